Background: an optimization exercise with open tools, aiming at small area. Do not read the settings as production practice.
RTL that was checked went through simulation tests only; none was proved equivalent to the original.
Runs are listed by start time; runs that overlapped did not see each other's results, and the first one shown may already differ from the original design.
The series may have gaps, and a smaller design here may also do less where the tests do not look.
The RTL of runs 15, 16 and 25 was laid out without a check of its function.

$ cat constraint.sdc
create_clock -name core_clock -period 7.0 [get_ports {clk}]
set_input_delay 1.4000 -clock core_clock [delete_from_list [all_inputs] [get_ports {clk}]]
set_output_delay 1.4000 -clock core_clock [all_outputs]
set_load 0.01 [all_outputs]
$ cat design.v
`timescale 1ns/1ps
module rl_lj_force_accumulator #(
  parameter int DATA_WIDTH              = 32,
  parameter int REF_PARTICLE_NUM        = 100,
  parameter int REF_RAM_ADDR_WIDTH      = 7,
  parameter int NEIGHBOR_PARTICLE_NUM   = 100,
  parameter int NEIGHBOR_RAM_ADDR_WIDTH = 7,
  parameter int ACC_WIDTH               = 48,
  parameter int FRAC_BITS               = 24
) (
  input  logic                          clk,
  input  logic                          rst,
  input  logic                          start,
  input  logic                          force_valid,
  input  logic [DATA_WIDTH-1:0]         force_x,
  input  logic [DATA_WIDTH-1:0]         force_y,
  input  logic [DATA_WIDTH-1:0]         force_z,
  input  logic                          pipeline_done,
  output logic [ACC_WIDTH-1:0]          acc_x,
  output logic [ACC_WIDTH-1:0]          acc_y,
  output logic [ACC_WIDTH-1:0]          acc_z,
  output logic [REF_RAM_ADDR_WIDTH-1:0] acc_addr,
  output logic                          acc_wren,
  output logic                          overflow,
  output logic                          count_error,
  output logic                          done
);
  typedef enum logic [1:0] {IDLE = 2'd0, ACCUM = 2'd1, DONE = 2'd2} state_t;
  localparam logic [ACC_WIDTH-1:0] MAX_POS = {1'b0, {(ACC_WIDTH-1){1'b1}}};
  localparam logic [ACC_WIDTH-1:0] MAX_NEG = {1'b1, {(ACC_WIDTH-2){1'b0}}, 1'b1};
  localparam logic signed [ACC_WIDTH:0] SUM_MAX = {2'b00, {(ACC_WIDTH-1){1'b1}}};
  localparam logic signed [ACC_WIDTH:0] SUM_MIN = {2'b11, {(ACC_WIDTH-2){1'b0}}, 1'b1};
  localparam logic [NEIGHBOR_RAM_ADDR_WIDTH-1:0] NBR_LAST =
    NEIGHBOR_RAM_ADDR_WIDTH'(NEIGHBOR_PARTICLE_NUM - 1);
  localparam logic [REF_RAM_ADDR_WIDTH-1:0] REF_LAST =
    REF_RAM_ADDR_WIDTH'(REF_PARTICLE_NUM - 1);
  function automatic logic [ACC_WIDTH:0] to_fixed(input logic [DATA_WIDTH-1:0] f);
    logic [7:0]           e;
    logic [23:0]          mant;
    logic [ACC_WIDTH-1:0] mag;
    logic                 sat;
    int                   sh;
    e    = f[30:23];
    mant = {1'b1, f[22:0]};
    mag  = '0;
    sat  = 1'b0;
    sh   = int'({24'd0, e}) - 32'sd150 + FRAC_BITS;
    if (e == 8'd0) begin
      mag = '0;
    end else if (e == 8'hFF || sh >= ACC_WIDTH - 32'sd24) begin
      sat = 1'b1;
    end else if (sh >= 32'sd0) begin
      mag = {{(ACC_WIDTH-24){1'b0}}, mant} << sh;
    end else if (sh > -32'sd24) begin
      mag = {{(ACC_WIDTH-24){1'b0}}, mant >> (-sh)};
    end else begin
      mag = '0;
    end
    if (sat) begin
      mag = MAX_POS;
    end else begin
      mag = mag;
    end
    to_fixed = {sat, (f[31] ? -mag : mag)};
  endfunction
  function automatic logic [ACC_WIDTH:0] sat_add(input logic [ACC_WIDTH-1:0] a,
                                                 input logic [ACC_WIDTH-1:0] b);
    logic signed [ACC_WIDTH:0] s;
    s = $signed({a[ACC_WIDTH-1], a}) + $signed({b[ACC_WIDTH-1], b});
    if (s > SUM_MAX) begin
      sat_add = {1'b1, MAX_POS};
    end else if (s < SUM_MIN) begin
      sat_add = {1'b1, MAX_NEG};
    end else begin
      sat_add = {1'b0, s[ACC_WIDTH-1:0]};
    end
  endfunction
  state_t                             state_r;
  logic [NEIGHBOR_RAM_ADDR_WIDTH-1:0] nbr_cnt_r;
  logic [REF_RAM_ADDR_WIDTH-1:0]      ref_cnt_r;
  logic                               all_counted_r;
  logic                               early_r;
  logic                               s1_valid_r, s1_first_r, s1_last_r, s1_ovf_r;
  logic [REF_RAM_ADDR_WIDTH-1:0]      s1_ref_r;
  logic [ACC_WIDTH-1:0]               s1_x_r, s1_y_r, s1_z_r;
  logic [ACC_WIDTH-1:0]               acc_x_r, acc_y_r, acc_z_r;
  logic [REF_RAM_ADDR_WIDTH-1:0]      acc_addr_r;
  logic                               acc_wren_r, overflow_r, count_error_r, done_r;
  logic [ACC_WIDTH:0]                 conv_x_s, conv_y_s, conv_z_s;
  logic [ACC_WIDTH:0]                 next_x_s, next_y_s, next_z_s;
  logic                               early_done_s;
  always_comb begin
    conv_x_s     = to_fixed(force_x);
    conv_y_s     = to_fixed(force_y);
    conv_z_s     = to_fixed(force_z);
    early_done_s = (state_r == ACCUM) && pipeline_done && !all_counted_r;
    if (s1_first_r) begin
      next_x_s = {1'b0, s1_x_r};
      next_y_s = {1'b0, s1_y_r};
      next_z_s = {1'b0, s1_z_r};
    end else begin
      next_x_s = sat_add(acc_x_r, s1_x_r);
      next_y_s = sat_add(acc_y_r, s1_y_r);
      next_z_s = sat_add(acc_z_r, s1_z_r);
    end
  end
  always_ff @(posedge clk) begin
    if (rst || start) begin
      state_r       <= rst ? IDLE : ACCUM;
      nbr_cnt_r     <= '0;
      ref_cnt_r     <= '0;
      all_counted_r <= 1'b0;
      early_r       <= 1'b0;
      s1_valid_r    <= 1'b0;
      s1_first_r    <= 1'b0;
      s1_last_r     <= 1'b0;
      s1_ovf_r      <= 1'b0;
      s1_ref_r      <= '0;
      s1_x_r        <= '0;
      s1_y_r        <= '0;
      s1_z_r        <= '0;
      acc_x_r       <= '0;
      acc_y_r       <= '0;
      acc_z_r       <= '0;
      acc_addr_r    <= '0;
      acc_wren_r    <= 1'b0;
      overflow_r    <= 1'b0;
      count_error_r <= 1'b0;
      done_r        <= 1'b0;
    end else begin
      acc_wren_r <= 1'b0;
      done_r     <= 1'b0;
      s1_valid_r <= 1'b0;
      case (state_r)
        IDLE: state_r <= IDLE;
        ACCUM: begin
          if (early_done_s) begin
            count_error_r <= 1'b1;
            early_r       <= 1'b1;
            done_r        <= 1'b1;
            acc_x_r       <= '0;
            acc_y_r       <= '0;
            acc_z_r       <= '0;
            state_r       <= DONE;
          end else begin
            if (force_valid && !all_counted_r) begin
              s1_valid_r <= 1'b1;
              s1_first_r <= (nbr_cnt_r == '0);
              s1_last_r  <= (nbr_cnt_r == NBR_LAST);
              s1_ref_r   <= ref_cnt_r;
              s1_x_r     <= conv_x_s[ACC_WIDTH-1:0];
              s1_y_r     <= conv_y_s[ACC_WIDTH-1:0];
              s1_z_r     <= conv_z_s[ACC_WIDTH-1:0];
              s1_ovf_r   <= conv_x_s[ACC_WIDTH] | conv_y_s[ACC_WIDTH] | conv_z_s[ACC_WIDTH];
              if (nbr_cnt_r == NBR_LAST) begin
                nbr_cnt_r     <= '0;
                ref_cnt_r     <= ref_cnt_r + 1'b1;
                all_counted_r <= (ref_cnt_r == REF_LAST);
              end else begin
                nbr_cnt_r <= nbr_cnt_r + 1'b1;
              end
            end
            if (s1_valid_r) begin
              acc_x_r    <= next_x_s[ACC_WIDTH-1:0];
              acc_y_r    <= next_y_s[ACC_WIDTH-1:0];
              acc_z_r    <= next_z_s[ACC_WIDTH-1:0];
              overflow_r <= overflow_r | s1_ovf_r | next_x_s[ACC_WIDTH]
                            | next_y_s[ACC_WIDTH] | next_z_s[ACC_WIDTH];
              acc_addr_r <= s1_ref_r;
              acc_wren_r <= s1_last_r;
              if (s1_last_r && (s1_ref_r == REF_LAST)) begin
                state_r <= DONE;
              end
            end
          end
        end
        DONE: begin
          done_r  <= !early_r;
          early_r <= 1'b0;
          state_r <= IDLE;
        end
        default: state_r <= IDLE;
      endcase
    end
  end
  assign acc_x       = acc_x_r;
  assign acc_y       = acc_y_r;
  assign acc_z       = acc_z_r;
  assign acc_addr    = acc_addr_r;
  assign acc_wren    = acc_wren_r;
  assign overflow    = overflow_r;
  assign count_error = count_error_r;
  assign done        = done_r;
endmodule
$ cat run.sh
#!/bin/bash
# synth_recipe.tcl (not shown) runs the flow's synth.tcl, then flattens the netlist and writes it again
# the make line also repeats each setting of config.mk as NAME=value (left out here)
make -C /OpenROAD-flow-scripts/flow DESIGN_CONFIG=/design/flow/config.mk WORK_HOME=/design/flow/orfs CLKGATE_MAP_FILE= SYNTH_SCRIPT=/design/flow/synth_recipe.tcl finish
$ cat config.mk
export PLATFORM = sky130hd
export DESIGN_NAME = rl_lj_force_accumulator
export DESIGN_NICKNAME = rl_lj_force_accumulator
export VERILOG_FILES = /design/flow/design.v
export SDC_FILE = /design/flow/constraint.sdc
export NUM_CORES = 4
export LEC_CHECK = 0
export CAP_MARGIN = 20
export CORE_MARGIN = 2
export CORE_UTILIZATION = 40
export SLEW_MARGIN = 20
==> results.py, run 1 <==
metrics = {
    "cells_and_area": {
        "area_delta_synth_final_pct": 18.06,
        "drive_above_1_share": 0.1314,
        "nets": 6128,
        "num_antenna_cells": 0,
    },
    "clocking": {
        "post_cts_buffers": 0,
        "ctsRootBufferMaster": "clkbuf_16",
        "clk_path_buf_depth": 3,
        "htree_levels": 2,
        "clk_pin_slew_ns": 0.06,
        "cts_tree": "done",
        "clk_latency_ns": 0.60,
        "cts-buffers-inserted": 41,
        "clock-sinks": 328,
    },
    "timing": {
        "slew_violations": 0,
        "clock.fmax_ghz": 0.1481,
        "worst_clock_skew_ns": 0.03789,
        "final.setup.worst_slack_ns": 0.2481,
        "slew_headroom": 0.2831,
        "finalSetupViolCount": 0,
        "fin_crit_sh": 0.9646,
        "post-route-min-period_ns": 6.752,
        "worst_pin_slew_ns": 1.069,
        "hold_violations": 0,
    },
    "detailed_routing": {
        "drt_iter0_drc": 4153,
        "first_pass_iters": 6,
        "avgRoutedWirePerCell_um": 23.57,
        "drt-vias-per-instance": 6.266,
        "vias": 44780,
        "route.detailed.drc": 0,
        "final_antenna_net_count": 0,
        "wirelength_mm": 168.5,
    },
    "global_route": {
        "antenna_found_initial": 1,
        "grt_max_degree": 75,
        "grt_usage": 0.3152,
        "grt_pass1_wl_mm": 256.4,
        "gr-total-overflow": 0,
        "grt_pass1_vias": 41780,
    },
    "synthesis": {
        "syn_inst": 5539,
        "synthesis.area_um2": 39940,
        "synth_fa_ha_area_frac": 0.06655,
        "synth_edf_count": 2,
        "ys_dominant_reg_cell": "dfxtp_1",
        "yosys.area_share.simple": 0.2300,
        "syn_nets": 5837,
        "yosys_register_bits": 328,
        "synthMuxAreaShare": 0.1119,
        "synthArstFlopShare": 0,
        "yosysUniqueCellTypes": 115,
        "synth_compound_area_frac": 0.3152,
        "synth_comb_area_leader": "compound AO/OA/AOI/OAI gates",
        "ys_seq_area_frac": 0.1649,
        "syn_avg_cell_area_um2": 7.210,
        "synthXorXnorAreaFrac": 0.06401,
        "yosys_warnings": 1,
    },
    "setup_path": {
        "crit_required_ns": 7.43,
        "cp_max_fo": 6,
        "r2r_cells": 16,
        "crit_path_start": "force_x[25]",
        "rr_endpoint": "acc_x_r[7]",
        "worstPathArrival_ns": 7.18,
        "rrSetupSlack_ns": 1.34,
        "crit_type": "in2reg",
        "rr_startpoint": "acc_x_r[0]",
        "end_kind": "flip-flop",
        "critPathCapture": "s1_x_r[29]",
        "startpoint_type": "input pin",
    },
    "flow_run": {
        "maxCapViolCount": 0,
    },
    "placed_design": {
        "pre_cts_ws_ns": -0.3585,
        "dp_hpwl_mm": 132.9,
        "gp_congestion": 1.035,
        "io_buffers": 255,
    },
    "floorplanning": {
        "start_util": 0.4046,
        "fp.dieArea_um2": 102400,
        "fp.coreArea_um2": 98710,
        "die_width_um": 320.0,
        "ioPinCount": 256,
        "rows": 115,
        "dieHeight_um": 320.0,
    },
    "status": {
        "status": "no timing/DRC/antenna violations",
    },
    "hold_path": {
        "hp-class": "reg2reg",
    },
}
-- state kept, by name, indices dropped and copies added, names as in the netlist, 2 cells and up --
signal / flops
acc_addr_r: 7
acc_x_r: 48
acc_y_r: 48
acc_z_r: 48
nbr_cnt_r: 7
ref_cnt_r: 7
s1_ref_r: 7
s1_x_r: 48
s1_y_r: 48
s1_z_r: 48
state_r: 2
-- stage by stage --
step                std cells   TNS, ns  instance area (um^2)    util  hold slack [ns]
finish                   7147         0                 47150  0.4776           0.4586
global route             7147  -0.04540                 47150  0.4776           0.4712
CTS                      7147         0                 47070  0.4769           0.4584
detailed placement       7074    -10.37                 45740  0.4633           0.4485
global placement         7074   -0.1810                 45740  0.4633           0.4490
floorplan                5539         0                 40230       -           0.4349
-- kinds of logic (layout without fill, tap and decap cells) --
family / Yosys count / count (layout)
compound gates: 1968 / 1968
simple gates: 1951 / 1951
buf+inv: 486 / 807
flops: 328 / 328
mux: 306 / 306
xor+xnor: 286 / 286
fa+ha+maj: 214 / 214
-- area by class of cell --
type / instances / area, um^2
Fill cell: 10190 / 51560
Multi-Input combinational cell: 4725 / 31870
Sequential cell: 328 / 6588
Timing Repair Buffer: 631 / 5353
Tap cell: 1287 / 1610
Clock buffer: 49 / 1077
Inverter: 103 / 390.4
Clock inverter: 24 / 256.5
-- repair_timing --
| item | 4_1_cts | 5_1_grt |
|---|---|---|
| hold buffers | 0 | 0 |
| endpoints found under the setup margin | 0 | 49 |
| gates resized for setup | 0 | 14 |
-- synth_stat cells (90+ instances only) --
| cell type | n | area, um^2 |
|---|---|---|
| a21oi_1 | 425 | 2127 |
| a31oi_1 | 90 | 563.0 |
| clkbuf_1 | 306 | 1149 |
| dfxtp_1 | 326 | 6526 |
| ha_1 | 194 | 2427 |
| inv_1 | 97 | 364.1 |
| mux2i_1 | 137 | 1371 |
| mux4_2 | 106 | 2387 |
| nand2_1 | 793 | 2977 |
| nand3_1 | 124 | 620.6 |
| nor2_1 | 427 | 1603 |
| nor3_1 | 114 | 570.6 |
| o21ai_0 | 614 | 3073 |
| xnor2_1 | 148 | 1296 |
| xor2_1 | 134 | 1174 |
-- worst max-delay path, stage by stage --
cell and delay [ns]:
clkdlybuf4s50_1 0.49, ha_1 0.27, xnor2_4 0.15, inv_2 0.06, ha_4 0.16, nand4b_1 0.17
nor4_2 0.31, nor2_1 0.09, o31a_1 0.34, or3_1 0.38, ha_1 0.31, nand4_1 0.16
nor4_4 0.07, and2_1 0.17, a2bb2oi_2 0.43, a21oi_2 0.13, o211ai_1 0.31, o21ai_0 0.21
nor4_4 0.52, nand3_2 0.17, buf_4 0.18, nor4bb_1 0.37, mux2i_1 0.24, a21oi_1 0.08
-- cells in the final DEF (no fill, tap or decap), drive strengths merged, types with 60 or more instances in the layout --
| master | instances |
|---|---|
| xor2 | 134 |
| inv | 103 |
| nor2 | 427 |
| nor3 | 115 |
| a211oi | 83 |
| mux2 | 63 |
| nand4 | 73 |
| o21a | 88 |
| o211ai | 74 |
| buf | 383 |
| ha | 194 |
| mux4 | 106 |
| dfxtp | 326 |
| a21oi | 427 |
| o21ai | 624 |
| a21o | 83 |
| xnor2 | 149 |
| mux2i | 137 |
| a31oi | 91 |
| nand3 | 125 |
| nand2 | 793 |
| o31ai | 60 |
| clkdlybuf4s50 | 248 |
-- per-layer routing --
layer	vias up	share of wire	track usage	routed length (um)
met2	1770	0.45	0.5178	76640
met1	21370	0.44	0.4278	74770
met3	304	0.063	0.03565	10680
li1	21340	-	-	-
met5	-	0	0	0
met4	0	0.038	0.1071	6367
-- how the worst min path moves through the flow --
| stage | start | to | slack, ns | cells after the start |
|---|---|---|---|---|
| 6_report | acc_addr_r[1] | acc_addr_r[1] | 0.46 | 2 |
| 4_1_cts | acc_addr_r[3] | acc_addr_r[3] | 0.46 | 2 |
| 5_1_grt | acc_addr_r[5] | acc_addr_r[5] | 0.47 | 2 |
| 2_1_floorplan | s1_y_r[47] | s1_y_r[47] | 0.43 | 2 |
| 3_3_place_gp | acc_z_r[43] | acc_z_r[43] | 0.45 | 2 |
| 3_5_place_dp | acc_addr_r[5] | acc_addr_r[5] | 0.45 | 2 |
Power of run 1 is not shown: the default activity estimate is doubtful for this run.
==> inputs of run 2 (changes only) <==
==> design.v (replaced) <==
`timescale 1ns/1ps
module rl_lj_force_accumulator #(
  parameter int DATA_WIDTH              = 32,
  parameter int REF_PARTICLE_NUM        = 100,
  parameter int REF_RAM_ADDR_WIDTH      = 7,
  parameter int NEIGHBOR_PARTICLE_NUM   = 100,
  parameter int NEIGHBOR_RAM_ADDR_WIDTH = 7,
  parameter int ACC_WIDTH               = 48,
  parameter int FRAC_BITS               = 24
) (
  input  logic                          clk,
  input  logic                          rst,
  input  logic                          start,
  input  logic                          force_valid,
  input  logic [DATA_WIDTH-1:0]         force_x,
  input  logic [DATA_WIDTH-1:0]         force_y,
  input  logic [DATA_WIDTH-1:0]         force_z,
  input  logic                          pipeline_done,
  output logic [ACC_WIDTH-1:0]          acc_x,
  output logic [ACC_WIDTH-1:0]          acc_y,
  output logic [ACC_WIDTH-1:0]          acc_z,
  output logic [REF_RAM_ADDR_WIDTH-1:0] acc_addr,
  output logic                          acc_wren,
  output logic                          overflow,
  output logic                          count_error,
  output logic                          done
);
  localparam logic [NEIGHBOR_RAM_ADDR_WIDTH-1:0] NBR_LAST =
    NEIGHBOR_RAM_ADDR_WIDTH'(NEIGHBOR_PARTICLE_NUM - 1);
  localparam logic [REF_RAM_ADDR_WIDTH-1:0] REF_LAST =
    REF_RAM_ADDR_WIDTH'(REF_PARTICLE_NUM - 1);
  logic                               run_r;
  logic [NEIGHBOR_RAM_ADDR_WIDTH-1:0] nbr_r;
  logic [REF_RAM_ADDR_WIDTH-1:0]      wref_r;
  logic                               v_r, first_r, last_r, chk_r;
  logic                               wren_r, ovf_r, cerr_r, done_r;
  logic                               accept, early, nbr_last;
  logic [2:0]                         sat_c, sum_o;
  logic [ACC_WIDTH-1:0]               clamped [3];
  assign accept   = run_r & force_valid & ~pipeline_done;
  assign early    = run_r & pipeline_done;
  assign nbr_last = (nbr_r == NBR_LAST);
  lj_axis u_x (.clk, .accept, .first(first_r), .f(force_x), .sat(sat_c[0]),
               .out_of_range(sum_o[0]), .acc(clamped[0]));
  lj_axis u_y (.clk, .accept, .first(first_r), .f(force_y), .sat(sat_c[1]),
               .out_of_range(sum_o[1]), .acc(clamped[1]));
  lj_axis u_z (.clk, .accept, .first(first_r), .f(force_z), .sat(sat_c[2]),
               .out_of_range(sum_o[2]), .acc(clamped[2]));
  always_ff @(posedge clk) begin
    if (rst || start) begin
      run_r   <= !rst;
      nbr_r   <= '0;
      wref_r  <= '0;
      v_r     <= 1'b0;
      first_r <= 1'b0;
      last_r  <= 1'b0;
      chk_r   <= 1'b0;
      wren_r  <= 1'b0;
      ovf_r   <= 1'b0;
      cerr_r  <= 1'b0;
      done_r  <= 1'b0;
    end else begin
      v_r     <= accept;
      first_r <= accept & (nbr_r == '0);
      last_r  <= accept & nbr_last;
      chk_r   <= v_r & ~early;
      wren_r  <= v_r & last_r & ~early;
      ovf_r   <= overflow | (v_r & ~early & (|sat_c));
      cerr_r  <= cerr_r | early;
      done_r  <= early | (wren_r & (wref_r == REF_LAST));
      wref_r  <= wref_r + REF_RAM_ADDR_WIDTH'(wren_r);
      if (early) begin
        run_r <= 1'b0;
      end else if (accept) begin
        if (nbr_last) begin
          nbr_r <= '0;
          if (wref_r == REF_LAST) run_r <= 1'b0;
        end else begin
          nbr_r <= nbr_r + 1'b1;
        end
      end
    end
  end
  assign acc_x       = clamped[0];
  assign acc_y       = clamped[1];
  assign acc_z       = clamped[2];
  assign acc_addr    = wref_r;
  assign acc_wren    = wren_r;
  assign overflow    = ovf_r | (chk_r & (|sum_o));
  assign count_error = cerr_r;
  assign done        = done_r;
endmodule
module lj_axis (
  input  logic        clk,
  input  logic        accept,         
  input  logic        first,          
  input  logic [31:0] f,
  output logic        sat,            
  output logic        out_of_range,   
  output logic [47:0] acc             
);
  logic [7:0]  e;
  logic [5:0]  r_in, r_r;
  logic        s_r;
  logic [22:0] m_r;
  logic [47:0] wide;
  logic [48:0] a_r, base, t, sum;
  logic        pos, neg;
  assign e = f[30:23];
  always_comb begin
    if (!accept || e <= 8'd102) r_in = 6'd47;
    else if (e >= 8'd150)       r_in = 6'd63;
    else                        r_in = 6'(8'd149 - e);
  end
  always_ff @(posedge clk) begin
    r_r <= r_in;
    s_r <= f[31];
    m_r <= f[22:0];
  end
  assign sat  = r_r[5] & r_r[4];
  assign wide = {1'b0, 1'b1, m_r, 23'd0} >> r_r;
  assign t    = {s_r, s_r, (sat ? {47{1'b1}} : wide[46:0]) ^ {47{s_r}}};
  assign pos = ~a_r[48] & a_r[47];
  assign neg = a_r[48] & (~a_r[47] | (a_r[46:0] == 47'd0));
  assign out_of_range = pos | neg;
  assign acc  = pos ? {1'b0, {47{1'b1}}} : neg ? {1'b1, {46{1'b0}}, 1'b1} : a_r[47:0];
  assign base = first ? 49'd0 : {acc[47], acc};
  lj_add #(.N(49)) u_add (.a(base), .b(t), .cin(s_r), .s(sum));
  always_ff @(posedge clk) a_r <= sum;
endmodule
module lj_add #(parameter int N = 49) (
  input  logic [N-1:0] a,
  input  logic [N-1:0] b,
  input  logic         cin,
  output logic [N-1:0] s
);
  localparam int M = N + 1;
  localparam int L = 6;   
  logic [M-1:0] g, p;
  logic [M-1:0] gg [0:2*L];
  logic [M-1:0] pp [0:2*L];
  always_comb begin
    g = {a & b, cin};
    p = {a ^ b, 1'b0};
    gg[0] = g;
    pp[0] = p;
    for (int l = 0; l < L; l++) begin
      gg[l+1] = gg[l];
      pp[l+1] = pp[l];
      for (int i = 0; i < M; i++)
        if (((i + 1) % (2 << l)) == 0) begin
          gg[l+1][i] = gg[l][i] | (pp[l][i] & gg[l][i - (1 << l)]);
          pp[l+1][i] = pp[l][i] & pp[l][i - (1 << l)];
        end
    end
    for (int l = L - 2; l >= 0; l--) begin
      gg[2*L-1-l] = gg[2*L-2-l];
      pp[2*L-1-l] = pp[2*L-2-l];
      for (int i = 0; i < M; i++)
        if (((i + 1) % (2 << l)) == (1 << l) && i >= (2 << l)) begin
          gg[2*L-1-l][i] = gg[2*L-2-l][i] | (pp[2*L-2-l][i] & gg[2*L-2-l][i - (1 << l)]);
          pp[2*L-1-l][i] = pp[2*L-2-l][i] & pp[2*L-2-l][i - (1 << l)];
        end
    end
    for (int i = 0; i < N; i++) s[i] = p[i+1] ^ gg[2*L-1][i];
  end
endmodule
==> results.py, run 2 <==
metrics = {
    "status": {
        "status": "no timing/DRC/antenna violations",
    },
    "synthesis": {
        "syn_inst": 2599,
        "synthesis.area_um2": 21040,
        "synth_top_area_frac": 0.2465,
        "yosys_register_bits": 260,
        "yosys_warnings": 6,
        "yosys.area.top_type": "dfxtp_1",
        "synthTopCellsByArea": "dfxtp_1 25%, ha_1 8.7%, nor2_1 7.3%",
        "ys_seq_area_frac": 0.2479,
        "yosysUniqueCellTypes": 84,
        "synthArstFlopShare": 0,
        "synthTopCellsByCount": "407 x nor2_1, 259 x dfxtp_1, 206 x a21oi_1, 171 x xnor2_1, 164 x nor3_1",
        "syn_nets": 2921,
        "synth_edf_count": 1,
        "ys_dominant_reg_cell": "dfxtp_1",
        "synth_most_common_cell": "nor2_1",
        "syn_avg_cell_area_um2": 8.094,
    },
    "timing": {
        "hold_violations": 0,
        "worst_pin_slew_ns": 1.175,
        "post-route-min-period_ns": 6.100,
        "fin_hold_ws_ns": 0.4370,
        "finalSetupViolCount": 0,
        "slew_headroom": 0.2138,
        "clock.fmax_ghz": 0.1639,
        "worst_clock_skew_ns": 0.03172,
        "fin_crit_sh": 0.8714,
        "rsz0062_at_grt": "false",
        "tns_ns": 0,
        "slew_violations": 0,
    },
    "detailed_routing": {
        "drt-vias-per-instance": 5.583,
        "avgRoutedWirePerCell_um": 19.42,
        "first_pass_iters": 5,
        "route.detailed.drc": 0,
        "final_antenna_net_count": 0,
        "wirelength_mm": 67.37,
        "drt_iter0_drc": 1567,
        "vias": 19370,
    },
    "floorplanning": {
        "die_width_um": 233.3,
        "fp.dieArea_um2": 54440,
        "ioPinCount": 256,
        "fp.coreArea_um2": 52240,
        "dieHeight_um": 233.3,
        "rows": 84,
        "start_util": 0.4027,
    },
    "setup_path": {
        "r2r_cells": 19,
        "critical_path_buf_inv_count": 2,
        "worstPathArrival_ns": 6.57,
        "crit_type": "reg2reg",
        "cp_top_family": "compound AO/OA/AOI/OAI gates",
        "worstPathCellList": "clkinv_1, buf_4, nor3_1, a21oi_1, a21oi_1, a21oi_1, a21oi_1, xnor2_1, ha_1, a21o_1, a221o_1, a211o_2, o211ai_2, o21bai_1, a21oi_1, o21ai_0, a31o_2, fa_1, xor2_1",
        "crit_required_ns": 7.47,
        "cp_max_fo": 25,
        "rr_startpoint": "u_x.r_r[2]",
        "cpMaxStageDelayCell": "dfxtp_1",
        "rr_endpoint": "u_x.a_r[30]",
        "crit_top_cell": "a21oi_1",
        "startpoint_type": "flip-flop",
        "cpPeakStageDelay_ns": 0.90,
        "end_kind": "flip-flop",
        "rrSetupSlack_ns": 0.90,
    },
    "hold_path": {
        "worstHoldEndpoint": "wren_r",
        "holdPathStages": 1,
        "hp-start": "last_r",
        "hp-class": "reg2reg",
    },
    "placed_design": {
        "gp_congestion": 0.9776,
        "placed_area_um2": 24170,
        "dp_hpwl_mm": 53.53,
        "io_buffers": 255,
    },
    "global_route": {
        "grt_max_degree": 52,
        "grt_pass1_vias": 18740,
        "gr-total-overflow": 0,
        "antenna_found_initial": 0,
        "grt_pass1_wl_mm": 104.5,
        "grt_usage": 0.2423,
    },
    "clocking": {
        "ctsRootBufferMaster": "clkbuf_16",
        "cts-buffers-inserted": 31,
        "clk_latency_ns": 0.61,
        "post_cts_buffers": 0,
        "ctsResizeCount": 0,
        "clk_pin_slew_ns": 0.06,
        "htree_levels": 1,
        "cts_tree": "done",
        "hold_buffers": 0,
        "clk_path_buf_depth": 3,
        "clock-sinks": 260,
    },
    "cells_and_area": {
        "drive_above_1_share": 0.07117,
        "nets": 3082,
        "final_cell_mix": "404 x nor2_1, 256 x dfxtp_1, 255 x clkdlybuf4s50_1",
        "nFillCells": 5097,
        "final_common_cell": "nor2_1",
        "final_area_um2": 25260,
        "largestRegisters": "u_x.a_r (49), u_y.a_r (49), u_z.a_r (49)",
        "area_delta_synth_final_pct": 20.08,
        "num_antenna_cells": 0,
    },
    "flow_run": {
        "maxCapViolCount": 0,
    },
}
run 2: cell count changes after synthesis, moves of 72 or more:
cell	delta
a21oi_1	-219
nand3_1	-106
xor2_1	-76
nand2_1	-653
o21a_1	-76
fa_1	+72
mux4_2	-84
a31oi_1	-85
o21ai_0	-461
clkbuf_1	-170
run 2: cell families after synthesis:
family                     count (synthesis)  share of synthesized area
xor gates and xnor gates                 229                    0.09535
buffers and inverters                    283                    0.05216
adders and majority gates                221                     0.1582
AOI/OAI and AO/OA                        574                     0.1689
and+or+nand+nor                          885                     0.1890
muxes                                    147                    0.08851
DFF                                      260                     0.2479
run 2: how the worst max path moves through the flow:
stage | startpoint | endpoint | cells after the start
2_1_floorplan | u_y.r_r[0] | u_y.a_r[46] | 22
3_3_place_gp | u_x.r_r[2] | u_x.a_r[30] | 19
3_5_place_dp | u_x.r_r[2] | u_x.a_r[30] | 19
4_1_cts | u_x.r_r[2] | u_x.a_r[30] | 19
5_1_grt | u_x.r_r[2] | u_x.a_r[30] | 19
6_report | u_x.r_r[2] | u_x.a_r[30] | 19
run 2: metal layers:
| layer | share of wire | track usage | vias up | wire [um] |
|---|---|---|---|---|
| li1 | - | - | 9397 | - |
| met3 | 0.055 | 0.02869 | 113 | 3699 |
| met1 | 0.45 | 0.3266 | 9233 | 30080 |
| met5 | 0 | 0 | - | 0 |
| met2 | 0.46 | 0.4007 | 631 | 31190 |
| met4 | 0.036 | 0.08221 | 0 | 2405 |
run 2: cell type report:
cell class	count	area [um^2]	share of cell area
multi-input cells	2056	14760	0.5842
inverters	114	427.9	0.01694
clock inverters	12	167.7	0.006638
flip-flops and latches	260	5221	0.2067
repair buffers	297	2905	0.1150
well taps	688	860.8	0.03408
clock buffers	43	920.9	0.03646
run 2: metrics by stage:
stage          utilization  setup slack, ns  instances
2_1_floorplan            -            1.764       2599
3_5_place_dp        0.4627           0.9613       3415
3_3_place_gp        0.4627            1.002       3415
6_report            0.4836           0.9003       3470
5_1_grt             0.4836           0.4537       3470
4_1_cts             0.4836           0.9303       3470
Power of run 2 is not shown: the default activity estimate is doubtful for this run.
==> inputs of run 3 (changes only) <==
--- a/config.mk
+++ b/config.mk
@@ -7,5 +7,7 @@
 export LEC_CHECK = 0
 export CAP_MARGIN = 20
 export CORE_MARGIN = 2
-export CORE_UTILIZATION = 40
+export CORE_UTILIZATION = 60
+export CTS_BUF_LIST = sky130_fd_sc_hd__clkbuf_2 sky130_fd_sc_hd__clkbuf_4
+export CTS_CLUSTER_SIZE = 40
 export SLEW_MARGIN = 20
==> results.py, run 3 <==
metrics = {
    "global_route": {
        "grt_use_met3": 0.08427,
        "grt_pass1_wl_mm": 100.8,
        "grt_usage": 0.3494,
        "grt_pass1_vias": 19470,
        "gr-total-overflow": 0,
        "met1_usage": 0.4497,
        "antenna_found_initial": 3,
        "grt-busiest-layer": "met2",
        "grt_max_degree": 72,
        "grt_use_met2": 0.5462,
    },
    "synthesis": {
        "synthTopCellsByArea": "dfxtp_1 25%, ha_1 8.7%, nor2_1 7.3%",
        "yosys_register_bits": 260,
        "ys_seq_area_frac": 0.2479,
        "yosysUniqueCellTypes": 84,
        "synthTopCellsByCount": "407 x nor2_1, 259 x dfxtp_1, 206 x a21oi_1, 171 x xnor2_1, 164 x nor3_1",
        "synthesis.area_um2": 21040,
        "yosys_warnings": 6,
        "synth_edf_count": 1,
        "synth_most_common_cell": "nor2_1",
        "yosys.area.top_type": "dfxtp_1",
        "syn_avg_cell_area_um2": 8.094,
        "ys_dominant_reg_cell": "dfxtp_1",
        "syn_inst": 2599,
        "synthArstFlopShare": 0,
        "syn_nets": 2921,
        "synth_top_area_frac": 0.2465,
    },
    "clocking": {
        "clock-sinks": 260,
        "cts-buffers-inserted": 72,
        "ctsRootBufferMaster": "clkbuf_4",
        "ctsResizeCount": 0,
        "post_cts_buffers": 0,
        "clk_pin_slew_ns": 0.07,
        "cts_tree": "done",
        "hold_buffers": 0,
        "clk_path_buf_depth": 3,
        "clk_latency_ns": 0.80,
        "htree_levels": 3,
    },
    "cells_and_area": {
        "area_delta_synth_final_pct": 17.54,
        "final_common_cell": "nor2_1",
        "final_cell_mix": "403 x nor2_1, 256 x dfxtp_1, 255 x clkdlybuf4s50_1",
        "nFillCells": 2837,
        "nets": 3121,
        "largestRegisters": "u_x.a_r (49), u_y.a_r (49), u_z.a_r (49)",
        "drive_above_1_share": 0.08883,
        "final_core_util": 0.7158,
    },
    "setup_path": {
        "cp_max_fo": 23,
        "end_kind": "flip-flop",
        "crit_top_cell": "a21oi_1",
        "rrSetupSlack_ns": 0.94,
        "cpMaxStageDelayCell": "dfxtp_1",
        "rr_endpoint": "u_z.a_r[38]",
        "crit_path_start": "u_z.r_r[1]",
        "worstPathArrival_ns": 6.71,
        "startpoint_type": "flip-flop",
        "r2r_cells": 20,
        "rr_startpoint": "u_z.r_r[1]",
        "critPathCapture": "u_z.a_r[38]",
        "crit_required_ns": 7.65,
        "crit_type": "reg2reg",
        "worstPathCellList": "inv_2, mux2i_1, mux2i_1, o21ai_0, a21oi_1, a21oi_1, xnor2_1, ha_1, a21o_1, a21o_1, a211oi_1, nor3_1, o21ai_0, o31a_1, nor3_2, a21oi_1, o21ai_2, a31o_1, fa_1, xor2_1",
        "cpPeakStageDelay_ns": 0.85,
    },
    "hold_path": {
        "hp-class": "reg2reg",
    },
    "detailed_routing": {
        "route.detailed.drc": 0,
        "final_antenna_net_count": 0,
        "avgRoutedWirePerCell_um": 19.45,
        "drt_iter0_drc": 1709,
        "wirelength_mm": 64.31,
        "drt-vias-per-instance": 6.054,
        "first_pass_iters": 5,
        "vias": 20020,
    },
    "timing": {
        "tns_ns": 0,
        "fin_crit_sh": 0.8657,
        "worst_clock_skew_ns": 0.05182,
        "hold_violations": 0,
        "finalSetupViolCount": 0,
        "slew_headroom": 0.2990,
        "post-route-min-period_ns": 6.060,
        "rsz0062_at_grt": "false",
        "clock.fmax_ghz": 0.1650,
        "worst_pin_slew_ns": 1.048,
        "slew_violations": 0,
    },
    "floorplanning": {
        "fp.dieArea_um2": 36570,
        "start_util": 0.6090,
        "die_width_um": 191.2,
        "rows": 68,
        "fp.coreArea_um2": 34540,
        "dieHeight_um": 191.2,
        "ioPinCount": 256,
    },
    "status": {
        "status": "no timing/DRC/antenna violations",
    },
    "placed_design": {
        "io_buffers": 255,
        "dp_hpwl_mm": 49.67,
        "gp_congestion": 0.9813,
    },
    "flow_run": {
        "maxCapViolCount": 0,
    },
}
-- run 3: cell families after synthesis --
group / synth area share
and+or+nand+nor: 0.1890
AOI/OAI and AO/OA: 0.1689
buffers and inverters: 0.05216
DFF: 0.2479
xor gates and xnor gates: 0.09535
adders and majority gates: 0.1582
muxes: 0.08851
-- run 3: area by class of cell --
type / instances / area, um^2 / area share
clock inverter: 21 / 125.1 / 0.005060
multi-input combinational: 2056 / 14750 / 0.5967
clock buffer: 102 / 765.7 / 0.03097
tap: 455 / 569.3 / 0.02303
timing repair buffer: 295 / 2853 / 0.1154
inverter: 114 / 427.9 / 0.01731
sequential: 260 / 5221 / 0.2112
antenna: 4 / 10.01 / 0.0004048
-- run 3: per-stage QoR --
stage | setup WS (ns) | std cells | instance area [um^2] | hold WS, ns
after global placement | 1.032 | 3180 | 23820 | 0.4164
after floorplan | 1.764 | 2599 | 21040 | 0.4057
after global routing | 0.6073 | 3306 | 24720 | 0.4856
after CTS | 0.8459 | 3303 | 24710 | 0.4490
final | 0.9400 | 3307 | 24730 | 0.4453
after detailed placement | 0.9003 | 3180 | 23820 | 0.4192
-- run 3: how the worst min path moves through the flow --
stage	depth (start not counted)	slack, ns	startpoint	to
global route	1	0.49	last_r	wren_r
finish	1	0.45	last_r	wren_r
floorplan	1	0.41	last_r	wren_r
global placement	1	0.42	last_r	wren_r
CTS	1	0.45	last_r	wren_r
detailed placement	1	0.42	last_r	wren_r
-- run 3: metal layers --
metal	wire, um	part of all wire	vias up
li1	-	-	9509
met1	26990	0.42	9478
met2	29000	0.45	848
met3	5324	0.083	186
met4	2998	0.047	0
met5	0	0	-
-- run 3: worst max-delay path, delay by kind of cell, from the launching register on --
kind | cells | cell delay (ns)
buffers and inverters | 1 | 0.22
adder cells (fa/ha/maj) | 2 | 0.75
flip-flops | 1 | 0.85
XOR/XNOR | 2 | 0.35
multiplexers | 2 | 0.62
AND/OR/NAND/NOR | 2 | 0.18
AO/OA/AOI/OAI | 11 | 2.93
Power of run 3 is not shown: the default activity estimate is doubtful for this run.
==> inputs of run 4 (changes only) <==
--- a/config.mk
+++ b/config.mk
@@ -8,6 +8,5 @@
 export CAP_MARGIN = 20
 export CORE_MARGIN = 2
 export CORE_UTILIZATION = 60
-export CTS_BUF_LIST = sky130_fd_sc_hd__clkbuf_2 sky130_fd_sc_hd__clkbuf_4
-export CTS_CLUSTER_SIZE = 40
+export CTS_BUF_LIST = sky130_fd_sc_hd__clkbuf_4
 export SLEW_MARGIN = 20
==> results.py, run 4 <==
metrics = {
    "global_route": {
        "gr-total-overflow": 0,
        "grt_usage": 0.3494,
        "antenna_found_initial": 3,
        "grt_pass1_wl_mm": 100.8,
        "grt_max_degree": 72,
        "grt_pass1_vias": 19470,
    },
    "synthesis": {
        "ys_dominant_reg_cell": "dfxtp_1",
        "synth_edf_count": 1,
        "yosysUniqueCellTypes": 84,
        "synthArstFlopShare": 0,
        "syn_avg_cell_area_um2": 8.094,
        "ys_seq_area_frac": 0.2479,
        "syn_inst": 2599,
        "yosys.area.top_type": "dfxtp_1",
        "synth_most_common_cell": "nor2_1",
        "yosys_register_bits": 260,
        "yosys_warnings": 6,
        "synth_top_area_frac": 0.2465,
        "synthesis.area_um2": 21040,
        "synthTopCellsByArea": "dfxtp_1 25%, ha_1 8.7%, nor2_1 7.3%",
        "synthTopCellsByCount": "407 x nor2_1, 259 x dfxtp_1, 206 x a21oi_1, 171 x xnor2_1, 164 x nor3_1",
        "syn_nets": 2921,
    },
    "flow_run": {
        "maxCapViolCount": 0,
    },
    "placed_design": {
        "gp_congestion": 0.9813,
        "io_buffers": 255,
        "dp_hpwl_mm": 49.67,
        "placed_area_um2": 23820,
    },
    "floorplanning": {
        "rows": 68,
        "fp.dieArea_um2": 36570,
        "fp.coreArea_um2": 34540,
        "ioPinCount": 256,
        "start_util": 0.6090,
        "die_width_um": 191.2,
        "dieHeight_um": 191.2,
    },
    "timing": {
        "rsz0062_at_grt": "false",
        "worst_clock_skew_ns": 0.05412,
        "fin_crit_sh": 0.8656,
        "worst_pin_slew_ns": 1.048,
        "finalSetupViolCount": 0,
        "post-route-min-period_ns": 6.059,
        "hold_violations": 0,
        "slew_headroom": 0.2989,
        "tns_ns": 0,
        "clock.fmax_ghz": 0.1650,
        "slew_violations": 0,
    },
    "detailed_routing": {
        "wirelength_mm": 64.16,
        "first_pass_iters": 5,
        "route.detailed.drc": 0,
        "final_antenna_net_count": 0,
        "drt-vias-per-instance": 6.028,
        "vias": 19930,
        "drt_iter0_drc": 1706,
        "avgRoutedWirePerCell_um": 19.40,
    },
    "clocking": {
        "ctsResizeCount": 0,
        "cts_tree": "done",
        "cts-buffers-inserted": 72,
        "clk_path_buf_depth": 3,
        "ctsRootBufferMaster": "clkbuf_4",
        "htree_levels": 3,
        "clk_latency_ns": 0.80,
        "clk_pin_slew_ns": 0.07,
        "hold_buffers": 0,
        "post_cts_buffers": 0,
        "clock-sinks": 260,
    },
    "cells_and_area": {
        "largestRegisters": "u_x.a_r (49), u_y.a_r (49), u_z.a_r (49)",
        "final_cell_mix": "403 x nor2_1, 256 x dfxtp_1, 255 x clkdlybuf4s50_1",
        "area_delta_synth_final_pct": 17.54,
        "final_common_cell": "nor2_1",
        "nFillCells": 2837,
        "final_area_um2": 24730,
        "nets": 3121,
        "drive_above_1_share": 0.08883,
    },
    "hold_path": {
        "hp-class": "reg2reg",
        "holdPathStages": 1,
    },
    "setup_path": {
        "crit_required_ns": 7.65,
        "startpoint_type": "flip-flop",
        "crit_type": "reg2reg",
        "end_kind": "flip-flop",
        "r2r_cells": 20,
        "worstPathArrival_ns": 6.71,
        "cp_max_fo": 23,
    },
    "status": {
        "status": "no timing/DRC/antenna violations",
    },
}
## run 4: logic make-up after synthesis
kind of cell,share of synthesized area
and+or+nand+nor,0.1890
buffers and inverters,0.05216
adders and majority gates,0.1582
xor gates and xnor gates,0.09535
muxes,0.08851
DFF,0.2479
AOI/OAI and AO/OA,0.1689
## run 4: layout make-up
| type | count | area, um^2 | share of cell area |
|---|---|---|---|
| diodes | 4 | 10.01 | 0.0004048 |
| clock buffers | 102 | 765.7 | 0.03097 |
| clock inverters | 21 | 125.1 | 0.005060 |
| inverters | 114 | 427.9 | 0.01731 |
| multi-input cells | 2056 | 14750 | 0.5967 |
| flip-flops and latches | 260 | 5221 | 0.2112 |
| well taps | 455 | 569.3 | 0.02303 |
| repair buffers | 295 | 2853 | 0.1154 |
## run 4: path summary, 6_finish.rpt
check,startpoint,end,slack [ns]
setup / recovery,u_z.r_r[1],u_z.a_r[38],0.94
hold reg to reg,last_r,wren_r,0.45
hold / removal,last_r,wren_r,0.45
setup reg to reg,u_z.r_r[1],u_z.a_r[38],0.94
## run 4: worst max-delay path, cell delays in order (launching register included)
cell and delay, ns:
dfxtp_1 0.85, inv_2 0.23, mux2i_1 0.41, mux2i_1 0.20, o21ai_0 0.51, a21oi_1 0.14
a21oi_1 0.38, xnor2_1 0.18, ha_1 0.37, a21o_1 0.17, a21o_1 0.17, a211oi_1 0.36
nor3_1 0.07, o21ai_0 0.15, o31a_1 0.34, nor3_2 0.10, a21oi_1 0.35, o21ai_2 0.11
a31o_1 0.25, fa_1 0.38, xor2_1 0.17
## run 4: metal layers
layer / track usage / vias to the layer above / wire (um)
met4: 0.1766 / 0 / 3032
met1: 0.4497 / 9401 / 26590
met2: 0.5462 / 850 / 29050
met3: 0.08427 / 191 / 5488
li1: - / 9492 / -
met5: 0 / - / 0
## run 4: per-stage QoR
stage	worst slack, ns	cells	util	hold WS (ns)
floorplan	1.764	2599	-	0.4057
global placement	1.032	3180	0.6895	0.4164
detailed placement	0.9003	3180	0.6895	0.4192
CTS	0.8459	3303	0.7153	0.4490
global route	0.6073	3306	0.7157	0.4856
finish	0.9411	3307	0.7158	0.4453
Power of run 4 is not shown: the default activity estimate is doubtful for this run.
==> inputs of run 5 (changes only) <==
==> flow/run.sh (new file) <==
#!/bin/bash
set -euo pipefail
bash standard.sh "BUFFER_PORTS_ARGS=-buffer_cell sky130_fd_sc_hd__buf_1" finish > make_finish.log 2>&1
==> standard.sh (new file) <==
#!/bin/bash
# synth_recipe.tcl (not shown) runs the flow's synth.tcl, then flattens the netlist and writes it again
# the make line also repeats each setting of config.mk as NAME=value (left out here)
make -C /OpenROAD-flow-scripts/flow DESIGN_CONFIG=/design/flow/config.mk WORK_HOME=/design/flow/orfs CLKGATE_MAP_FILE= SYNTH_SCRIPT=/design/flow/synth_recipe.tcl "${@:-finish}"
--- a/config.mk
+++ b/config.mk
@@ -7,6 +7,5 @@
 export LEC_CHECK = 0
 export CAP_MARGIN = 20
 export CORE_MARGIN = 2
-export CORE_UTILIZATION = 60
-export CTS_BUF_LIST = sky130_fd_sc_hd__clkbuf_4
+export CORE_UTILIZATION = 40
 export SLEW_MARGIN = 20
removed: run.sh
==> results.py, run 5 <==
metrics = {
    "setup_path": {
        "crit_type": "reg2reg",
        "cpMaxStageDelayCell": "dfxtp_1",
        "cp_top_family": "compound AO/OA/AOI/OAI gates",
        "crit_required_ns": 7.42,
        "cp_max_fo": 18,
        "end_kind": "flip-flop",
        "rrSetupSlack_ns": 0.83,
        "rr_startpoint": "u_x.r_r[0]",
        "startpoint_type": "flip-flop",
        "worstPathCellList": "buf_4, mux4_1, mux2i_1, nor2_1, a31oi_1, nor2_1, o22a_1, xnor2_1, ha_1, a21o_1, a21o_1, a221o_1, a211o_2, o211ai_2, o21bai_1, a21oi_1, o21ai_0, a31o_2, fa_1, xor2_1",
        "critical_path_buf_inv_count": 1,
        "r2r_cells": 20,
        "cpPeakStageDelay_ns": 0.87,
        "rr_endpoint": "u_x.a_r[30]",
        "worstPathArrival_ns": 6.59,
    },
    "detailed_routing": {
        "vias": 19060,
        "drt_iter0_drc": 1423,
        "wirelength_mm": 65.75,
        "avgRoutedWirePerCell_um": 18.95,
        "final_antenna_net_count": 0,
        "first_pass_iters": 5,
        "route.detailed.drc": 0,
        "drt-vias-per-instance": 5.494,
    },
    "floorplanning": {
        "start_util": 0.4027,
        "fp.coreArea_um2": 52240,
        "ioPinCount": 256,
        "die_width_um": 233.3,
        "dieHeight_um": 233.3,
        "fp.dieArea_um2": 54440,
        "rows": 84,
    },
    "hold_path": {
        "hp-class": "reg2reg",
        "worstHoldEndpoint": "wren_r",
        "hp-start": "last_r",
        "holdPathStages": 1,
    },
    "timing": {
        "worst_clock_skew_ns": 0.02585,
        "worst_pin_slew_ns": 1.004,
        "finalSetupViolCount": 0,
        "slew_headroom": 0.3284,
        "rsz0062_at_grt": "false",
        "tns_ns": 0,
        "fin_crit_sh": 0.8818,
        "clock.fmax_ghz": 0.1620,
        "hold_violations": 0,
        "slew_violations": 0,
        "post-route-min-period_ns": 6.173,
    },
    "clocking": {
        "htree_levels": 2,
        "post_cts_buffers": 0,
        "ctsResizeCount": 0,
        "clk_pin_slew_ns": 0.06,
        "cts-buffers-inserted": 34,
        "cts_tree": "done",
        "hold_buffers": 0,
        "clock-sinks": 260,
        "clk_latency_ns": 0.55,
        "clk_path_buf_depth": 3,
        "ctsRootBufferMaster": "clkbuf_16",
    },
    "placed_design": {
        "dp_hpwl_mm": 51.62,
        "io_buffers": 255,
        "gp_congestion": 0.9626,
    },
    "global_route": {
        "grt_pass1_wl_mm": 102.6,
        "antenna_found_initial": 1,
        "gr-total-overflow": 0,
        "grt_pass1_vias": 18430,
        "grt_max_degree": 64,
        "grt_usage": 0.2376,
    },
    "synthesis": {
        "syn_avg_cell_area_um2": 8.094,
        "synthTopCellsByArea": "dfxtp_1 25%, ha_1 8.7%, nor2_1 7.3%",
        "ys_seq_area_frac": 0.2479,
        "syn_nets": 2921,
        "synth_top_area_frac": 0.2465,
        "yosys_warnings": 6,
        "ys_dominant_reg_cell": "dfxtp_1",
        "yosysUniqueCellTypes": 84,
        "synth_edf_count": 1,
        "yosys.area.top_type": "dfxtp_1",
        "synthArstFlopShare": 0,
        "synthesis.area_um2": 21040,
        "yosys_register_bits": 260,
        "synth_most_common_cell": "nor2_1",
        "syn_inst": 2599,
        "synthTopCellsByCount": "407 x nor2_1, 259 x dfxtp_1, 206 x a21oi_1, 171 x xnor2_1, 164 x nor3_1",
    },
    "cells_and_area": {
        "num_antenna_cells": 0,
        "final_cell_mix": "403 x nor2_1, 257 x dfxtp_1, 255 x buf_1",
        "area_delta_synth_final_pct": 12.65,
        "drive_above_1_share": 0.07012,
        "final_common_cell": "nor2_1",
        "nets": 3078,
        "largestRegisters": "u_x.a_r (49), u_y.a_r (49), u_z.a_r (49)",
    },
    "status": {
        "status": "no timing/DRC/antenna violations",
    },
    "flow_run": {
        "maxCapViolCount": 0,
    },
}
-- run 5: cell counts after synthesis --
No cell type changed its count.
-- run 5: logic make-up (layout without fill, tap and decap cells) --
group,count (synthesis),after routing,share of synthesized area
XOR/XNOR,229,229,0.09535
AO/OA/AOI/OAI,574,574,0.1689
multiplexers,147,147,0.08851
AND/OR/NAND/NOR,885,885,0.1890
adder cells (fa/ha/maj),221,221,0.1582
buffers and inverters,283,465,0.05216
flip-flops,260,260,0.2479
-- run 5: area by class of cell --
class / count / area, um^2
inverters: 114 / 427.9
fillers: 5245 / 28540
flip-flops and latches: 260 / 5220
clock buffers: 42 / 943.4
multi-input cells: 2056 / 14760
repair buffers: 290 / 1232
clock inverters: 19 / 246.5
well taps: 688 / 860.8
-- run 5: routing by layer --
layer | global-route usage | part of all wire | vias up
li1 | - | - | 9368
met4 | 0.08479 | 0.033 | 0
met3 | 0.03137 | 0.052 | 99
met5 | 0 | 0 | -
met2 | 0.3783 | 0.45 | 540
met1 | 0.3286 | 0.46 | 9053
-- run 5: stage by stage --
| stage | util | worst slack, ns | hold WS (ns) | cell area (um^2) | cells |
|---|---|---|---|---|---|
| after CTS | 0.4536 | 0.8540 | 0.4400 | 23690 | 3469 |
| after detailed placement | 0.4308 | 0.8734 | 0.4125 | 22500 | 3408 |
| after global placement | 0.4308 | 1.015 | 0.4197 | 22500 | 3408 |
| final | 0.4536 | 0.8271 | 0.4370 | 23700 | 3469 |
| after floorplan | - | 1.764 | 0.4057 | 21040 | 2599 |
| after global routing | 0.4536 | 0.4298 | 0.4671 | 23700 | 3469 |
-- run 5: how the worst max path moves through the flow --
stage	start	endpoint	slack, ns	cells after the start
after floorplan	u_y.r_r[0]	u_y.a_r[46]	1.76	22
after global placement	u_x.r_r[0]	u_x.a_r[30]	1.01	20
after detailed placement	u_x.r_r[0]	u_x.a_r[30]	0.87	20
after CTS	u_x.r_r[0]	u_x.a_r[30]	0.85	20
after global routing	u_x.r_r[0]	u_x.a_r[30]	0.43	20
final	u_x.r_r[0]	u_x.a_r[30]	0.83	20
Power of run 5 is not shown: the default activity estimate is doubtful for this run.
==> inputs of run 6 (changes only) <==
==> flow/run.sh (replaced) <==
#!/bin/bash
# The standard layout (standard.sh) with two changes:
#  * synthesis maps the logic with an area-oriented ABC script (flow/area.abc);
#  * the port buffers use the smallest buffer cell, sky130_fd_sc_hd__buf_1.
# Each make run's full output goes to its own log file in the work folder.
set -euo pipefail
export MY_ABC_SCRIPT="$PWD/flow/area.abc"
bash standard.sh "SYNTH_SCRIPT=$PWD/flow/synth.tcl" \
  "BUFFER_PORTS_ARGS=-buffer_cell sky130_fd_sc_hd__buf_1" finish > make_finish.log 2>&1
==> flow/area.abc (new file) <==
strash
&get -n
&st
&dch -f
&nf -p -a -F 8 -A 8
&put
strash
dch -f
amap -F 4 -A 8
topo
stime -c
buffer -c
upsize -c
dnsize -c
==> flow/synth.tcl (new file) <==
# The standard synthesis script (synth_recipe.tcl), except that Yosys's abc call
# uses the area-oriented ABC script in MY_ABC_SCRIPT instead of ORFS's speed script.
proc synth {args} { yosys synth -nofsm -noshare {*}$args }
proc abc {args} {
  set i [lsearch -exact $args -script]
  if { $i >= 0 } { set args [lreplace $args $i [expr {$i + 1}] -script $::env(MY_ABC_SCRIPT)] }
  yosys abc {*}$args
}
source $::env(SCRIPTS_DIR)/synth.tcl
# left out here: clear keep_hierarchy, flatten, clean up, hide names made inside functions, write 1_2_yosys.v
--- a/config.mk
+++ b/config.mk
@@ -7,5 +7,6 @@
 export LEC_CHECK = 0
 export CAP_MARGIN = 20
 export CORE_MARGIN = 2
-export CORE_UTILIZATION = 40
+export CORE_UTILIZATION = 60
+export CTS_BUF_LIST = sky130_fd_sc_hd__clkbuf_4
 export SLEW_MARGIN = 20
==> results.py, run 6 <==
metrics = {
    "status": {
        "status": "no timing/DRC/antenna violations",
    },
    "synthesis": {
        "yosysUniqueCellTypes": 63,
        "synth_edf_count": 1,
        "ys_seq_area_frac": 0.2623,
        "syn_inst": 2742,
        "synthArstFlopShare": 0,
        "synth_top_area_frac": 0.2608,
        "syn_nets": 3064,
        "yosys.area.top_type": "dfxtp_1",
        "synthesis.area_um2": 19880,
        "yosys_register_bits": 260,
        "synth_most_common_cell": "o21ai_0",
        "synthTopCellsByArea": "dfxtp_1 26%, ha_1 9.2%, o21ai_0 8.9%",
        "syn_avg_cell_area_um2": 7.252,
        "ys_dominant_reg_cell": "dfxtp_1",
        "yosys_warnings": 6,
        "synthTopCellsByCount": "355 x o21ai_0, 308 x nor2_1, 273 x nand2_1, 259 x dfxtp_1, 228 x inv_1",
    },
    "timing": {
        "fin_hold_ws_ns": 0.4459,
        "slew_violations": 0,
        "slew_headroom": 0.3848,
        "clock.fmax_ghz": 0.1593,
        "finalSetupViolCount": 0,
        "hold_violations": 0,
        "rsz0062_at_grt": "false",
        "fin_crit_sh": 0.8970,
        "tns_ns": 0,
        "worst_clock_skew_ns": 0.06696,
        "worst_pin_slew_ns": 0.9215,
        "post-route-min-period_ns": 6.279,
    },
    "cells_and_area": {
        "final_common_cell": "o21ai_0",
        "area_delta_synth_final_pct": 10.87,
        "nets": 3257,
        "final_area_um2": 22040,
        "multi_input_area_um2": 13110,
        "ff_latch_area_um2": 5220,
        "nFillCells": 2955,
        "largestRegisters": "u_x.a_r (49), u_y.a_r (49), u_z.a_r (49)",
        "drive_above_1_share": 0.07006,
        "final_cell_mix": "355 x o21ai_0, 307 x nor2_1, 273 x nand2_1",
    },
    "floorplanning": {
        "fp.coreArea_um2": 32620,
        "ioPinCount": 256,
        "die_width_um": 186.0,
        "rows": 66,
        "fp.dieArea_um2": 34610,
        "dieHeight_um": 186.0,
        "start_util": 0.6096,
    },
    "clocking": {
        "clk_path_buf_depth": 3,
        "post_cts_buffers": 0,
        "hold_buffers": 0,
        "clk_latency_ns": 0.81,
        "cts-buffers-inserted": 72,
        "clk_pin_slew_ns": 0.07,
        "ctsRootBufferMaster": "clkbuf_4",
        "htree_levels": 3,
        "clock-sinks": 260,
        "cts_tree": "done",
        "ctsResizeCount": 0,
    },
    "global_route": {
        "antenna_found_initial": 2,
        "grt_usage": 0.3543,
        "grt_pass1_wl_mm": 97.22,
        "grt_pass1_vias": 19250,
        "gr-total-overflow": 0,
        "grt_max_degree": 56,
    },
    "hold_path": {
        "hp-class": "reg2reg",
    },
    "detailed_routing": {
        "route.detailed.drc": 0,
        "final_antenna_net_count": 0,
        "vias": 20910,
        "wirelength_mm": 61.87,
        "first_pass_iters": 6,
        "avgRoutedWirePerCell_um": 18.05,
        "drt_iter0_drc": 1907,
        "drt-vias-per-instance": 6.101,
    },
    "placed_design": {
        "placed_area_um2": 21060,
        "gp_congestion": 1.001,
        "dp_hpwl_mm": 47.25,
        "io_buffers": 255,
    },
    "setup_path": {
        "startpoint_type": "flip-flop",
        "end_kind": "flip-flop",
        "cp_max_fo": 24,
        "crit_type": "reg2reg",
        "crit_required_ns": 7.66,
        "worstPathArrival_ns": 6.94,
    },
    "flow_run": {
        "maxCapViolCount": 0,
    },
}
## run 6: cell count changes in the layout (fill, tap and decap cells not counted), moves of 94 or more
cell,before,now
o21ai_0,153,355
o22ai_1,11,185
xnor2_1,171,0
nand2_1,140,273
inv_1,107,228
clkbuf_4,0,99
nor2_1,403,307
nor3_1,164,70
## run 6: layout make-up
class                   count  share of cell area
multi-input cells        2059              0.5946
flip-flops and latches    260              0.2368
repair buffers            295             0.05704
inverters                 247             0.04206
clock buffers              99             0.03371
well taps                 442             0.02509
clock inverters            23             0.01050
diodes                      2           0.0002270
## run 6: metrics by stage
step                      setup slack, ns  std cells    util
after floorplan                     1.137       2742       -
after global placement             0.6887       3303  0.6456
after detailed placement           0.4866       3303  0.6456
after CTS                          0.4701       3425  0.6755
after global routing              0.09395       3427  0.6758
final                              0.7207       3427  0.6758
## run 6: routing by layer
layer / part of all wire / track usage / vias up
li1: - / - / 10200
met1: 0.42 / 0.4560 / 9534
met2: 0.44 / 0.5618 / 985
met3: 0.083 / 0.06554 / 192
met4: 0.057 / 0.1943 / 0
met5: 0 / 0 / -
## run 6: worst max-delay path, cell delays in order (launching register included)
cell and delay [ns]:
dfxtp_1 0.61, inv_2 0.28, nor2_1 0.44, a222oi_1 0.23, o21ai_0 0.29, a21oi_1 0.15, o221ai_1 0.38, o21ai_0 0.14
ha_1 0.35, a21o_1 0.19, a31oi_1 0.26, o21ai_1 0.18, a31oi_1 0.47, o31ai_2 0.14, inv_2 0.12, nor3_1 0.06
nor3_1 0.35, inv_2 0.07, nand4_1 0.13, nor2_1 0.05, nor2_1 0.28, o311ai_2 0.17, a31o_1 0.27, fa_1 0.43
nor2_1 0.11, a21oi_1 0.04
## run 6: cell families (layout without fill, tap and decap cells)
kind of cell,Yosys count,after routing,synth area share
compound gates,979,979,0.2985
flops,260,260,0.2623
fa+ha+maj,221,221,0.1674
other cells,0,2,0
buf+inv,423,664,0.08004
simple gates,859,859,0.1918
## run 6: path summary, 6_finish.rpt
check / start / depth (start not counted) / end / slack [ns]
setup / recovery: u_y.r_r[1] / 25 / u_y.a_r[46] / 0.72
hold / removal: v_r / 2 / chk_r / 0.45
setup reg to reg: u_y.r_r[1] / 25 / u_y.a_r[46] / 0.72
hold reg to reg: v_r / 2 / chk_r / 0.45
Power of run 6 is not shown: the default activity estimate is doubtful for this run.
==> inputs of run 7 (changes only) <==
--- a/design.v
+++ b/design.v
@@ -32,7 +32,7 @@
   logic                               run_r;
   logic [NEIGHBOR_RAM_ADDR_WIDTH-1:0] nbr_r;
   logic [REF_RAM_ADDR_WIDTH-1:0]      wref_r;
-  logic                               v_r, first_r, last_r, chk_r;
+  logic                               v_r, chk_r, first, last;
   logic                               wren_r, ovf_r, cerr_r, done_r;
   logic                               accept, early, nbr_last;
   logic [2:0]                         sat_c, sum_o;
@@ -40,11 +40,13 @@
   assign accept   = run_r & force_valid & ~pipeline_done;
   assign early    = run_r & pipeline_done;
   assign nbr_last = (nbr_r == NBR_LAST);
-  lj_axis u_x (.clk, .accept, .first(first_r), .f(force_x), .sat(sat_c[0]),
+  assign first    = v_r & (nbr_r == NEIGHBOR_RAM_ADDR_WIDTH'(1));
+  assign last     = v_r & (nbr_r == '0);
+  lj_axis u_x (.clk, .accept, .first(first), .f(force_x), .sat(sat_c[0]),
                .out_of_range(sum_o[0]), .acc(clamped[0]));
-  lj_axis u_y (.clk, .accept, .first(first_r), .f(force_y), .sat(sat_c[1]),
+  lj_axis u_y (.clk, .accept, .first(first), .f(force_y), .sat(sat_c[1]),
                .out_of_range(sum_o[1]), .acc(clamped[1]));
-  lj_axis u_z (.clk, .accept, .first(first_r), .f(force_z), .sat(sat_c[2]),
+  lj_axis u_z (.clk, .accept, .first(first), .f(force_z), .sat(sat_c[2]),
                .out_of_range(sum_o[2]), .acc(clamped[2]));
   always_ff @(posedge clk) begin
     if (rst || start) begin
@@ -52,8 +54,6 @@
       nbr_r   <= '0;
       wref_r  <= '0;
       v_r     <= 1'b0;
-      first_r <= 1'b0;
-      last_r  <= 1'b0;
       chk_r   <= 1'b0;
       wren_r  <= 1'b0;
       ovf_r   <= 1'b0;
@@ -61,10 +61,8 @@
       done_r  <= 1'b0;
     end else begin
       v_r     <= accept;
-      first_r <= accept & (nbr_r == '0);
-      last_r  <= accept & nbr_last;
       chk_r   <= v_r & ~early;
-      wren_r  <= v_r & last_r & ~early;
+      wren_r  <= last & ~early;
       ovf_r   <= overflow | (v_r & ~early & (|sat_c));
       cerr_r  <= cerr_r | early;
       done_r  <= early | (wren_r & (wref_r == REF_LAST));
==> results.py, run 7 <==
metrics = {
    "detailed_routing": {
        "route.detailed.drc": 0,
        "drt-vias-per-instance": 6.093,
        "wl_met1_mm": 26.45,
        "wirelength_mm": 60.86,
        "wl_met2_mm": 26.69,
        "first_pass_iters": 8,
        "vias": 20960,
        "drt_iter0_drc": 2098,
        "highest_layer": "met5",
        "wl_met3_mm": 5.178,
        "final_antenna_net_count": 0,
        "avgRoutedWirePerCell_um": 17.69,
    },
    "global_route": {
        "antenna_found_initial": 2,
        "grt_pass1_wl_mm": 94.28,
        "grt_max_degree": 50,
        "gr-total-overflow": 0,
        "grt_usage": 0.3436,
        "grt_pass1_vias": 18790,
    },
    "clocking": {
        "clock-sinks": 258,
        "clk_pin_slew_ns": 0.07,
        "cts-buffers-inserted": 71,
        "clk_latency_ns": 0.78,
        "htree_levels": 3,
        "ctsRootBufferMaster": "clkbuf_4",
        "cts_tree": "done",
        "clk_path_buf_depth": 3,
    },
    "setup_path": {
        "cp_max_fo": 36,
        "rr_startpoint": "u_x.a_r[0]",
        "cpPeakStageDelay_ns": 0.63,
        "rrSetupSlack_ns": 0.53,
        "worstPathArrival_ns": 7.13,
        "startpoint_type": "flip-flop",
        "cpMaxStageDelayCell": "a2111oi_0",
        "critical_path_buf_inv_count": 2,
        "rr_endpoint": "u_x.a_r[46]",
        "cp_top_family": "simple AND/OR/NAND/NOR gates",
        "r2r_cells": 26,
        "crit_type": "reg2reg",
        "end_kind": "flip-flop",
        "crit_required_ns": 7.65,
    },
    "floorplanning": {
        "rows": 66,
        "start_util": 0.6093,
        "fp.coreArea_um2": 32540,
        "ioPinCount": 256,
        "dieHeight_um": 185.8,
        "fp.dieArea_um2": 34510,
        "die_width_um": 185.8,
    },
    "synthesis": {
        "yosys_warnings": 6,
        "yosys.area.top_type": "dfxtp_1",
        "synth_most_common_cell": "o21ai_0",
        "syn_inst": 2750,
        "ys_dominant_reg_cell": "dfxtp_1",
        "synthArstFlopShare": 0,
        "yosysUniqueCellTypes": 61,
        "synthesis.area_um2": 19820,
        "synth_top_area_frac": 0.2595,
        "yosys_register_bits": 258,
        "synth_edf_count": 1,
        "syn_nets": 3073,
        "synthTopCellsByArea": "dfxtp_1 26%, o21ai_0 11%, ha_1 9.3%",
        "ys_seq_area_frac": 0.2611,
        "synthTopCellsByCount": "437 x o21ai_0, 339 x nor2_1, 297 x inv_1, 257 x dfxtp_1, 230 x nand2_1",
        "syn_avg_cell_area_um2": 7.208,
    },
    "placed_design": {
        "dp_hpwl_mm": 47.20,
        "io_buffers": 255,
        "gp_congestion": 0.9856,
        "pre_cts_ws_ns": 0.5490,
        "dpl.cell_count": 3317,
    },
    "timing": {
        "tns_ns": 0,
        "slew_violations": 0,
        "rsz0062_at_grt": "false",
        "final.setup.worst_slack_ns": 0.5250,
        "hold_violations": 0,
        "fin_crit_sh": 0.9250,
        "clock.fmax_ghz": 0.1544,
        "slew_headroom": 0.3684,
        "worst_clock_skew_ns": 0.07090,
        "finalSetupViolCount": 0,
        "post-route-min-period_ns": 6.475,
        "fin_hold_ws_ns": 0.4926,
        "worst_pin_slew_ns": 0.9462,
    },
    "cells_and_area": {
        "area_delta_synth_final_pct": 10.56,
        "final_common_cell": "o21ai_0",
        "nets": 3271,
        "drive_above_1_share": 0.07007,
        "largestRegisters": "u_x.a_r (49), u_y.a_r (49), u_z.a_r (49)",
        "final_cell_mix": "437 x o21ai_0, 338 x nor2_1, 297 x inv_1",
        "fin_cells": 3440,
    },
    "hold_path": {
        "holdPathStages": 2,
        "hp-start": "cerr_r",
        "worstHoldEndpoint": "cerr_r",
        "hp-class": "reg2reg",
    },
    "flow_run": {
        "maxCapViolCount": 0,
    },
    "status": {
        "status": "no timing/DRC/antenna violations",
    },
}
## run 7: per-stage QoR
stage / instance area, um^2 / util
5_1_grt: 21920 / 0.6736
3_3_place_gp: 21050 / 0.6469
6_report: 21920 / 0.6736
4_1_cts: 21900 / 0.6732
2_1_floorplan: 19820 / -
3_5_place_dp: 21050 / 0.6469
## run 7: final cells by class
cell class	count	area (um^2)
Multi-Input combinational cell	2005	12830
Fill cell	2939	10620
Sequential cell	258	5175
Timing Repair Buffer	300	1320
Inverter	312	1175
Clock buffer	96	720.7
Tap cell	442	553.0
Clock inverter	26	135.1
Antenna cell	1	2.502
## run 7: worst max path at each step
stage	slack (ns)	from	cells past startpoint	end
after floorplan	1.11	u_x.a_r[5]	28	u_x.a_r[46]
after global placement	0.68	u_z.a_r[31]	24	u_z.a_r[46]
after detailed placement	0.55	u_x.r_r[0]	27	u_x.a_r[46]
after CTS	0.52	u_x.r_r[0]	27	u_x.a_r[46]
after global routing	0.06	u_z.r_r[2]	24	u_z.a_r[46]
final	0.53	u_x.a_r[0]	26	u_x.a_r[46]
## run 7: kinds of logic after synthesis
group	share of synthesized area
AND/OR/NAND/NOR	0.1608
flip-flops	0.2611
adder cells (fa/ha/maj)	0.1685
buffers and inverters	0.09266
AO/OA/AOI/OAI	0.3170
## run 7: routing by layer
metal,up-vias,global-route usage
met2,1061,0.5383
met4,2,0.1436
met1,9539,0.4663
met3,185,0.06202
li1,10170,-
met5,-,0
## run 7: tightest hold or removal path, cell delays in order (launching register included)
cell and delay (ns):
dfxtp_1 0.34, nor2_1 0.05, nor2_1 0.07
## run 7: what timing repair did
item                                   in CTS  in global routing
setup buffers                               0                  0
endpoints found under the hold margin       0                  0
setup endpoints to repair                   0                  1
gates resized for setup                     0                  1
hold buffers                                0                  0
Power of run 7 is not shown: the default activity estimate is doubtful for this run.
==> inputs of run 8 (changes only) <==
--- a/config.mk
+++ b/config.mk
@@ -7,6 +7,7 @@
 export LEC_CHECK = 0
 export CAP_MARGIN = 20
 export CORE_MARGIN = 2
-export CORE_UTILIZATION = 60
-export CTS_BUF_LIST = sky130_fd_sc_hd__clkbuf_4
+export CORE_UTILIZATION = 70
+export CTS_BUF_LIST = sky130_fd_sc_hd__clkbuf_8
+export CTS_CLUSTER_SIZE = 12
 export SLEW_MARGIN = 20
==> results.py, run 8 <==
metrics = {
    "status": {
        "status": "no timing/DRC/antenna violations",
    },
    "synthesis": {
        "synthesis.area_um2": 19820,
        "yosys_warnings": 6,
        "ys_dominant_reg_cell": "dfxtp_1",
        "syn_avg_cell_area_um2": 7.208,
        "synth_edf_count": 1,
        "syn_inst": 2750,
        "synthTopCellsByCount": "437 x o21ai_0, 339 x nor2_1, 297 x inv_1, 257 x dfxtp_1, 230 x nand2_1",
        "synth_top_area_frac": 0.2595,
        "synthTopCellsByArea": "dfxtp_1 26%, o21ai_0 11%, ha_1 9.3%",
        "yosys_register_bits": 258,
        "ys_seq_area_frac": 0.2611,
        "synthArstFlopShare": 0,
        "synth_most_common_cell": "o21ai_0",
        "yosysUniqueCellTypes": 61,
        "yosys.area.top_type": "dfxtp_1",
        "syn_nets": 3073,
    },
    "setup_path": {
        "crit_type": "reg2reg",
        "end_kind": "flip-flop",
        "worstPathArrival_ns": 7.09,
        "cp_max_fo": 26,
        "cpPeakStageDelay_ns": 0.59,
        "startpoint_type": "flip-flop",
        "crit_required_ns": 7.49,
        "r2r_cells": 23,
        "worstPathCellList": "or4_1, or4_1, o31a_1, nor2_1, inv_1, o21ai_0, nor2_1, ha_1, a21o_1, a31oi_1, o21ai_1, a31oi_1, nor3_1, a2111oi_2, nor4_2, nor4_2, nor3_2, o31ai_2, o311ai_1, a31o_1, fa_1, nor2_1, a21oi_1",
        "cpMaxStageDelayCell": "or4_1",
        "crit_top_cell": "nor2_1",
    },
    "floorplanning": {
        "start_util": 0.7116,
        "rows": 61,
        "dieHeight_um": 172.3,
        "ioPinCount": 256,
        "fp.dieArea_um2": 29680,
        "die_width_um": 172.3,
        "fp.coreArea_um2": 27860,
    },
    "clocking": {
        "cts-buffers-inserted": 44,
        "cts_tree": "done",
        "ctsRootBufferMaster": "clkbuf_8",
        "clk_pin_slew_ns": 0.07,
        "post_cts_buffers": 0,
        "hold_buffers": 0,
        "clk_latency_ns": 0.62,
        "htree_levels": 2,
        "clock-sinks": 258,
        "clk_path_buf_depth": 3,
    },
    "detailed_routing": {
        "drt_iter0_drc": 3015,
        "first_pass_iters": 12,
        "avgRoutedWirePerCell_um": 19.63,
        "final_antenna_net_count": 0,
        "drt-vias-per-instance": 6.580,
        "route.detailed.drc": 0,
        "vias": 21930,
        "wirelength_mm": 65.43,
    },
    "flow_run": {
        "maxCapViolCount": 0,
    },
    "placed_design": {
        "dp_hpwl_mm": 47.98,
        "io_buffers": 255,
        "gp_congestion": 1.006,
        "pre_cts_ws_ns": 0.4651,
    },
    "cells_and_area": {
        "final_cell_mix": "437 x o21ai_0, 338 x nor2_1, 303 x inv_1",
        "num_antenna_cells": 0,
        "largestRegisters": "u_x.a_r (49), u_y.a_r (49), u_z.a_r (49)",
        "drive_above_1_share": 0.06091,
        "area_delta_synth_final_pct": 10.74,
        "final_common_cell": "o21ai_0",
        "nets": 3244,
    },
    "global_route": {
        "antenna_found_initial": 1,
        "grt_usage": 0.4244,
        "grt_pass1_wl_mm": 100.3,
        "gr-total-overflow": 0,
        "grt_pass1_vias": 20120,
        "grt_max_degree": 84,
    },
    "hold_path": {
        "hp-class": "reg2reg",
        "holdPathStages": 2,
    },
    "timing": {
        "rsz0062_at_grt": "false",
        "finalSetupViolCount": 0,
        "final.setup.worst_slack_ns": 0.3962,
        "tns_ns": 0,
        "post-route-min-period_ns": 6.604,
        "slew_headroom": 0.2881,
        "clock.fmax_ghz": 0.1514,
        "worst_clock_skew_ns": 0.04993,
        "worst_pin_slew_ns": 1.064,
        "slew_violations": 0,
        "fin_crit_sh": 0.9434,
        "hold_violations": 0,
    },
}
==> run 8: logic make-up (layout without fill, tap and decap cells) <==
logic type	after synthesis	after routing	share of synthesized area
simple gates	735	735	0.1608
fa+ha+maj	222	222	0.1685
buf+inv	487	692	0.09266
flops	258	258	0.2611
compound gates	1048	1048	0.3170
==> run 8: cell type report <==
type / count / area, um^2
Sequential cell: 258 / 5175
Fill cell: 1958 / 5907
Multi-Input combinational cell: 2005 / 12850
Inverter: 312 / 1171
Timing Repair Buffer: 300 / 1308
Tap cell: 378 / 473.0
Clock inverter: 27 / 242.7
Clock buffer: 53 / 729.5
==> run 8: worst paths after layout <==
path / from / to / slack, ns
worst max-delay path: u_z.a_r[31] / u_z.a_r[46] / 0.40
worst min-delay path: cerr_r / cerr_r / 0.50
worst max register to register: u_z.a_r[31] / u_z.a_r[46] / 0.40
worst min register to register: cerr_r / cerr_r / 0.50
==> run 8: worst max-delay path, delay by kind of cell, from the launching register on <==
family	cells	cell delay (ns)
AOI/OAI and AO/OA	11	2.93
and+or+nand+nor	9	2.15
adders and majority gates	2	0.76
buffers and inverters	1	0.32
DFF	1	0.31
==> run 8: timing repair <==
action	in CTS	in global routing
resized for setup	0	4
setup endpoints to repair	0	8
hold endpoints to repair	0	0
==> run 8: through the flow <==
stage                       util  hold slack [ns]  cells  instance area, um^2
after floorplan                -           0.4434   2750                19820
after global placement    0.7522           0.4551   3253                20950
after detailed placement  0.7522           0.4755   3253                20950
after CTS                 0.7871           0.4967   3333                21930
after global routing      0.7880           0.5227   3333                21950
final                     0.7880           0.5046   3333                21950
==> run 8: routing by layer <==
metal | vias to the layer above | share of wire | track usage
met5 | - | 0.00020 | 0
met4 | 2 | 0.048 | 0.1988
met3 | 289 | 0.12 | 0.09819
met2 | 1602 | 0.45 | 0.7065
met1 | 9945 | 0.38 | 0.5216
li1 | 10090 | - | -
Power of run 8 is not shown: the default activity estimate is doubtful for this run.
==> inputs of run 9 (changes only) <==
--- a/flow/area.abc
+++ b/flow/area.abc
@@ -1,6 +1,7 @@
 strash
 &get -n
 &st
+&syn2
 &dch -f
 &nf -p -a -F 8 -A 8
 &put
--- a/config.mk
+++ b/config.mk
@@ -7,7 +7,6 @@
 export LEC_CHECK = 0
 export CAP_MARGIN = 20
 export CORE_MARGIN = 2
-export CORE_UTILIZATION = 70
-export CTS_BUF_LIST = sky130_fd_sc_hd__clkbuf_8
-export CTS_CLUSTER_SIZE = 12
+export CORE_UTILIZATION = 60
+export CTS_BUF_LIST = sky130_fd_sc_hd__clkbuf_4
 export SLEW_MARGIN = 20
==> results.py, run 9 <==
metrics = {
    "synthesis": {
        "synth_most_common_cell": "o21ai_0",
        "synth_top_area_frac": 0.2607,
        "synthesis.area_um2": 19740,
        "syn_inst": 2722,
        "synth_fa_ha_area_frac": 0.1693,
        "yosysUniqueCellTypes": 68,
        "ys_dominant_reg_cell": "dfxtp_1",
        "synthArstFlopShare": 0,
        "synthMuxAreaShare": 0,
        "syn_nets": 3045,
        "synthXorXnorAreaFrac": 0,
        "synth_edf_count": 1,
        "ys_seq_area_frac": 0.2622,
        "synthTopCellsByCount": "394 x o21ai_0, 350 x nor2_1, 277 x inv_1, 257 x dfxtp_1, 232 x nand2_1",
        "yosys.area_share.simple": 0.1729,
        "synth_compound_area_frac": 0.3067,
        "yosys_register_bits": 258,
        "syn_avg_cell_area_um2": 7.251,
        "synthTopCellsByArea": "dfxtp_1 26%, o21ai_0 10%, ha_1 9.3%",
        "yosys_warnings": 6,
        "yosys.area.top_type": "dfxtp_1",
        "synth_comb_area_leader": "compound AO/OA/AOI/OAI gates",
    },
    "clocking": {
        "cts_tree": "done",
        "post_cts_buffers": 0,
        "clk_latency_ns": 0.77,
        "cts-buffers-inserted": 71,
        "clk_path_buf_depth": 3,
        "ctsRootBufferMaster": "clkbuf_4",
        "htree_levels": 3,
        "clock-sinks": 258,
        "clk_pin_slew_ns": 0.06,
    },
    "floorplanning": {
        "rows": 66,
        "ioPinCount": 256,
        "dieHeight_um": 185.4,
        "start_util": 0.6082,
        "fp.dieArea_um2": 34360,
        "die_width_um": 185.4,
        "fp.coreArea_um2": 32450,
    },
    "placed_design": {
        "pre_cts_ws_ns": 0.5676,
        "gp_congestion": 1.010,
        "io_buffers": 255,
        "dp_hpwl_mm": 47.75,
    },
    "setup_path": {
        "crit_top_cell": "nor2_1",
        "cpPeakStageDelay_ns": 0.56,
        "end_kind": "flip-flop",
        "crit_required_ns": 7.63,
        "cp_max_fo": 24,
        "crit_type": "reg2reg",
        "cpMaxStageDelayCell": "dfxtp_1",
        "worstPathArrival_ns": 7.05,
        "startpoint_type": "flip-flop",
    },
    "timing": {
        "worst_pin_slew_ns": 1.098,
        "tns_ns": 0,
        "slew_violations": 0,
        "worst_clock_skew_ns": 0.04753,
        "final.setup.worst_slack_ns": 0.5844,
        "hold_violations": 0,
        "clock.fmax_ghz": 0.1559,
        "rsz0062_at_grt": "false",
        "post-route-min-period_ns": 6.416,
        "slew_headroom": 0.2653,
        "fin_crit_sh": 0.9165,
        "finalSetupViolCount": 0,
    },
    "detailed_routing": {
        "wirelength_mm": 60.59,
        "route.detailed.drc": 0,
        "drt-vias-per-instance": 5.999,
        "vias": 20510,
        "first_pass_iters": 6,
        "drt_iter0_drc": 1814,
        "final_antenna_net_count": 0,
        "avgRoutedWirePerCell_um": 17.72,
    },
    "cells_and_area": {
        "final_cell_mix": "393 x o21ai_0, 347 x nor2_1, 277 x inv_1",
        "drive_above_1_share": 0.07560,
        "largestRegisters": "u_x.a_r (49), u_y.a_r (49), u_z.a_r (49)",
        "area_delta_synth_final_pct": 10.52,
        "final_common_cell": "o21ai_0",
        "nets": 3258,
        "nFillCells": 2911,
    },
    "global_route": {
        "antenna_found_initial": 2,
        "gr-total-overflow": 0,
        "grt_usage": 0.3478,
        "grt_pass1_wl_mm": 94.99,
        "grt_max_degree": 60,
        "grt_pass1_vias": 18960,
    },
    "status": {
        "status": "no timing/DRC/antenna violations",
    },
    "flow_run": {
        "maxCapViolCount": 0,
    },
    "hold_path": {
        "hp-class": "reg2reg",
    },
}
run 9: cell types whose count changed in the layout (fill, tap and decap cells not counted), sizes merged, moves of 22 or more:
| cell | delta |
|---|---|
| o21ai | -30 |
| o22ai | -30 |
| clkbuf | +43 |
| a21oi | +25 |
| nor2b | +22 |
| nor3 | +24 |
| a22oi | -28 |
run 9: final cells by class:
type                       count  area, um^2  share of cell area
multi-input combinational   2002       12840              0.5888
sequential                   258        5175              0.2372
timing repair buffer         306        1340             0.06143
inverter                     296        1111             0.05093
clock buffer                  96       720.7             0.03304
tap                          442       553.0             0.02535
clock inverter                18       68.82            0.003155
antenna                        1       2.502           0.0001147
run 9: metrics by stage:
step | hold WS (ns) | std cells | area (um^2) | util
4_1_cts | 0.4842 | 3418 | 21800 | 0.6717
6_report | 0.4766 | 3419 | 21810 | 0.6722
3_5_place_dp | 0.4686 | 3304 | 21010 | 0.6474
3_3_place_gp | 0.4545 | 3304 | 21010 | 0.6474
5_1_grt | 0.5147 | 3419 | 21810 | 0.6722
2_1_floorplan | 0.4370 | 2722 | 19740 | -
run 9: path summary, 6_finish.rpt:
path                            startpoint           to  slack [ns]  cells past startpoint
worst max-delay path            u_z.r_r[0]  u_z.a_r[46]        0.58                     30
worst min-delay path                cerr_r       cerr_r        0.48                      2
worst max register to register  u_z.r_r[0]  u_z.a_r[46]        0.58                     30
worst min register to register      cerr_r       cerr_r        0.48                      2
run 9: what timing repair did:
item | in CTS | in global routing
hold buffers | 0 | 0
gates resized for setup | 0 | 3
setup endpoints to repair | 0 | 3
run 9: kinds of logic after synthesis:
group | Yosys count
buffers and inverters | 462
AO/OA/AOI/OAI | 995
adder cells (fa/ha/maj) | 222
AND/OR/NAND/NOR | 785
flip-flops | 258
run 9: per-layer routing:
| layer | track usage | up-vias | wire (um) |
|---|---|---|---|
| li1 | - | 10090 | - |
| met1 | 0.4450 | 9350 | 25680 |
| met2 | 0.5616 | 902 | 27430 |
| met3 | 0.05918 | 172 | 4567 |
| met4 | 0.1838 | 0 | 2913 |
| met5 | 0 | - | 0 |
run 9: worst max-delay path, delay by kind of cell, from the launching register on:
kind | cells | cell delay [ns]
fa+ha+maj | 2 | 0.58
buf+inv | 4 | 0.47
simple gates | 7 | 0.77
compound gates | 17 | 3.92
flops | 1 | 0.56
Power of run 9 is not shown: the default activity estimate is doubtful for this run.
==> inputs of run 10 (changes only) <==
--- a/config.mk
+++ b/config.mk
@@ -5,8 +5,8 @@
 export SDC_FILE = /design/flow/constraint.sdc
 export NUM_CORES = 4
 export LEC_CHECK = 0
-export CAP_MARGIN = 20
+export CAP_MARGIN = 0
 export CORE_MARGIN = 2
 export CORE_UTILIZATION = 60
 export CTS_BUF_LIST = sky130_fd_sc_hd__clkbuf_4
-export SLEW_MARGIN = 20
+export SLEW_MARGIN = 0
==> results.py, run 10 <==
metrics = {
    "status": {
        "status": "no timing/DRC/antenna violations",
    },
    "hold_path": {
        "hp-class": "reg2reg",
    },
    "global_route": {
        "grt-busiest-layer": "met2",
        "grt_use_met2": 0.5616,
        "antenna_found_initial": 2,
        "grt_max_degree": 60,
        "grt_pass1_wl_mm": 94.99,
        "gr-total-overflow": 0,
        "met1_usage": 0.4450,
        "grt_pass1_vias": 18960,
        "grt_use_met3": 0.05918,
        "grt_usage": 0.3478,
    },
    "clocking": {
        "clk_latency_ns": 0.77,
        "htree_levels": 3,
        "ctsRootBufferMaster": "clkbuf_4",
        "cts_tree": "done",
        "clk_pin_slew_ns": 0.06,
        "clk_path_buf_depth": 3,
        "clock-sinks": 258,
        "cts-buffers-inserted": 71,
        "hold_buffers": 0,
    },
    "timing": {
        "worst_pin_slew_ns": 1.098,
        "slew_violations": 0,
        "worst_clock_skew_ns": 0.04753,
        "hold_violations": 0,
        "fin_hold_ws_ns": 0.4766,
        "tns_ns": 0,
        "rsz0062_at_grt": "false",
        "finalSetupViolCount": 0,
        "slew_headroom": 0.2653,
        "clock.fmax_ghz": 0.1559,
        "fin_crit_sh": 0.9165,
        "post-route-min-period_ns": 6.416,
    },
    "synthesis": {
        "synthTopCellsByCount": "394 x o21ai_0, 350 x nor2_1, 277 x inv_1, 257 x dfxtp_1, 232 x nand2_1",
        "ys_seq_area_frac": 0.2622,
        "ys_dominant_reg_cell": "dfxtp_1",
        "syn_avg_cell_area_um2": 7.251,
        "yosys.area.top_type": "dfxtp_1",
        "synth_top_area_frac": 0.2607,
        "yosys_warnings": 6,
        "yosys_register_bits": 258,
        "synth_edf_count": 1,
        "syn_nets": 3045,
        "synth_most_common_cell": "o21ai_0",
        "synthTopCellsByArea": "dfxtp_1 26%, o21ai_0 10%, ha_1 9.3%",
        "synthesis.area_um2": 19740,
        "synthArstFlopShare": 0,
        "syn_inst": 2722,
        "yosysUniqueCellTypes": 68,
    },
    "floorplanning": {
        "rows": 66,
        "fp.coreArea_um2": 32450,
        "die_width_um": 185.4,
        "fp.dieArea_um2": 34360,
        "dieHeight_um": 185.4,
        "ioPinCount": 256,
        "start_util": 0.6082,
    },
    "setup_path": {
        "crit_required_ns": 7.63,
        "cpPeakStageDelay_ns": 0.56,
        "worstPathArrival_ns": 7.05,
        "end_kind": "flip-flop",
        "crit_type": "reg2reg",
        "startpoint_type": "flip-flop",
        "cpMaxStageDelayCell": "dfxtp_1",
        "cp_max_fo": 24,
        "crit_top_cell": "nor2_1",
    },
    "placed_design": {
        "io_buffers": 255,
        "placed_area_um2": 21010,
        "gp_congestion": 1.010,
        "dp_hpwl_mm": 47.75,
    },
    "cells_and_area": {
        "final_area_um2": 21810,
        "nFillCells": 2911,
        "largestRegisters": "u_x.a_r (49), u_y.a_r (49), u_z.a_r (49)",
        "nets": 3258,
        "drive_above_1_share": 0.07560,
        "final_cell_mix": "393 x o21ai_0, 347 x nor2_1, 277 x inv_1",
        "final_common_cell": "o21ai_0",
        "area_delta_synth_final_pct": 10.52,
    },
    "detailed_routing": {
        "first_pass_iters": 6,
        "route.detailed.drc": 0,
        "avgRoutedWirePerCell_um": 17.72,
        "drt_iter0_drc": 1814,
        "vias": 20510,
        "drt-vias-per-instance": 5.999,
        "wirelength_mm": 60.59,
        "final_antenna_net_count": 0,
    },
    "flow_run": {
        "maxCapViolCount": 0,
    },
}
==> run 10: cell counts after synthesis <==
Identical to the previous run, type by type.
==> run 10: routing by layer <==
layer / share of wire / wire length, um
met5: 0 / 0
met2: 0.45 / 27430
met4: 0.048 / 2913
met1: 0.42 / 25680
met3: 0.075 / 4567
==> run 10: cell families (layout without fill, tap and decap cells) <==
group,Yosys count,count (layout),synth area share
flops,258,258,0.2622
fa+ha+maj,222,222,0.1693
buf+inv,462,716,0.08894
simple gates,785,785,0.1729
compound gates,995,995,0.3067
other cells,0,1,0
==> run 10: through the flow <==
stage	utilization	std cells	worst slack [ns]
final	0.6722	3419	0.5844
after global routing	0.6722	3419	0.06392
after CTS	0.6717	3418	0.5535
after detailed placement	0.6474	3304	0.5676
after global placement	0.6474	3304	0.7628
after floorplan	-	2722	1.085
==> run 10: final timing paths <==
path | start | to | slack, ns | cells past startpoint
setup / recovery | u_z.r_r[0] | u_z.a_r[46] | 0.58 | 30
hold / removal | cerr_r | cerr_r | 0.48 | 2
setup reg to reg | u_z.r_r[0] | u_z.a_r[46] | 0.58 | 30
hold reg to reg | cerr_r | cerr_r | 0.48 | 2
==> run 10: worst max-delay path: cells and delay by family (launching register included) <==
kind	cells	cell delay, ns
AO/OA/AOI/OAI	17	3.92
adder cells (fa/ha/maj)	2	0.58
buffers and inverters	4	0.47
flip-flops	1	0.56
AND/OR/NAND/NOR	7	0.77
==> run 10: final cells by class <==
cell class | count | area, um^2 | area share
Multi-Input combinational cell | 2002 | 12840 | 0.5888
Sequential cell | 258 | 5175 | 0.2372
Timing Repair Buffer | 306 | 1340 | 0.06143
Inverter | 296 | 1111 | 0.05093
Clock buffer | 96 | 720.7 | 0.03304
Tap cell | 442 | 553.0 | 0.02535
Clock inverter | 18 | 68.82 | 0.003155
Antenna cell | 1 | 2.502 | 0.0001147
==> run 10: what timing repair did <==
item	CTS	global route
setup buffers	0	0
resized for setup	0	3
setup endpoints to repair	0	3
Power of run 10 is not shown: the default activity estimate is doubtful for this run.
==> inputs of run 11 (changes only) <==
==> flow/area.abc (replaced) <==
strash
&get -n
&st
&syn2
&dch -f
&nf -p -a -F 8 -A 8
&put
strash
dch -f
amap -F 4 -A 8
topo
stime -c
dnsize -c
--- a/config.mk
+++ b/config.mk
@@ -5,8 +5,8 @@
 export SDC_FILE = /design/flow/constraint.sdc
 export NUM_CORES = 4
 export LEC_CHECK = 0
-export CAP_MARGIN = 0
+export CAP_MARGIN = 20
 export CORE_MARGIN = 2
 export CORE_UTILIZATION = 60
 export CTS_BUF_LIST = sky130_fd_sc_hd__clkbuf_4
-export SLEW_MARGIN = 0
+export SLEW_MARGIN = 20
==> results.py, run 11 <==
metrics = {
    "status": {
        "status": "no timing/DRC/antenna violations",
    },
    "placed_design": {
        "gp_congestion": 1.003,
        "pre_cts_ws_ns": 0.02129,
        "dpl.cell_count": 3276,
        "dp_hpwl_mm": 47.44,
        "placed_area_um2": 20890,
        "io_buffers": 255,
    },
    "timing": {
        "fin_crit_sh": 0.9465,
        "clock.fmax_ghz": 0.1509,
        "final.setup.worst_slack_ns": 0.3748,
        "worst_pin_slew_ns": 1.046,
        "slew_headroom": 0.3014,
        "fin_hold_ws_ns": 0.4775,
        "worst_clock_skew_ns": 0.05090,
        "slew_violations": 0,
        "hold_violations": 0,
        "finalSetupViolCount": 0,
        "post-route-min-period_ns": 6.625,
    },
    "floorplanning": {
        "rows": 65,
        "fp.dieArea_um2": 32990,
        "fp.coreArea_um2": 31310,
        "ioPinCount": 256,
        "start_util": 0.6046,
        "dieHeight_um": 181.6,
        "die_width_um": 181.6,
    },
    "synthesis": {
        "synth_compound_area_frac": 0.3133,
        "synth_edf_count": 1,
        "synthesis.area_um2": 18930,
        "synth_fa_ha_area_frac": 0.1765,
        "synthTopCellsByArea": "dfxtp_1 27%, o21ai_0 11%, ha_1 9.7%",
        "synth_comb_area_leader": "compound AO/OA/AOI/OAI gates",
        "yosys.area.top_type": "dfxtp_1",
        "syn_avg_cell_area_um2": 7.398,
        "yosys.area_share.simple": 0.1776,
        "synthArstFlopShare": 0,
        "ys_seq_area_frac": 0.2734,
        "synthTopCellsByCount": "411 x o21ai_0, 354 x nor2_1, 296 x clkinv_1, 257 x dfxtp_1, 232 x nand2_1",
        "yosys_register_bits": 258,
        "synth_most_common_cell": "o21ai_0",
        "synthMuxAreaShare": 0,
        "synthXorXnorAreaFrac": 0,
        "yosys_warnings": 6,
        "ys_dominant_reg_cell": "dfxtp_1",
        "synth_top_area_frac": 0.2718,
        "syn_inst": 2559,
        "syn_nets": 2882,
        "yosysUniqueCellTypes": 47,
    },
    "setup_path": {
        "worstPathArrival_ns": 7.24,
        "cp_max_fo": 16,
        "end_kind": "flip-flop",
        "startpoint_type": "flip-flop",
        "crit_type": "reg2reg",
        "r2r_cells": 30,
        "cpPeakStageDelay_ns": 0.40,
        "cpMaxStageDelayCell": "a2111oi_1",
        "crit_required_ns": 7.62,
    },
    "clocking": {
        "cts_tree": "done",
        "cts-buffers-inserted": 71,
        "htree_levels": 3,
        "ctsRootBufferMaster": "clkbuf_4",
        "clk_path_buf_depth": 3,
        "hold_buffers": 0,
        "clock-sinks": 258,
        "clk_pin_slew_ns": 0.07,
        "clk_latency_ns": 0.77,
    },
    "detailed_routing": {
        "drt_iter0_drc": 2163,
        "route.detailed.drc": 0,
        "final_antenna_net_count": 0,
        "vias": 20950,
        "wirelength_mm": 61.80,
        "first_pass_iters": 7,
        "drt-vias-per-instance": 6.167,
        "avgRoutedWirePerCell_um": 18.19,
    },
    "cells_and_area": {
        "nets": 3273,
        "final_cell_mix": "406 x o21ai_0, 351 x nor2_1, 297 x clkinv_1",
        "area_delta_synth_final_pct": 15.70,
        "final_common_cell": "o21ai_0",
        "largestRegisters": "u_x.a_r (49), u_y.a_r (49), u_z.a_r (49)",
        "drive_above_1_share": 0.06582,
        "final_area_um2": 21900,
        "fin_cells": 3397,
    },
    "hold_path": {
        "holdPathStages": 2,
        "hp-class": "reg2reg",
    },
    "global_route": {
        "grt_max_degree": 68,
        "gr-total-overflow": 0,
        "grt_pass1_vias": 19610,
        "antenna_found_initial": 2,
        "grt_pass1_wl_mm": 98.37,
        "grt_usage": 0.3673,
    },
    "flow_run": {
        "maxCapViolCount": 0,
    },
}
## run 11: cell types whose count changed in the layout (fill, tap and decap cells not counted), moves of 6 or more
cell	before	now
clkinv_1	18	297
inv_1	277	0
inv_2	18	0
or2_0	0	14
o21ai_0	393	406
or2_2	12	0
buf_4	51	62
a31o_1	3	12
a31o_2	9	0
o21ai_1	12	3
clkinv_2	1	7
## run 11: timing repair
action	in CTS	in global routing
setup buffers	0	1
endpoints found under the hold margin	0	0
resized for setup	2	17
pin swaps	0	1
gates cloned	0	2
setup endpoints to repair	1	19
## run 11: final timing paths
check                           slack (ns)     endpoint  startpoint
worst max-delay path                  0.37  u_z.a_r[46]  u_z.r_r[1]
worst min-delay path                  0.48        chk_r         v_r
worst max register to register        0.37  u_z.a_r[46]  u_z.r_r[1]
worst min register to register        0.48        chk_r         v_r
## run 11: critical path, delay by kind of cell (launching register included)
family	cells	cell delay, ns
AOI/OAI and AO/OA	16	3.53
adders and majority gates	2	0.75
DFF	1	0.33
buffers and inverters	5	1.17
and+or+nand+nor	7	0.73
## run 11: kinds of logic after synthesis
| group | count (synthesis) |
|---|---|
| adder cells (fa/ha/maj) | 222 |
| buffers and inverters | 299 |
| AO/OA/AOI/OAI | 995 |
| flip-flops | 258 |
| AND/OR/NAND/NOR | 785 |
## run 11: cell type report
cell class,count,area (um^2)
sequential,258,5175
inverter,296,1125
clock buffer,99,743.2
timing repair buffer,319,1454
antenna,2,5.005
tap,402,503.0
multi-input combinational,2002,12720
timing repair inverter,2,10.01
fill,2519,9409
clock inverter,17,162.7
## run 11: routing by layer
layer	GRT usage	vias to the layer above	wire length, um
li1	-	10100	-
met1	0.4713	9492	25410
met2	0.5923	1154	27960
met3	0.08464	201	5895
met4	0.1639	0	2544
met5	0	-	0
## run 11: per-stage QoR
stage	util	TNS [ns]
6_report	0.6995	0
5_1_grt	0.6995	-0.1857
4_1_cts	0.6966	0
3_5_place_dp	0.6673	0
3_3_place_gp	0.6673	0
2_1_floorplan	-	0
Power of run 11 is not shown: the default activity estimate is doubtful for this run.
==> inputs of run 12 (changes only) <==
--- a/config.mk
+++ b/config.mk
@@ -9,4 +9,5 @@
 export CORE_MARGIN = 2
 export CORE_UTILIZATION = 60
 export CTS_BUF_LIST = sky130_fd_sc_hd__clkbuf_4
+export GPL_TIMING_DRIVEN = 0
 export SLEW_MARGIN = 20
==> results.py, run 12 <==
metrics = {
    "floorplanning": {
        "ioPinCount": 256,
        "dieHeight_um": 181.6,
        "fp.dieArea_um2": 32990,
        "rows": 65,
        "start_util": 0.6046,
        "fp.coreArea_um2": 31310,
        "die_width_um": 181.6,
    },
    "clocking": {
        "clk_latency_ns": 0.76,
        "ctsRootBufferMaster": "clkbuf_4",
        "hold_buffers": 0,
        "clk_pin_slew_ns": 0.07,
        "cts_tree": "done",
        "clock-sinks": 258,
        "clk_path_buf_depth": 3,
        "htree_levels": 3,
        "cts-buffers-inserted": 70,
    },
    "synthesis": {
        "synthArstFlopShare": 0,
        "synthTopCellsByCount": "411 x o21ai_0, 354 x nor2_1, 296 x clkinv_1, 257 x dfxtp_1, 232 x nand2_1",
        "yosys_register_bits": 258,
        "syn_inst": 2559,
        "synth_edf_count": 1,
        "ys_dominant_reg_cell": "dfxtp_1",
        "synth_top_area_frac": 0.2718,
        "syn_avg_cell_area_um2": 7.398,
        "synthTopCellsByArea": "dfxtp_1 27%, o21ai_0 11%, ha_1 9.7%",
        "synth_most_common_cell": "o21ai_0",
        "yosys.area.top_type": "dfxtp_1",
        "ys_seq_area_frac": 0.2734,
        "synthesis.area_um2": 18930,
        "syn_nets": 2882,
        "yosys_warnings": 6,
        "yosysUniqueCellTypes": 47,
    },
    "timing": {
        "hold_violations": 0,
        "clock.fmax_ghz": 0.1516,
        "final.setup.worst_slack_ns": 0.4042,
        "fin_crit_sh": 0.9423,
        "slew_headroom": 0.2405,
        "finalSetupViolCount": 0,
        "tns_ns": 0,
        "post-route-min-period_ns": 6.596,
        "slew_violations": 0,
        "fin_hold_ws_ns": 0.4965,
        "worst_clock_skew_ns": 0.04643,
        "worst_pin_slew_ns": 1.135,
    },
    "placed_design": {
        "io_buffers": 255,
        "pre_cts_ws_ns": -1.656,
        "gp_congestion": 0.9953,
        "dp_hpwl_mm": 45.51,
    },
    "cells_and_area": {
        "drive_above_1_share": 0.06637,
        "nFillCells": 2658,
        "nets": 3234,
        "final_common_cell": "o21ai_0",
        "final_core_util": 0.6990,
        "largestRegisters": "u_x.a_r (49), u_y.a_r (49), u_z.a_r (49)",
        "area_delta_synth_final_pct": 15.61,
        "final_cell_mix": "401 x o21ai_0, 351 x nor2_1, 287 x clkinv_1",
    },
    "detailed_routing": {
        "drt_iter0_drc": 1867,
        "drt-vias-per-instance": 6.102,
        "avgRoutedWirePerCell_um": 17.84,
        "wirelength_mm": 59.93,
        "vias": 20500,
        "final_antenna_net_count": 0,
        "route.detailed.drc": 0,
        "first_pass_iters": 8,
    },
    "flow_run": {
        "maxCapViolCount": 0,
    },
    "status": {
        "status": "no timing/DRC/antenna violations",
    },
    "setup_path": {
        "cp_top_family": "compound AO/OA/AOI/OAI gates",
        "crit_type": "reg2reg",
        "cpMaxStageDelayCell": "dfxtp_1",
        "cpPeakStageDelay_ns": 0.69,
        "crit_path_start": "u_x.r_r[5]",
        "startpoint_type": "flip-flop",
        "rr_startpoint": "u_x.r_r[5]",
        "crit_top_cell": "nor2_1",
        "crit_required_ns": 7.61,
        "worstPathArrival_ns": 7.21,
        "critical_path_buf_inv_count": 3,
        "cp_max_fo": 25,
        "end_kind": "flip-flop",
    },
    "global_route": {
        "grt_usage": 0.3552,
        "grt_pass1_vias": 19200,
        "antenna_found_initial": 2,
        "grt_pass1_wl_mm": 94.89,
        "gr-total-overflow": 0,
        "grt_max_degree": 71,
    },
    "hold_path": {
        "hp-class": "reg2reg",
        "hp-start": "cerr_r",
    },
}
[run 12: cell families (layout without fill, tap and decap cells)]
group	count (synthesis)	after routing	synth area share
adders and majority gates	222	222	0.1765
and+or+nand+nor	785	785	0.1776
other	0	4	0
buffers and inverters	299	693	0.05929
AOI/OAI and AO/OA	995	995	0.3133
DFF	258	258	0.2734
[run 12: final timing paths]
| path | slack [ns] | cells past startpoint | endpoint |
|---|---|---|---|
| hold / removal | 0.50 | 2 | cerr_r |
| hold reg to reg | 0.50 | 2 | cerr_r |
| setup / recovery | 0.40 | 25 | u_x.a_r[46] |
| setup reg to reg | 0.40 | 25 | u_x.a_r[46] |
[run 12: area by class of cell]
cell class | instances | area [um^2] | area share
diodes | 4 | 10.01 | 0.0004574
plain buffers | 3 | 11.26 | 0.0005145
clock buffers | 93 | 698.2 | 0.03190
clock inverters | 21 | 95.09 | 0.004345
inverters | 296 | 1186 | 0.05420
multi-input cells | 2002 | 12870 | 0.5880
flip-flops and latches | 258 | 5210 | 0.2381
well taps | 402 | 503.0 | 0.02298
repair buffers | 276 | 1284 | 0.05866
repair inverters | 4 | 20.02 | 0.0009147
[run 12: what timing repair did]
action,in CTS,in global routing
cloned,2,2
pin swaps,2,7
resized for setup,52,36
setup buffers,2,10
setup endpoints to repair,59,20
[run 12: through the flow]
stage	instance area (um^2)	cells
after floorplan	18950	2559
after global placement	20410	3216
after detailed placement	20680	3225
after CTS	21660	3343
after global routing	21890	3359
final	21890	3359
[run 12: worst reg2reg max path, cell delays in order, from the launching register on]
cell        delay [ns]
dfxtp_1           0.69
clkinvlp_4        0.46
nand2_2           0.44
nor2_1            0.16
a222oi_1          0.32
o21ai_0           0.19
o21ai_0           0.39
ha_1              0.34
a21o_1            0.20
nand3_1           0.09
a21oi_1           0.08
a2111oi_2         0.35
buf_4             0.18
or4b_1            0.13
nor2_1            0.08
o32ai_2           0.29
nor2_1            0.10
and3_1            0.21
o31ai_2           0.29
o21ai_1           0.18
a31oi_1           0.24
clkinv_1          0.17
a31o_1            0.26
fa_1              0.44
nor2_1            0.11
a21oi_1           0.05
[run 12: layer usage]
layer / vias to the layer above / wire (um) / track usage
met5: - / 0 / 0
met4: 0 / 2657 / 0.1785
met3: 177 / 4477 / 0.06538
met2: 922 / 27760 / 0.5833
met1: 9333 / 25030 / 0.4493
li1: 10070 / - / -
Power of run 12 is not shown: the default activity estimate is doubtful for this run.
==> inputs of run 13 (changes only) <==
--- a/flow/area.abc
+++ b/flow/area.abc
@@ -10,4 +10,6 @@
 amap -F 4 -A 8
 topo
 stime -c
+buffer -c
+upsize -c
 dnsize -c
--- a/config.mk
+++ b/config.mk
@@ -9,5 +9,6 @@
 export CORE_MARGIN = 2
 export CORE_UTILIZATION = 60
 export CTS_BUF_LIST = sky130_fd_sc_hd__clkbuf_4
-export GPL_TIMING_DRIVEN = 0
+export CTS_CLUSTER_DIAMETER = 50
+export CTS_CLUSTER_SIZE = 8
 export SLEW_MARGIN = 20
==> results.py, run 13 <==
metrics = {
    "setup_path": {
        "startpoint_type": "flip-flop",
        "end_kind": "flip-flop",
        "worstPathArrival_ns": 7.05,
        "crit_top_cell": "nor2_1",
        "cp_max_fo": 24,
        "crit_required_ns": 7.64,
        "cpMaxStageDelayCell": "dfxtp_1",
        "cpPeakStageDelay_ns": 0.56,
        "crit_type": "reg2reg",
    },
    "timing": {
        "worst_clock_skew_ns": 0.05044,
        "hold_violations": 0,
        "worst_pin_slew_ns": 1.118,
        "tns_ns": 0,
        "clock.fmax_ghz": 0.1559,
        "post-route-min-period_ns": 6.414,
        "fin_hold_ws_ns": 0.4814,
        "finalSetupViolCount": 0,
        "slew_violations": 0,
        "fin_crit_sh": 0.9162,
        "rsz0062_at_grt": "false",
        "slew_headroom": 0.2517,
        "final.setup.worst_slack_ns": 0.5865,
    },
    "hold_path": {
        "hp-class": "reg2reg",
    },
    "synthesis": {
        "synthArstFlopShare": 0,
        "synthTopCellsByCount": "394 x o21ai_0, 350 x nor2_1, 277 x inv_1, 257 x dfxtp_1, 232 x nand2_1",
        "synthesis.area_um2": 19740,
        "syn_avg_cell_area_um2": 7.251,
        "synth_most_common_cell": "o21ai_0",
        "syn_inst": 2722,
        "ys_seq_area_frac": 0.2622,
        "yosysUniqueCellTypes": 68,
        "synthTopCellsByArea": "dfxtp_1 26%, o21ai_0 10%, ha_1 9.3%",
        "yosys_warnings": 6,
        "syn_nets": 3045,
        "synth_top_area_frac": 0.2607,
        "ys_dominant_reg_cell": "dfxtp_1",
        "yosys_register_bits": 258,
        "synth_edf_count": 1,
        "yosys.area.top_type": "dfxtp_1",
    },
    "cells_and_area": {
        "largestRegisters": "u_x.a_r (49), u_y.a_r (49), u_z.a_r (49)",
        "final_common_cell": "o21ai_0",
        "final_cell_mix": "393 x o21ai_0, 347 x nor2_1, 277 x inv_1",
        "final_area_um2": 21480,
        "drive_above_1_share": 0.06034,
        "area_delta_synth_final_pct": 8.830,
        "nets": 3228,
    },
    "placed_design": {
        "io_buffers": 255,
        "dp_hpwl_mm": 47.75,
        "pre_cts_ws_ns": 0.5676,
        "placed_area_um2": 21010,
        "gp_congestion": 1.010,
    },
    "detailed_routing": {
        "final_antenna_net_count": 0,
        "avgRoutedWirePerCell_um": 17.92,
        "drt_iter0_drc": 1789,
        "vias": 20280,
        "route.detailed.drc": 0,
        "wirelength_mm": 60.20,
        "drt-vias-per-instance": 6.037,
        "first_pass_iters": 6,
    },
    "global_route": {
        "grt_max_degree": 60,
        "antenna_found_initial": 2,
        "gr-total-overflow": 0,
        "grt_usage": 0.3433,
        "grt_pass1_vias": 18560,
        "grt_pass1_wl_mm": 93.69,
    },
    "clocking": {
        "cts-buffers-inserted": 41,
        "htree_levels": 2,
        "hold_buffers": 0,
        "post_cts_buffers": 0,
        "ctsRootBufferMaster": "clkbuf_4",
        "clock-sinks": 258,
        "clk_latency_ns": 0.80,
        "clk_path_buf_depth": 3,
        "ctsResizeCount": 0,
        "cts_tree": "done",
        "clk_pin_slew_ns": 0.09,
    },
    "status": {
        "status": "no timing/DRC/antenna violations",
    },
    "floorplanning": {
        "start_util": 0.6082,
        "rows": 66,
        "die_width_um": 185.4,
        "fp.coreArea_um2": 32450,
        "fp.dieArea_um2": 34360,
        "dieHeight_um": 185.4,
        "ioPinCount": 256,
    },
    "flow_run": {
        "maxCapViolCount": 0,
    },
}
## run 13: through the flow
| step | utilization | instances |
|---|---|---|
| floorplan | - | 2722 |
| global placement | 0.6474 | 3304 |
| detailed placement | 0.6474 | 3304 |
| CTS | 0.6614 | 3359 |
| global route | 0.6619 | 3360 |
| finish | 0.6619 | 3360 |
## run 13: cells by family after synthesis
logic type / Yosys count / share of synthesized area
AOI/OAI and AO/OA: 995 / 0.3067
adders and majority gates: 222 / 0.1693
buffers and inverters: 462 / 0.08894
DFF: 258 / 0.2622
and+or+nand+nor: 785 / 0.1729
## run 13: worst paths after layout
kind,startpoint,to,slack [ns],depth (start not counted)
min,cerr_r,cerr_r,0.48,2
min reg2reg,cerr_r,cerr_r,0.48,2
max reg2reg,u_z.r_r[0],u_z.a_r[46],0.59,30
max,u_z.r_r[0],u_z.a_r[46],0.59,30
## run 13: metal layers
metal	track usage	wire length [um]
met5	0	0
met4	0.1686	2811
met3	0.05033	4496
met2	0.5590	27250
met1	0.4454	25640
## run 13: layout make-up
| type | instances | area [um^2] |
|---|---|---|
| Antenna cell | 1 | 2.502 |
| Clock inverter | 11 | 125.1 |
| Clock buffer | 44 | 330.3 |
| Fill cell | 2938 | 10970 |
| Sequential cell | 258 | 5175 |
| Timing Repair Buffer | 306 | 1340 |
| Multi-Input combinational cell | 2002 | 12840 |
| Inverter | 296 | 1111 |
| Tap cell | 442 | 553.0 |
## run 13: worst max-delay path, delay by kind of cell, from the launching register on
kind            cells  cell delay, ns
simple gates        7            0.79
flops               1            0.56
compound gates     17            3.88
fa+ha+maj           2            0.58
buf+inv             4            0.47
Power of run 13 is not shown: the default activity estimate is doubtful for this run.
==> inputs of run 14 (changes only) <==
--- a/config.mk
+++ b/config.mk
@@ -8,7 +8,5 @@
 export CAP_MARGIN = 20
 export CORE_MARGIN = 2
 export CORE_UTILIZATION = 60
-export CTS_BUF_LIST = sky130_fd_sc_hd__clkbuf_4
-export CTS_CLUSTER_DIAMETER = 50
-export CTS_CLUSTER_SIZE = 8
+export CTS_BUF_LIST = sky130_fd_sc_hd__clkbuf_2
 export SLEW_MARGIN = 20
==> results.py, run 14 <==
metrics = {
    "timing": {
        "worst_clock_skew_ns": 0.06058,
        "finalSetupViolCount": 0,
        "post-route-min-period_ns": 6.378,
        "slew_violations": 0,
        "fin_crit_sh": 0.9112,
        "worst_pin_slew_ns": 1.151,
        "rsz0062_at_grt": "false",
        "clock.fmax_ghz": 0.1568,
        "hold_violations": 0,
        "slew_headroom": 0.2295,
        "tns_ns": 0,
    },
    "placed_design": {
        "io_buffers": 255,
        "dp_hpwl_mm": 47.75,
        "gp_congestion": 1.010,
        "placed_area_um2": 21010,
    },
    "cells_and_area": {
        "area_delta_synth_final_pct": 10.02,
        "largestRegisters": "u_x.a_r (49), u_y.a_r (49), u_z.a_r (49)",
        "final_cell_mix": "392 x o21ai_0, 347 x nor2_1, 277 x inv_1",
        "nets": 3257,
        "drive_above_1_share": 0.07759,
        "final_area_um2": 21710,
        "final_common_cell": "o21ai_0",
    },
    "floorplanning": {
        "dieHeight_um": 185.4,
        "start_util": 0.6082,
        "fp.coreArea_um2": 32450,
        "fp.dieArea_um2": 34360,
        "die_width_um": 185.4,
        "ioPinCount": 256,
        "rows": 66,
    },
    "clocking": {
        "ctsResizeCount": 0,
        "ctsRootBufferMaster": "clkbuf_2",
        "cts-buffers-inserted": 70,
        "htree_levels": 3,
        "post_cts_buffers": 0,
        "cts_tree": "done",
        "clk_pin_slew_ns": 0.11,
        "clk_latency_ns": 0.95,
        "clock-sinks": 258,
        "clk_path_buf_depth": 3,
        "hold_buffers": 0,
    },
    "setup_path": {
        "cpMaxStageDelayCell": "fa_1",
        "startpoint_type": "flip-flop",
        "crit_type": "reg2reg",
        "cpPeakStageDelay_ns": 0.45,
        "worstPathArrival_ns": 7.20,
        "end_kind": "flip-flop",
        "cp_max_fo": 14,
        "crit_required_ns": 7.83,
    },
    "synthesis": {
        "synthTopCellsByCount": "394 x o21ai_0, 350 x nor2_1, 277 x inv_1, 257 x dfxtp_1, 232 x nand2_1",
        "yosys.area_share.simple": 0.1729,
        "synthesis.area_um2": 19740,
        "ys_dominant_reg_cell": "dfxtp_1",
        "synthXorXnorAreaFrac": 0,
        "yosys_warnings": 6,
        "yosysUniqueCellTypes": 68,
        "synth_compound_area_frac": 0.3067,
        "yosys.area.top_type": "dfxtp_1",
        "syn_nets": 3045,
        "synthArstFlopShare": 0,
        "synth_most_common_cell": "o21ai_0",
        "syn_avg_cell_area_um2": 7.251,
        "ys_seq_area_frac": 0.2622,
        "yosys_register_bits": 258,
        "syn_inst": 2722,
        "synth_edf_count": 1,
        "synth_fa_ha_area_frac": 0.1693,
        "synthTopCellsByArea": "dfxtp_1 26%, o21ai_0 10%, ha_1 9.3%",
        "synth_top_area_frac": 0.2607,
        "synthMuxAreaShare": 0,
        "synth_comb_area_leader": "compound AO/OA/AOI/OAI gates",
    },
    "global_route": {
        "grt_max_degree": 60,
        "antenna_found_initial": 2,
        "grt_pass1_vias": 18780,
        "grt_pass1_wl_mm": 94.25,
        "gr-total-overflow": 0,
        "grt_usage": 0.3451,
    },
    "flow_run": {
        "maxCapViolCount": 0,
    },
    "detailed_routing": {
        "first_pass_iters": 7,
        "final_antenna_net_count": 0,
        "vias": 20530,
        "drt_iter0_drc": 1954,
        "wirelength_mm": 60.41,
        "route.detailed.drc": 0,
        "avgRoutedWirePerCell_um": 17.66,
        "drt-vias-per-instance": 6.002,
    },
    "hold_path": {
        "hp-class": "reg2reg",
    },
    "status": {
        "status": "no timing/DRC/antenna violations",
    },
}
==> run 14: worst paths after layout <==
| check | cells past startpoint | slack (ns) | to | start |
|---|---|---|---|---|
| max reg2reg | 30 | 0.62 | u_x.a_r[46] | u_x.a_r[23] |
| min reg2reg | 2 | 0.49 | cerr_r | cerr_r |
| min | 2 | 0.49 | cerr_r | cerr_r |
| max | 30 | 0.62 | u_x.a_r[46] | u_x.a_r[23] |
==> run 14: cell type report <==
type / count / area [um^2]
Clock inverter: 16 / 193.9
Sequential cell: 258 / 5175
Inverter: 296 / 1111
Clock buffer: 99 / 495.5
Tap cell: 442 / 553.0
Multi-Input combinational cell: 2002 / 12840
Antenna cell: 1 / 2.502
Fill cell: 2928 / 10740
Timing Repair Buffer: 306 / 1340
==> run 14: kinds of logic after synthesis <==
| kind of cell | Yosys count |
|---|---|
| buf+inv | 462 |
| fa+ha+maj | 222 |
| simple gates | 785 |
| flops | 258 |
| compound gates | 995 |
==> run 14: critical path, delay by kind of cell (launching register included) <==
kind                     cells  cell delay (ns)
AO/OA/AOI/OAI               13             2.74
AND/OR/NAND/NOR             12             2.02
adder cells (fa/ha/maj)      2             0.81
flip-flops                   1             0.33
buffers and inverters        3             0.40
==> run 14: stage by stage <==
step | worst slack [ns] | cells | hold WS [ns] | util
2_1_floorplan | 1.085 | 2722 | 0.4370 | -
3_3_place_gp | 0.7628 | 3304 | 0.4545 | 0.6474
3_5_place_dp | 0.5676 | 3304 | 0.4686 | 0.6474
4_1_cts | 0.5165 | 3419 | 0.4483 | 0.6686
5_1_grt | 0.06308 | 3420 | 0.4560 | 0.6691
6_report | 0.6216 | 3420 | 0.4872 | 0.6691
==> run 14: layer usage <==
layer	track usage	up-vias	wire length, um
met5	0	-	0
met4	0.1587	0	2671
met3	0.06095	157	4544
met2	0.5619	889	27560
met1	0.4453	9408	25630
li1	-	10070	-
Power of run 14 is not shown: the default activity estimate is doubtful for this run.
==> inputs of run 15 (changes only) <==
--- a/design.v
+++ b/design.v
@@ -98,9 +98,10 @@
   output logic [47:0] acc             
 );
   logic [7:0]  e;
-  logic [5:0]  r_in, r_r;
+  logic [5:0]  r_in;
+  logic [4:0]  rh_r;
   logic        s_r;
-  logic [22:0] m_r;
+  logic [24:0] y_r;
   logic [47:0] wide;
   logic [48:0] a_r, base, t, sum;
   logic        pos, neg;
@@ -111,19 +112,27 @@
     else                        r_in = 6'(8'd149 - e);
   end
   always_ff @(posedge clk) begin
-    r_r <= r_in;
-    s_r <= f[31];
-    m_r <= f[22:0];
+    rh_r <= r_in[5:1];
+    s_r  <= f[31];
+    y_r  <= r_in[0] ? {1'b0, 1'b1, f[22:0]} : {1'b1, f[22:0], 1'b0};
   end
-  assign sat  = r_r[5] & r_r[4];
-  assign wide = {1'b0, 1'b1, m_r, 23'd0} >> r_r;
+  assign sat  = rh_r[4] & rh_r[3];
+  assign wide = {1'b0, y_r, 22'd0} >> {rh_r, 1'b0};
   assign t    = {s_r, s_r, (sat ? {47{1'b1}} : wide[46:0]) ^ {47{s_r}}};
   assign pos = ~a_r[48] & a_r[47];
   assign neg = a_r[48] & (~a_r[47] | (a_r[46:0] == 47'd0));
   assign out_of_range = pos | neg;
   assign acc  = pos ? {1'b0, {47{1'b1}}} : neg ? {1'b1, {46{1'b0}}, 1'b1} : a_r[47:0];
   assign base = first ? 49'd0 : {acc[47], acc};
-  lj_add #(.N(49)) u_add (.a(base), .b(t), .cin(s_r), .s(sum));
+  logic [4:0] rc;
+  always_comb begin
+    rc[0] = s_r;
+    for (int i = 0; i < 4; i++) begin
+      sum[i] = base[i] ^ t[i] ^ rc[i];
+      rc[i+1] = (base[i] & t[i]) | (rc[i] & (base[i] ^ t[i]));
+    end
+  end
+  lj_add #(.N(45)) u_add (.a(base[48:4]), .b(t[48:4]), .cin(rc[4]), .s(sum[48:4]));
   always_ff @(posedge clk) a_r <= sum;
 endmodule
 module lj_add #(parameter int N = 49) (
--- a/config.mk
+++ b/config.mk
@@ -8,5 +8,7 @@
 export CAP_MARGIN = 20
 export CORE_MARGIN = 2
 export CORE_UTILIZATION = 60
-export CTS_BUF_LIST = sky130_fd_sc_hd__clkbuf_2
+export CTS_BUF_LIST = sky130_fd_sc_hd__clkbuf_4
+export CTS_CLUSTER_DIAMETER = 50
+export CTS_CLUSTER_SIZE = 8
 export SLEW_MARGIN = 20
==> results.py, run 15 <==
metrics = {
    "status": {
        "status": "no timing/DRC/antenna violations",
    },
    "cells_and_area": {
        "ff_latch_area_um2": 5235,
        "drive_above_1_share": 0.07765,
        "multi_input_area_um2": 12580,
        "final_cell_mix": "373 x o21ai_0, 311 x nor2_1, 298 x inv_1",
        "area_delta_synth_final_pct": 10.44,
        "nFillCells": 2822,
        "largestRegisters": "u_x.a_r (49), u_y.a_r (49), u_z.a_r (49)",
        "final_area_um2": 21480,
        "nets": 3173,
        "final_common_cell": "o21ai_0",
    },
    "placed_design": {
        "io_buffers": 255,
        "pre_cts_ws_ns": 0.09768,
        "dp_hpwl_mm": 46.06,
        "gp_congestion": 0.9956,
        "placed_area_um2": 20730,
    },
    "setup_path": {
        "crit_type": "reg2reg",
        "crit_path_start": "u_x.a_r[21]",
        "worstPathArrival_ns": 7.32,
        "critical_path_buf_inv_count": 5,
        "crit_required_ns": 7.63,
        "cp_max_fo": 5,
        "cp_top_family": "simple AND/OR/NAND/NOR gates",
        "end_kind": "flip-flop",
        "cpPeakStageDelay_ns": 0.50,
        "startpoint_type": "flip-flop",
        "cpMaxStageDelayCell": "or4_1",
        "rr_startpoint": "u_x.a_r[21]",
    },
    "synthesis": {
        "yosys.area.top_type": "dfxtp_1",
        "syn_nets": 2969,
        "ys_dominant_reg_cell": "dfxtp_1",
        "yosys.area_share.simple": 0.1652,
        "synthTopCellsByCount": "375 x o21ai_0, 314 x nor2_1, 299 x inv_1, 260 x dfxtp_1, 252 x nand2_1",
        "synth_compound_area_frac": 0.3044,
        "syn_avg_cell_area_um2": 7.332,
        "yosysUniqueCellTypes": 56,
        "synth_comb_area_leader": "compound AO/OA/AOI/OAI gates",
        "synthesis.area_um2": 19440,
        "syn_inst": 2652,
        "synth_edf_count": 1,
        "synth_top_area_frac": 0.2677,
        "synth_most_common_cell": "o21ai_0",
        "synthXorXnorAreaFrac": 0,
        "synthMuxAreaShare": 0,
        "synthArstFlopShare": 0,
        "synth_fa_ha_area_frac": 0.1703,
        "yosys_warnings": 6,
        "synthTopCellsByArea": "dfxtp_1 27%, o21ai_0 9.7%, ha_1 8.7%",
        "ys_seq_area_frac": 0.2692,
        "yosys_register_bits": 261,
    },
    "floorplanning": {
        "rows": 65,
        "fp.dieArea_um2": 33860,
        "fp.coreArea_um2": 31720,
        "dieHeight_um": 184.0,
        "ioPinCount": 256,
        "die_width_um": 184.0,
        "start_util": 0.6131,
    },
    "global_route": {
        "grt_usage": 0.3426,
        "grt_pass1_vias": 18330,
        "grt_max_degree": 74,
        "antenna_found_initial": 2,
        "grt_pass1_wl_mm": 92.94,
        "gr-total-overflow": 0,
    },
    "hold_path": {
        "hp-class": "reg2reg",
        "hp-start": "v_r",
    },
    "clocking": {
        "clk_path_buf_depth": 3,
        "htree_levels": 2,
        "clk_latency_ns": 0.83,
        "clk_pin_slew_ns": 0.09,
        "clock-sinks": 261,
        "ctsRootBufferMaster": "clkbuf_4",
        "hold_buffers": 0,
        "cts-buffers-inserted": 43,
        "cts_tree": "done",
    },
    "timing": {
        "fin_hold_ws_ns": 0.4766,
        "hold_violations": 0,
        "clock.fmax_ghz": 0.1497,
        "worst_clock_skew_ns": 0.1012,
        "worst_pin_slew_ns": 1.171,
        "slew_headroom": 0.2162,
        "fin_crit_sh": 0.9544,
        "final.setup.worst_slack_ns": 0.3193,
        "finalSetupViolCount": 0,
        "slew_violations": 0,
        "post-route-min-period_ns": 6.681,
        "tns_ns": 0,
    },
    "detailed_routing": {
        "drt-vias-per-instance": 6.107,
        "wirelength_mm": 59.41,
        "first_pass_iters": 7,
        "vias": 20010,
        "route.detailed.drc": 0,
        "final_antenna_net_count": 0,
        "avgRoutedWirePerCell_um": 18.13,
        "drt_iter0_drc": 1928,
    },
    "flow_run": {
        "maxCapViolCount": 0,
    },
}
run 15: kinds of logic after synthesis:
| kind of cell | after synthesis |
|---|---|
| simple gates | 741 |
| compound gates | 963 |
| fa+ha+maj | 216 |
| flops | 261 |
| buf+inv | 471 |
run 15: cell type report:
cell class	count	share of cell area
diodes	2	0.0002330
repair inverters	1	0.0002330
repair buffers	320	0.06729
flip-flops and latches	261	0.2438
well taps	402	0.02342
inverters	309	0.05418
clock buffers	49	0.01713
multi-input cells	1920	0.5859
clock inverters	12	0.007807
run 15: repair_timing:
action,in CTS,in global routing
endpoints found under the setup margin,0,13
resized for setup,0,28
setup buffers,0,10
run 15: per-stage QoR:
step           utilization  instances
5_1_grt             0.6771       3276
2_1_floorplan            -       2652
6_report            0.6771       3276
4_1_cts             0.6704       3263
3_3_place_gp        0.6535       3202
3_5_place_dp        0.6535       3202
run 15: path summary, 6_finish.rpt:
kind | end | slack [ns] | cells after the start
setup / recovery | u_x.a_r[46] | 0.32 | 36
hold / removal | chk_r | 0.48 | 2
setup reg to reg | u_x.a_r[46] | 0.32 | 36
hold reg to reg | chk_r | 0.48 | 2
run 15: layer usage:
| layer | track usage | wire length [um] |
|---|---|---|
| met1 | 0.4627 | 25260 |
| met2 | 0.5440 | 26650 |
| met5 | 0 | 0 |
| met3 | 0.05586 | 4978 |
| met4 | 0.1456 | 2518 |
run 15: worst register-to-register path: cells and delay by family (launching register included):
kind                     cells  cell delay, ns
flip-flops                   1            0.31
AND/OR/NAND/NOR             16            2.21
adder cells (fa/ha/maj)      5            1.81
buffers and inverters        5            0.60
AO/OA/AOI/OAI               10            1.57
Power of run 15 is not shown: the default activity estimate is doubtful for this run.
==> inputs of run 16 (changes only) <==
--- a/design.v
+++ b/design.v
@@ -98,10 +98,9 @@
   output logic [47:0] acc             
 );
   logic [7:0]  e;
-  logic [5:0]  r_in;
-  logic [4:0]  rh_r;
+  logic [5:0]  r_in, r_r;
   logic        s_r;
-  logic [24:0] y_r;
+  logic [22:0] m_r;
   logic [47:0] wide;
   logic [48:0] a_r, base, t, sum;
   logic        pos, neg;
@@ -112,12 +111,12 @@
     else                        r_in = 6'(8'd149 - e);
   end
   always_ff @(posedge clk) begin
-    rh_r <= r_in[5:1];
-    s_r  <= f[31];
-    y_r  <= r_in[0] ? {1'b0, 1'b1, f[22:0]} : {1'b1, f[22:0], 1'b0};
+    r_r <= r_in;
+    s_r <= f[31];
+    m_r <= f[22:0];
   end
-  assign sat  = rh_r[4] & rh_r[3];
-  assign wide = {1'b0, y_r, 22'd0} >> {rh_r, 1'b0};
+  assign sat  = r_r[5] & r_r[4];
+  assign wide = {1'b0, 1'b1, m_r, 23'd0} >> r_r;
   assign t    = {s_r, s_r, (sat ? {47{1'b1}} : wide[46:0]) ^ {47{s_r}}};
   assign pos = ~a_r[48] & a_r[47];
   assign neg = a_r[48] & (~a_r[47] | (a_r[46:0] == 47'd0));
==> results.py, run 16 <==
metrics = {
    "synthesis": {
        "ys_dominant_reg_cell": "dfxtp_1",
        "synth_top_area_frac": 0.2656,
        "yosysUniqueCellTypes": 61,
        "synthesis.area_um2": 19370,
        "synth_edf_count": 1,
        "yosys_warnings": 6,
        "syn_nets": 2965,
        "synthTopCellsByCount": "424 x o21ai_0, 318 x nor2_1, 292 x inv_1, 257 x dfxtp_1, 238 x nand2_1",
        "syn_inst": 2648,
        "synth_most_common_cell": "o21ai_0",
        "synthArstFlopShare": 0,
        "syn_avg_cell_area_um2": 7.315,
        "ys_seq_area_frac": 0.2672,
        "yosys_register_bits": 258,
        "synthTopCellsByArea": "dfxtp_1 27%, o21ai_0 11%, ha_1 8.7%",
        "yosys.area.top_type": "dfxtp_1",
    },
    "cells_and_area": {
        "area_delta_synth_final_pct": 12.48,
        "drive_above_1_share": 0.1012,
        "final_cell_mix": "416 x o21ai_0, 308 x nor2_1, 289 x inv_1",
        "nets": 3208,
        "final_common_cell": "o21ai_0",
        "largestRegisters": "u_x.a_r (49), u_y.a_r (49), u_z.a_r (49)",
        "final_core_util": 0.6887,
    },
    "flow_run": {
        "maxCapViolCount": 0,
    },
    "global_route": {
        "grt_use_met3": 0.05190,
        "grt_pass1_vias": 18520,
        "grt_usage": 0.3443,
        "antenna_found_initial": 2,
        "gr-total-overflow": 0,
        "grt_use_met2": 0.5565,
        "grt_pass1_wl_mm": 93.21,
        "met1_usage": 0.4550,
        "grt_max_degree": 69,
        "grt-busiest-layer": "met2",
    },
    "setup_path": {
        "startpoint_type": "flip-flop",
        "cpPeakStageDelay_ns": 0.55,
        "cp_top_family": "simple AND/OR/NAND/NOR gates",
        "crit_top_cell": "fa_2",
        "crit_path_start": "u_y.a_r[11]",
        "crit_required_ns": 7.68,
        "rr_startpoint": "u_y.a_r[11]",
        "worstPathArrival_ns": 7.47,
        "crit_type": "reg2reg",
        "cpMaxStageDelayCell": "or4_4",
        "rrSetupSlack_ns": 0.20,
        "critical_path_buf_inv_count": 3,
        "end_kind": "flip-flop",
        "cp_max_fo": 2,
    },
    "placed_design": {
        "io_buffers": 255,
        "gp_congestion": 0.9710,
        "pre_cts_ws_ns": -0.2603,
        "dp_hpwl_mm": 46.20,
    },
    "floorplanning": {
        "start_util": 0.6123,
        "rows": 65,
        "fp.dieArea_um2": 33740,
        "die_width_um": 183.7,
        "fp.coreArea_um2": 31640,
        "dieHeight_um": 183.7,
        "ioPinCount": 256,
    },
    "timing": {
        "hold_violations": 0,
        "worst_clock_skew_ns": 0.05035,
        "slew_violations": 0,
        "rsz0062_at_grt": "true",
        "slew_headroom": 0.2530,
        "fin_crit_sh": 0.9708,
        "clock.fmax_ghz": 0.1472,
        "worst_pin_slew_ns": 1.116,
        "final.setup.worst_slack_ns": 0.2042,
        "finalSetupViolCount": 0,
        "post-route-min-period_ns": 6.796,
        "tns_ns": 0,
    },
    "clocking": {
        "htree_levels": 2,
        "clk_pin_slew_ns": 0.10,
        "ctsRootBufferMaster": "clkbuf_4",
        "clk_path_buf_depth": 3,
        "clock-sinks": 258,
        "cts_tree": "done",
        "clk_latency_ns": 0.79,
        "cts-buffers-inserted": 41,
    },
    "detailed_routing": {
        "drt-vias-per-instance": 6.110,
        "first_pass_iters": 7,
        "route.detailed.drc": 0,
        "vias": 20210,
        "drt_iter0_drc": 1899,
        "final_antenna_net_count": 0,
        "avgRoutedWirePerCell_um": 18.17,
        "wirelength_mm": 60.07,
    },
    "hold_path": {
        "hp-start": "cerr_r",
        "hp-class": "reg2reg",
    },
    "status": {
        "status": "no timing/DRC/antenna violations",
    },
}
[run 16: final cells by class]
| type | count | area [um^2] |
|---|---|---|
| Multi-Input combinational cell | 1924 | 12760 |
| Fill cell | 2762 | 9849 |
| Sequential cell | 258 | 5177 |
| Timing Repair Buffer | 365 | 1832 |
| Inverter | 301 | 1130 |
| Tap cell | 402 | 503.0 |
| Clock buffer | 43 | 322.8 |
| Clock inverter | 13 | 63.81 |
| Antenna cell | 1 | 2.502 |
[run 16: worst paths after layout]
kind	to	cells after the start
min	cerr_r	2
min reg2reg	cerr_r	2
max	u_y.a_r[47]	35
max reg2reg	u_y.a_r[47]	35
[run 16: what timing repair did]
action                                  CTS  global route
gates cloned                              0             0
pin swaps                                 8            67
endpoints found under the setup margin    8            23
setup buffers                             9            18
hold buffers                              0             0
gates resized for setup                  11            70
[run 16: kinds of logic (layout without fill, tap and decap cells)]
family | count (synthesis) | in the layout | synth area share
compound gates | 979 | 979 | 0.3076
fa+ha+maj | 216 | 216 | 0.1709
buf+inv | 466 | 722 | 0.09030
flops | 258 | 258 | 0.2672
other cells | 0 | 1 | 0
simple gates | 729 | 729 | 0.1640
[run 16: metal layers]
metal	routed length, um	part of all wire
met4	2659	0.044
met2	27200	0.45
met5	14	0.00023
met3	5252	0.087
met1	24950	0.42
[run 16: through the flow]
stage / cell area (um^2) / hold slack, ns / instances
after floorplan: 19370 / 0.4246 / 2648
after global placement: 20890 / 0.4549 / 3223
after detailed placement: 20890 / 0.4703 / 3223
after CTS: 21400 / 0.4936 / 3288
after global routing: 21790 / 0.5113 / 3307
final: 21790 / 0.4985 / 3307
[run 16: tightest hold or removal path: stages, from the launching register on]
cell and delay (ns):
dfxtp_1 0.35, nor2_1 0.05, nor2_1 0.07
Power of run 16 is not shown: the default activity estimate is doubtful for this run.
==> inputs of run 17 (changes only) <==
--- a/design.v
+++ b/design.v
@@ -123,15 +123,7 @@
   assign out_of_range = pos | neg;
   assign acc  = pos ? {1'b0, {47{1'b1}}} : neg ? {1'b1, {46{1'b0}}, 1'b1} : a_r[47:0];
   assign base = first ? 49'd0 : {acc[47], acc};
-  logic [4:0] rc;
-  always_comb begin
-    rc[0] = s_r;
-    for (int i = 0; i < 4; i++) begin
-      sum[i] = base[i] ^ t[i] ^ rc[i];
-      rc[i+1] = (base[i] & t[i]) | (rc[i] & (base[i] ^ t[i]));
-    end
-  end
-  lj_add #(.N(45)) u_add (.a(base[48:4]), .b(t[48:4]), .cin(rc[4]), .s(sum[48:4]));
+  lj_add #(.N(49)) u_add (.a(base), .b(t), .cin(s_r), .s(sum));
   always_ff @(posedge clk) a_r <= sum;
 endmodule
 module lj_add #(parameter int N = 49) (
--- a/config.mk
+++ b/config.mk
@@ -10,5 +10,5 @@
 export CORE_UTILIZATION = 60
 export CTS_BUF_LIST = sky130_fd_sc_hd__clkbuf_4
 export CTS_CLUSTER_DIAMETER = 50
-export CTS_CLUSTER_SIZE = 8
+export CTS_CLUSTER_SIZE = 10
 export SLEW_MARGIN = 20
==> results.py, run 17 <==
metrics = {
    "status": {
        "status": "no timing/DRC/antenna violations",
    },
    "global_route": {
        "antenna_found_initial": 2,
        "grt_pass1_wl_mm": 93.48,
        "grt_pass1_vias": 18450,
        "grt_max_degree": 60,
        "grt_usage": 0.3424,
        "gr-total-overflow": 0,
    },
    "setup_path": {
        "end_kind": "flip-flop",
        "cpMaxStageDelayCell": "fa_1",
        "cpPeakStageDelay_ns": 0.45,
        "startpoint_type": "flip-flop",
        "crit_type": "reg2reg",
        "critPathCapture": "u_x.a_r[46]",
        "crit_path_start": "u_x.a_r[23]",
        "rrSetupSlack_ns": 0.60,
        "rr_endpoint": "u_x.a_r[46]",
        "crit_required_ns": 7.65,
        "rr_startpoint": "u_x.a_r[23]",
        "r2r_cells": 30,
        "cp_max_fo": 14,
        "worstPathArrival_ns": 7.05,
    },
    "synthesis": {
        "synthArstFlopShare": 0,
        "yosysUniqueCellTypes": 68,
        "ys_dominant_reg_cell": "dfxtp_1",
        "yosys_warnings": 6,
        "synthTopCellsByCount": "394 x o21ai_0, 350 x nor2_1, 277 x inv_1, 257 x dfxtp_1, 232 x nand2_1",
        "syn_inst": 2722,
        "yosys.area.top_type": "dfxtp_1",
        "syn_nets": 3045,
        "synthTopCellsByArea": "dfxtp_1 26%, o21ai_0 10%, ha_1 9.3%",
        "synth_top_area_frac": 0.2607,
        "yosys_register_bits": 258,
        "synth_edf_count": 1,
        "syn_avg_cell_area_um2": 7.251,
        "synthesis.area_um2": 19740,
        "synth_most_common_cell": "o21ai_0",
        "ys_seq_area_frac": 0.2622,
    },
    "cells_and_area": {
        "nFillCells": 2949,
        "nets": 3222,
        "final_cell_mix": "393 x o21ai_0, 347 x nor2_1, 277 x inv_1",
        "area_delta_synth_final_pct": 8.583,
        "drive_above_1_share": 0.05834,
        "final_common_cell": "o21ai_0",
        "largestRegisters": "u_x.a_r (49), u_y.a_r (49), u_z.a_r (49)",
    },
    "clocking": {
        "cts_tree": "done",
        "cts-buffers-inserted": 35,
        "clk_latency_ns": 0.76,
        "clk_path_buf_depth": 3,
        "ctsResizeCount": 0,
        "clock-sinks": 258,
        "clk_pin_slew_ns": 0.11,
        "htree_levels": 2,
        "ctsRootBufferMaster": "clkbuf_4",
        "post_cts_buffers": 0,
        "hold_buffers": 0,
    },
    "timing": {
        "slew_violations": 0,
        "clock.fmax_ghz": 0.1562,
        "tns_ns": 0,
        "worst_clock_skew_ns": 0.05807,
        "hold_violations": 0,
        "post-route-min-period_ns": 6.403,
        "slew_headroom": 0.2481,
        "fin_crit_sh": 0.9147,
        "finalSetupViolCount": 0,
        "worst_pin_slew_ns": 1.124,
        "rsz0062_at_grt": "false",
    },
    "floorplanning": {
        "fp.coreArea_um2": 32450,
        "dieHeight_um": 185.4,
        "rows": 66,
        "start_util": 0.6082,
        "ioPinCount": 256,
        "die_width_um": 185.4,
        "fp.dieArea_um2": 34360,
    },
    "detailed_routing": {
        "first_pass_iters": 6,
        "avgRoutedWirePerCell_um": 17.90,
        "drt_iter0_drc": 1722,
        "vias": 20250,
        "route.detailed.drc": 0,
        "wirelength_mm": 60.09,
        "drt-vias-per-instance": 6.032,
        "final_antenna_net_count": 0,
    },
    "flow_run": {
        "maxCapViolCount": 0,
    },
    "placed_design": {
        "dp_hpwl_mm": 47.75,
        "gp_congestion": 1.010,
        "io_buffers": 255,
    },
    "hold_path": {
        "hp-class": "reg2reg",
    },
}
-- run 17: cell count changes after synthesis, moves of 15 or more --
cell	change
nor3_1	+26
a21oi_1	+37
nor2b_1	+18
inv_1	-15
nor2_1	+32
clkbuf_1	-15
o22ai_1	-25
o21ai_0	-30
-- run 17: metrics by stage --
stage	hold slack, ns	cells	cell area [um^2]	setup slack, ns	utilization
after CTS	0.4974	3356	21420	0.5505	0.6601
after global routing	0.5278	3357	21430	0.05410	0.6604
final	0.4914	3357	21430	0.5973	0.6604
after global placement	0.4545	3304	21010	0.7628	0.6474
after detailed placement	0.4686	3304	21010	0.5676	0.6474
after floorplan	0.4370	2722	19740	1.085	-
-- run 17: critical path: cells and delay by family (launching register included) --
kind,cells,cell delay (ns)
compound gates,13,2.73
fa+ha+maj,2,0.81
buf+inv,3,0.40
flops,1,0.34
simple gates,12,2.01
-- run 17: cell type report --
type / count / area, um^2 / area share
Multi-Input combinational cell: 2002 / 12840 / 0.5990
Sequential cell: 258 / 5175 / 0.2415
Inverter: 296 / 1111 / 0.05184
Tap cell: 442 / 553.0 / 0.02580
Timing Repair Buffer: 306 / 1340 / 0.06253
Clock buffer: 40 / 300.3 / 0.01401
Clock inverter: 12 / 112.6 / 0.005254
Antenna cell: 1 / 2.502 / 0.0001168
-- run 17: how the worst min path moves through the flow --
stage | end | cells after the start | start | slack, ns
2_1_floorplan | chk_r | 2 | v_r | 0.44
3_3_place_gp | cerr_r | 2 | cerr_r | 0.45
3_5_place_dp | cerr_r | 2 | cerr_r | 0.47
4_1_cts | cerr_r | 2 | cerr_r | 0.50
5_1_grt | cerr_r | 2 | cerr_r | 0.53
6_report | cerr_r | 2 | cerr_r | 0.49
-- run 17: metal layers --
layer / part of all wire / vias up / global-route usage / wire length (um)
met2: 0.45 / 888 / 0.5561 / 27110
met3: 0.071 / 152 / 0.04974 / 4268
met4: 0.047 / 0 / 0.1638 / 2820
met1: 0.43 / 9258 / 0.4473 / 25890
li1: - / 9952 / - / -
met5: 0 / - / 0 / 0
-- run 17: logic make-up (layout without fill, tap and decap cells) --
kind of cell / Yosys count / in the layout / share of synthesized area
compound gates: 995 / 995 / 0.3067
buf+inv: 462 / 654 / 0.08894
other cells: 0 / 1 / 0
simple gates: 785 / 785 / 0.1729
fa+ha+maj: 222 / 222 / 0.1693
flops: 258 / 258 / 0.2622
Power of run 17 is not shown: the default activity estimate is doubtful for this run.
==> inputs of run 18 (changes only) <==
--- a/config.mk
+++ b/config.mk
@@ -9,6 +9,6 @@
 export CORE_MARGIN = 2
 export CORE_UTILIZATION = 60
 export CTS_BUF_LIST = sky130_fd_sc_hd__clkbuf_4
-export CTS_CLUSTER_DIAMETER = 50
-export CTS_CLUSTER_SIZE = 10
+export CTS_CLUSTER_DIAMETER = 40
+export CTS_CLUSTER_SIZE = 12
 export SLEW_MARGIN = 20
==> results.py, run 18 <==
metrics = {
    "cells_and_area": {
        "multi_input_area_um2": 12840,
        "ff_latch_area_um2": 5175,
        "largestRegisters": "u_x.a_r (49), u_y.a_r (49), u_z.a_r (49)",
        "final_common_cell": "o21ai_0",
        "nFillCells": 2910,
        "area_delta_synth_final_pct": 9.984,
        "nets": 3227,
        "final_cell_mix": "392 x o21ai_0, 347 x nor2_1, 277 x inv_1",
        "final_area_um2": 21710,
        "drive_above_1_share": 0.06610,
    },
    "clocking": {
        "clk_latency_ns": 0.82,
        "ctsResizeCount": 0,
        "ctsRootBufferMaster": "clkbuf_4",
        "clk_pin_slew_ns": 0.12,
        "clk_path_buf_depth": 3,
        "cts_tree": "done",
        "cts-buffers-inserted": 40,
        "post_cts_buffers": 0,
        "htree_levels": 2,
        "clock-sinks": 258,
        "hold_buffers": 0,
    },
    "synthesis": {
        "syn_nets": 3045,
        "yosys.area.top_type": "dfxtp_1",
        "syn_inst": 2722,
        "synth_most_common_cell": "o21ai_0",
        "ys_seq_area_frac": 0.2622,
        "synth_top_area_frac": 0.2607,
        "yosys_register_bits": 258,
        "synthTopCellsByCount": "394 x o21ai_0, 350 x nor2_1, 277 x inv_1, 257 x dfxtp_1, 232 x nand2_1",
        "ys_dominant_reg_cell": "dfxtp_1",
        "yosys_warnings": 6,
        "synth_edf_count": 1,
        "synthTopCellsByArea": "dfxtp_1 26%, o21ai_0 10%, ha_1 9.3%",
        "syn_avg_cell_area_um2": 7.251,
        "synthesis.area_um2": 19740,
        "yosysUniqueCellTypes": 68,
        "synthArstFlopShare": 0,
    },
    "floorplanning": {
        "fp.coreArea_um2": 32450,
        "fp.dieArea_um2": 34360,
        "dieHeight_um": 185.4,
        "rows": 66,
        "ioPinCount": 256,
        "start_util": 0.6082,
        "die_width_um": 185.4,
    },
    "timing": {
        "clock.fmax_ghz": 0.1554,
        "rsz0062_at_grt": "false",
        "tns_ns": 0,
        "worst_pin_slew_ns": 1.128,
        "worst_clock_skew_ns": 0.07031,
        "slew_headroom": 0.2453,
        "finalSetupViolCount": 0,
        "fin_crit_sh": 0.9190,
        "slew_violations": 0,
        "post-route-min-period_ns": 6.433,
        "hold_violations": 0,
    },
    "hold_path": {
        "hp-class": "reg2reg",
        "holdPathStages": 2,
    },
    "global_route": {
        "antenna_found_initial": 4,
        "grt_max_degree": 60,
        "grt_usage": 0.3458,
        "gr-total-overflow": 0,
        "grt_pass1_vias": 18610,
        "grt_pass1_wl_mm": 94.45,
    },
    "detailed_routing": {
        "first_pass_iters": 9,
        "final_antenna_net_count": 0,
        "avgRoutedWirePerCell_um": 17.96,
        "drt-vias-per-instance": 6.043,
        "route.detailed.drc": 0,
        "drt_iter0_drc": 1688,
        "wirelength_mm": 60.69,
        "vias": 20430,
    },
    "setup_path": {
        "crit_type": "reg2reg",
        "worstPathArrival_ns": 7.10,
        "cpMaxStageDelayCell": "fa_1",
        "crit_required_ns": 7.67,
        "r2r_cells": 30,
        "end_kind": "flip-flop",
        "startpoint_type": "flip-flop",
        "cpPeakStageDelay_ns": 0.45,
        "cp_max_fo": 14,
    },
    "status": {
        "status": "no timing/DRC/antenna violations",
    },
    "placed_design": {
        "placed_area_um2": 21010,
        "gp_congestion": 1.010,
        "io_buffers": 255,
        "dp_hpwl_mm": 47.75,
    },
    "flow_run": {
        "maxCapViolCount": 0,
    },
}
==> run 18: cell counts after synthesis <==
No cell type changed its count.
==> run 18: cell families after synthesis <==
logic type                 after synthesis  synth area share
adders and majority gates              222            0.1693
DFF                                    258            0.2622
AOI/OAI and AO/OA                      995            0.3067
buffers and inverters                  462           0.08894
and+or+nand+nor                        785            0.1729
==> run 18: routing by layer <==
metal	global-route usage	routed length (um)	vias up
met5	0	19	-
met4	0.1597	2800	2
met3	0.06213	4618	158
met2	0.5625	27590	895
met1	0.4457	25660	9374
li1	-	-	9997
==> run 18: layout make-up <==
class | count | area share
multi-input cells | 2002 | 0.5916
well taps | 442 | 0.02548
clock inverters | 32 | 0.01706
inverters | 296 | 0.05118
flip-flops and latches | 258 | 0.2384
repair buffers | 306 | 0.06173
diodes | 3 | 0.0003458
clock buffers | 41 | 0.01418
==> run 18: critical path: cells and delay by family, from the launching register on <==
family	cells	cell delay [ns]
compound gates	13	2.77
simple gates	12	2.00
fa+ha+maj	2	0.81
buf+inv	3	0.40
flops	1	0.34
==> run 18: worst paths after layout <==
kind                                   from          end  slack [ns]
worst max-delay path            u_x.a_r[23]  u_x.a_r[46]        0.57
worst min register to register       cerr_r       cerr_r        0.49
worst max register to register  u_x.a_r[23]  u_x.a_r[46]        0.57
worst min-delay path                 cerr_r       cerr_r        0.49
==> run 18: metrics by stage <==
| step | worst slack [ns] | util | instances | hold slack [ns] |
|---|---|---|---|---|
| 6_report | 0.5669 | 0.6689 | 3380 | 0.4865 |
| 5_1_grt | 0.04602 | 0.6689 | 3380 | 0.5250 |
| 4_1_cts | 0.4883 | 0.6682 | 3377 | 0.4941 |
| 3_5_place_dp | 0.5676 | 0.6474 | 3304 | 0.4686 |
| 3_3_place_gp | 0.7628 | 0.6474 | 3304 | 0.4545 |
| 2_1_floorplan | 1.085 | - | 2722 | 0.4370 |
Power of run 18 is not shown: the default activity estimate is doubtful for this run.
==> inputs of run 19 (changes only) <==
--- a/design.v
+++ b/design.v
@@ -117,7 +117,7 @@
   end
   assign sat  = r_r[5] & r_r[4];
   assign wide = {1'b0, 1'b1, m_r, 23'd0} >> r_r;
-  assign t    = {s_r, s_r, (sat ? {47{1'b1}} : wide[46:0]) ^ {47{s_r}}};
+  assign t    = {s_r, s_r, wide[46:0] ^ {47{s_r ^ sat}}};
   assign pos = ~a_r[48] & a_r[47];
   assign neg = a_r[48] & (~a_r[47] | (a_r[46:0] == 47'd0));
   assign out_of_range = pos | neg;
--- a/flow/area.abc
+++ b/flow/area.abc
@@ -1,7 +1,6 @@
 strash
 &get -n
 &st
-&syn2
 &dch -f
 &nf -p -a -F 8 -A 8
 &put
--- a/config.mk
+++ b/config.mk
@@ -9,6 +9,6 @@
 export CORE_MARGIN = 2
 export CORE_UTILIZATION = 60
 export CTS_BUF_LIST = sky130_fd_sc_hd__clkbuf_4
-export CTS_CLUSTER_DIAMETER = 40
-export CTS_CLUSTER_SIZE = 12
+export CTS_CLUSTER_DIAMETER = 50
+export CTS_CLUSTER_SIZE = 8
 export SLEW_MARGIN = 20
==> results.py, run 19 <==
metrics = {
    "detailed_routing": {
        "drt-vias-per-instance": 6.026,
        "wirelength_mm": 57.84,
        "first_pass_iters": 7,
        "drt_iter0_drc": 1801,
        "vias": 19700,
        "final_antenna_net_count": 0,
        "avgRoutedWirePerCell_um": 17.69,
        "route.detailed.drc": 0,
    },
    "placed_design": {
        "dp_hpwl_mm": 45.68,
        "placed_area_um2": 20620,
        "io_buffers": 255,
        "dpl.cell_count": 3210,
        "gp_congestion": 0.9661,
    },
    "global_route": {
        "gr-total-overflow": 0,
        "grt_pass1_vias": 18490,
        "grt_pass1_wl_mm": 91.91,
        "grt_max_degree": 115,
        "grt_usage": 0.3387,
        "antenna_found_initial": 3,
    },
    "synthesis": {
        "syn_inst": 2674,
        "syn_avg_cell_area_um2": 7.265,
        "ys_dominant_reg_cell": "dfxtp_1",
        "ys_seq_area_frac": 0.2664,
        "syn_nets": 3000,
        "synth_top_area_frac": 0.2648,
        "yosys.area.top_type": "dfxtp_1",
        "yosys_register_bits": 258,
        "synthTopCellsByArea": "dfxtp_1 26%, ha_1 9.5%, o21ai_0 8.6%",
        "synthesis.area_um2": 19430,
        "yosys_warnings": 6,
        "synth_edf_count": 1,
        "yosysUniqueCellTypes": 66,
        "synth_most_common_cell": "nor2_1",
        "synthTopCellsByCount": "384 x nor2_1, 332 x o21ai_0, 313 x inv_1, 257 x dfxtp_1, 218 x nand2_1",
        "synthArstFlopShare": 0,
    },
    "clocking": {
        "htree_levels": 2,
        "cts-buffers-inserted": 41,
        "clk_path_buf_depth": 3,
        "clk_latency_ns": 0.80,
        "post_cts_buffers": 0,
        "hold_buffers": 0,
        "clk_pin_slew_ns": 0.09,
        "clock-sinks": 258,
        "ctsRootBufferMaster": "clkbuf_4",
        "cts_tree": "done",
    },
    "timing": {
        "finalSetupViolCount": 0,
        "worst_clock_skew_ns": 0.04988,
        "post-route-min-period_ns": 6.414,
        "slew_violations": 0,
        "rsz0062_at_grt": "false",
        "worst_pin_slew_ns": 1.003,
        "tns_ns": 0,
        "slew_headroom": 0.3306,
        "clock.fmax_ghz": 0.1559,
        "hold_violations": 0,
        "fin_crit_sh": 0.9162,
    },
    "cells_and_area": {
        "nets": 3177,
        "drive_above_1_share": 0.05903,
        "largestRegisters": "u_x.a_r (49), u_y.a_r (49), u_z.a_r (49)",
        "final_common_cell": "nor2_1",
        "area_delta_synth_final_pct": 8.546,
        "final_area_um2": 21090,
        "final_core_util": 0.6649,
        "nFillCells": 2849,
        "fin_cells": 3270,
        "final_cell_mix": "382 x nor2_1, 331 x o21ai_0, 313 x inv_1",
    },
    "setup_path": {
        "cp_top_family": "simple AND/OR/NAND/NOR gates",
        "rr_startpoint": "u_y.a_r[17]",
        "crit_required_ns": 7.68,
        "cpPeakStageDelay_ns": 0.61,
        "cpMaxStageDelayCell": "or4_1",
        "worstPathArrival_ns": 7.09,
        "critical_path_buf_inv_count": 2,
        "end_kind": "flip-flop",
        "crit_type": "reg2reg",
        "crit_path_start": "u_y.a_r[17]",
        "crit_top_cell": "nor2_1",
        "startpoint_type": "flip-flop",
        "cp_max_fo": 13,
    },
    "floorplanning": {
        "rows": 65,
        "dieHeight_um": 183.9,
        "fp.coreArea_um2": 31720,
        "start_util": 0.6125,
        "die_width_um": 183.9,
        "ioPinCount": 256,
        "fp.dieArea_um2": 33830,
    },
    "hold_path": {
        "hp-class": "reg2reg",
        "hp-start": "nbr_r[3]",
    },
    "status": {
        "status": "no timing/DRC/antenna violations",
    },
    "flow_run": {
        "maxCapViolCount": 0,
    },
}
## run 19: cell types whose count changed after synthesis, moves of 14 or more
| cell | previous run | this run |
|---|---|---|
| inv_1 | 277 | 313 |
| a21oi_1 | 190 | 173 |
| o22ai_1 | 159 | 211 |
| nor2_1 | 350 | 384 |
| or2_2 | 12 | 29 |
| nor2b_1 | 30 | 8 |
| o221ai_1 | 45 | 4 |
| nor3_1 | 52 | 22 |
| o21ai_0 | 394 | 332 |
| nand2_1 | 232 | 218 |
## run 19: final cells by class
| class | instances | area (um^2) | area share |
|---|---|---|---|
| multi-input combinational | 1938 | 12520 | 0.5939 |
| sequential | 258 | 5175 | 0.2454 |
| timing repair buffer | 288 | 1217 | 0.05773 |
| inverter | 324 | 1216 | 0.05767 |
| tap | 402 | 503.0 | 0.02385 |
| clock buffer | 44 | 330.3 | 0.01566 |
| clock inverter | 11 | 108.9 | 0.005162 |
| antenna | 5 | 12.51 | 0.0005933 |
## run 19: worst paths after layout
check	end	slack (ns)	cells past startpoint
worst max-delay path	u_y.a_r[47]	0.59	26
worst min-delay path	nbr_r[3]	0.50	1
worst max register to register	u_y.a_r[47]	0.59	26
worst min register to register	nbr_r[3]	0.50	1
## run 19: repair_timing
item                                    in CTS  in global routing
endpoints found under the hold margin        0                  0
gates resized for setup                      0                  2
endpoints found under the setup margin       0                  1
## run 19: routing by layer
layer / up-vias / GRT usage / routed length, um
met5: - / 0 / 0
met4: 0 / 0.1178 / 2006
met3: 145 / 0.07231 / 5093
met2: 853 / 0.5457 / 25530
met1: 8980 / 0.4502 / 25210
li1: 9726 / - / -
## run 19: logic make-up after synthesis
| family | count (synthesis) | synth area share |
|---|---|---|
| flops | 258 | 0.2664 |
| compound gates | 923 | 0.2899 |
| buf+inv | 478 | 0.09236 |
| fa+ha+maj | 225 | 0.1750 |
| simple gates | 790 | 0.1763 |
## run 19: stage by stage
step	hold slack [ns]	setup slack (ns)
after floorplan	0.4434	1.352
after global placement	0.4545	0.6382
after detailed placement	0.4735	0.4051
after CTS	0.4934	0.3752
after global routing	0.5177	0.08563
final	0.4970	0.5864
Power of run 19 is not shown: the default activity estimate is doubtful for this run.
==> inputs of run 20 (changes only) <==
==> flow/area.abc (replaced) <==
strash
&get -n
&st
&dch -f
&nf -p -a -F 8 -A 8
&put
strash
dch -f
amap -F 4 -A 8 -Q 0.05
topo
stime -c
buffer -c
upsize -c
dnsize -c
==> results.py, run 20 <==
metrics = {
    "clocking": {
        "clk_latency_ns": 0.80,
        "clk_pin_slew_ns": 0.11,
        "cts-buffers-inserted": 41,
        "clock-sinks": 258,
        "post_cts_buffers": 0,
        "ctsResizeCount": 0,
        "hold_buffers": 0,
        "cts_tree": "done",
        "clk_path_buf_depth": 3,
        "ctsRootBufferMaster": "clkbuf_4",
        "htree_levels": 2,
    },
    "synthesis": {
        "yosys.area.top_type": "dfxtp_1",
        "syn_nets": 2683,
        "synth_top_area_frac": 0.2641,
        "yosys_warnings": 6,
        "syn_inst": 2357,
        "ys_seq_area_frac": 0.2657,
        "synth_most_common_cell": "inv_1",
        "synthTopCellsByArea": "dfxtp_1 26%, ha_1 9.4%, fa_1 8.0%",
        "syn_avg_cell_area_um2": 8.264,
        "synthesis.area_um2": 19480,
        "ys_dominant_reg_cell": "dfxtp_1",
        "synthArstFlopShare": 0,
        "synth_edf_count": 1,
        "synthTopCellsByCount": "284 x inv_1, 257 x dfxtp_1, 247 x nor2_1, 195 x o22ai_1, 147 x ha_1",
        "yosysUniqueCellTypes": 80,
        "yosys_register_bits": 258,
    },
    "floorplanning": {
        "ioPinCount": 256,
        "dieHeight_um": 184.2,
        "start_util": 0.6125,
        "die_width_um": 184.2,
        "fp.dieArea_um2": 33920,
        "rows": 65,
        "fp.coreArea_um2": 31800,
    },
    "timing": {
        "hold_violations": 0,
        "fin_crit_sh": 0.8911,
        "worst_pin_slew_ns": 1.015,
        "post-route-min-period_ns": 6.238,
        "clock.fmax_ghz": 0.1603,
        "tns_ns": 0,
        "rsz0062_at_grt": "false",
        "worst_clock_skew_ns": 0.06397,
        "slew_violations": 0,
        "slew_headroom": 0.3223,
        "finalSetupViolCount": 0,
    },
    "placed_design": {
        "io_buffers": 255,
        "gp_congestion": 0.9726,
        "dpl.cell_count": 2920,
        "dp_hpwl_mm": 44.07,
    },
    "hold_path": {
        "hp-class": "reg2reg",
    },
    "detailed_routing": {
        "wirelength_mm": 56.17,
        "final_antenna_net_count": 0,
        "route.detailed.drc": 0,
        "vias": 18530,
        "drt-vias-per-instance": 6.222,
        "drt_iter0_drc": 1721,
        "avgRoutedWirePerCell_um": 18.86,
        "first_pass_iters": 8,
    },
    "global_route": {
        "grt_pass1_vias": 16870,
        "grt_max_degree": 145,
        "antenna_found_initial": 1,
        "grt_usage": 0.3273,
        "grt_pass1_wl_mm": 88.69,
        "gr-total-overflow": 0,
    },
    "flow_run": {
        "maxCapViolCount": 0,
    },
    "cells_and_area": {
        "nets": 2854,
        "area_delta_synth_final_pct": 8.569,
        "final_cell_mix": "284 x inv_1, 257 x dfxtp_1, 255 x buf_1",
        "drive_above_1_share": 0.06890,
        "fin_cells": 2978,
        "final_common_cell": "inv_1",
        "largestRegisters": "u_x.a_r (49), u_y.a_r (49), u_z.a_r (49)",
    },
    "status": {
        "status": "no timing/DRC/antenna violations",
    },
    "setup_path": {
        "worstPathArrival_ns": 6.92,
        "crit_required_ns": 7.68,
        "startpoint_type": "flip-flop",
        "cp_max_fo": 28,
        "end_kind": "flip-flop",
        "rrSetupSlack_ns": 0.76,
        "crit_type": "reg2reg",
    },
}
[run 20: final cells by class]
| cell class | instances | area (um^2) |
|---|---|---|
| antenna | 3 | 7.507 |
| clock buffer | 44 | 330.3 |
| clock inverter | 11 | 132.6 |
| fill | 2725 | 10650 |
| inverter | 297 | 1115 |
| multi-input combinational | 1646 | 12650 |
| sequential | 258 | 5175 |
| tap | 435 | 544.3 |
| timing repair buffer | 284 | 1187 |
[run 20: kinds of logic (layout without fill, tap and decap cells)]
logic type,count (synthesis),count (layout),synth area share
AO/OA/AOI/OAI,924,924,0.3471
flip-flops,258,258,0.2657
adder cells (fa/ha/maj),225,225,0.1746
buffers and inverters,453,636,0.08794
XOR/XNOR,11,11,0.004946
other,0,3,0
AND/OR/NAND/NOR,486,486,0.1197
[run 20: critical path, stage by stage (launching register included)]
cell       delay, ns
dfxtp_1         0.33
or4_1           0.52
nor4_1          0.47
nand4_1         0.24
o41a_1          0.35
nor2_1          0.12
inv_1           0.25
buf_4           0.31
o21ai_0         0.16
nor2_1          0.10
ha_1            0.35
and2_1          0.19
a221oi_1        0.39
o211ai_1        0.19
nor2_4          0.21
nor3_2          0.07
a2111oi_4       0.37
nor3b_2         0.13
o31ai_4         0.30
o221ai_2        0.20
a31o_1          0.27
fa_1            0.43
a2bb2oi_1       0.15
[run 20: metal layers]
layer | track usage | share of wire | vias to the layer above
met5 | 0 | 0 | -
met4 | 0.1027 | 0.029 | 0
met3 | 0.06698 | 0.085 | 109
met2 | 0.5084 | 0.43 | 780
met1 | 0.4570 | 0.45 | 8514
li1 | - | - | 9127
[run 20: final timing paths]
kind              start           to  depth (start not counted)
max          u_x.a_r[8]  u_x.a_r[46]                         22
min              cerr_r       cerr_r                          1
max reg2reg  u_x.a_r[8]  u_x.a_r[46]                         22
min reg2reg      cerr_r       cerr_r                          1
[run 20: through the flow]
stage | hold slack (ns) | worst slack [ns] | utilization | cell area (um^2)
2_1_floorplan | 0.4434 | 1.640 | - | 19480
3_3_place_gp | 0.4475 | 0.9759 | 0.6502 | 20680
3_5_place_dp | 0.4554 | 0.8159 | 0.6502 | 20680
4_1_cts | 0.4862 | 0.7854 | 0.6648 | 21140
5_1_grt | 0.4986 | 0.3976 | 0.6648 | 21140
6_report | 0.4819 | 0.7625 | 0.6650 | 21150
Power of run 20 is not shown: the default activity estimate is doubtful for this run.
==> inputs of run 21 (changes only) <==
==> flow/run.sh (replaced) <==
#!/bin/bash
# The standard layout (standard.sh) with these changes:
#  * synthesis maps the logic with an area-oriented ABC script (flow/area.abc);
#  * the port buffers use the smallest buffer cell, sky130_fd_sc_hd__buf_1;
#  * clock tree synthesis uses clkbuf_4 with small sink clusters and no dummy loads.
# The make run's full output goes to its own log file in the work folder.
set -euo pipefail
export MY_ABC_SCRIPT="$PWD/flow/area.abc"
bash standard.sh "SYNTH_SCRIPT=$PWD/flow/synth.tcl" \
  "BUFFER_PORTS_ARGS=-buffer_cell sky130_fd_sc_hd__buf_1" \
  "CTS_ARGS=-sink_clustering_enable -repair_clock_nets -sink_clustering_size 8 -sink_clustering_max_diameter 50 -buf_list sky130_fd_sc_hd__clkbuf_4 -dont_use_dummy_load" \
  finish > make_finish.log 2>&1
==> flow/area.abc (replaced) <==
strash
&get -n
&st
&dch -f
&nf -p -a -F 8 -A 8
&put
strash
dch -f
amap -F 4 -A 8
topo
stime -c
buffer -c
upsize -c
dnsize -c
==> results.py, run 21 <==
metrics = {
    "floorplanning": {
        "fp.dieArea_um2": 33830,
        "rows": 65,
        "dieHeight_um": 183.9,
        "die_width_um": 183.9,
        "ioPinCount": 256,
        "fp.coreArea_um2": 31720,
        "start_util": 0.6125,
    },
    "global_route": {
        "antenna_found_initial": 4,
        "grt_pass1_vias": 18490,
        "grt_max_degree": 115,
        "grt_pass1_wl_mm": 91.84,
        "gr-total-overflow": 0,
        "grt_usage": 0.3386,
    },
    "clocking": {
        "clk_path_buf_depth": 3,
        "post_cts_buffers": 0,
        "htree_levels": 2,
        "ctsRootBufferMaster": "clkbuf_4",
        "cts_tree": "done",
        "clk_latency_ns": 0.79,
        "clk_pin_slew_ns": 0.09,
        "clock-sinks": 258,
        "hold_buffers": 0,
        "cts-buffers-inserted": 41,
    },
    "hold_path": {
        "worstHoldEndpoint": "nbr_r[3]",
        "hp-start": "nbr_r[3]",
        "holdPathStages": 1,
        "hp-class": "reg2reg",
    },
    "setup_path": {
        "crit_required_ns": 7.67,
        "crit_type": "reg2reg",
        "rrSetupSlack_ns": 0.56,
        "crit_path_start": "u_y.a_r[17]",
        "crit_top_cell": "nor2_1",
        "end_kind": "flip-flop",
        "worstPathArrival_ns": 7.11,
        "rr_endpoint": "u_y.a_r[47]",
        "startpoint_type": "flip-flop",
        "r2r_cells": 26,
        "cpPeakStageDelay_ns": 0.62,
        "rr_startpoint": "u_y.a_r[17]",
        "cp_max_fo": 13,
        "cpMaxStageDelayCell": "or4_1",
    },
    "timing": {
        "tns_ns": 0,
        "fin_crit_sh": 0.9199,
        "worst_pin_slew_ns": 0.9594,
        "hold_violations": 0,
        "rsz0062_at_grt": "false",
        "finalSetupViolCount": 0,
        "final.setup.worst_slack_ns": 0.5604,
        "clock.fmax_ghz": 0.1553,
        "slew_violations": 0,
        "worst_clock_skew_ns": 0.1100,
        "slew_headroom": 0.3595,
        "fin_hold_ws_ns": 0.4956,
        "post-route-min-period_ns": 6.440,
    },
    "synthesis": {
        "synthesis.area_um2": 19430,
        "yosys_warnings": 6,
        "synthMuxAreaShare": 0,
        "synth_fa_ha_area_frac": 0.1750,
        "synthXorXnorAreaFrac": 0,
        "syn_nets": 3000,
        "synth_top_area_frac": 0.2648,
        "synth_edf_count": 1,
        "yosys.area_share.simple": 0.1763,
        "yosys_register_bits": 258,
        "synthTopCellsByCount": "384 x nor2_1, 332 x o21ai_0, 313 x inv_1, 257 x dfxtp_1, 218 x nand2_1",
        "synth_compound_area_frac": 0.2899,
        "synthTopCellsByArea": "dfxtp_1 26%, ha_1 9.5%, o21ai_0 8.6%",
        "synth_comb_area_leader": "compound AO/OA/AOI/OAI gates",
        "yosysUniqueCellTypes": 66,
        "syn_avg_cell_area_um2": 7.265,
        "ys_dominant_reg_cell": "dfxtp_1",
        "synthArstFlopShare": 0,
        "synth_most_common_cell": "nor2_1",
        "syn_inst": 2674,
        "ys_seq_area_frac": 0.2664,
        "yosys.area.top_type": "dfxtp_1",
    },
    "flow_run": {
        "maxCapViolCount": 0,
    },
    "detailed_routing": {
        "final_antenna_net_count": 0,
        "wl_met3_mm": 4.953,
        "route.detailed.drc": 0,
        "drt-vias-per-instance": 6.024,
        "wirelength_mm": 57.90,
        "drt_iter0_drc": 1850,
        "vias": 19610,
        "wl_met1_mm": 25.39,
        "avgRoutedWirePerCell_um": 17.78,
        "wl_met2_mm": 25.52,
        "first_pass_iters": 6,
        "highest_layer": "met5",
    },
    "cells_and_area": {
        "largestRegisters": "u_x.a_r (49), u_y.a_r (49), u_z.a_r (49)",
        "nets": 3177,
        "final_cell_mix": "382 x nor2_1, 331 x o21ai_0, 313 x inv_1",
        "final_common_cell": "nor2_1",
        "drive_above_1_share": 0.05581,
        "area_delta_synth_final_pct": 7.870,
        "final_core_util": 0.6607,
    },
    "placed_design": {
        "pre_cts_ws_ns": 0.4051,
        "dp_hpwl_mm": 45.68,
        "io_buffers": 255,
        "gp_congestion": 0.9661,
    },
    "status": {
        "status": "no timing/DRC/antenna violations",
    },
}
[run 21: per-stage QoR]
| step | cells | area, um^2 |
|---|---|---|
| 6_report | 3256 | 20960 |
| 5_1_grt | 3253 | 20950 |
| 2_1_floorplan | 2674 | 19430 |
| 3_5_place_dp | 3210 | 20620 |
| 4_1_cts | 3251 | 20930 |
| 3_3_place_gp | 3210 | 20620 |
[run 21: cell type report]
class	instances	area, um^2
timing repair buffer	288	1217
antenna	5	12.51
clock buffer	41	307.8
sequential	258	5175
multi-input combinational	1938	12520
inverter	324	1216
fill	2871	10760
tap	402	503.0
[run 21: how the worst max path moves through the flow]
stage	end	cells after the start
6_report	u_y.a_r[47]	26
4_1_cts	u_y.a_r[47]	26
3_3_place_gp	u_y.a_r[47]	26
2_1_floorplan	u_y.a_r[46]	29
5_1_grt	u_y.a_r[47]	26
3_5_place_dp	u_y.a_r[47]	26
[run 21: cell families after synthesis]
group	Yosys count
flops	258
fa+ha+maj	225
simple gates	790
buf+inv	478
compound gates	923
[run 21: layer usage]
| layer | track usage | vias to the layer above |
|---|---|---|
| met5 | 0 | - |
| met4 | 0.1242 | 2 |
| met3 | 0.07270 | 145 |
| met2 | 0.5425 | 821 |
| met1 | 0.4496 | 8933 |
| li1 | - | 9712 |
[run 21: worst max-delay path: cells and delay by family, from the launching register on]
family,cells,cell delay [ns]
adder cells (fa/ha/maj),2,0.86
buffers and inverters,2,0.23
AND/OR/NAND/NOR,14,3.38
AO/OA/AOI/OAI,8,1.55
flip-flops,1,0.32
[run 21: repair_timing]
item	in CTS	in global routing
endpoints found under the hold margin	0	0
endpoints found under the setup margin	0	1
gates resized for setup	0	2
Power of run 21 is not shown: the default activity estimate is doubtful for this run.
==> inputs of run 22 (changes only) <==
--- a/config.mk
+++ b/config.mk
@@ -7,7 +7,7 @@
 export LEC_CHECK = 0
 export CAP_MARGIN = 20
 export CORE_MARGIN = 2
-export CORE_UTILIZATION = 60
+export CORE_UTILIZATION = 50
 export CTS_BUF_LIST = sky130_fd_sc_hd__clkbuf_4
 export CTS_CLUSTER_DIAMETER = 50
 export CTS_CLUSTER_SIZE = 8
==> results.py, run 22 <==
metrics = {
    "setup_path": {
        "worstPathArrival_ns": 7.00,
        "cpPeakStageDelay_ns": 0.59,
        "rr_startpoint": "u_y.a_r[17]",
        "crit_top_cell": "nor2_1",
        "crit_required_ns": 7.68,
        "critical_path_buf_inv_count": 3,
        "cp_top_family": "simple AND/OR/NAND/NOR gates",
        "rr_endpoint": "u_y.a_r[46]",
        "cp_max_fo": 17,
        "crit_type": "reg2reg",
        "r2r_cells": 27,
        "rrSetupSlack_ns": 0.68,
        "end_kind": "flip-flop",
        "startpoint_type": "flip-flop",
        "cpMaxStageDelayCell": "or4_1",
    },
    "synthesis": {
        "ys_dominant_reg_cell": "dfxtp_1",
        "synthTopCellsByArea": "dfxtp_1 26%, ha_1 9.5%, o21ai_0 8.6%",
        "synthesis.area_um2": 19430,
        "synth_most_common_cell": "nor2_1",
        "yosys_register_bits": 258,
        "synth_edf_count": 1,
        "yosys.area.top_type": "dfxtp_1",
        "synthArstFlopShare": 0,
        "syn_inst": 2674,
        "syn_nets": 3000,
        "yosys_warnings": 6,
        "synthTopCellsByCount": "384 x nor2_1, 332 x o21ai_0, 313 x inv_1, 257 x dfxtp_1, 218 x nand2_1",
        "yosysUniqueCellTypes": 66,
        "ys_seq_area_frac": 0.2664,
        "synth_top_area_frac": 0.2648,
        "syn_avg_cell_area_um2": 7.265,
    },
    "clocking": {
        "cts-buffers-inserted": 44,
        "ctsRootBufferMaster": "clkbuf_4",
        "clk_path_buf_depth": 3,
        "clk_pin_slew_ns": 0.09,
        "ctsResizeCount": 0,
        "clk_latency_ns": 0.82,
        "cts_tree": "done",
        "post_cts_buffers": 0,
        "htree_levels": 2,
        "hold_buffers": 0,
        "clock-sinks": 258,
    },
    "timing": {
        "finalSetupViolCount": 0,
        "rsz0062_at_grt": "false",
        "post-route-min-period_ns": 6.318,
        "worst_pin_slew_ns": 0.8806,
        "clock.fmax_ghz": 0.1583,
        "slew_headroom": 0.4121,
        "hold_violations": 0,
        "tns_ns": 0,
        "fin_crit_sh": 0.9026,
        "slew_violations": 0,
        "worst_clock_skew_ns": 0.1098,
    },
    "placed_design": {
        "dp_hpwl_mm": 47.24,
        "io_buffers": 255,
        "gp_congestion": 0.9121,
        "placed_area_um2": 20800,
    },
    "detailed_routing": {
        "first_pass_iters": 6,
        "wirelength_mm": 59.11,
        "avgRoutedWirePerCell_um": 17.50,
        "drt-vias-per-instance": 5.699,
        "vias": 19250,
        "route.detailed.drc": 0,
        "drt_iter0_drc": 1647,
        "final_antenna_net_count": 0,
    },
    "cells_and_area": {
        "final_common_cell": "nor2_1",
        "largestRegisters": "u_x.a_r (49), u_y.a_r (49), u_z.a_r (49)",
        "nets": 3184,
        "final_area_um2": 21150,
        "final_core_util": 0.5499,
        "final_cell_mix": "382 x nor2_1, 331 x o21ai_0, 313 x inv_1",
        "area_delta_synth_final_pct": 8.875,
        "drive_above_1_share": 0.05812,
        "nFillCells": 3902,
    },
    "hold_path": {
        "worstHoldEndpoint": "nbr_r[5]",
        "holdPathStages": 1,
        "hp-class": "reg2reg",
        "hp-start": "nbr_r[5]",
    },
    "global_route": {
        "grt_pass1_wl_mm": 92.90,
        "grt_pass1_vias": 17600,
        "gr-total-overflow": 0,
        "antenna_found_initial": 3,
        "grt_usage": 0.2855,
        "grt_max_degree": 114,
    },
    "floorplanning": {
        "fp.dieArea_um2": 40450,
        "die_width_um": 201.1,
        "start_util": 0.5050,
        "fp.coreArea_um2": 38470,
        "ioPinCount": 256,
        "dieHeight_um": 201.1,
        "rows": 72,
    },
    "flow_run": {
        "maxCapViolCount": 0,
    },
    "status": {
        "status": "no timing/DRC/antenna violations",
    },
}
## run 22: how the worst max path moves through the flow
stage,cells after the start,to,slack [ns],from
floorplan,29,u_y.a_r[46],1.35,u_y.a_r[21]
global placement,26,u_y.a_r[47],0.59,u_y.a_r[17]
detailed placement,26,u_y.a_r[47],0.45,u_y.a_r[17]
CTS,26,u_y.a_r[47],0.46,u_y.a_r[17]
global route,27,u_y.a_r[46],0.11,u_y.a_r[17]
finish,27,u_y.a_r[46],0.68,u_y.a_r[17]
## run 22: per-stage QoR
stage | instances | setup WS [ns] | hold WS (ns)
finish | 3378 | 0.6820 | 0.4910
global route | 3378 | 0.1114 | 0.5055
CTS | 3374 | 0.4615 | 0.4843
detailed placement | 3330 | 0.4452 | 0.4680
global placement | 3330 | 0.5881 | 0.4583
floorplan | 2674 | 1.352 | 0.4434
## run 22: kinds of logic (layout without fill, tap and decap cells)
group	after synthesis	in the layout	share of synthesized area
other cells	0	4	0
buf+inv	478	660	0.09236
fa+ha+maj	225	225	0.1750
simple gates	790	790	0.1763
flops	258	258	0.2664
compound gates	923	923	0.2899
## run 22: layout make-up
cell class	count	area, um^2	area share
Multi-Input combinational cell	1938	12520	0.5921
Sequential cell	258	5175	0.2447
Timing Repair Buffer	292	1247	0.05898
Inverter	324	1216	0.05750
Tap cell	518	648.1	0.03064
Clock buffer	44	330.3	0.01562
Antenna cell	4	10.01	0.0004732
## run 22: routing by layer
layer,routed length (um),GRT usage,up-vias
met3,4106,0.05102,92
met2,25890,0.4428,625
met1,27570,0.4061,8796
met4,1548,0.08307,0
li1,-,-,9737
met5,0,0,-
Power of run 22 is not shown: the default activity estimate is doubtful for this run.
==> inputs of run 23 (changes only) <==
--- a/flow/run.sh
+++ b/flow/run.sh
@@ -1,6 +1,7 @@
 #!/bin/bash
 # The standard layout (standard.sh) with these changes:
-#  * synthesis maps the logic with an area-oriented ABC script (flow/area.abc);
+#  * synthesis maps the logic with an area-oriented ABC script (flow/area.abc)
+#    and without ORFS's adder-cell extraction (flow/synth.tcl);
 #  * the port buffers use the smallest buffer cell, sky130_fd_sc_hd__buf_1;
 #  * clock tree synthesis uses clkbuf_4 with small sink clusters and no dummy loads.
 # The make run's full output goes to its own log file in the work folder.
==> flow/area.abc (replaced) <==
strash
dch -f
amap
strash
dch -f
amap
strash
dch -f
amap
topo
stime -c
buffer -c
upsize -c
dnsize -c
==> flow/synth.tcl (replaced) <==
# The standard synthesis script (synth_recipe.tcl) with two changes:
#  * Yosys's abc call uses the area-oriented ABC script in MY_ABC_SCRIPT instead of
#    ORFS's speed script;
#  * ORFS's extract_fa step (full/half-adder cell extraction) is skipped, so ABC maps
#    the adder logic together with the rest.
proc synth {args} { yosys synth -nofsm -noshare {*}$args }
proc abc {args} {
  set i [lsearch -exact $args -script]
  if { $i >= 0 } { set args [lreplace $args $i [expr {$i + 1}] -script $::env(MY_ABC_SCRIPT)] }
  yosys abc {*}$args
}
proc extract_fa {args} { puts "extract_fa skipped" }
source $::env(SCRIPTS_DIR)/synth.tcl
# left out here: clear keep_hierarchy, flatten, clean up, hide names made inside functions, write 1_2_yosys.v
--- a/config.mk
+++ b/config.mk
@@ -7,7 +7,7 @@
 export LEC_CHECK = 0
 export CAP_MARGIN = 20
 export CORE_MARGIN = 2
-export CORE_UTILIZATION = 50
+export CORE_UTILIZATION = 60
 export CTS_BUF_LIST = sky130_fd_sc_hd__clkbuf_4
 export CTS_CLUSTER_DIAMETER = 50
 export CTS_CLUSTER_SIZE = 8
==> results.py, run 23 <==
metrics = {
    "clocking": {
        "cts_tree": "done",
        "clock-sinks": 258,
        "cts-buffers-inserted": 42,
        "clk_pin_slew_ns": 0.09,
        "htree_levels": 2,
        "clk_path_buf_depth": 3,
        "clk_latency_ns": 0.77,
        "ctsRootBufferMaster": "clkbuf_4",
    },
    "timing": {
        "worst_clock_skew_ns": 0.09445,
        "worst_pin_slew_ns": 0.9646,
        "clock.fmax_ghz": 0.1409,
        "fin_crit_sh": 1.014,
        "tns_ns": -0.1720,
        "hold_violations": 0,
        "post-route-min-period_ns": 7.096,
        "finalSetupViolCount": 2,
        "rsz0062_at_grt": "true",
        "final.setup.worst_slack_ns": -0.09632,
        "slew_headroom": 0.3554,
        "slew_violations": 0,
    },
    "cells_and_area": {
        "final_common_cell": "nor2_1",
        "final_area_um2": 21220,
        "area_delta_synth_final_pct": 14.74,
        "drive_above_1_share": 0.1341,
        "nets": 3249,
        "final_cell_mix": "500 x nor2_1, 338 x o21ai_0, 273 x nand2_1",
        "largestRegisters": "u_x.a_r (49), u_y.a_r (49), u_z.a_r (49)",
    },
    "detailed_routing": {
        "wirelength_mm": 59.94,
        "route.detailed.drc": 0,
        "avgRoutedWirePerCell_um": 16.92,
        "final_antenna_net_count": 0,
        "first_pass_iters": 6,
        "drt_iter0_drc": 2104,
        "vias": 21330,
        "drt-vias-per-instance": 6.021,
    },
    "setup_path": {
        "worstPathArrival_ns": 7.75,
        "crit_top_cell": "o21ai_1",
        "crit_type": "reg2reg",
        "cp_max_fo": 21,
        "end_kind": "flip-flop",
        "rrSetupSlack_ns": -0.1,
        "crit_required_ns": 7.65,
        "startpoint_type": "flip-flop",
        "cpPeakStageDelay_ns": 0.49,
        "cpMaxStageDelayCell": "or4_4",
    },
    "global_route": {
        "grt_max_degree": 51,
        "grt_pass1_vias": 18860,
        "grt_usage": 0.3423,
        "antenna_found_initial": 1,
        "gr-total-overflow": 0,
        "grt_pass1_wl_mm": 92.10,
    },
    "synthesis": {
        "synth_top_area_frac": 0.2782,
        "synthArstFlopShare": 0,
        "syn_avg_cell_area_um2": 6.467,
        "yosysUniqueCellTypes": 77,
        "yosys_warnings": 6,
        "synthTopCellsByCount": "519 x nor2_1, 349 x o21ai_0, 281 x nand2_1, 276 x inv_1, 257 x dfxtp_1",
        "synth_edf_count": 1,
        "synthTopCellsByArea": "dfxtp_1 28%, nor2_1 11%, o21ai_0 9.4%",
        "syn_inst": 2860,
        "ys_seq_area_frac": 0.2798,
        "syn_nets": 2961,
        "synthesis.area_um2": 18500,
        "yosys.area.top_type": "dfxtp_1",
        "yosys_register_bits": 258,
        "synth_most_common_cell": "nor2_1",
        "ys_dominant_reg_cell": "dfxtp_1",
    },
    "floorplanning": {
        "rows": 64,
        "fp.coreArea_um2": 30510,
        "fp.dieArea_um2": 32250,
        "dieHeight_um": 179.6,
        "ioPinCount": 256,
        "die_width_um": 179.6,
        "start_util": 0.6062,
    },
    "status": {
        "status": "complete, but fails checks",
        "violations": "setup timing",
    },
    "placed_design": {
        "io_buffers": 255,
        "gp_congestion": 1.025,
        "placed_area_um2": 19950,
        "dp_hpwl_mm": 45.06,
    },
    "flow_run": {
        "maxCapViolCount": 0,
    },
    "hold_path": {
        "hp-class": "reg2reg",
    },
}
==> run 23: critical path, delay by kind of cell, from the launching register on <==
family,cells,cell delay [ns]
AO/OA/AOI/OAI,11,1.56
AND/OR/NAND/NOR,23,4.41
buffers and inverters,3,0.72
flip-flops,1,0.31
==> run 23: area by class of cell <==
cell class	instances	area, um^2
tap	396	495.5
inverter	285	1086
clock buffer	42	315.3
timing repair buffer	397	2092
antenna	1	2.502
sequential	258	5184
fill	2738	9288
multi-input combinational	2164	12050
==> run 23: kinds of logic after synthesis <==
group                  synth area share
AOI/OAI and AO/OA                0.3628
and+or+nand+nor                  0.2573
buffers and inverters            0.1001
DFF                              0.2798
==> run 23: what timing repair did <==
item                                   in CTS  in global routing
pin swaps                                   7                 74
endpoints found under the hold margin       0                  0
resized for setup                          14                130
gates cloned                                0                  1
hold buffers                                0                  0
setup endpoints to repair                   8                 25
setup buffers                               5                 40
==> run 23: final timing paths <==
check | startpoint | end | cells after the start
worst min register to register | nbr_r[0] | wren_r | 1
worst max-delay path | nbr_r[2] | u_x.a_r[48] | 37
worst min-delay path | nbr_r[0] | wren_r | 1
worst max register to register | nbr_r[2] | u_x.a_r[48] | 37
==> run 23: per-stage QoR <==
stage,cells,setup WS [ns],hold WS (ns),utilization
6_report,3543,-0.09632,0.4366,0.6956
5_1_grt,3543,-0.5337,0.4724,0.6956
2_1_floorplan,2860,0.6320,0.3982,-
4_1_cts,3501,-0.07778,0.4372,0.6681
3_5_place_dp,3454,-0.2859,0.4225,0.6539
3_3_place_gp,3454,0.007383,0.4214,0.6539
==> run 23: metal layers <==
layer,track usage,vias to the layer above,part of all wire
li1,-,10620,-
met1,0.4520,9519,0.42
met2,0.5652,1018,0.46
met3,0.05612,172,0.085
met4,0.1236,0,0.035
met5,0,-,0
Power of run 23 is not shown: the default activity estimate is doubtful for this run.
==> inputs of run 24 (changes only) <==
==> flow/area.abc (replaced) <==
strash
dch -f
amap
strash
dch -f
amap
topo
stime -c
buffer -c
upsize -c
dnsize -c
==> results.py, run 24 <==
metrics = {
    "placed_design": {
        "io_buffers": 255,
        "placed_area_um2": 19580,
        "gp_congestion": 0.9722,
        "pre_cts_ws_ns": 0.7219,
        "dp_hpwl_mm": 44.48,
    },
    "timing": {
        "hold_violations": 0,
        "finalSetupViolCount": 0,
        "rsz0062_at_grt": "false",
        "slew_violations": 0,
        "slew_headroom": 0.3375,
        "tns_ns": 0,
        "final.setup.worst_slack_ns": 0.5669,
        "worst_pin_slew_ns": 0.9914,
        "clock.fmax_ghz": 0.1554,
        "post-route-min-period_ns": 6.433,
        "worst_clock_skew_ns": 0.08622,
        "fin_hold_ws_ns": 0.4268,
        "fin_crit_sh": 0.9190,
    },
    "global_route": {
        "grt_pass1_vias": 18490,
        "grt_usage": 0.3433,
        "gr-total-overflow": 0,
        "grt_pass1_wl_mm": 92.71,
        "antenna_found_initial": 3,
        "grt_max_degree": 59,
    },
    "hold_path": {
        "hp-class": "reg2reg",
        "holdPathStages": 1,
        "worstHoldEndpoint": "wren_r",
        "hp-start": "nbr_r[0]",
    },
    "setup_path": {
        "cp_max_fo": 14,
        "crit_required_ns": 7.66,
        "cpMaxStageDelayCell": "or4_1",
        "crit_top_cell": "nor3_1",
        "rrSetupSlack_ns": 0.57,
        "crit_type": "reg2reg",
        "cp_top_family": "simple AND/OR/NAND/NOR gates",
        "rr_endpoint": "u_y.a_r[47]",
        "worstPathArrival_ns": 7.10,
        "startpoint_type": "flip-flop",
        "critical_path_buf_inv_count": 3,
        "path_depth": 32,
        "r2r_cells": 32,
        "end_kind": "flip-flop",
        "rr_startpoint": "u_y.a_r[31]",
        "cpPeakStageDelay_ns": 0.53,
    },
    "cells_and_area": {
        "nets": 3061,
        "drive_above_1_share": 0.06525,
        "nFillCells": 2793,
        "final_common_cell": "nor2_1",
        "final_cell_mix": "412 x nor2_1, 382 x o21ai_0, 277 x nand2_1",
        "largestRegisters": "u_x.a_r (49), u_y.a_r (49), u_z.a_r (49)",
        "final_area_um2": 19900,
        "area_delta_synth_final_pct": 7.648,
    },
    "synthesis": {
        "synthTopCellsByCount": "412 x nor2_1, 382 x o21ai_0, 277 x nand2_1, 257 x dfxtp_1, 220 x a21oi_1",
        "ys_dominant_reg_cell": "dfxtp_1",
        "synth_top_area_frac": 0.2783,
        "synthArstFlopShare": 0,
        "yosysUniqueCellTypes": 76,
        "yosys.area.top_type": "dfxtp_1",
        "synthesis.area_um2": 18490,
        "yosys_register_bits": 258,
        "yosys_warnings": 6,
        "synth_most_common_cell": "nor2_1",
        "synth_edf_count": 1,
        "synthTopCellsByArea": "dfxtp_1 28%, o21ai_0 10%, nor2_1 8.4%",
        "syn_inst": 2779,
        "syn_avg_cell_area_um2": 6.653,
        "syn_nets": 2880,
        "ys_seq_area_frac": 0.2799,
    },
    "floorplanning": {
        "fp.coreArea_um2": 30430,
        "rows": 64,
        "die_width_um": 179.5,
        "ioPinCount": 256,
        "fp.dieArea_um2": 32230,
        "dieHeight_um": 179.5,
        "start_util": 0.6076,
    },
    "flow_run": {
        "maxCapViolCount": 0,
    },
    "detailed_routing": {
        "drt-vias-per-instance": 6.121,
        "vias": 20550,
        "avgRoutedWirePerCell_um": 17.23,
        "drt_iter0_drc": 2028,
        "route.detailed.drc": 0,
        "final_antenna_net_count": 0,
        "wirelength_mm": 57.84,
        "first_pass_iters": 6,
    },
    "clocking": {
        "clk_latency_ns": 0.74,
        "clk_pin_slew_ns": 0.09,
        "cts-buffers-inserted": 42,
        "cts_tree": "done",
        "hold_buffers": 0,
        "post_cts_buffers": 0,
        "clk_path_buf_depth": 3,
        "ctsResizeCount": 0,
        "clock-sinks": 258,
        "htree_levels": 2,
        "ctsRootBufferMaster": "clkbuf_4",
    },
    "status": {
        "status": "no timing/DRC/antenna violations",
    },
}
run 24: final cells by class:
type	count	area, um^2	share of cell area
clock buffers	42	315.3	0.01584
multi-input cells	2151	11850	0.5952
flip-flops and latches	258	5175	0.2600
repair buffers	291	1240	0.06230
well taps	396	495.5	0.02490
diodes	3	7.507	0.0003772
inverters	216	823.3	0.04137
run 24: cell families (layout without fill, tap and decap cells):
family | count (synthesis) | count (layout) | synth area share
DFF | 258 | 258 | 0.2799
buffers and inverters | 370 | 549 | 0.08101
other | 0 | 3 | 0
AOI/OAI and AO/OA | 1136 | 1136 | 0.3871
and+or+nand+nor | 1015 | 1015 | 0.2520
run 24: how the worst max path moves through the flow:
stage,from,to,slack (ns)
6_report,u_y.a_r[31],u_y.a_r[47],0.57
5_1_grt,u_z.r_r[0],u_z.a_r[48],0.04
3_5_place_dp,u_x.r_r[0],u_x.a_r[47],0.72
4_1_cts,u_x.r_r[0],u_x.a_r[47],0.70
2_1_floorplan,u_x.r_r[0],u_x.a_r[47],1.89
3_3_place_gp,u_x.r_r[0],u_x.a_r[47],0.89
run 24: metal layers:
layer,up-vias,wire length (um),track usage,share of wire
met5,-,0,0,0
met4,0,2419,0.1418,0.042
met3,142,5009,0.05511,0.087
met2,898,25650,0.5565,0.44
met1,9154,24760,0.4553,0.43
li1,10350,-,-,-
run 24: metrics by stage:
stage	std cells	utilization
floorplan	2779	-
global placement	3312	0.6433
detailed placement	3312	0.6433
CTS	3354	0.6537
global route	3355	0.6539
finish	3357	0.6540
run 24: worst register-to-register path, delay by kind of cell, from the launching register on:
family / cells / cell delay, ns
buffers and inverters: 3 / 0.45
flip-flops: 1 / 0.31
AO/OA/AOI/OAI: 11 / 2.70
AND/OR/NAND/NOR: 18 / 2.94
Power of run 24 is not shown: the default activity estimate is doubtful for this run.
==> inputs of run 25 (changes only) <==
--- a/design.v
+++ b/design.v
@@ -123,7 +123,15 @@
   assign out_of_range = pos | neg;
   assign acc  = pos ? {1'b0, {47{1'b1}}} : neg ? {1'b1, {46{1'b0}}, 1'b1} : a_r[47:0];
   assign base = first ? 49'd0 : {acc[47], acc};
-  lj_add #(.N(49)) u_add (.a(base), .b(t), .cin(s_r), .s(sum));
+  logic [4:0] rc;
+  always_comb begin
+    rc[0] = s_r;
+    for (int i = 0; i < 4; i++) begin
+      sum[i] = base[i] ^ t[i] ^ rc[i];
+      rc[i+1] = (base[i] & t[i]) | (rc[i] & (base[i] ^ t[i]));
+    end
+  end
+  lj_add #(.N(45)) u_add (.a(base[48:4]), .b(t[48:4]), .cin(rc[4]), .s(sum[48:4]));
   always_ff @(posedge clk) a_r <= sum;
 endmodule
 module lj_add #(parameter int N = 49) (
==> results.py, run 25 <==
metrics = {
    "setup_path": {
        "cpMaxStageDelayCell": "dfxtp_1",
        "end_kind": "flip-flop",
        "cpPeakStageDelay_ns": 0.79,
        "rrSetupSlack_ns": 0.82,
        "worstPathArrival_ns": 6.82,
        "crit_required_ns": 7.64,
        "crit_type": "reg2reg",
        "r2r_cells": 34,
        "startpoint_type": "flip-flop",
        "cp_max_fo": 31,
        "rr_endpoint": "u_y.a_r[46]",
        "rr_startpoint": "u_y.r_r[1]",
    },
    "global_route": {
        "grt_pass1_wl_mm": 89.38,
        "grt_usage": 0.3325,
        "grt_max_degree": 97,
        "antenna_found_initial": 1,
        "gr-total-overflow": 0,
        "grt_pass1_vias": 17980,
    },
    "timing": {
        "worst_pin_slew_ns": 1.012,
        "slew_violations": 0,
        "hold_violations": 0,
        "slew_headroom": 0.3235,
        "fin_crit_sh": 0.8827,
        "finalSetupViolCount": 0,
        "clock.fmax_ghz": 0.1618,
        "rsz0062_at_grt": "false",
        "worst_clock_skew_ns": 0.1393,
        "final.setup.worst_slack_ns": 0.8212,
        "post-route-min-period_ns": 6.179,
        "tns_ns": 0,
    },
    "synthesis": {
        "synth_edf_count": 1,
        "synthMuxAreaShare": 0,
        "yosys_warnings": 6,
        "yosys_register_bits": 258,
        "synthTopCellsByArea": "dfxtp_1 27%, o21ai_0 9.7%, nor2_1 8.7%",
        "yosys.area.top_type": "dfxtp_1",
        "syn_inst": 2787,
        "synthTopCellsByCount": "434 x nor2_1, 362 x o21ai_0, 257 x dfxtp_1, 244 x a21oi_1, 244 x nand2_1",
        "synth_most_common_cell": "nor2_1",
        "ys_seq_area_frac": 0.2766,
        "synth_compound_area_frac": 0.3830,
        "yosys.area_share.simple": 0.2503,
        "synthXorXnorAreaFrac": 0,
        "ys_dominant_reg_cell": "dfxtp_1",
        "synthesis.area_um2": 18710,
        "yosysUniqueCellTypes": 78,
        "syn_avg_cell_area_um2": 6.713,
        "syn_nets": 2888,
        "synth_fa_ha_area_frac": 0,
        "synthArstFlopShare": 0,
        "synth_comb_area_leader": "compound AO/OA/AOI/OAI gates",
        "synth_top_area_frac": 0.2750,
    },
    "hold_path": {
        "holdPathStages": 1,
        "hp-class": "reg2reg",
        "worstHoldEndpoint": "wren_r",
        "hp-start": "nbr_r[0]",
    },
    "cells_and_area": {
        "nets": 3055,
        "drive_above_1_share": 0.08266,
        "final_cell_mix": "434 x nor2_1, 361 x o21ai_0, 257 x dfxtp_1",
        "fin_cells": 3349,
        "final_common_cell": "nor2_1",
        "nFillCells": 2879,
        "area_delta_synth_final_pct": 6.507,
        "largestRegisters": "u_x.a_r (49), u_y.a_r (49), u_z.a_r (49)",
    },
    "placed_design": {
        "dpl.cell_count": 3307,
        "gp_congestion": 0.9789,
        "dp_hpwl_mm": 43.94,
        "io_buffers": 255,
        "pre_cts_ws_ns": 0.8580,
    },
    "detailed_routing": {
        "vias": 20160,
        "drt-vias-per-instance": 6.020,
        "avgRoutedWirePerCell_um": 17.04,
        "drt_iter0_drc": 1595,
        "wirelength_mm": 57.05,
        "route.detailed.drc": 0,
        "final_antenna_net_count": 0,
        "first_pass_iters": 6,
    },
    "floorplanning": {
        "ioPinCount": 256,
        "dieHeight_um": 180.6,
        "fp.dieArea_um2": 32610,
        "start_util": 0.6100,
        "fp.coreArea_um2": 30670,
        "rows": 64,
        "die_width_um": 180.6,
    },
    "clocking": {
        "cts-buffers-inserted": 41,
        "cts_tree": "done",
        "clock-sinks": 258,
        "clk_pin_slew_ns": 0.09,
        "ctsResizeCount": 0,
        "clk_latency_ns": 0.76,
        "hold_buffers": 0,
        "clk_path_buf_depth": 3,
        "post_cts_buffers": 0,
        "ctsRootBufferMaster": "clkbuf_4",
        "htree_levels": 2,
    },
    "status": {
        "status": "no timing/DRC/antenna violations",
    },
    "flow_run": {
        "maxCapViolCount": 0,
    },
}
## run 25: cells by family (layout without fill, tap and decap cells)
group,count (synthesis),in the layout
compound gates,1131,1131
buf+inv,393,558
flops,258,258
other cells,0,1
simple gates,1005,1005
## run 25: per-stage QoR
step	hold slack, ns	utilization	cell area [um^2]
finish	0.4420	0.6497	19930
global route	0.4661	0.6497	19930
CTS	0.4533	0.6496	19920
detailed placement	0.4416	0.6396	19620
global placement	0.4427	0.6396	19620
floorplan	0.3982	-	18710
## run 25: worst max-delay path by stage
stage	start	depth (start not counted)	to
after floorplan	u_x.a_r[6]	39	u_x.a_r[46]
after detailed placement	u_y.r_r[1]	34	u_y.a_r[46]
final	u_y.r_r[1]	34	u_y.a_r[46]
after global routing	u_x.r_r[1]	35	u_x.a_r[46]
after global placement	u_y.r_r[1]	34	u_y.a_r[46]
after CTS	u_z.r_r[2]	34	u_z.a_r[47]
## run 25: metal layers
layer / vias to the layer above / track usage / wire length (um) / share of wire
met1: 8914 / 0.4306 / 24670 / 0.43
met5: - / 0 / 0 / 0
met2: 782 / 0.5405 / 25350 / 0.44
met4: 0 / 0.1542 / 2690 / 0.047
met3: 148 / 0.05740 / 4341 / 0.076
li1: 10320 / - / - / -
## run 25: final cells by class
type,count,area (um^2),area share
Inverter,236,899.6,0.04515
Sequential cell,258,5175,0.2597
Multi-Input combinational cell,2136,11880,0.5963
Antenna cell,1,2.502,0.0001256
Timing Repair Buffer,281,1165,0.05846
Tap cell,396,495.5,0.02487
Clock buffer,41,307.8,0.01545
## run 25: critical path, delay by kind of cell (launching register included)
| family | cells | cell delay, ns |
|---|---|---|
| AOI/OAI and AO/OA | 18 | 3.29 |
| buffers and inverters | 4 | 0.59 |
| DFF | 1 | 0.79 |
| and+or+nand+nor | 12 | 1.49 |
Power of run 25 is not shown: the default activity estimate is doubtful for this run.
==> inputs of run 26 (changes only) <==
--- a/design.v
+++ b/design.v
@@ -123,15 +123,7 @@
   assign out_of_range = pos | neg;
   assign acc  = pos ? {1'b0, {47{1'b1}}} : neg ? {1'b1, {46{1'b0}}, 1'b1} : a_r[47:0];
   assign base = first ? 49'd0 : {acc[47], acc};
-  logic [4:0] rc;
-  always_comb begin
-    rc[0] = s_r;
-    for (int i = 0; i < 4; i++) begin
-      sum[i] = base[i] ^ t[i] ^ rc[i];
-      rc[i+1] = (base[i] & t[i]) | (rc[i] & (base[i] ^ t[i]));
-    end
-  end
-  lj_add #(.N(45)) u_add (.a(base[48:4]), .b(t[48:4]), .cin(rc[4]), .s(sum[48:4]));
+  lj_add #(.N(49)) u_add (.a(base), .b(t), .cin(s_r), .s(sum));
   always_ff @(posedge clk) a_r <= sum;
 endmodule
 module lj_add #(parameter int N = 49) (
==> flow/area.abc (replaced) <==
strash
dch -f
amap
topo
stime -c
buffer -c
upsize -c
dnsize -c
==> results.py, run 26 <==
metrics = {
    "setup_path": {
        "cpPeakStageDelay_ns": 0.81,
        "crit_type": "reg2reg",
        "r2r_cells": 22,
        "path_depth": 22,
        "cp_max_fo": 26,
        "rr_startpoint": "u_z.r_r[1]",
        "crit_required_ns": 7.59,
        "crit_top_cell": "o21ai_0",
        "cpMaxStageDelayCell": "dfxtp_1",
        "startpoint_type": "flip-flop",
        "end_kind": "flip-flop",
        "cp_top_family": "compound AO/OA/AOI/OAI gates",
        "critical_path_buf_inv_count": 2,
        "crit_path_start": "u_z.r_r[1]",
        "worstPathArrival_ns": 6.75,
        "worstPathCellList": "clkinv_1, o22a_1, o22a_1, o21ai_0, o22ai_1, nor2_1, a21oi_1, o21ai_0, o21ai_0, nand2_1, o221ai_1, a31oi_1, inv_1, a311oi_2, nor4_2, nor3_2, o31a_1, o41ai_2, a31oi_1, o21ai_0, nand2_1, o21ai_0",
    },
    "synthesis": {
        "synth_most_common_cell": "o21ai_0",
        "synthTopCellsByArea": "dfxtp_1 28%, o21ai_0 11%, o22a_1 8.6%",
        "synth_top_area_frac": 0.2768,
        "yosys_register_bits": 258,
        "syn_inst": 2832,
        "syn_avg_cell_area_um2": 6.563,
        "ys_seq_area_frac": 0.2784,
        "yosysUniqueCellTypes": 64,
        "synthTopCellsByCount": "397 x o21ai_0, 368 x nor2_1, 353 x nand2_1, 257 x dfxtp_1, 227 x inv_1",
        "synthArstFlopShare": 0,
        "syn_nets": 2933,
        "ys_dominant_reg_cell": "dfxtp_1",
        "yosys_warnings": 6,
        "synth_edf_count": 1,
        "synthesis.area_um2": 18590,
        "yosys.area.top_type": "dfxtp_1",
    },
    "timing": {
        "fin_crit_sh": 0.8811,
        "rsz0062_at_grt": "false",
        "worst_pin_slew_ns": 1.055,
        "fin_hold_ws_ns": 0.4622,
        "tns_ns": 0,
        "hold_violations": 0,
        "slew_headroom": 0.2953,
        "clock.fmax_ghz": 0.1621,
        "finalSetupViolCount": 0,
        "slew_violations": 0,
        "final.setup.worst_slack_ns": 0.8321,
        "post-route-min-period_ns": 6.168,
        "worst_clock_skew_ns": 0.09275,
    },
    "hold_path": {
        "hp-start": "nbr_r[0]",
        "hp-class": "reg2reg",
        "holdPathStages": 1,
    },
    "global_route": {
        "grt-busiest-layer": "met2",
        "gr-total-overflow": 0,
        "grt_pass1_wl_mm": 93.19,
        "met1_usage": 0.4555,
        "antenna_found_initial": 4,
        "grt_pass1_vias": 18610,
        "grt_use_met2": 0.5490,
        "grt_use_met3": 0.06483,
        "grt_max_degree": 145,
        "grt_usage": 0.3468,
    },
    "floorplanning": {
        "fp.coreArea_um2": 30510,
        "dieHeight_um": 180.0,
        "rows": 64,
        "die_width_um": 180.0,
        "start_util": 0.6092,
        "fp.dieArea_um2": 32400,
        "ioPinCount": 256,
    },
    "clocking": {
        "clk_path_buf_depth": 3,
        "hold_buffers": 0,
        "cts_tree": "done",
        "ctsResizeCount": 0,
        "htree_levels": 2,
        "clk_pin_slew_ns": 0.09,
        "clock-sinks": 258,
        "clk_latency_ns": 0.75,
        "post_cts_buffers": 0,
        "ctsRootBufferMaster": "clkbuf_4",
        "cts-buffers-inserted": 41,
    },
    "detailed_routing": {
        "final_antenna_net_count": 0,
        "drt-vias-per-instance": 6.116,
        "drt_iter0_drc": 2100,
        "wirelength_mm": 58.96,
        "vias": 20770,
        "first_pass_iters": 6,
        "route.detailed.drc": 0,
        "avgRoutedWirePerCell_um": 17.36,
    },
    "cells_and_area": {
        "area_delta_synth_final_pct": 7.351,
        "drive_above_1_share": 0.04576,
        "final_cell_mix": "397 x o21ai_0, 367 x nor2_1, 353 x nand2_1",
        "largestRegisters": "u_x.a_r (49), u_y.a_r (49), u_z.a_r (49)",
        "final_common_cell": "o21ai_0",
        "nets": 3097,
        "fin_cells": 3396,
    },
    "placed_design": {
        "dp_hpwl_mm": 44.86,
        "gp_congestion": 1.003,
        "io_buffers": 255,
        "pre_cts_ws_ns": 0.9458,
        "dpl.cell_count": 3349,
    },
    "status": {
        "status": "no timing/DRC/antenna violations",
    },
    "flow_run": {
        "maxCapViolCount": 0,
    },
}
run 26: cells by family (layout without fill, tap and decap cells):
group | count (synthesis) | after routing | synth area share
buffers and inverters | 403 | 565 | 0.08314
and+or+nand+nor | 973 | 973 | 0.2314
DFF | 258 | 258 | 0.2784
other | 0 | 6 | 0
AOI/OAI and AO/OA | 1198 | 1198 | 0.4071
run 26: cell type report:
type | instances | area, um^2
multi-input combinational | 2171 | 11890
clock buffer | 41 | 307.8
inverter | 244 | 915.9
tap | 396 | 495.5
antenna | 6 | 15.01
fill | 2803 | 10560
timing repair buffer | 280 | 1157
sequential | 258 | 5175
run 26: through the flow:
step           utilization  instance area (um^2)
2_1_floorplan            -                 18590
3_3_place_gp        0.6434                 19630
3_5_place_dp        0.6434                 19630
4_1_cts             0.6535                 19940
5_1_grt             0.6537                 19940
6_report            0.6540                 19950
run 26: worst paths after layout:
path	endpoint	slack (ns)
hold reg to reg	wren_r	0.46
setup / recovery	u_z.a_r[46]	0.83
hold / removal	wren_r	0.46
setup reg to reg	u_z.a_r[46]	0.83
run 26: layer usage:
layer | part of all wire | up-vias | routed length [um]
li1 | - | 10490 | -
met1 | 0.43 | 9200 | 25520
met2 | 0.43 | 901 | 25600
met3 | 0.085 | 180 | 5007
met4 | 0.048 | 0 | 2831
met5 | 0 | - | 0
Power of run 26 is not shown: the default activity estimate is doubtful for this run.
==> inputs of run 27 (changes only) <==
==> flow/area.abc (replaced) <==
strash
dch -f
amap
strash
dch -f
amap -F 4 -A 8
topo
stime -c
buffer -c
upsize -c
dnsize -c
==> results.py, run 27 <==
metrics = {
    "synthesis": {
        "synthesis.area_um2": 18210,
        "synth_most_common_cell": "nor2_1",
        "syn_nets": 2902,
        "synth_edf_count": 1,
        "syn_avg_cell_area_um2": 6.502,
        "ys_dominant_reg_cell": "dfxtp_1",
        "synth_top_area_frac": 0.2825,
        "ys_seq_area_frac": 0.2841,
        "syn_inst": 2801,
        "synthTopCellsByArea": "dfxtp_1 28%, o21ai_0 9.8%, nor2_1 9.4%",
        "yosys.area.top_type": "dfxtp_1",
        "yosys_warnings": 6,
        "yosysUniqueCellTypes": 69,
        "synthTopCellsByCount": "458 x nor2_1, 356 x o21ai_0, 338 x a21oi_1, 257 x dfxtp_1, 237 x nand2_1",
        "yosys_register_bits": 258,
        "synthArstFlopShare": 0,
    },
    "detailed_routing": {
        "wl_met2_mm": 27.03,
        "route.detailed.drc": 0,
        "drt_iter0_drc": 1958,
        "highest_layer": "met4",
        "final_antenna_net_count": 0,
        "vias": 20970,
        "avgRoutedWirePerCell_um": 17.28,
        "wl_met1_mm": 24.15,
        "wl_met3_mm": 5.189,
        "drt-vias-per-instance": 6.161,
        "wirelength_mm": 58.84,
        "first_pass_iters": 8,
    },
    "timing": {
        "slew_violations": 0,
        "slew_headroom": 0.2993,
        "worst_clock_skew_ns": 0.05815,
        "worst_pin_slew_ns": 1.047,
        "fin_crit_sh": 0.9622,
        "post-route-min-period_ns": 6.735,
        "hold_violations": 0,
        "tns_ns": 0,
        "finalSetupViolCount": 0,
        "clock.fmax_ghz": 0.1485,
        "fin_hold_ws_ns": 0.4411,
    },
    "clocking": {
        "clk_path_buf_depth": 3,
        "cts-buffers-inserted": 42,
        "cts_tree": "done",
        "clk_pin_slew_ns": 0.09,
        "clock-sinks": 258,
        "ctsRootBufferMaster": "clkbuf_4",
        "clk_latency_ns": 0.73,
        "htree_levels": 2,
    },
    "setup_path": {
        "worstPathArrival_ns": 7.34,
        "cpMaxStageDelayCell": "or4_4",
        "rr_startpoint": "u_y.a_r[31]",
        "startpoint_type": "flip-flop",
        "rrSetupSlack_ns": 0.26,
        "end_kind": "flip-flop",
        "crit_required_ns": 7.60,
        "crit_type": "reg2reg",
        "r2r_cells": 33,
        "crit_top_cell": "nor3_2",
        "cp_max_fo": 4,
        "cpPeakStageDelay_ns": 0.55,
        "rr_endpoint": "u_y.a_r[47]",
    },
    "cells_and_area": {
        "final_cell_mix": "452 x nor2_1, 354 x o21ai_0, 334 x a21oi_1",
        "drive_above_1_share": 0.07138,
        "final_area_um2": 20110,
        "nets": 3115,
        "area_delta_synth_final_pct": 10.40,
        "ff_latch_area_um2": 5175,
        "fin_cells": 3404,
        "final_common_cell": "nor2_1",
        "largestRegisters": "u_x.a_r (49), u_y.a_r (49), u_z.a_r (49)",
        "nFillCells": 2694,
        "multi_input_area_um2": 11730,
    },
    "placed_design": {
        "placed_area_um2": 19510,
        "dp_hpwl_mm": 44.89,
        "gp_congestion": 0.9938,
        "dpl.cell_count": 3343,
        "io_buffers": 255,
    },
    "hold_path": {
        "worstHoldEndpoint": "wren_r",
        "hp-class": "reg2reg",
        "hp-start": "nbr_r[0]",
        "holdPathStages": 1,
    },
    "floorplanning": {
        "fp.dieArea_um2": 31760,
        "rows": 63,
        "start_util": 0.6112,
        "fp.coreArea_um2": 29800,
        "dieHeight_um": 178.2,
        "ioPinCount": 256,
        "die_width_um": 178.2,
    },
    "global_route": {
        "grt_pass1_wl_mm": 90.45,
        "gr-total-overflow": 0,
        "grt_usage": 0.3509,
        "antenna_found_initial": 2,
        "grt_max_degree": 84,
        "grt_pass1_vias": 18570,
    },
    "status": {
        "status": "no timing/DRC/antenna violations",
    },
    "flow_run": {
        "maxCapViolCount": 0,
    },
}
run 27: cell types whose count changed after synthesis, moves of 24 or more:
| cell | change |
|---|---|
| nand2b_1 | +34 |
| nor2_1 | +90 |
| a22oi_1 | +24 |
| o21ai_1 | -25 |
| o21ai_0 | -41 |
| nand2_1 | -116 |
| a21oi_1 | +130 |
| nor2b_1 | -36 |
| o21a_1 | -46 |
| o22a_1 | -55 |
run 27: kinds of logic after synthesis:
kind of cell    after synthesis  share of synthesized area
compound gates             1185                     0.3978
simple gates                965                     0.2364
buf+inv                     393                    0.08168
flops                       258                     0.2841
run 27: timing repair:
action,4_1_cts,5_1_grt
hold buffers,0,0
setup endpoints to repair,0,22
resized for setup,0,33
setup buffers,0,16
run 27: critical path, delay by kind of cell, from the launching register on:
family	cells	cell delay [ns]
AOI/OAI and AO/OA	12	2.72
buffers and inverters	2	0.12
DFF	1	0.31
and+or+nand+nor	19	3.44
run 27: area by class of cell:
cell class | instances | area share
Multi-Input combinational cell | 2150 | 0.5833
Sequential cell | 258 | 0.2574
Timing Repair Buffer | 321 | 0.07349
Inverter | 240 | 0.04524
Tap cell | 390 | 0.02427
Clock buffer | 42 | 0.01568
Timing Repair inverter | 1 | 0.0003734
Antenna cell | 2 | 0.0002489
run 27: metal layers:
layer,GRT usage,vias to the layer above
met5,0,-
met1,0.4558,9383
li1,-,10440
met2,0.5793,977
met3,0.05179,175
met4,0.1521,0
run 27: worst max-delay path by stage:
stage                   to         from  depth (start not counted)  slack [ns]
6_report       u_y.a_r[47]  u_y.a_r[31]                         33        0.26
5_1_grt        u_x.a_r[42]  u_x.a_r[24]                         39       -0.08
4_1_cts        u_x.a_r[47]  u_x.a_r[24]                         37        0.09
3_5_place_dp   u_y.a_r[47]  u_y.a_r[31]                         33        0.17
3_3_place_gp   u_y.a_r[47]  u_y.a_r[31]                         33        0.31
2_1_floorplan  u_y.a_r[47]  u_y.a_r[29]                         33        1.18
run 27: stage by stage:
step                      utilization  setup slack (ns)
final                          0.6748            0.2649
after global routing           0.6747          -0.08294
after CTS                      0.6654           0.09430
after detailed placement       0.6548            0.1724
after global placement         0.6548            0.3132
after floorplan                     -             1.182
Power of run 27 is not shown: the default activity estimate is doubtful for this run.

## static timing again, ports no longer ideal
The flow's constraints put no driver on any port. The routed layouts listed below were extracted and timed again, unchanged, in two steps.
Step 1, drivers: a clkbuf_16 drives clk and a buf_2 each remaining input, both assumed.
Step 2 times the ports against the registers' clock, not the clock port: input delays grow and output delays shrink by t, the midpoint of the rising clock arrivals with the driver on.
a / b / c = no drivers / after step 1 / after step 2; a / b = the first two.
run | shift t [ns] | setup WS [ns] | worst setup path after step 2 | slew at the worst register clock pin (ns) | worst slew at a driven data input, ns
run 1 | 0.643 | 0.248 / 0.257 / -0.386 | input to register | 0.07 / 0.07 | 0.06
run 2 | 0.655 | 0.900 / 0.900 / 0.900 | register to register | 0.07 / 0.07 | 0.05
run 3 | 0.829 | 0.940 / 0.940 / 0.940 | register to register | 0.07 / 0.07 | 0.05
run 4 | 0.829 | 0.941 / 0.941 / 0.941 | register to register | 0.07 / 0.07 | 0.05
run 5 | 0.601 | 0.827 / 0.827 / 0.827 | register to register | 0.07 / 0.07 | 0.04
run 6 | 0.824 | 0.721 / 0.721 / 0.721 | register to register | 0.08 / 0.08 | 0.04
run 7 | 0.796 | 0.525 / 0.525 / 0.525 | register to register | 0.07 / 0.07 | 0.04
run 8 | 0.647 | 0.396 / 0.396 / 0.396 | register to register | 0.09 / 0.09 | 0.08
run 9 | 0.802 | 0.584 / 0.584 / 0.584 | register to register | 0.07 / 0.07 | 0.05
run 10 | 0.802 | 0.584 / 0.584 / 0.584 | register to register | 0.07 / 0.07 | 0.05
run 11 | 0.801 | 0.375 / 0.375 / 0.375 | register to register | 0.08 / 0.08 | 0.06
run 12 | 0.797 | 0.404 / 0.404 / 0.404 | register to register | 0.07 / 0.07 | 0.04
run 13 | 0.821 | 0.586 / 0.586 / 0.586 | register to register | 0.10 / 0.10 | 0.05
run 14 | 0.977 | 0.622 / 0.622 / 0.622 | register to register | 0.12 / 0.12 | 0.04
run 15 | 0.833 | 0.319 / 0.319 / 0.319 | register to register | 0.11 / 0.11 | 0.04
run 16 | 0.817 | 0.204 / 0.204 / 0.204 | register to register | 0.10 / 0.10 | 0.04
run 17 | 0.778 | 0.597 / 0.597 / 0.597 | register to register | 0.12 / 0.12 | 0.04
run 18 | 0.834 | 0.567 / 0.567 / 0.567 | register to register | 0.12 / 0.12 | 0.04
run 19 | 0.822 | 0.586 / 0.586 / 0.586 | register to register | 0.10 / 0.10 | 0.05
run 20 | 0.816 | 0.762 / 0.762 / 0.762 | register to register | 0.11 / 0.11 | 0.04
run 21 | 0.781 | 0.560 / 0.560 / 0.560 | register to register | 0.10 / 0.10 | 0.05
run 22 | 0.811 | 0.682 / 0.682 / 0.682 | register to register | 0.10 / 0.10 | 0.05
run 23 | 0.770 | -0.096 / -0.096 / -0.096 | register to register | 0.11 / 0.11 | 0.07
run 24 | 0.752 | 0.567 / 0.567 / 0.567 | register to register | 0.10 / 0.10 | 0.10
run 25 | 0.737 | 0.821 / 0.821 / 0.821 | register to register | 0.10 / 0.10 | 0.04
run 26 | 0.750 | 0.832 / 0.832 / 0.832 | register to register | 0.10 / 0.10 | 0.09
run 27 | 0.747 | 0.265 / 0.265 / 0.265 | register to register | 0.10 / 0.10 | 0.05
With both steps, setup timing fails in run 1, where it was met with ideal ports. The setup slack of run 1, which loses most, moves by +0.009 ns with the drivers and by -0.634 ns with both steps.
